Source: an optimization exercise on an open RTL-to-GDS flow (aim: a short achievable clock period and few clock cycles per item). Production flows keep margins and buffers that such runs may drop. The RTL was checked by simulation tests, not by an equivalence proof against the original design. Runs are listed by start time; runs that overlapped did not see each other's results, and the first one shown may already differ from the original design. Not every run is shown, and edits may drop behaviour that the tests do not exercise. Power figures rest on the tool's default switching activity, not on a simulated workload.

**flow/run.sh**
```bash
#!/bin/bash
# synth_recipe.tcl (not shown) runs the flow's synth.tcl, then flattens the netlist and writes it again
# the make line also repeats each setting of config.mk as NAME=value (left out here)
make -C /OpenROAD-flow-scripts/flow DESIGN_CONFIG=/design/flow/config.mk WORK_HOME=/design/flow/orfs CLKGATE_MAP_FILE= SYNTH_SCRIPT=/design/flow/synth_recipe.tcl finish
```
**flow/config.mk**
```make
export PLATFORM = sky130hd
export DESIGN_NAME = rv_exec_top
export DESIGN_NICKNAME = rv_exec_top
export VERILOG_FILES = /design/flow/design.v
export SDC_FILE = /design/flow/constraint.sdc
export NUM_CORES = 4
export LEC_CHECK = 0
export CAP_MARGIN = 20
export CORE_MARGIN = 2
export CORE_UTILIZATION = 40
export SLEW_MARGIN = 20
```
**flow/constraint.sdc**
```tcl
create_clock -name core_clock -period 5.5 [get_ports {in_clk}]
set_input_delay 1.1000 -clock core_clock [delete_from_list [all_inputs] [get_ports {in_clk}]]
set_output_delay 1.1000 -clock core_clock [all_outputs]
set_load 0.01 [all_outputs]
```
**flow/design.v**
```verilog
`default_nettype none
package rv_exec_pkg;
  localparam int NUM_REGS     = 32;
  localparam int XLEN_DEFAULT = 32;
  localparam logic [4:0] REG_X0 = 5'd0;
  localparam logic [4:0] OP_LUI   = 5'd0;
  localparam logic [4:0] OP_AUIPC = 5'd1;
  localparam logic [4:0] OP_ADDI  = 5'd2;
  localparam logic [4:0] OP_SLTI  = 5'd3;
  localparam logic [4:0] OP_SLTIU = 5'd4;
  localparam logic [4:0] OP_XORI  = 5'd5;
  localparam logic [4:0] OP_ORI   = 5'd6;
  localparam logic [4:0] OP_ANDI  = 5'd7;
  localparam logic [4:0] OP_SLLI  = 5'd8;
  localparam logic [4:0] OP_SRLI  = 5'd9;
  localparam logic [4:0] OP_SRAI  = 5'd10;
  localparam logic [4:0] OP_ADD   = 5'd11;
  localparam logic [4:0] OP_SUB   = 5'd12;
  localparam logic [4:0] OP_SLL   = 5'd13;
  localparam logic [4:0] OP_SLT   = 5'd14;
  localparam logic [4:0] OP_SLTU  = 5'd15;
  localparam logic [4:0] OP_XOR   = 5'd16;
  localparam logic [4:0] OP_SRL   = 5'd17;
  localparam logic [4:0] OP_SRA   = 5'd18;
  localparam logic [4:0] OP_OR    = 5'd19;
  localparam logic [4:0] OP_AND   = 5'd20;
endpackage
`default_nettype wire
`default_nettype none
import rv_exec_pkg::*;
module rv_regfile
#(
  parameter int XLEN = XLEN_DEFAULT
) (
  input  logic            in_clk,
  input  logic            in_rst,
  input  logic [4:0]      raddr1_i,
  input  logic [4:0]      raddr2_i,
  output logic [XLEN-1:0]      rdata1_o,
  output logic [XLEN-1:0]      rdata2_o,
  input  logic            we_i,
  input  logic [4:0]      waddr_i,
  input  logic [XLEN-1:0] wdata_i
);
  logic [XLEN-1:0] regs [NUM_REGS];
  always_ff @(posedge in_clk or negedge in_rst) begin
    if (!in_rst) begin
      for (int i = 0; i < NUM_REGS; i++) begin
        regs[i] <= '0;
      end
    end else if (we_i && waddr_i != REG_X0) begin
      regs[waddr_i] <= wdata_i;
    end
  end
  always_comb begin
    if (raddr1_i == REG_X0) begin
      rdata1_o = '0;
    end else if (we_i && raddr1_i == waddr_i) begin
      rdata1_o = wdata_i;
    end else begin
      rdata1_o = regs[raddr1_i];
    end
  end
  always_comb begin
    if (raddr2_i == REG_X0) begin
      rdata2_o = '0;
    end else if (we_i && raddr2_i == waddr_i) begin
      rdata2_o = wdata_i;
    end else begin
      rdata2_o = regs[raddr2_i];
    end
  end
endmodule
`default_nettype wire
`default_nettype none
import rv_exec_pkg::*;
module rv_issue
#(
  parameter int XLEN = XLEN_DEFAULT
) (
  input  logic            in_clk,
  input  logic            in_rst,
  input  logic            instr_valid_i,
  output logic                 instr_ready_o,
  input  logic [4:0]        op_i,
  input  logic [4:0]      rd_i,
  input  logic [4:0]      rs1_i,
  input  logic [4:0]      rs2_i,
  input  logic [XLEN-1:0] imm_i,
  input  logic [XLEN-1:0] pc_i,
  output logic [4:0]           raddr1_o,
  output logic [4:0]           raddr2_o,
  input  logic [XLEN-1:0] rdata1_i,
  input  logic [XLEN-1:0] rdata2_i,
  input  logic            wb_done_i,
  input  logic [4:0]      wb_rd_i,
  output logic                 iss_valid_o,
  input  logic            alu_ready_i,
  output logic [4:0]             iss_op_o,
  output logic [4:0]           iss_rd_o,
  output logic [XLEN-1:0]      iss_a_o,
  output logic [XLEN-1:0]      iss_b_o,
  output logic [XLEN-1:0]      iss_imm_o,
  output logic [XLEN-1:0]      iss_pc_o
);
  logic [NUM_REGS-1:0] busy;
  logic [NUM_REGS-1:0] busy_nxt;
  logic [NUM_REGS-1:0] release_mask;
  logic [NUM_REGS-1:0] busy_eff;
  logic                hazard;
  logic                slot_free;
  logic                accept;
  logic                uses_rs2;
  assign raddr1_o = rs1_i;
  assign raddr2_o = rs2_i;
  always_comb begin
    release_mask = '0;
    if (wb_done_i) begin
      release_mask[wb_rd_i] = 1'b1;
    end
  end
  assign busy_eff = busy & ~release_mask;
  always_comb begin
    case (op_i)
      OP_ADD, OP_SUB, OP_SLL, OP_SLT, OP_SLTU,
      OP_XOR, OP_SRL, OP_SRA, OP_OR, OP_AND: uses_rs2 = 1'b1;
      default:                               uses_rs2 = 1'b0;
    endcase
  end
  assign hazard = busy_eff[rs1_i] |
                  (uses_rs2 & busy_eff[rs2_i]) |
                  busy_eff[rd_i];
  assign slot_free     = !iss_valid_o || alu_ready_i;
  assign instr_ready_o = slot_free && !hazard;
  assign accept        = instr_valid_i && instr_ready_o;
  always_comb begin
    busy_nxt = busy & ~release_mask;
    if (accept && rd_i != REG_X0) begin
      busy_nxt[rd_i] = 1'b1;
    end
  end
  always_ff @(posedge in_clk or negedge in_rst) begin
    if (!in_rst) begin
      busy        <= '0;
      iss_valid_o <= 1'b0;
    end else begin
      busy <= busy_nxt;
      if (accept) begin
        iss_valid_o <= 1'b1;
      end else if (alu_ready_i) begin
        iss_valid_o <= 1'b0;
      end
    end
  end
  always_ff @(posedge in_clk) begin
    if (accept) begin
      iss_op_o  <= op_i;
      iss_rd_o  <= rd_i;
      iss_a_o   <= rdata1_i;
      iss_b_o   <= rdata2_i;
      iss_imm_o <= imm_i;
      iss_pc_o  <= pc_i;
    end
  end
endmodule
`default_nettype wire
`default_nettype none
import rv_exec_pkg::*;
module rv_alu
#(
  parameter int XLEN = XLEN_DEFAULT
) (
  input  logic            in_clk,
  input  logic            in_rst,
  input  logic            iss_valid_i,
  output logic                 alu_ready_o,
  input  logic [4:0]        iss_op_i,
  input  logic [4:0]      iss_rd_i,
  input  logic [XLEN-1:0] iss_a_i,
  input  logic [XLEN-1:0] iss_b_i,
  input  logic [XLEN-1:0] iss_imm_i,
  input  logic [XLEN-1:0] iss_pc_i,
  output logic                 alu_valid_o,
  input  logic            wb_ready_i,
  output logic [4:0]           alu_rd_o,
  output logic [XLEN-1:0]      alu_result_o
);
  localparam int SHW = $clog2(XLEN);
  logic [XLEN-1:0] opnd_b;
  logic [SHW-1:0]  shamt;
  logic            lt_s;
  logic            lt_u;
  logic [XLEN-1:0] result;
  logic            load;
  logic            uses_rs2;
  always_comb begin
    case (iss_op_i)
      OP_ADD, OP_SUB, OP_SLL, OP_SLT, OP_SLTU,
      OP_XOR, OP_SRL, OP_SRA, OP_OR, OP_AND: uses_rs2 = 1'b1;
      default:                               uses_rs2 = 1'b0;
    endcase
  end
  assign opnd_b = uses_rs2 ? iss_b_i : iss_imm_i;
  assign shamt  = opnd_b[SHW-1:0];
  assign lt_s   = $signed(iss_a_i) < $signed(opnd_b);
  assign lt_u   = iss_a_i < opnd_b;
  always_comb begin
    case (iss_op_i)
      OP_LUI:           result = iss_imm_i;
      OP_AUIPC:         result = iss_pc_i + iss_imm_i;
      OP_ADDI, OP_ADD:  result = iss_a_i + opnd_b;
      OP_SUB:           result = iss_a_i - opnd_b;
      OP_SLTI, OP_SLT:  result = {{(XLEN-1){1'b0}}, lt_s};
      OP_SLTIU, OP_SLTU: result = {{(XLEN-1){1'b0}}, lt_u};
      OP_XORI, OP_XOR:  result = iss_a_i ^ opnd_b;
      OP_ORI, OP_OR:    result = iss_a_i | opnd_b;
      OP_ANDI, OP_AND:  result = iss_a_i & opnd_b;
      OP_SLLI, OP_SLL:  result = iss_a_i << shamt;
      OP_SRLI, OP_SRL:  result = iss_a_i >> shamt;
      OP_SRAI, OP_SRA:  result = $unsigned($signed(iss_a_i) >>> shamt);
      default:          result = '0;
    endcase
  end
  assign alu_ready_o = !alu_valid_o || wb_ready_i;
  assign load        = iss_valid_i && alu_ready_o;
  always_ff @(posedge in_clk or negedge in_rst) begin
    if (!in_rst) begin
      alu_valid_o <= 1'b0;
    end else if (load) begin
      alu_valid_o <= 1'b1;
    end else if (wb_ready_i) begin
      alu_valid_o <= 1'b0;
    end
  end
  always_ff @(posedge in_clk) begin
    if (load) begin
      alu_rd_o     <= iss_rd_i;
      alu_result_o <= result;
    end
  end
endmodule
`default_nettype wire
`default_nettype none
import rv_exec_pkg::*;
module rv_writeback
#(
  parameter int XLEN = XLEN_DEFAULT
) (
  input  logic            in_clk,
  input  logic            in_rst,
  input  logic            alu_valid_i,
  output logic                 wb_ready_o,
  input  logic [4:0]      alu_rd_i,
  input  logic [XLEN-1:0] alu_result_i,
  output logic                 res_valid_o,
  input  logic            res_ready_i,
  output logic [4:0]           res_rd_o,
  output logic [XLEN-1:0]      res_data_o,
  output logic                 we_o,
  output logic [4:0]           waddr_o,
  output logic [XLEN-1:0]      wdata_o,
  output logic                 wb_done_o,
  output logic [4:0]           wb_rd_o
);
  logic res_hs;
  logic load;
  assign res_hs     = res_valid_o && res_ready_i;
  assign wb_ready_o = !res_valid_o || res_ready_i;
  assign load       = alu_valid_i && wb_ready_o;
  always_ff @(posedge in_clk or negedge in_rst) begin
    if (!in_rst) begin
      res_valid_o <= 1'b0;
    end else if (load) begin
      res_valid_o <= 1'b1;
    end else if (res_ready_i) begin
      res_valid_o <= 1'b0;
    end
  end
  always_ff @(posedge in_clk) begin
    if (load) begin
      res_rd_o   <= alu_rd_i;
      res_data_o <= alu_result_i;
    end
  end
  assign we_o    = res_hs && res_rd_o != REG_X0;
  assign waddr_o = res_rd_o;
  assign wdata_o = res_data_o;
  assign wb_done_o = res_hs;
  assign wb_rd_o   = res_rd_o;
endmodule
`default_nettype wire
`default_nettype none
import rv_exec_pkg::*;
module rv_exec_top
#(
  parameter int XLEN = XLEN_DEFAULT
) (
  input  logic            in_clk,
  input  logic            in_rst,
  input  logic            instr_valid_i,
  output logic                 instr_ready_o,
  input  logic [4:0]        op_i,
  input  logic [4:0]      rd_i,
  input  logic [4:0]      rs1_i,
  input  logic [4:0]      rs2_i,
  input  logic [XLEN-1:0] imm_i,
  input  logic [XLEN-1:0] pc_i,
  output logic                 res_valid_o,
  input  logic            res_ready_i,
  output logic [4:0]           res_rd_o,
  output logic [XLEN-1:0]      res_data_o
);
  logic [4:0]      raddr1;
  logic [4:0]      raddr2;
  logic [XLEN-1:0] rdata1;
  logic [XLEN-1:0] rdata2;
  logic            we;
  logic [4:0]      waddr;
  logic [XLEN-1:0] wdata;
  logic            iss_valid;
  logic            alu_ready;
  logic [4:0]        iss_op;
  logic [4:0]      iss_rd;
  logic [XLEN-1:0] iss_a;
  logic [XLEN-1:0] iss_b;
  logic [XLEN-1:0] iss_imm;
  logic [XLEN-1:0] iss_pc;
  logic            alu_valid;
  logic            wb_ready;
  logic [4:0]      alu_rd;
  logic [XLEN-1:0] alu_result;
  logic            wb_done;
  logic [4:0]      wb_rd;
  rv_regfile #(.XLEN(XLEN)) u_regfile (
    .in_clk   (in_clk),
    .in_rst   (in_rst),
    .raddr1_i (raddr1),
    .raddr2_i (raddr2),
    .rdata1_o (rdata1),
    .rdata2_o (rdata2),
    .we_i     (we),
    .waddr_i  (waddr),
    .wdata_i  (wdata)
  );
  rv_issue #(.XLEN(XLEN)) u_issue (
    .in_clk        (in_clk),
    .in_rst        (in_rst),
    .instr_valid_i (instr_valid_i),
    .instr_ready_o (instr_ready_o),
    .op_i          (op_i),
    .rd_i          (rd_i),
    .rs1_i         (rs1_i),
    .rs2_i         (rs2_i),
    .imm_i         (imm_i),
    .pc_i          (pc_i),
    .raddr1_o      (raddr1),
    .raddr2_o      (raddr2),
    .rdata1_i      (rdata1),
    .rdata2_i      (rdata2),
    .wb_done_i     (wb_done),
    .wb_rd_i       (wb_rd),
    .iss_valid_o   (iss_valid),
    .alu_ready_i   (alu_ready),
    .iss_op_o      (iss_op),
    .iss_rd_o      (iss_rd),
    .iss_a_o       (iss_a),
    .iss_b_o       (iss_b),
    .iss_imm_o     (iss_imm),
    .iss_pc_o      (iss_pc)
  );
  rv_alu #(.XLEN(XLEN)) u_alu (
    .in_clk       (in_clk),
    .in_rst       (in_rst),
    .iss_valid_i  (iss_valid),
    .alu_ready_o  (alu_ready),
    .iss_op_i     (iss_op),
    .iss_rd_i     (iss_rd),
    .iss_a_i      (iss_a),
    .iss_b_i      (iss_b),
    .iss_imm_i    (iss_imm),
    .iss_pc_i     (iss_pc),
    .alu_valid_o  (alu_valid),
    .wb_ready_i   (wb_ready),
    .alu_rd_o     (alu_rd),
    .alu_result_o (alu_result)
  );
  rv_writeback #(.XLEN(XLEN)) u_writeback (
    .in_clk       (in_clk),
    .in_rst       (in_rst),
    .alu_valid_i  (alu_valid),
    .wb_ready_o   (wb_ready),
    .alu_rd_i     (alu_rd),
    .alu_result_i (alu_result),
    .res_valid_o  (res_valid_o),
    .res_ready_i  (res_ready_i),
    .res_rd_o     (res_rd_o),
    .res_data_o   (res_data_o),
    .we_o         (we),
    .waddr_o      (waddr),
    .wdata_o      (wdata),
    .wb_done_o    (wb_done),
    .wb_rd_o      (wb_rd)
  );
endmodule
`default_nettype wire
```
==> metrics.yaml, run 1 <==
timing:
  final.period_utilization_pct: 96.3
  fin_crit_ns: 5.30
  maxSlewHeadroom_pct: 7.96
  finalSetupViolCount: 0
  fmax_mhz: 189
  worst_pin_slew_ns: 1.37
  rsz0062_at_grt: "false"
  fin_hold_ws_ns: 0.322
  final.setup.worst_slack_ns: 0.202
  skew_ns: 0.0689
  slew_violations: 0
  finalHoldViolCount: 0
route:
  drc_errors: 0
  drt_wl_total_mm: 363
  drtPass1Iterations: 13
  drtIter0Drc: 13058
  via_count: 65799
  wire_per_inst_um: 40.6
  ant_nets: 0
  routed_via_density: 7.36
setup_path:
  path_class: "reg2out"
  critPathRequiredTime_ns: 4.40
  r2r_cells: 14
  r2r-start: "u_alu.uses_rs2"
  rrSetupSlack_ns: 0.37
  endpoint_kind: "primary output"
  critPathArrivalTime_ns: 4.20
  cp-startpoint: "u_writeback.res_rd_o[1]"
  reg2reg_to: "u_alu.alu_result_o[31]"
  crit_end: "instr_ready_o"
  crit_path_start_kind: "flop"
  crit_fanout: 12
power:
  switchingPower_w: 0.0121
  powerDensity_nw_per_um2: 414
  vdd_ir_drop_max_mv: 0.353
  clkPwrFrac_pct: 29.3
  share_comb_of_total_power_pct: 27.3
  total_power_w: 0.0336
  leakagePower_nw: 35.1
  p_seq_share_pct: 43.4
  switching_share_pct: 36.1
  p_int_w: 0.0215
final_layout:
  areaGrowthSynthToFinish_pct: 16.4
  final_layout_size_suffix_gt1_share_pct: 28.1
  finalNonFillerCells: 8937
  fin_util_pct: 46.8
  nFillCells: 15899
  nets: 6716
yosys:
  seq_area_frac_synth_pct: 46.0
  synthTopCellsByArea: "dfrtp_1 (37%), mux2_2 (16%), edfxtp_1 (9.1%), a22oi_1 (4.1%), a221oi_1 (3.6%)"
  synth_top_area_cell: "dfrtp_1"
  synthesis.area_um2: 69800
  synthFlopType: "dfrtp_1"
  synth.distinct_cells: 86
  syn_inst: 6354
  synth_edf_count: 212
  syn_avg_cell_area_um2: 11.0
  synth.top_cell.area_share_pct: 36.8
  synth_nets: 6585
  async_flop_share_pct: 82.8
  ys_warn_count: 5
  yosys_register_bits: 1240
floorplan:
  num_rows: 153
  die_height_um: 422
  fp.dieW_um: 422
  coreArea_um2: 174000
  initial_utilization_pct: 40.2
  dieArea_um2: 178000
  ios: 127
placed_design:
  dp_hpwl_mm: 228
  globalplace.congestion: 1.03
  port_buffers: 126
  dp_slack_ns: 0.0521
  dpl.cell_count: 8660
cts:
  cts_hold_buffers: 0
  clk_latency_ns: 0.85
  h-tree-depth: 4
  cts_buffers: 143
  path_clk_slew_ns: 0.05
  clock-root-buffer: "clkbuf_16"
  clock_path_buffers: 3
  tritoncts: "built"
  clock-sinks: 1240
run_status:
  outcome: "timing/DRC/antenna clean"
global_route:
  grt_pass1_wl_mm: 500
  grt_usage_pct: 39.5
  antenna_found_initial: 28
  grt_pass1_vias: 62489
  grt_max_degree: 121
  grt_overflow: 0
min_path:
  hold_class: "in2async"
run:
  max-cap-violations: 0
[power groups by stage]
stage                     logic (W)  registers (W)  clock network [W]
after floorplan             0.00567         0.0136                  0
after global placement      0.00867         0.0145                  0
after detailed placement    0.00878         0.0145                  0
after CTS                   0.00883         0.0144            0.00987
after global routing        0.00965         0.0147             0.0102
final                       0.00918         0.0146            0.00985
[state kept, by name, indices dropped and copies added, names as in the netlist]
name / count
u_regfile.regs: 992
u_alu.alu_result_o: 32
u_issue.busy: 32
u_issue.iss_a_o: 32
u_issue.iss_b_o: 32
u_issue.iss_imm_o: 32
u_issue.iss_pc_o: 32
u_writeback.res_data_o: 32
u_alu.alu_rd_o: 5
u_issue.iss_op_o: 5
u_issue.iss_rd_o: 5
u_writeback.res_rd_o: 5
u_alu.alu_valid_o: 1
u_alu.uses_rs2: 1
u_issue.iss_valid_o: 1
u_writeback.res_valid_o: 1
[kinds of logic after synthesis]
logic type                 synth area share (%)
DFF                                        46.0
muxes                                      19.5
adders and majority gates                  2.60
and+or+nand+nor                            7.87
xor gates and xnor gates                  0.640
buffers and inverters                      3.81
AOI/OAI and AO/OA                          19.6
[final cells by class]
| cell class | count | area, um2 | area share, % |
|---|---|---|---|
| Antenna cell | 18 | 45.0 | 0.0554 |
| Clock buffer | 204 | 4150 | 5.11 |
| Clock inverter | 50 | 616 | 0.758 |
| Inverter | 118 | 452 | 0.556 |
| Multi-Input combinational cell | 4430 | 35700 | 44.0 |
| Sequential cell | 1240 | 32100 | 39.5 |
| Tap cell | 2325 | 2910 | 3.58 |
| Timing Repair Buffer | 552 | 5250 | 6.46 |
[worst min-delay path by stage]
stage                                from                         to  slack, ns  depth (start not counted)
floorplan             u_issue.iss_rd_o[0]          u_alu.alu_rd_o[0]       0.40                          0
global placement      u_issue.iss_rd_o[4]          u_alu.alu_rd_o[4]       0.40                          0
detailed placement  u_alu.alu_result_o[1]  u_writeback.res_data_o[1]       0.40                          0
CTS                                in_rst     u_regfile.regs[20][23]       0.39                          1
global route                       in_rst      u_regfile.regs[8][27]       0.37                          1
finish                             in_rst      u_regfile.regs[8][27]       0.32                          1
[stage by stage]
stage / TNS [ns] / cell area (um2)
4_1_cts: 0 / 81100
6_report: 0 / 81200
3_3_place_gp: 0 / 76300
2_1_floorplan: -3.93 / 69900
3_5_place_dp: 0 / 76300
5_1_grt: 0 / 81200
[critical path: stages, from the launching register on]
cell           delay (ns)
edfxtp_1             0.42
buf_4                0.21
nor4_4               0.60
or3b_1               0.40
o21ai_2              0.13
mux4_2               0.49
or4_1                0.48
o211ai_1             0.12
a311oi_1             0.07
nor3b_4              0.18
dlygate4sd2_1        0.30
[synthesized netlist by cell type, types with 22 or more instances]
master,n
nor4_1,27
inv_1,112
a221oi_1,290
o211ai_1,48
a22oi_1,385
a31oi_1,29
dfrtp_1,1027
a222oi_1,50
a22o_1,199
o31ai_1,52
o2111ai_1,24
a21oi_1,250
mux2_2,1016
xnor2_1,28
edfxtp_1,212
a221o_1,22
xor2_1,23
nand4_1,125
nand2b_1,34
ha_1,140
o21ai_0,263
clkbuf_1,379
a21o_1,38
nand2_1,278
nand3_1,117
mux4_2,23
mux2i_1,161
and3_1,26
o22ai_1,43
buf_1,144
nor3_1,121
buf_2,36
a211oi_1,41
nor2_1,334
[layout by cell type (no fill, tap or decap), types with 48 or more instances in the layout]
master	instances
dfrtp_1	1027
mux2_2	1016
a22oi_1	385
buf_4	363
nor2_1	290
a221oi_1	290
a21oi_1	250
o21ai_0	247
nand2_1	243
edfxtp_1	212
a22o_1	199
mux2i_1	158
clkbuf_16	144
ha_1	139
nand4_1	125
clkdlybuf4s50_1	118
nand3_1	115
inv_1	107
nor3_1	100
buf_12	64
o31ai_1	52
a222oi_1	50
o211ai_1	48
[layer usage]
metal / GRT usage (%) / routed length [um]
met5: 0.887 / 444
met1: 47.9 / 128000
met3: 17.2 / 53100
met2: 55.6 / 146000
met4: 28.2 / 34400
[repair_timing]
| item | 4_1_cts | 5_1_grt |
|---|---|---|
| hold endpoints to repair | 0 | 0 |
| pin swaps | 2 | 1 |
| setup buffers | 3 | 1 |
| gates cloned | 0 | 0 |
| gates resized for setup | 12 | 7 |
| setup endpoints to repair | 1 | 1 |
Testbench counts, summed over its fixed seeds: cycles 18,069, items 12,000.
==> inputs of run 2 (changes only) <==
==> flow/design.v (replaced) <==
`default_nettype none
package rv_exec_pkg;
  localparam int NUM_REGS     = 32;
  localparam int XLEN_DEFAULT = 32;
  localparam logic [4:0] REG_X0 = 5'd0;
  localparam logic [4:0] OP_LUI   = 5'd0;
  localparam logic [4:0] OP_AUIPC = 5'd1;
  localparam logic [4:0] OP_ADDI  = 5'd2;
  localparam logic [4:0] OP_SLTI  = 5'd3;
  localparam logic [4:0] OP_SLTIU = 5'd4;
  localparam logic [4:0] OP_XORI  = 5'd5;
  localparam logic [4:0] OP_ORI   = 5'd6;
  localparam logic [4:0] OP_ANDI  = 5'd7;
  localparam logic [4:0] OP_SLLI  = 5'd8;
  localparam logic [4:0] OP_SRLI  = 5'd9;
  localparam logic [4:0] OP_SRAI  = 5'd10;
  localparam logic [4:0] OP_ADD   = 5'd11;
  localparam logic [4:0] OP_SUB   = 5'd12;
  localparam logic [4:0] OP_SLL   = 5'd13;
  localparam logic [4:0] OP_SLT   = 5'd14;
  localparam logic [4:0] OP_SLTU  = 5'd15;
  localparam logic [4:0] OP_XOR   = 5'd16;
  localparam logic [4:0] OP_SRL   = 5'd17;
  localparam logic [4:0] OP_SRA   = 5'd18;
  localparam logic [4:0] OP_OR    = 5'd19;
  localparam logic [4:0] OP_AND   = 5'd20;
endpackage
`default_nettype wire
`default_nettype none
import rv_exec_pkg::*;
module rv_regfile
#(
  parameter int XLEN = XLEN_DEFAULT
) (
  input  logic                in_clk,
  input  logic                in_rst,
  input  logic [NUM_REGS-1:0] rsel1_i,
  input  logic [NUM_REGS-1:0] rsel2_i,
  output logic [XLEN-1:0]     rdata1_o,
  output logic [XLEN-1:0]     rdata2_o,
  input  logic [NUM_REGS-1:0] wsel_i,
  input  logic [XLEN-1:0]     wdata_i
);
  logic [XLEN-1:0] regs [1:NUM_REGS-1];
  for (genvar i = 1; i < NUM_REGS; i++) begin : g_reg
    always_ff @(posedge in_clk or negedge in_rst) begin
      if (!in_rst) begin
        regs[i] <= '0;
      end else if (wsel_i[i]) begin
        regs[i] <= wdata_i;
      end
    end
  end
  always_comb begin
    rdata1_o = '0;
    rdata2_o = '0;
    for (int i = 1; i < NUM_REGS; i++) begin
      rdata1_o = rdata1_o | (regs[i] & {XLEN{rsel1_i[i]}});
      rdata2_o = rdata2_o | (regs[i] & {XLEN{rsel2_i[i]}});
    end
  end
endmodule
`default_nettype wire
`default_nettype none
import rv_exec_pkg::*;
module rv_issue
#(
  parameter int XLEN = XLEN_DEFAULT
) (
  input  logic                in_clk,
  input  logic                in_rst,
  input  logic                accept_i,
  input  logic [4:0]          op_i,
  input  logic [4:0]          rd_i,
  input  logic [4:0]          rs1_i,
  input  logic [4:0]          rs2_i,
  input  logic [XLEN-1:0]     imm_i,
  input  logic [XLEN-1:0]     pc_i,
  output logic [NUM_REGS-1:0] rsel1_o,
  output logic [NUM_REGS-1:0] rsel2_o,
  input  logic [XLEN-1:0]     rdata1_i,
  input  logic [XLEN-1:0]     rdata2_i,
  input  logic                r_valid_i,
  input  logic [4:0]          r_rd_i,
  input  logic [XLEN-1:0]     r_data_i,
  output logic                x_valid_o,
  output logic [4:0]          x_rd_o,
  output logic [XLEN-1:0]     x_a_o,
  output logic [XLEN-1:0]     x_b_o,
  output logic                x_fwd_a_o,
  output logic                x_fwd_b_o,
  output logic                x_inv_o,
  output logic                x_signed_o,
  output logic                x_sel_add_o,
  output logic                x_sel_lt_o,
  output logic                x_sel_xor_o,
  output logic                x_sel_or_o,
  output logic                x_sel_and_o,
  output logic                x_sel_sll_o,
  output logic                x_sel_sr_o,
  output logic                x_sra_o
);
  logic                d_valid;
  logic [4:0]          d_op;
  logic [4:0]          d_rd;
  logic [4:0]          d_rs1;
  logic [4:0]          d_rs2;
  logic [NUM_REGS-1:0] d_rsel1;
  logic [NUM_REGS-1:0] d_rsel2;
  logic [XLEN-1:0]     d_imm;
  logic [XLEN-1:0]     d_pc;
  always_ff @(posedge in_clk or negedge in_rst) begin
    if (!in_rst) begin
      d_valid <= 1'b0;
    end else begin
      d_valid <= accept_i;
    end
  end
  always_ff @(posedge in_clk) begin
    d_op    <= op_i;
    d_rd    <= rd_i;
    d_rs1   <= rs1_i;
    d_rs2   <= rs2_i;
    d_imm   <= imm_i;
    d_pc    <= pc_i;
    for (int i = 0; i < NUM_REGS; i++) begin
      d_rsel1[i] <= (rs1_i == 5'(i));
      d_rsel2[i] <= (rs2_i == 5'(i));
    end
  end
  assign rsel1_o = d_rsel1;
  assign rsel2_o = d_rsel2;
  logic uses_rs1;
  logic uses_rs2;
  logic inv;
  logic sgn;
  logic sel_add, sel_lt, sel_xor, sel_or, sel_and, sel_sll, sel_sr, sra;
  logic a_pc;
  always_comb begin
    uses_rs1 = 1'b1;
    uses_rs2 = 1'b0;
    inv      = 1'b0;
    sgn      = 1'b0;
    sel_add  = 1'b0;
    sel_lt   = 1'b0;
    sel_xor  = 1'b0;
    sel_or   = 1'b0;
    sel_and  = 1'b0;
    sel_sll  = 1'b0;
    sel_sr   = 1'b0;
    sra      = 1'b0;
    a_pc     = 1'b0;
    case (d_op)
      OP_LUI:   begin uses_rs1 = 1'b0; sel_add = 1'b1; end
      OP_AUIPC: begin uses_rs1 = 1'b0; a_pc = 1'b1; sel_add = 1'b1; end
      OP_ADDI:  begin sel_add = 1'b1; end
      OP_SLTI:  begin sel_lt = 1'b1; inv = 1'b1; sgn = 1'b1; end
      OP_SLTIU: begin sel_lt = 1'b1; inv = 1'b1; end
      OP_XORI:  begin sel_xor = 1'b1; end
      OP_ORI:   begin sel_or = 1'b1; end
      OP_ANDI:  begin sel_and = 1'b1; end
      OP_SLLI:  begin sel_sll = 1'b1; end
      OP_SRLI:  begin sel_sr = 1'b1; end
      OP_SRAI:  begin sel_sr = 1'b1; sra = 1'b1; end
      OP_ADD:   begin uses_rs2 = 1'b1; sel_add = 1'b1; end
      OP_SUB:   begin uses_rs2 = 1'b1; sel_add = 1'b1; inv = 1'b1; end
      OP_SLL:   begin uses_rs2 = 1'b1; sel_sll = 1'b1; end
      OP_SLT:   begin uses_rs2 = 1'b1; sel_lt = 1'b1; inv = 1'b1; sgn = 1'b1; end
      OP_SLTU:  begin uses_rs2 = 1'b1; sel_lt = 1'b1; inv = 1'b1; end
      OP_XOR:   begin uses_rs2 = 1'b1; sel_xor = 1'b1; end
      OP_SRL:   begin uses_rs2 = 1'b1; sel_sr = 1'b1; end
      OP_SRA:   begin uses_rs2 = 1'b1; sel_sr = 1'b1; sra = 1'b1; end
      OP_OR:    begin uses_rs2 = 1'b1; sel_or = 1'b1; end
      OP_AND:   begin uses_rs2 = 1'b1; sel_and = 1'b1; end
      default:  ;
    endcase
  end
  logic            byp1, byp2;
  logic            fwd1, fwd2;
  logic [XLEN-1:0] src1, src2;
  logic [XLEN-1:0] a_nxt, b_nxt;
  assign byp1 = r_valid_i && (r_rd_i == d_rs1) && (d_rs1 != REG_X0);
  assign byp2 = r_valid_i && (r_rd_i == d_rs2) && (d_rs2 != REG_X0);
  assign fwd1 = x_valid_o && (x_rd_o == d_rs1) && (d_rs1 != REG_X0);
  assign fwd2 = x_valid_o && (x_rd_o == d_rs2) && (d_rs2 != REG_X0);
  assign src1 = byp1 ? r_data_i : rdata1_i;
  assign src2 = byp2 ? r_data_i : rdata2_i;
  always_comb begin
    if (a_pc) begin
      a_nxt = d_pc;
    end else if (uses_rs1) begin
      a_nxt = src1;
    end else begin
      a_nxt = '0;
    end
  end
  assign b_nxt = (uses_rs2 ? src2 : d_imm) ^ {XLEN{inv}};
  always_ff @(posedge in_clk or negedge in_rst) begin
    if (!in_rst) begin
      x_valid_o <= 1'b0;
    end else begin
      x_valid_o <= d_valid;
    end
  end
  always_ff @(posedge in_clk) begin
    x_rd_o      <= d_rd;
    x_a_o       <= a_nxt;
    x_b_o       <= b_nxt;
    x_fwd_a_o   <= uses_rs1 && fwd1;
    x_fwd_b_o   <= uses_rs2 && fwd2;
    x_inv_o     <= inv;
    x_signed_o  <= sgn;
    x_sel_add_o <= sel_add;
    x_sel_lt_o  <= sel_lt;
    x_sel_xor_o <= sel_xor;
    x_sel_or_o  <= sel_or;
    x_sel_and_o <= sel_and;
    x_sel_sll_o <= sel_sll;
    x_sel_sr_o  <= sel_sr;
    x_sra_o     <= sra;
  end
endmodule
`default_nettype wire
`default_nettype none
import rv_exec_pkg::*;
module rv_alu
#(
  parameter int XLEN = XLEN_DEFAULT
) (
  input  logic                in_clk,
  input  logic                in_rst,
  input  logic                x_valid_i,
  input  logic [4:0]          x_rd_i,
  input  logic [XLEN-1:0]     x_a_i,
  input  logic [XLEN-1:0]     x_b_i,
  input  logic                x_fwd_a_i,
  input  logic                x_fwd_b_i,
  input  logic                x_inv_i,
  input  logic                x_signed_i,
  input  logic                x_sel_add_i,
  input  logic                x_sel_lt_i,
  input  logic                x_sel_xor_i,
  input  logic                x_sel_or_i,
  input  logic                x_sel_and_i,
  input  logic                x_sel_sll_i,
  input  logic                x_sel_sr_i,
  input  logic                x_sra_i,
  output logic                r_valid_o,
  output logic [4:0]          r_rd_o,
  output logic [XLEN-1:0]     r_data_o,
  output logic [NUM_REGS-1:0] r_wsel_o
);
  localparam int SHW = $clog2(XLEN);
  logic [XLEN-1:0] r_fwd;
  logic [XLEN-1:0] a;
  logic [XLEN-1:0] b;
  logic [XLEN:0]   sum;
  logic [SHW-1:0]  shamt;
  logic [XLEN-1:0] sll;
  logic [XLEN-1:0] sr;
  logic [XLEN-1:0] result;
  assign a = x_fwd_a_i ? r_fwd : x_a_i;
  assign b = x_fwd_b_i ? (r_fwd ^ {XLEN{x_inv_i}}) : x_b_i;
  assign sum = {x_signed_i & a[XLEN-1], a} + {~x_signed_i | b[XLEN-1], b} + {{XLEN{1'b0}}, x_inv_i};
  assign shamt = b[SHW-1:0];
  assign sll   = a << shamt;
  assign sr    = $unsigned($signed({x_sra_i & a[XLEN-1], a}) >>> shamt);
  always_comb begin
    result = ({XLEN{x_sel_add_i}} & sum[XLEN-1:0])
           | ({XLEN{x_sel_xor_i}} & (a ^ b))
           | ({XLEN{x_sel_or_i}}  & (a | b))
           | ({XLEN{x_sel_and_i}} & (a & b))
           | ({XLEN{x_sel_sll_i}} & sll)
           | ({XLEN{x_sel_sr_i}}  & sr);
    result[0] = result[0] | (x_sel_lt_i & sum[XLEN]);
  end
  always_ff @(posedge in_clk or negedge in_rst) begin
    if (!in_rst) begin
      r_valid_o <= 1'b0;
      r_wsel_o  <= '0;
    end else begin
      r_valid_o <= x_valid_i;
      for (int i = 0; i < NUM_REGS; i++) begin
        r_wsel_o[i] <= x_valid_i && (x_rd_i == 5'(i)) && (i != 0);
      end
    end
  end
  always_ff @(posedge in_clk) begin
    r_fwd <= result;
    r_rd_o <= x_rd_i;
  end
  always_ff @(posedge in_clk) begin
    if (x_valid_i) begin
      r_data_o <= result;
    end
  end
endmodule
`default_nettype wire
`default_nettype none
import rv_exec_pkg::*;
module rv_writeback
#(
  parameter int XLEN   = XLEN_DEFAULT,
  parameter int QDEPTH = 4
) (
  input  logic            in_clk,
  input  logic            in_rst,
  input  logic            instr_valid_i,
  output logic            instr_ready_o,
  output logic            accept_o,
  input  logic            r_valid_i,
  input  logic [4:0]      r_rd_i,
  input  logic [XLEN-1:0] r_data_i,
  output logic            res_valid_o,
  input  logic            res_ready_i,
  output logic [4:0]      res_rd_o,
  output logic [XLEN-1:0] res_data_o
);
  localparam int CAP = QDEPTH + 1;
  localparam int CW  = $clog2(CAP + 1);
  localparam int PW  = $clog2(QDEPTH);
  logic [CW-1:0] owed;
  logic          pop;
  logic          rdy_inc;
  logic          rdy_same;
  assign accept_o = instr_valid_i && instr_ready_o;
  assign pop      = res_valid_o && res_ready_i;
  assign rdy_inc  = (owed + CW'(1)) < CW'(CAP);
  assign rdy_same = owed < CW'(CAP);
  always_ff @(posedge in_clk or negedge in_rst) begin
    if (!in_rst) begin
      owed          <= '0;
      instr_ready_o <= 1'b1;
    end else begin
      case ({accept_o, pop})
        2'b10: begin
          owed          <= owed + CW'(1);
          instr_ready_o <= rdy_inc;
        end
        2'b01: begin
          owed          <= owed - CW'(1);
          instr_ready_o <= 1'b1;
        end
        default: begin
          instr_ready_o <= rdy_same;
        end
      endcase
    end
  end
  logic [4:0]      q_rd   [QDEPTH];
  logic [XLEN-1:0] q_data [QDEPTH];
  logic [PW-1:0]   wptr;
  logic [PW-1:0]   rptr;
  logic            q_empty;
  logic [PW:0]     q_cnt;
  logic            out_free;
  logic            q_push;
  logic            q_pop;
  assign q_empty  = (q_cnt == '0);
  assign out_free = !res_valid_o || res_ready_i;
  assign q_pop    = out_free && !q_empty;
  assign q_push   = r_valid_i && !(out_free && q_empty);
  always_ff @(posedge in_clk or negedge in_rst) begin
    if (!in_rst) begin
      wptr        <= '0;
      rptr        <= '0;
      q_cnt       <= '0;
      res_valid_o <= 1'b0;
    end else begin
      if (q_push) wptr <= (wptr == PW'(QDEPTH - 1)) ? '0 : wptr + PW'(1);
      if (q_pop)  rptr <= (rptr == PW'(QDEPTH - 1)) ? '0 : rptr + PW'(1);
      q_cnt <= q_cnt + (PW+1)'(q_push) - (PW+1)'(q_pop);
      if (out_free) res_valid_o <= !q_empty || r_valid_i;
    end
  end
  always_ff @(posedge in_clk) begin
    if (r_valid_i) begin
      q_rd[wptr]   <= r_rd_i;
      q_data[wptr] <= r_data_i;
    end
  end
  always_ff @(posedge in_clk) begin
    if (out_free) begin
      if (!q_empty) begin
        res_rd_o   <= q_rd[rptr];
        res_data_o <= q_data[rptr];
      end else begin
        res_rd_o   <= r_rd_i;
        res_data_o <= r_data_i;
      end
    end
  end
endmodule
`default_nettype wire
`default_nettype none
import rv_exec_pkg::*;
module rv_exec_top
#(
  parameter int XLEN = XLEN_DEFAULT
) (
  input  logic            in_clk,
  input  logic            in_rst,
  input  logic            instr_valid_i,
  output logic                 instr_ready_o,
  input  logic [4:0]        op_i,
  input  logic [4:0]      rd_i,
  input  logic [4:0]      rs1_i,
  input  logic [4:0]      rs2_i,
  input  logic [XLEN-1:0] imm_i,
  input  logic [XLEN-1:0] pc_i,
  output logic                 res_valid_o,
  input  logic            res_ready_i,
  output logic [4:0]           res_rd_o,
  output logic [XLEN-1:0]      res_data_o
);
  logic                accept;
  logic [NUM_REGS-1:0] rsel1;
  logic [NUM_REGS-1:0] rsel2;
  logic [XLEN-1:0]     rdata1;
  logic [XLEN-1:0]     rdata2;
  logic                x_valid;
  logic [4:0]          x_rd;
  logic [XLEN-1:0]     x_a;
  logic [XLEN-1:0]     x_b;
  logic                x_fwd_a;
  logic                x_fwd_b;
  logic                x_inv;
  logic                x_signed;
  logic                x_sel_add;
  logic                x_sel_lt;
  logic                x_sel_xor;
  logic                x_sel_or;
  logic                x_sel_and;
  logic                x_sel_sll;
  logic                x_sel_sr;
  logic                x_sra;
  logic                r_valid;
  logic [4:0]          r_rd;
  logic [XLEN-1:0]     r_data;
  logic [NUM_REGS-1:0] r_wsel;
  rv_regfile #(.XLEN(XLEN)) u_regfile (
    .in_clk   (in_clk),
    .in_rst   (in_rst),
    .rsel1_i  (rsel1),
    .rsel2_i  (rsel2),
    .rdata1_o (rdata1),
    .rdata2_o (rdata2),
    .wsel_i   (r_wsel),
    .wdata_i  (r_data)
  );
  rv_issue #(.XLEN(XLEN)) u_issue (
    .in_clk      (in_clk),
    .in_rst      (in_rst),
    .accept_i    (accept),
    .op_i        (op_i),
    .rd_i        (rd_i),
    .rs1_i       (rs1_i),
    .rs2_i       (rs2_i),
    .imm_i       (imm_i),
    .pc_i        (pc_i),
    .rsel1_o     (rsel1),
    .rsel2_o     (rsel2),
    .rdata1_i    (rdata1),
    .rdata2_i    (rdata2),
    .r_valid_i   (r_valid),
    .r_rd_i      (r_rd),
    .r_data_i    (r_data),
    .x_valid_o   (x_valid),
    .x_rd_o      (x_rd),
    .x_a_o       (x_a),
    .x_b_o       (x_b),
    .x_fwd_a_o   (x_fwd_a),
    .x_fwd_b_o   (x_fwd_b),
    .x_inv_o     (x_inv),
    .x_signed_o  (x_signed),
    .x_sel_add_o (x_sel_add),
    .x_sel_lt_o  (x_sel_lt),
    .x_sel_xor_o (x_sel_xor),
    .x_sel_or_o  (x_sel_or),
    .x_sel_and_o (x_sel_and),
    .x_sel_sll_o (x_sel_sll),
    .x_sel_sr_o  (x_sel_sr),
    .x_sra_o     (x_sra)
  );
  rv_alu #(.XLEN(XLEN)) u_alu (
    .in_clk      (in_clk),
    .in_rst      (in_rst),
    .x_valid_i   (x_valid),
    .x_rd_i      (x_rd),
    .x_a_i       (x_a),
    .x_b_i       (x_b),
    .x_fwd_a_i   (x_fwd_a),
    .x_fwd_b_i   (x_fwd_b),
    .x_inv_i     (x_inv),
    .x_signed_i  (x_signed),
    .x_sel_add_i (x_sel_add),
    .x_sel_lt_i  (x_sel_lt),
    .x_sel_xor_i (x_sel_xor),
    .x_sel_or_i  (x_sel_or),
    .x_sel_and_i (x_sel_and),
    .x_sel_sll_i (x_sel_sll),
    .x_sel_sr_i  (x_sel_sr),
    .x_sra_i     (x_sra),
    .r_valid_o   (r_valid),
    .r_rd_o      (r_rd),
    .r_data_o    (r_data),
    .r_wsel_o    (r_wsel)
  );
  rv_writeback #(.XLEN(XLEN)) u_writeback (
    .in_clk        (in_clk),
    .in_rst        (in_rst),
    .instr_valid_i (instr_valid_i),
    .instr_ready_o (instr_ready_o),
    .accept_o      (accept),
    .r_valid_i     (r_valid),
    .r_rd_i        (r_rd),
    .r_data_i      (r_data),
    .res_valid_o   (res_valid_o),
    .res_ready_i   (res_ready_i),
    .res_rd_o      (res_rd_o),
    .res_data_o    (res_data_o)
  );
endmodule
`default_nettype wire
--- a/flow/config.mk
+++ b/flow/config.mk
@@ -5,7 +5,9 @@
 export SDC_FILE = /design/flow/constraint.sdc
 export NUM_CORES = 4
 export LEC_CHECK = 0
+export ABC_CLOCK_PERIOD_IN_PS = 2000
 export CAP_MARGIN = 20
 export CORE_MARGIN = 2
 export CORE_UTILIZATION = 40
+export SETUP_SLACK_MARGIN = 3.3
 export SLEW_MARGIN = 20
==> run 2 against run 1 <==
  * Still clean on timing, DRC and antenna
  * Via count down 5.4%
  * Total power up 15%
  * First-iteration DRC count is 17% lower
  * Hold slack lost 0.047 ns
  * Cell area increased by 11%
  * Critical path depth grew 3
  * Critical path type is now reg2reg
  * Critical endpoint is now u_alu.r_data_o[0]
  * Highest routed layer unchanged
==> metrics.yaml, run 2 <==
power:
  vdd_ir_drop_max_mv: 0.264  # -25%
  leakagePower_nw: 37.8  # +7.9%
  switchingPower_w: 0.0134  # +10%
  clkPwrFrac_pct: 29.2  # about the same
  switching_share_pct: 34.5  # -1.5 points
  p_int_w: 0.0254  # +18%
  share_comb_of_total_power_pct: 26.9  # -0.4 points
  p_seq_share_pct: 43.9  # +0.5 points
  powerDensity_nw_per_um2: 429  # +3.6%
final_layout:
  largest_reg_flops: 992  # unchanged
  top_regs: "u_regfile.regs x992, u_writeback.q_data x128"
  final_cell_mix: "mux2_2 (1040), dfrtp_1 (1001), a22oi_1 (382)"
  layout_commonest_cell: "mux2_2"
  top_register: "u_regfile.regs"
  areaGrowthSynthToFinish_pct: 25.3
  finalNonFillerCells: 8752  # -2.1%
  nets: 6416  # -4.5%
  final_layout_size_suffix_gt1_share_pct: 40.5  # +12 points
  fin_util_pct: 50.5  # +3.8 points
yosys:
  synth_xor_area_share_pct: 1.33  # +0.69 points
  synth.top_cell.area_share_pct: 36.0  # -0.85 points
  synth_compound_area_share_pct: 16.3  # -3.3 points
  synth_edf_count: 217  # +2.4%
  synthAdderAreaFrac_pct: 1.47  # -1.1 points
  synthSimpleGateAreaFrac_pct: 5.29  # -2.6 points
  synth_comb_area_leader: "multiplexers"
  async_flop_share_pct: 68.0  # -15 points
  seq_area_frac_synth_pct: 52.6  # +6.6 points
  synthFlopType: "dfrtp_1"
  ys_warn_count: 5  # unchanged
  synthesis.area_um2: 72100  # +3.4%
  synth_top_area_cell: "dfrtp_1"
  synth_nets: 6084  # -7.6%
  yosys_register_bits: 1527  # +23%
  synthTopCellsByArea: "dfrtp_1 (36%), mux2_2 (16%), edfxtp_1 (9.0%), dfxtp_1 (7.5%), a22oi_1 (4.0%)"
  syn_avg_cell_area_um2: 12.2  # +11%
  synth_mux_area_share_pct: 19.5  # +0.033 points
  synth_commonest_cells: "mux2_2 (1045), dfrtp_1 (1037), a22oi_1 (383)"
  syn_inst: 5913  # -6.9%
  synth.distinct_cells: 83  # -3.5%
  synth.most_common_cell: "mux2_2"
setup_path:
  critPathArrivalTime_ns: 4.42  # +0.22 ns
  path_class: "reg2reg"
  rrSetupSlack_ns: 1.65  # +1.28 ns
  r2r-start: "u_issue.x_fwd_b_o"
  crit_path_start_kind: "flop"
  r2r_cells: 13  # -1
  reg2reg_to: "u_alu.r_data_o[0]"
  cp-startpoint: "u_issue.x_fwd_b_o"
  crit_end: "u_alu.r_data_o[0]"
  endpoint_kind: "flop"
  critPathRequiredTime_ns: 6.07  # +1.67 ns
  crit_fanout: 6  # -6
cts:
  cts_buffers: 160  # +12%
  cts_hold_buffers: 0  # unchanged
  clock-sinks: 1527  # +23%
  h-tree-depth: 4  # unchanged
  path_clk_slew_ns: 0.07  # +0.02 ns
  tritoncts: "built"
  clock_path_buffers: 3  # unchanged
  clock-root-buffer: "clkbuf_16"
  clk_latency_ns: 0.85  # about the same
floorplan:
  ios: 127  # unchanged
  dieArea_um2: 184000  # +3.3%
  coreArea_um2: 179000  # +3.0%
  num_rows: 155  # +1.3%
  fp.dieW_um: 429  # +1.7%
  die_height_um: 429  # +1.7%
  initial_utilization_pct: 40.3  # +0.15 points
run:
  max-cap-violations: 0  # unchanged
placed_design:
  dp_hpwl_mm: 200  # -12%
  port_buffers: 126  # unchanged
  globalplace.congestion: 1.02  # -1.5%
  dpl.cell_count: 8055  # -7.0%
route:
  drt_wl_total_mm: 359  # -0.96%
  drtPass1Iterations: 13  # unchanged
  routed_via_density: 7.11  # -3.4%
  wire_per_inst_um: 41.0  # +1.1%
  drc_errors: 0  # unchanged
  ant_nets: 0  # unchanged
  via_count: 62263  # -5.4%
  drtIter0Drc: 10888  # -17%
timing:
  fin_hold_ws_ns: 0.275  # -0.0471 ns
  slew_violations: 0  # unchanged
  maxSlewHeadroom_pct: 15.5  # +7.5 points
  finalHoldViolCount: 0  # unchanged
  rsz0062_at_grt: "true"
  fmax_mhz: 260  # +38%
  setup_tns_ns: 0  # unchanged
  final.period_utilization_pct: 70.1  # -26 points
  worst_pin_slew_ns: 1.27  # -0.102 ns
  fin_crit_ns: 3.85  # -1.45 ns
  finalSetupViolCount: 0  # unchanged
  skew_ns: 0.0487  # -0.0201 ns
min_path:
  hold_class: "in2async"
global_route:
  grt_pass1_vias: 58857  # -5.8%
  grt_pass1_wl_mm: 477  # -4.6%
  antenna_found_initial: 18  # -36%
  grt_max_degree: 132  # +9.1%
  grt_usage_pct: 36.9  # -2.6 points
  grt_overflow: 0  # unchanged
run_status:
  outcome: "timing/DRC/antenna clean"
==> run 2: cells by family (layout without fill, tap and decap cells) <==
logic type	count (synthesis)	count (layout)
flip-flops	1527	1527
XOR/XNOR	109	109
AND/OR/NAND/NOR	797	798
adder cells (fa/ha/maj)	83	83
AO/OA/AOI/OAI	1529	1529
buffers and inverters	651	1118
other	0	16
multiplexers	1217	1217
==> run 2: how the worst min path moves through the flow <==
| stage | from | endpoint | slack, ns | cells after the start |
|---|---|---|---|---|
| floorplan | u_issue.d_rd[0] | u_issue.x_rd_o[0] | 0.31 | 0 |
| CTS | in_rst | u_regfile.regs[9][23] | 0.27 | 1 |
| global placement | u_issue.sel_sll | u_issue.x_sel_sll_o | 0.31 | 0 |
| detailed placement | u_issue.sel_xor | u_issue.x_sel_xor_o | 0.31 | 0 |
| global route | in_rst | u_regfile.regs[14][21] | 0.32 | 1 |
| finish | in_rst | u_regfile.regs[14][21] | 0.27 | 1 |
==> run 2: routing by layer <==
metal	routed length, um	part of all wire, %	vias up	track usage [%]
met5	675	0.19	-	0.859
met4	35600	9.9	22	29.4
met3	49100	14	1926	13.9
met2	149000	41	5610	52.7
met1	125000	35	31207	44.3
li1	-	-	23498	-
==> run 2: area by class of cell <==
cell class | count | area [um2]
fill | 15280 | 88400
sequential | 1527 | 38200
multi-input combinational | 3736 | 35000
timing repair buffer | 729 | 8380
clock buffer | 231 | 4630
tap | 2355 | 2950
clock inverter | 67 | 787
inverter | 91 | 373
antenna | 16 | 40.0
==> run 2: worst max-delay path: stages (launching register included) <==
cell,delay (ns)
dfxtp_4,0.40
buf_12,0.15
buf_4,0.14
a21oi_4,0.18
inv_2,0.08
fa_2,0.40
and2b_2,0.26
o2111ai_4,0.13
a2111o_1,0.52
a21oi_4,0.30
a211oi_4,0.11
o31ai_2,0.27
mux2i_2,0.14
or4_4,0.49
==> run 2: power by group through the flow <==
stage / sequential, W / clock [W] / combinational (W)
2_1_floorplan: 0.0161 / 0 / 0.00570
3_3_place_gp: 0.0170 / 0 / 0.00847
3_5_place_dp: 0.0170 / 0 / 0.00859
4_1_cts: 0.0168 / 0.0113 / 0.00948
5_1_grt: 0.0172 / 0.0118 / 0.0109
6_report: 0.0170 / 0.0113 / 0.0104
==> run 2: what timing repair did <==
action | in CTS | in global routing
endpoints found under the setup margin | 206 | 199
pin swaps | 112 | 238
cloned | 11 | 21
setup buffers | 161 | 189
resized for setup | 745 | 436
==> run 2: stage by stage <==
step	instance area [um2]	total power, W	worst slack, ns
final	90400	0.0388	1.65
after global routing	90300	0.0399	1.54
after CTS	86000	0.0376	1.71
after detailed placement	76400	0.0256	1.12
after global placement	76400	0.0254	1.12
after floorplan	72400	0.0218	1.60
Testbench counts for the RTL of run 2, summed over its fixed seeds: cycles 12,032, items 12,000.
==> inputs of run 3 (changes only) <==
--- a/flow/design.v
+++ b/flow/design.v
@@ -83,53 +83,53 @@
   input  logic                r_valid_i,
   input  logic [4:0]          r_rd_i,
   input  logic [XLEN-1:0]     r_data_i,
+  input  logic [XLEN-1:0]     x_res_i,
   output logic                x_valid_o,
   output logic [4:0]          x_rd_o,
   output logic [XLEN-1:0]     x_a_o,
   output logic [XLEN-1:0]     x_b_o,
-  output logic                x_fwd_a_o,
-  output logic                x_fwd_b_o,
   output logic                x_inv_o,
   output logic                x_signed_o,
   output logic                x_sel_add_o,
   output logic                x_sel_lt_o,
-  output logic                x_sel_xor_o,
-  output logic                x_sel_or_o,
-  output logic                x_sel_and_o,
-  output logic                x_sel_sll_o,
-  output logic                x_sel_sr_o,
+  output logic                x_log_and_o,
+  output logic                x_log_xor_o,
+  output logic [3:0]          x_shl_h_o,
+  output logic [3:0]          x_shr_h_o,
+  output logic [3:0]          x_sh_m_o,
+  output logic                x_sh_4_o,
   output logic                x_sra_o
 );
-  logic                d_valid;
-  logic [4:0]          d_op;
-  logic [4:0]          d_rd;
-  logic [4:0]          d_rs1;
-  logic [4:0]          d_rs2;
-  logic [NUM_REGS-1:0] d_rsel1;
-  logic [NUM_REGS-1:0] d_rsel2;
-  logic [XLEN-1:0]     d_imm;
-  logic [XLEN-1:0]     d_pc;
+  logic                f_valid;
+  logic [4:0]          f_op;
+  logic [4:0]          f_rd;
+  logic [4:0]          f_rs1;
+  logic [4:0]          f_rs2;
+  logic [NUM_REGS-1:0] f_rsel1;
+  logic [NUM_REGS-1:0] f_rsel2;
+  logic [XLEN-1:0]     f_imm;
+  logic [XLEN-1:0]     f_pc;
   always_ff @(posedge in_clk or negedge in_rst) begin
     if (!in_rst) begin
-      d_valid <= 1'b0;
+      f_valid <= 1'b0;
     end else begin
-      d_valid <= accept_i;
+      f_valid <= accept_i;
     end
   end
   always_ff @(posedge in_clk) begin
-    d_op    <= op_i;
-    d_rd    <= rd_i;
-    d_rs1   <= rs1_i;
-    d_rs2   <= rs2_i;
-    d_imm   <= imm_i;
-    d_pc    <= pc_i;
+    f_op  <= op_i;
+    f_rd  <= rd_i;
+    f_rs1 <= rs1_i;
+    f_rs2 <= rs2_i;
+    f_imm <= imm_i;
+    f_pc  <= pc_i;
     for (int i = 0; i < NUM_REGS; i++) begin
-      d_rsel1[i] <= (rs1_i == 5'(i));
-      d_rsel2[i] <= (rs2_i == 5'(i));
+      f_rsel1[i] <= (rs1_i == 5'(i));
+      f_rsel2[i] <= (rs2_i == 5'(i));
     end
   end
-  assign rsel1_o = d_rsel1;
-  assign rsel2_o = d_rsel2;
+  assign rsel1_o = f_rsel1;
+  assign rsel2_o = f_rsel2;
   logic uses_rs1;
   logic uses_rs2;
   logic inv;
@@ -150,7 +150,7 @@
     sel_sr   = 1'b0;
     sra      = 1'b0;
     a_pc     = 1'b0;
-    case (d_op)
+    case (f_op)
       OP_LUI:   begin uses_rs1 = 1'b0; sel_add = 1'b1; end
       OP_AUIPC: begin uses_rs1 = 1'b0; a_pc = 1'b1; sel_add = 1'b1; end
       OP_ADDI:  begin sel_add = 1'b1; end
@@ -176,25 +176,87 @@
     endcase
   end
   logic            byp1, byp2;
-  logic            fwd1, fwd2;
   logic [XLEN-1:0] src1, src2;
-  logic [XLEN-1:0] a_nxt, b_nxt;
-  assign byp1 = r_valid_i && (r_rd_i == d_rs1) && (d_rs1 != REG_X0);
-  assign byp2 = r_valid_i && (r_rd_i == d_rs2) && (d_rs2 != REG_X0);
-  assign fwd1 = x_valid_o && (x_rd_o == d_rs1) && (d_rs1 != REG_X0);
-  assign fwd2 = x_valid_o && (x_rd_o == d_rs2) && (d_rs2 != REG_X0);
+  logic [XLEN-1:0] a_base, b_base;
+  assign byp1 = r_valid_i && (r_rd_i == f_rs1) && (f_rs1 != REG_X0);
+  assign byp2 = r_valid_i && (r_rd_i == f_rs2) && (f_rs2 != REG_X0);
   assign src1 = byp1 ? r_data_i : rdata1_i;
   assign src2 = byp2 ? r_data_i : rdata2_i;
   always_comb begin
     if (a_pc) begin
-      a_nxt = d_pc;
+      a_base = f_pc;
     end else if (uses_rs1) begin
-      a_nxt = src1;
+      a_base = src1;
+    end else begin
+      a_base = '0;
+    end
+  end
+  assign b_base = uses_rs2 ? src2 : f_imm;
+  logic            d_valid;
+  logic [4:0]      d_rd;
+  logic [XLEN-1:0] d_a;
+  logic [XLEN-1:0] d_b;
+  logic            d_fx1, d_fx2;    
+  logic            d_fr1, d_fr2;    
+  logic            d_inv;
+  logic            d_sgn;
+  logic            d_sel_add, d_sel_lt, d_log_and, d_log_xor;
+  logic            d_sel_sll, d_sel_sr, d_sra;
+  always_ff @(posedge in_clk or negedge in_rst) begin
+    if (!in_rst) begin
+      d_valid <= 1'b0;
+    end else begin
+      d_valid <= f_valid;
+    end
+  end
+  always_ff @(posedge in_clk) begin
+    d_rd      <= f_rd;
+    d_a       <= a_base;
+    d_b       <= b_base;
+    d_fx1     <= uses_rs1 && d_valid && (d_rd == f_rs1) && (f_rs1 != REG_X0);
+    d_fx2     <= uses_rs2 && d_valid && (d_rd == f_rs2) && (f_rs2 != REG_X0);
+    d_fr1     <= uses_rs1 && x_valid_o && (x_rd_o == f_rs1) && (f_rs1 != REG_X0);
+    d_fr2     <= uses_rs2 && x_valid_o && (x_rd_o == f_rs2) && (f_rs2 != REG_X0);
+    d_inv     <= inv;
+    d_sgn     <= sgn;
+    d_sel_add <= sel_add;
+    d_sel_lt  <= sel_lt;
+    d_log_and <= sel_and || sel_or;
+    d_log_xor <= sel_xor || sel_or;
+    d_sel_sll <= sel_sll;
+    d_sel_sr  <= sel_sr;
+    d_sra     <= sra;
+  end
+  logic [XLEN-1:0] a_nxt, b_nxt;
+  always_comb begin
+    if (d_fx1) begin
+      a_nxt = x_res_i;
+    end else if (d_fr1) begin
+      a_nxt = r_data_i;
+    end else begin
+      a_nxt = d_a;
+    end
+    a_nxt = a_nxt ^ {XLEN{d_inv}};
+  end
+  always_comb begin
+    if (d_fx2) begin
+      b_nxt = x_res_i;
+    end else if (d_fr2) begin
+      b_nxt = r_data_i;
     end else begin
-      a_nxt = '0;
+      b_nxt = d_b;
+    end
+  end
+  logic [4:0] shamt;
+  logic [3:0] sh_h;
+  logic [3:0] sh_m;
+  assign shamt = b_nxt[4:0];
+  always_comb begin
+    for (int k = 0; k < 4; k++) begin
+      sh_h[k] = (shamt[1:0] == 2'(k));
+      sh_m[k] = (shamt[3:2] == 2'(k));
     end
   end
-  assign b_nxt = (uses_rs2 ? src2 : d_imm) ^ {XLEN{inv}};
   always_ff @(posedge in_clk or negedge in_rst) begin
     if (!in_rst) begin
       x_valid_o <= 1'b0;
@@ -206,18 +268,17 @@
     x_rd_o      <= d_rd;
     x_a_o       <= a_nxt;
     x_b_o       <= b_nxt;
-    x_fwd_a_o   <= uses_rs1 && fwd1;
-    x_fwd_b_o   <= uses_rs2 && fwd2;
-    x_inv_o     <= inv;
-    x_signed_o  <= sgn;
-    x_sel_add_o <= sel_add;
-    x_sel_lt_o  <= sel_lt;
-    x_sel_xor_o <= sel_xor;
-    x_sel_or_o  <= sel_or;
-    x_sel_and_o <= sel_and;
-    x_sel_sll_o <= sel_sll;
-    x_sel_sr_o  <= sel_sr;
-    x_sra_o     <= sra;
+    x_inv_o     <= d_inv;
+    x_signed_o  <= d_sgn;
+    x_sel_add_o <= d_sel_add;
+    x_sel_lt_o  <= d_sel_lt;
+    x_log_and_o <= d_log_and;
+    x_log_xor_o <= d_log_xor;
+    x_shl_h_o   <= sh_h & {4{d_sel_sll}};
+    x_shr_h_o   <= sh_h & {4{d_sel_sr}};
+    x_sh_m_o    <= sh_m;
+    x_sh_4_o    <= shamt[4];
+    x_sra_o     <= d_sra;
   end
 endmodule
 `default_nettype wire
@@ -233,47 +294,89 @@
   input  logic [4:0]          x_rd_i,
   input  logic [XLEN-1:0]     x_a_i,
   input  logic [XLEN-1:0]     x_b_i,
-  input  logic                x_fwd_a_i,
-  input  logic                x_fwd_b_i,
   input  logic                x_inv_i,
   input  logic                x_signed_i,
   input  logic                x_sel_add_i,
   input  logic                x_sel_lt_i,
-  input  logic                x_sel_xor_i,
-  input  logic                x_sel_or_i,
-  input  logic                x_sel_and_i,
-  input  logic                x_sel_sll_i,
-  input  logic                x_sel_sr_i,
+  input  logic                x_log_and_i,
+  input  logic                x_log_xor_i,
+  input  logic [3:0]          x_shl_h_i,
+  input  logic [3:0]          x_shr_h_i,
+  input  logic [3:0]          x_sh_m_i,
+  input  logic                x_sh_4_i,
   input  logic                x_sra_i,
+  output logic [XLEN-1:0]     x_res_o,
   output logic                r_valid_o,
   output logic [4:0]          r_rd_o,
   output logic [XLEN-1:0]     r_data_o,
   output logic [NUM_REGS-1:0] r_wsel_o
 );
-  localparam int SHW = $clog2(XLEN);
-  logic [XLEN-1:0] r_fwd;
-  logic [XLEN-1:0] a;
-  logic [XLEN-1:0] b;
-  logic [XLEN:0]   sum;
-  logic [SHW-1:0]  shamt;
-  logic [XLEN-1:0] sll;
-  logic [XLEN-1:0] sr;
+  localparam int W  = XLEN + 1;
+  localparam int LV = $clog2(W);
+  logic [W-1:0] ea;
+  logic [W-1:0] eb;
+  logic [W-1:0] g;
+  logic [W-1:0] p;
+  logic [W-1:0] gg [LV+1];
+  logic [W-1:0] pp [LV+1];
+  logic [W-1:0] cy;
+  assign ea = {~x_signed_i | x_a_i[XLEN-1], x_a_i};
+  assign eb = {x_signed_i & x_b_i[XLEN-1], x_b_i};
+  assign g  = ea & eb;
+  assign p  = ea ^ eb;
+  assign gg[0] = g;
+  assign pp[0] = p;
+  for (genvar l = 0; l < LV; l++) begin : g_lvl
+    for (genvar i = 0; i < W; i++) begin : g_bit
+      if (i >= (1 << l)) begin : g_op
+        assign gg[l+1][i] = gg[l][i] | (pp[l][i] & gg[l][i-(1<<l)]);
+        assign pp[l+1][i] = pp[l][i] & pp[l][i-(1<<l)];
+      end else begin : g_pass
+        assign gg[l+1][i] = gg[l][i];
+        assign pp[l+1][i] = pp[l][i];
+      end
+    end
+  end
+  assign cy = {gg[LV][W-2:0], 1'b0};
+  logic [XLEN-1:0] l1, l2, sll;
+  logic [XLEN-1:0] r1, r2, sr;
+  logic            fill;
+  assign fill = x_sra_i & x_a_i[XLEN-1];
+  always_comb begin
+    l1 = '0;
+    r1 = '0;
+    for (int k = 0; k < 4; k++) begin
+      l1 = l1 | ({XLEN{x_shl_h_i[k]}} & (x_a_i << k));
+      r1 = r1 | ({XLEN{x_shr_h_i[k]}} & XLEN'($signed({fill, x_a_i}) >>> k));
+    end
+    l2 = '0;
+    r2 = '0;
+    for (int k = 0; k < 4; k++) begin
+      l2 = l2 | ({XLEN{x_sh_m_i[k]}} & (l1 << (4 * k)));
+      r2 = r2 | ({XLEN{x_sh_m_i[k]}} & XLEN'($signed({fill, r1}) >>> (4 * k)));
+    end
+    sll = x_sh_4_i ? (l2 << 16) : l2;
+    sr  = x_sh_4_i ? XLEN'($signed({fill, r2}) >>> 16) : r2;
+  end
+  logic [XLEN-1:0] other;
+  logic [XLEN-1:0] sp;
+  logic [XLEN-1:0] r0;
+  logic [XLEN-1:0] r1s;
   logic [XLEN-1:0] result;
-  assign a = x_fwd_a_i ? r_fwd : x_a_i;
-  assign b = x_fwd_b_i ? (r_fwd ^ {XLEN{x_inv_i}}) : x_b_i;
-  assign sum = {x_signed_i & a[XLEN-1], a} + {~x_signed_i | b[XLEN-1], b} + {{XLEN{1'b0}}, x_inv_i};
-  assign shamt = b[SHW-1:0];
-  assign sll   = a << shamt;
-  assign sr    = $unsigned($signed({x_sra_i & a[XLEN-1], a}) >>> shamt);
+  assign other = ({XLEN{x_log_and_i}} & g[XLEN-1:0])
+               | ({XLEN{x_log_xor_i}} & p[XLEN-1:0])
+               | sll | sr;
+  assign sp  = p[XLEN-1:0] ^ {XLEN{x_inv_i}};
+  assign r0  = ({XLEN{x_sel_add_i}} &  sp) | other;
+  assign r1s = ({XLEN{x_sel_add_i}} & ~sp) | other;
   always_comb begin
-    result = ({XLEN{x_sel_add_i}} & sum[XLEN-1:0])
-           | ({XLEN{x_sel_xor_i}} & (a ^ b))
-           | ({XLEN{x_sel_or_i}}  & (a | b))
-           | ({XLEN{x_sel_and_i}} & (a & b))
-           | ({XLEN{x_sel_sll_i}} & sll)
-           | ({XLEN{x_sel_sr_i}}  & sr);
-    result[0] = result[0] | (x_sel_lt_i & sum[XLEN]);
+    for (int i = 1; i < XLEN; i++) begin
+      result[i] = cy[i] ? r1s[i] : r0[i];
+    end
+    result[0] = cy[XLEN] ? (r0[0] | (x_sel_lt_i & p[XLEN]))
+                         : (r0[0] | (x_sel_lt_i & ~p[XLEN]));
   end
+  assign x_res_o = result;
   always_ff @(posedge in_clk or negedge in_rst) begin
     if (!in_rst) begin
       r_valid_o <= 1'b0;
@@ -286,13 +389,8 @@
     end
   end
   always_ff @(posedge in_clk) begin
-    r_fwd <= result;
-    r_rd_o <= x_rd_i;
-  end
-  always_ff @(posedge in_clk) begin
-    if (x_valid_i) begin
-      r_data_o <= result;
-    end
+    r_rd_o   <= x_rd_i;
+    r_data_o <= result;
   end
 endmodule
 `default_nettype wire
@@ -301,7 +399,7 @@
 module rv_writeback
 #(
   parameter int XLEN   = XLEN_DEFAULT,
-  parameter int QDEPTH = 4
+  parameter int QDEPTH = 5
 ) (
   input  logic            in_clk,
   input  logic            in_rst,
@@ -379,8 +477,11 @@
       q_data[wptr] <= r_data_i;
     end
   end
-  always_ff @(posedge in_clk) begin
-    if (out_free) begin
+  always_ff @(posedge in_clk or negedge in_rst) begin
+    if (!in_rst) begin
+      res_rd_o   <= '0;
+      res_data_o <= '0;
+    end else if (out_free) begin
       if (!q_empty) begin
         res_rd_o   <= q_rd[rptr];
         res_data_o <= q_data[rptr];
@@ -422,17 +523,17 @@
   logic [4:0]          x_rd;
   logic [XLEN-1:0]     x_a;
   logic [XLEN-1:0]     x_b;
-  logic                x_fwd_a;
-  logic                x_fwd_b;
+  logic [XLEN-1:0]     x_res;
   logic                x_inv;
   logic                x_signed;
   logic                x_sel_add;
   logic                x_sel_lt;
-  logic                x_sel_xor;
-  logic                x_sel_or;
-  logic                x_sel_and;
-  logic                x_sel_sll;
-  logic                x_sel_sr;
+  logic                x_log_and;
+  logic                x_log_xor;
+  logic [3:0]          x_shl_h;
+  logic [3:0]          x_shr_h;
+  logic [3:0]          x_sh_m;
+  logic                x_sh_4;
   logic                x_sra;
   logic                r_valid;
   logic [4:0]          r_rd;
@@ -465,21 +566,21 @@
     .r_valid_i   (r_valid),
     .r_rd_i      (r_rd),
     .r_data_i    (r_data),
+    .x_res_i     (x_res),
     .x_valid_o   (x_valid),
     .x_rd_o      (x_rd),
     .x_a_o       (x_a),
     .x_b_o       (x_b),
-    .x_fwd_a_o   (x_fwd_a),
-    .x_fwd_b_o   (x_fwd_b),
     .x_inv_o     (x_inv),
     .x_signed_o  (x_signed),
     .x_sel_add_o (x_sel_add),
     .x_sel_lt_o  (x_sel_lt),
-    .x_sel_xor_o (x_sel_xor),
-    .x_sel_or_o  (x_sel_or),
-    .x_sel_and_o (x_sel_and),
-    .x_sel_sll_o (x_sel_sll),
-    .x_sel_sr_o  (x_sel_sr),
+    .x_log_and_o (x_log_and),
+    .x_log_xor_o (x_log_xor),
+    .x_shl_h_o   (x_shl_h),
+    .x_shr_h_o   (x_shr_h),
+    .x_sh_m_o    (x_sh_m),
+    .x_sh_4_o    (x_sh_4),
     .x_sra_o     (x_sra)
   );
   rv_alu #(.XLEN(XLEN)) u_alu (
@@ -489,18 +590,18 @@
     .x_rd_i      (x_rd),
     .x_a_i       (x_a),
     .x_b_i       (x_b),
-    .x_fwd_a_i   (x_fwd_a),
-    .x_fwd_b_i   (x_fwd_b),
     .x_inv_i     (x_inv),
     .x_signed_i  (x_signed),
     .x_sel_add_i (x_sel_add),
     .x_sel_lt_i  (x_sel_lt),
-    .x_sel_xor_i (x_sel_xor),
-    .x_sel_or_i  (x_sel_or),
-    .x_sel_and_i (x_sel_and),
-    .x_sel_sll_i (x_sel_sll),
-    .x_sel_sr_i  (x_sel_sr),
+    .x_log_and_i (x_log_and),
+    .x_log_xor_i (x_log_xor),
+    .x_shl_h_i   (x_shl_h),
+    .x_shr_h_i   (x_shr_h),
+    .x_sh_m_i    (x_sh_m),
+    .x_sh_4_i    (x_sh_4),
     .x_sra_i     (x_sra),
+    .x_res_o     (x_res),
     .r_valid_o   (r_valid),
     .r_rd_o      (r_rd),
     .r_data_o    (r_data),
--- a/flow/config.mk
+++ b/flow/config.mk
@@ -8,6 +8,6 @@
 export ABC_CLOCK_PERIOD_IN_PS = 2000
 export CAP_MARGIN = 20
 export CORE_MARGIN = 2
-export CORE_UTILIZATION = 40
+export CORE_UTILIZATION = 65
 export SETUP_SLACK_MARGIN = 3.3
 export SLEW_MARGIN = 20
==> run 3 against run 2 <==
  * Critical path depth is 1 lower
  * Die area is 36% lower
  * Flip-flop and latch count rose by 98
  * Core utilization increased by 29 points
  * Largest cell class unchanged
==> metrics.yaml, run 3 <==
floorplan:
  ios: 127  # unchanged
  die_height_um: 344  # -20%
  num_rows: 124  # -20%
  initial_utilization_pct: 65.6  # +25 points
  fp.dieW_um: 344  # -20%
  dieArea_um2: 118000  # -36%
  coreArea_um2: 115000  # -36%
route:
  wire_per_inst_um: 42.1  # +2.5%
  drt_wl_total_mm: 345  # -3.8%
  ant_nets: 0  # unchanged
  drtPass1Iterations: 22  # +9
  via_count: 68255  # +9.6%
  drtIter0Drc: 14806  # +36%
  routed_via_density: 8.32  # +17%
  drc_errors: 0  # unchanged
global_route:
  grt_usage_pct: 53.6  # +17 points
  antenna_found_initial: 31  # +13
  grt_pass1_vias: 61470  # +4.4%
  grt_overflow: 0  # unchanged
  grt_pass1_wl_mm: 449  # -5.9%
  grt_max_degree: 125  # -5.3%
run_status:
  outcome: "timing/DRC/antenna clean"
yosys:
  synthesis.area_um2: 75100  # +4.1%
  synth.top_cell.area_share_pct: 35.9  # -0.052 points
  synth.most_common_cell: "dfrtp_1"
  synth_top_area_cell: "dfrtp_1"
  synthFlopType: "dfrtp_1"
  synth_edf_count: 185  # -15%
  yosys_register_bits: 1625  # +6.4%
  syn_avg_cell_area_um2: 11.9  # -2.4%
  synth_nets: 6442  # +5.9%
  synth_commonest_cells: "dfrtp_1 (1078), mux2_2 (1000), a22oi_1 (521)"
  ys_warn_count: 7  # +2
  syn_inst: 6304  # +6.6%
  synthTopCellsByArea: "dfrtp_1 (36%), mux2_2 (15%), dfxtp_1 (9.6%), edfxtp_1 (7.4%), a22oi_1 (5.2%)"
  synth.distinct_cells: 89  # +7.2%
  seq_area_frac_synth_pct: 53.0  # +0.39 points
  async_flop_share_pct: 66.4  # -1.6 points
power:
  total_power_w: 0.0369  # -4.7%
  switching_share_pct: 33.0  # -1.5 points
  clkPwrFrac_pct: 31.0  # +1.8 points
  p_int_w: 0.0247  # -2.5%
  leakagePower_nw: 39.1  # +3.4%
  p_seq_share_pct: 45.9  # +2.0 points
  powerDensity_nw_per_um2: 405  # -5.7%
  vdd_ir_drop_max_mv: 0.377  # +43%
  share_comb_of_total_power_pct: 23.0  # -3.9 points
  switchingPower_w: 0.0122  # -9.0%
cts:
  clock_path_buffers: 3  # unchanged
  clock-root-buffer: "clkbuf_16"
  cts_hold_buffers: 0  # unchanged
  clock-sinks: 1625  # +6.4%
  h-tree-depth: 4  # unchanged
  path_clk_slew_ns: 0.06  # about the same
  cts_buffers: 162  # +1.3%
  tritoncts: "built"
  clk_latency_ns: 0.84  # about the same
setup_path:
  crit_end: "u_issue.x_shr_h_o[3]"
  critPathRequiredTime_ns: 6.20  # +0.13 ns
  crit_path_start_kind: "flop"
  cp-startpoint: "u_issue.x_a_o[1]"
  r2r-start: "u_issue.x_a_o[1]"
  r2r_cells: 12  # -1
  critPathArrivalTime_ns: 3.42  # -1.00 ns
  path_class: "reg2reg"
  endpoint_kind: "flop"
  rrSetupSlack_ns: 2.78  # +1.13 ns
  reg2reg_to: "u_issue.x_shr_h_o[3]"
  crit_fanout: 5  # -1
placed_design:
  globalplace.congestion: 1.00  # -1.3%
  dpl.cell_count: 7477  # -7.2%
  dp_hpwl_mm: 170  # -15%
  place_area_um2: 77800  # +1.9%
  port_buffers: 126  # unchanged
final_layout:
  largest_reg_flops: 992  # unchanged
  final_layout_size_suffix_gt1_share_pct: 37.5  # -3.0 points
  top_regs: "u_regfile.regs x992, u_writeback.q_data x160"
  finalNonFillerCells: 8208  # -6.2%
  areaGrowthSynthToFinish_pct: 21.5
  final_cell_mix: "dfrtp_1 (1042), mux2_2 (1000), a22oi_1 (488)"
  top_register: "u_regfile.regs"
  layout_commonest_cell: "dfrtp_1"
  stdcell_area_um2: 91300  # +0.99%
  nets: 6647  # +3.6%
timing:
  skew_ns: 0.0448  # -0.00394 ns
  slew_violations: 0  # unchanged
  fin_crit_ns: 2.72  # -1.13 ns
  finalSetupViolCount: 0  # unchanged
  setup_tns_ns: 0  # unchanged
  fmax_mhz: 368  # +42%
  maxSlewHeadroom_pct: 14.0  # -1.5 points
  rsz0062_at_grt: "true"
  worst_pin_slew_ns: 1.29  # +0.0220 ns
  final.period_utilization_pct: 49.4  # -21 points
  finalHoldViolCount: 0  # unchanged
min_path:
  hold_class: "reg2reg"
run:
  max-cap-violations: 0  # unchanged
## run 3: worst min path at each step
| stage | endpoint | startpoint | slack (ns) | cells after the start |
|---|---|---|---|---|
| 4_1_cts | u_issue.x_sra_o | u_issue.d_sra | 0.33 | 0 |
| 3_3_place_gp | u_issue.d_sel_add | u_issue.sel_add | 0.31 | 0 |
| 2_1_floorplan | u_issue.d_inv | u_issue.inv | 0.31 | 0 |
| 6_report | u_issue.x_sra_o | u_issue.d_sra | 0.33 | 0 |
| 5_1_grt | u_issue.x_sra_o | u_issue.d_sra | 0.33 | 0 |
| 3_5_place_dp | u_issue.d_inv | u_issue.inv | 0.31 | 0 |
## run 3: kinds of logic (layout without fill, tap and decap cells)
group | Yosys count | count (layout) | share of synthesized area [%]
DFF | 1625 | 1625 | 53.0
other | 0 | 50 | 0
muxes | 1119 | 1119 | 17.2
AOI/OAI and AO/OA | 1725 | 1726 | 17.8
and+or+nand+nor | 932 | 943 | 6.03
xor gates and xnor gates | 116 | 116 | 1.35
buffers and inverters | 737 | 1067 | 3.84
adders and majority gates | 50 | 50 | 0.843
## run 3: power by group through the flow
stage,Combinational [W],Clock [W],Sequential [W]
6_report,0.00851,0.0115,0.0170
5_1_grt,0.00888,0.0118,0.0171
4_1_cts,0.00760,0.0113,0.0167
3_5_place_dp,0.00699,0,0.0169
3_3_place_gp,0.00682,0,0.0168
2_1_floorplan,0.00501,0,0.0160
## run 3: cell type report
| class | instances | area (um2) |
|---|---|---|
| tap | 1512 | 1890 |
| clock buffer | 232 | 4650 |
| timing repair buffer | 685 | 7830 |
| sequential | 1625 | 40200 |
| antenna | 50 | 125 |
| multi-input combinational | 3954 | 35500 |
| clock inverter | 69 | 776 |
| inverter | 81 | 314 |
| fill | 6828 | 23200 |
## run 3: critical path, cell delays in order (launching register included)
cell and delay (ns):
dfxtp_4 0.36, ha_4 0.27, a211oi_4 0.08, buf_4 0.15, o21ai_4 0.20, a311oi_4 0.13
buf_6 0.16, nand4bb_4 0.23, and2_4 0.21, a2111oi_4 0.31, buf_4 0.21, a31oi_4 0.10
nor2b_1 0.18
## run 3: layer usage
metal | vias up | part of all wire, % | wire length [um] | track usage, %
met3 | 3043 | 17 | 60300 | 27.3
li1 | 24731 | - | - | -
met2 | 7458 | 38 | 132000 | 72.6
met5 | - | 0.43 | 1480 | 2.00
met4 | 53 | 12 | 41200 | 40.8
met1 | 32970 | 32 | 110000 | 64.6
## run 3: repair_timing
| action | in CTS | in global routing |
|---|---|---|
| resized for setup | 664 | 421 |
| endpoints found under the setup margin | 344 | 313 |
| endpoints found under the hold margin | 0 | 0 |
| pin swaps | 128 | 219 |
| cloned | 15 | 34 |
| setup buffers | 109 | 222 |
## run 3: metrics by stage
step | worst slack (ns) | util, % | hold slack, ns
after CTS | 2.83 | 75.5 | 0.326
after global placement | 2.21 | 68.0 | 0.310
after detailed placement | 2.18 | 68.0 | 0.315
final | 2.78 | 79.7 | 0.325
after floorplan | 3.00 | - | 0.310
after global routing | 2.71 | 79.6 | 0.328
Testbench counts for the RTL of run 3, summed over its fixed seeds: cycles 12,040, items 12,000.
==> inputs of run 4 (changes only) <==
--- a/flow/design.v
+++ b/flow/design.v
@@ -76,6 +76,7 @@
   input  logic [4:0]          rs2_i,
   input  logic [XLEN-1:0]     imm_i,
   input  logic [XLEN-1:0]     pc_i,
+  output logic                hold_o,
   output logic [NUM_REGS-1:0] rsel1_o,
   output logic [NUM_REGS-1:0] rsel2_o,
   input  logic [XLEN-1:0]     rdata1_i,
@@ -83,23 +84,50 @@
   input  logic                r_valid_i,
   input  logic [4:0]          r_rd_i,
   input  logic [XLEN-1:0]     r_data_i,
-  input  logic [XLEN-1:0]     x_res_i,
-  output logic                x_valid_o,
-  output logic [4:0]          x_rd_o,
-  output logic [XLEN-1:0]     x_a_o,
-  output logic [XLEN-1:0]     x_b_o,
-  output logic                x_inv_o,
-  output logic                x_signed_o,
-  output logic                x_sel_add_o,
-  output logic                x_sel_lt_o,
-  output logic                x_log_and_o,
-  output logic                x_log_xor_o,
-  output logic [3:0]          x_shl_h_o,
-  output logic [3:0]          x_shr_h_o,
-  output logic [3:0]          x_sh_m_o,
-  output logic                x_sh_4_o,
-  output logic                x_sra_o
+  output logic                d_valid_o,
+  output logic [4:0]          d_rd_o,
+  output logic [XLEN-1:0]     d_a_o,
+  output logic [XLEN-1:0]     d_b_o,
+  output logic                d_fx1_o,
+  output logic                d_fx2_o,
+  output logic                d_fr1_o,
+  output logic                d_fr2_o,
+  output logic                d_inv_o,
+  output logic                d_sgn_o,
+  output logic                d_sel_add_o,
+  output logic                d_sel_lt_o,
+  output logic                d_log_and_o,
+  output logic                d_log_xor_o,
+  output logic                d_sel_sll_o,
+  output logic                d_sel_sr_o,
+  output logic                d_sra_o
 );
+  logic            s_valid;
+  logic [4:0]      s_op;
+  logic [4:0]      s_rd;
+  logic [4:0]      s_rs1;
+  logic [4:0]      s_rs2;
+  logic [XLEN-1:0] s_imm;
+  logic [XLEN-1:0] s_pc;
+  logic            f_stall;
+  assign hold_o = f_stall && (s_valid || accept_i);
+  always_ff @(posedge in_clk or negedge in_rst) begin
+    if (!in_rst) begin
+      s_valid <= 1'b0;
+    end else begin
+      s_valid <= hold_o;
+    end
+  end
+  always_ff @(posedge in_clk) begin
+    if (!s_valid) begin
+      s_op  <= op_i;
+      s_rd  <= rd_i;
+      s_rs1 <= rs1_i;
+      s_rs2 <= rs2_i;
+      s_imm <= imm_i;
+      s_pc  <= pc_i;
+    end
+  end
   logic                f_valid;
   logic [4:0]          f_op;
   logic [4:0]          f_rd;
@@ -109,23 +137,72 @@
   logic [NUM_REGS-1:0] f_rsel2;
   logic [XLEN-1:0]     f_imm;
   logic [XLEN-1:0]     f_pc;
+  logic                f_fx1, f_fx2;
+  logic                f_fr1, f_fr2;
+  logic                f_shift;
+  logic [4:0]          n_op;
+  logic [4:0]          n_rd;
+  logic [4:0]          n_rs1;
+  logic [4:0]          n_rs2;
+  logic [XLEN-1:0]     n_imm;
+  logic [XLEN-1:0]     n_pc;
+  always_comb begin
+    if (s_valid) begin
+      n_op  = s_op;
+      n_rd  = s_rd;
+      n_rs1 = s_rs1;
+      n_rs2 = s_rs2;
+      n_imm = s_imm;
+      n_pc  = s_pc;
+    end else begin
+      n_op  = op_i;
+      n_rd  = rd_i;
+      n_rs1 = rs1_i;
+      n_rs2 = rs2_i;
+      n_imm = imm_i;
+      n_pc  = pc_i;
+    end
+  end
+  logic n_rs1_used, n_rs2_used, n_shift;
+  always_comb begin
+    n_rs1_used = (n_op != OP_LUI) && (n_op != OP_AUIPC);
+    n_rs2_used = (n_op >= OP_ADD);
+    n_shift    = (n_op == OP_SLLI) || (n_op == OP_SRLI) || (n_op == OP_SRAI) ||
+                 (n_op == OP_SLL)  || (n_op == OP_SRL)  || (n_op == OP_SRA);
+  end
   always_ff @(posedge in_clk or negedge in_rst) begin
     if (!in_rst) begin
       f_valid <= 1'b0;
+      f_fx1   <= 1'b0;
+      f_fx2   <= 1'b0;
+      f_fr1   <= 1'b0;
+      f_fr2   <= 1'b0;
+    end else if (!f_stall) begin
+      f_valid <= s_valid || accept_i;
+      f_fx1   <= n_rs1_used && f_valid && (f_rd == n_rs1) && (n_rs1 != REG_X0);
+      f_fx2   <= n_rs2_used && f_valid && (f_rd == n_rs2) && (n_rs2 != REG_X0);
+      f_fr1   <= n_rs1_used && d_valid_o && (d_rd_o == n_rs1) && (n_rs1 != REG_X0);
+      f_fr2   <= n_rs2_used && d_valid_o && (d_rd_o == n_rs2) && (n_rs2 != REG_X0);
     end else begin
-      f_valid <= accept_i;
+      f_fx1   <= 1'b0;
+      f_fx2   <= 1'b0;
+      f_fr1   <= f_fx1;
+      f_fr2   <= f_fx2;
     end
   end
   always_ff @(posedge in_clk) begin
-    f_op  <= op_i;
-    f_rd  <= rd_i;
-    f_rs1 <= rs1_i;
-    f_rs2 <= rs2_i;
-    f_imm <= imm_i;
-    f_pc  <= pc_i;
-    for (int i = 0; i < NUM_REGS; i++) begin
-      f_rsel1[i] <= (rs1_i == 5'(i));
-      f_rsel2[i] <= (rs2_i == 5'(i));
+    if (!f_stall) begin
+      f_op  <= n_op;
+      f_rd  <= n_rd;
+      f_rs1 <= n_rs1;
+      f_rs2 <= n_rs2;
+      f_imm <= n_imm;
+      f_pc  <= n_pc;
+      f_shift <= n_shift;
+      for (int i = 0; i < NUM_REGS; i++) begin
+        f_rsel1[i] <= (n_rs1 == 5'(i));
+        f_rsel2[i] <= (n_rs2 == 5'(i));
+      end
     end
   end
   assign rsel1_o = f_rsel1;
@@ -192,93 +269,38 @@
     end
   end
   assign b_base = uses_rs2 ? src2 : f_imm;
-  logic            d_valid;
-  logic [4:0]      d_rd;
-  logic [XLEN-1:0] d_a;
-  logic [XLEN-1:0] d_b;
-  logic            d_fx1, d_fx2;    
-  logic            d_fr1, d_fr2;    
-  logic            d_inv;
-  logic            d_sgn;
-  logic            d_sel_add, d_sel_lt, d_log_and, d_log_xor;
-  logic            d_sel_sll, d_sel_sr, d_sra;
-  always_ff @(posedge in_clk or negedge in_rst) begin
-    if (!in_rst) begin
-      d_valid <= 1'b0;
-    end else begin
-      d_valid <= f_valid;
-    end
-  end
-  always_ff @(posedge in_clk) begin
-    d_rd      <= f_rd;
-    d_a       <= a_base;
-    d_b       <= b_base;
-    d_fx1     <= uses_rs1 && d_valid && (d_rd == f_rs1) && (f_rs1 != REG_X0);
-    d_fx2     <= uses_rs2 && d_valid && (d_rd == f_rs2) && (f_rs2 != REG_X0);
-    d_fr1     <= uses_rs1 && x_valid_o && (x_rd_o == f_rs1) && (f_rs1 != REG_X0);
-    d_fr2     <= uses_rs2 && x_valid_o && (x_rd_o == f_rs2) && (f_rs2 != REG_X0);
-    d_inv     <= inv;
-    d_sgn     <= sgn;
-    d_sel_add <= sel_add;
-    d_sel_lt  <= sel_lt;
-    d_log_and <= sel_and || sel_or;
-    d_log_xor <= sel_xor || sel_or;
-    d_sel_sll <= sel_sll;
-    d_sel_sr  <= sel_sr;
-    d_sra     <= sra;
-  end
-  logic [XLEN-1:0] a_nxt, b_nxt;
-  always_comb begin
-    if (d_fx1) begin
-      a_nxt = x_res_i;
-    end else if (d_fr1) begin
-      a_nxt = r_data_i;
-    end else begin
-      a_nxt = d_a;
-    end
-    a_nxt = a_nxt ^ {XLEN{d_inv}};
-  end
-  always_comb begin
-    if (d_fx2) begin
-      b_nxt = x_res_i;
-    end else if (d_fr2) begin
-      b_nxt = r_data_i;
-    end else begin
-      b_nxt = d_b;
-    end
-  end
-  logic [4:0] shamt;
-  logic [3:0] sh_h;
-  logic [3:0] sh_m;
-  assign shamt = b_nxt[4:0];
-  always_comb begin
-    for (int k = 0; k < 4; k++) begin
-      sh_h[k] = (shamt[1:0] == 2'(k));
-      sh_m[k] = (shamt[3:2] == 2'(k));
-    end
-  end
+  logic dx1, dx2, dr1, dr2;
+  logic d_shift;
+  assign dx1 = f_fx1;
+  assign dx2 = f_fx2;
+  assign dr1 = f_fr1;
+  assign dr2 = f_fr2;
+  assign d_shift = d_sel_sll_o || d_sel_sr_o;
+  assign f_stall = f_valid && (((dx1 || dx2) && d_shift) || (dx2 && f_shift));
   always_ff @(posedge in_clk or negedge in_rst) begin
     if (!in_rst) begin
-      x_valid_o <= 1'b0;
+      d_valid_o <= 1'b0;
     end else begin
-      x_valid_o <= d_valid;
+      d_valid_o <= f_valid && !f_stall;
     end
   end
   always_ff @(posedge in_clk) begin
-    x_rd_o      <= d_rd;
-    x_a_o       <= a_nxt;
-    x_b_o       <= b_nxt;
-    x_inv_o     <= d_inv;
-    x_signed_o  <= d_sgn;
-    x_sel_add_o <= d_sel_add;
-    x_sel_lt_o  <= d_sel_lt;
-    x_log_and_o <= d_log_and;
-    x_log_xor_o <= d_log_xor;
-    x_shl_h_o   <= sh_h & {4{d_sel_sll}};
-    x_shr_h_o   <= sh_h & {4{d_sel_sr}};
-    x_sh_m_o    <= sh_m;
-    x_sh_4_o    <= shamt[4];
-    x_sra_o     <= d_sra;
+    d_rd_o      <= f_rd;
+    d_a_o       <= a_base;
+    d_b_o       <= b_base;
+    d_fx1_o     <= dx1;
+    d_fx2_o     <= dx2;
+    d_fr1_o     <= dr1;
+    d_fr2_o     <= dr2;
+    d_inv_o     <= inv;
+    d_sgn_o     <= sgn;
+    d_sel_add_o <= sel_add;
+    d_sel_lt_o  <= sel_lt;
+    d_log_and_o <= sel_and || sel_or;
+    d_log_xor_o <= sel_xor || sel_or;
+    d_sel_sll_o <= sel_sll;
+    d_sel_sr_o  <= sel_sr;
+    d_sra_o     <= sra;
   end
 endmodule
 `default_nettype wire
@@ -290,122 +312,292 @@
 ) (
   input  logic                in_clk,
   input  logic                in_rst,
-  input  logic                x_valid_i,
-  input  logic [4:0]          x_rd_i,
-  input  logic [XLEN-1:0]     x_a_i,
-  input  logic [XLEN-1:0]     x_b_i,
-  input  logic                x_inv_i,
-  input  logic                x_signed_i,
-  input  logic                x_sel_add_i,
-  input  logic                x_sel_lt_i,
-  input  logic                x_log_and_i,
-  input  logic                x_log_xor_i,
-  input  logic [3:0]          x_shl_h_i,
-  input  logic [3:0]          x_shr_h_i,
-  input  logic [3:0]          x_sh_m_i,
-  input  logic                x_sh_4_i,
-  input  logic                x_sra_i,
-  output logic [XLEN-1:0]     x_res_o,
+  input  logic                d_valid_i,
+  input  logic [4:0]          d_rd_i,
+  input  logic [XLEN-1:0]     d_a_i,
+  input  logic [XLEN-1:0]     d_b_i,
+  input  logic                d_fx1_i,
+  input  logic                d_fx2_i,
+  input  logic                d_fr1_i,
+  input  logic                d_fr2_i,
+  input  logic                d_inv_i,
+  input  logic                d_sgn_i,
+  input  logic                d_sel_add_i,
+  input  logic                d_sel_lt_i,
+  input  logic                d_log_and_i,
+  input  logic                d_log_xor_i,
+  input  logic                d_sel_sll_i,
+  input  logic                d_sel_sr_i,
+  input  logic                d_sra_i,
+  output logic                x_valid_o,
+  output logic [4:0]          x_rd_o,
   output logic                r_valid_o,
   output logic [4:0]          r_rd_o,
   output logic [XLEN-1:0]     r_data_o,
   output logic [NUM_REGS-1:0] r_wsel_o
 );
   localparam int W  = XLEN + 1;
-  localparam int LV = $clog2(W);
+  logic [XLEN-1:0] x_a;
+  logic [XLEN-1:0] x_b;
+  logic            x_inv;
+  logic            x_sgn;
+  logic            x_sel_add;
+  logic            x_sel_lt;
+  logic            x_log_and;
+  logic            x_log_xor;
+  logic [3:0]      x_shl_h;
+  logic [3:0]      x_shr_h;
+  logic [3:0]      x_sh_m;
+  logic            x_sh_4;
+  logic            x_sra;
   logic [W-1:0] ea;
   logic [W-1:0] eb;
   logic [W-1:0] g;
   logic [W-1:0] p;
-  logic [W-1:0] gg [LV+1];
-  logic [W-1:0] pp [LV+1];
   logic [W-1:0] cy;
-  assign ea = {~x_signed_i | x_a_i[XLEN-1], x_a_i};
-  assign eb = {x_signed_i & x_b_i[XLEN-1], x_b_i};
+  assign ea = {~x_sgn | x_a[XLEN-1], x_a};
+  assign eb = {x_sgn & x_b[XLEN-1], x_b};
   assign g  = ea & eb;
   assign p  = ea ^ eb;
-  assign gg[0] = g;
-  assign pp[0] = p;
-  for (genvar l = 0; l < LV; l++) begin : g_lvl
-    for (genvar i = 0; i < W; i++) begin : g_bit
-      if (i >= (1 << l)) begin : g_op
-        assign gg[l+1][i] = gg[l][i] | (pp[l][i] & gg[l][i-(1<<l)]);
-        assign pp[l+1][i] = pp[l][i] & pp[l][i-(1<<l)];
-      end else begin : g_pass
-        assign gg[l+1][i] = gg[l][i];
-        assign pp[l+1][i] = pp[l][i];
-      end
-    end
-  end
-  assign cy = {gg[LV][W-2:0], 1'b0};
+  rv_carry #(.W(W)) u_carry (
+    .a_i  (ea),
+    .b_i  (eb),
+    .cy_o (cy)
+  );
   logic [XLEN-1:0] l1, l2, sll;
-  logic [XLEN-1:0] r1, r2, sr;
+  logic [XLEN-1:0] q1, q2, sr;
   logic            fill;
-  assign fill = x_sra_i & x_a_i[XLEN-1];
+  assign fill = x_sra & x_a[XLEN-1];
   always_comb begin
     l1 = '0;
-    r1 = '0;
+    q1 = '0;
     for (int k = 0; k < 4; k++) begin
-      l1 = l1 | ({XLEN{x_shl_h_i[k]}} & (x_a_i << k));
-      r1 = r1 | ({XLEN{x_shr_h_i[k]}} & XLEN'($signed({fill, x_a_i}) >>> k));
+      l1 = l1 | ({XLEN{x_shl_h[k]}} & (x_a << k));
+      q1 = q1 | ({XLEN{x_shr_h[k]}} & XLEN'($signed({fill, x_a}) >>> k));
     end
     l2 = '0;
-    r2 = '0;
+    q2 = '0;
     for (int k = 0; k < 4; k++) begin
-      l2 = l2 | ({XLEN{x_sh_m_i[k]}} & (l1 << (4 * k)));
-      r2 = r2 | ({XLEN{x_sh_m_i[k]}} & XLEN'($signed({fill, r1}) >>> (4 * k)));
+      l2 = l2 | ({XLEN{x_sh_m[k]}} & (l1 << (4 * k)));
+      q2 = q2 | ({XLEN{x_sh_m[k]}} & XLEN'($signed({fill, q1}) >>> (4 * k)));
     end
-    sll = x_sh_4_i ? (l2 << 16) : l2;
-    sr  = x_sh_4_i ? XLEN'($signed({fill, r2}) >>> 16) : r2;
+    sll = x_sh_4 ? (l2 << 16) : l2;
+    sr  = x_sh_4 ? XLEN'($signed({fill, q2}) >>> 16) : q2;
   end
   logic [XLEN-1:0] other;
   logic [XLEN-1:0] sp;
-  logic [XLEN-1:0] r0;
-  logic [XLEN-1:0] r1s;
+  logic [XLEN-1:0] res_c0;    
+  logic [XLEN-1:0] res_c1;    
+  logic [XLEN-1:0] csel;      
+  logic [XLEN-1:0] fast;
   logic [XLEN-1:0] result;
-  assign other = ({XLEN{x_log_and_i}} & g[XLEN-1:0])
-               | ({XLEN{x_log_xor_i}} & p[XLEN-1:0])
-               | sll | sr;
-  assign sp  = p[XLEN-1:0] ^ {XLEN{x_inv_i}};
-  assign r0  = ({XLEN{x_sel_add_i}} &  sp) | other;
-  assign r1s = ({XLEN{x_sel_add_i}} & ~sp) | other;
+  assign other = ({XLEN{x_log_and}} & g[XLEN-1:0])
+               | ({XLEN{x_log_xor}} & p[XLEN-1:0]);
+  assign sp = p[XLEN-1:0] ^ {XLEN{x_inv}};
+  assign csel = {cy[XLEN-1:1], cy[XLEN]};
   always_comb begin
-    for (int i = 1; i < XLEN; i++) begin
-      result[i] = cy[i] ? r1s[i] : r0[i];
+    res_c0 = ({XLEN{x_sel_add}} &  sp) | other;
+    res_c1 = ({XLEN{x_sel_add}} & ~sp) | other;
+    res_c0[0] = ({x_sel_add} & sp[0]) | other[0] | (x_sel_lt & ~p[XLEN]);
+    res_c1[0] = ({x_sel_add} & sp[0]) | other[0] | (x_sel_lt &  p[XLEN]);
+  end
+  rv_csel #(.W(XLEN)) u_sel_res (
+    .sel_i (csel),
+    .hi_i  (res_c1),
+    .lo_i  (res_c0),
+    .y_o   (fast)
+  );
+  assign result = fast | sll | sr;
+  logic [XLEN-1:0] base_a, base_b;
+  logic [XLEN-1:0] a_nxt, b_nxt;
+  logic [XLEN-1:0] a_c1, a_c0, b_c1, b_c0;
+  assign base_a = d_fr1_i ? r_data_o : d_a_i;
+  assign base_b = d_fr2_i ? r_data_o : d_b_i;
+  assign a_c1 = (d_fx1_i ? res_c1 : base_a) ^ {XLEN{d_inv_i}};
+  assign a_c0 = (d_fx1_i ? res_c0 : base_a) ^ {XLEN{d_inv_i}};
+  assign b_c1 =  d_fx2_i ? res_c1 : base_b;
+  assign b_c0 =  d_fx2_i ? res_c0 : base_b;
+  rv_csel #(.W(XLEN)) u_sel_a (
+    .sel_i (csel),
+    .hi_i  (a_c1),
+    .lo_i  (a_c0),
+    .y_o   (a_nxt)
+  );
+  rv_csel #(.W(XLEN)) u_sel_b (
+    .sel_i (csel),
+    .hi_i  (b_c1),
+    .lo_i  (b_c0),
+    .y_o   (b_nxt)
+  );
+  logic [4:0] shamt;
+  logic [3:0] sh_h;
+  logic [3:0] sh_m;
+  assign shamt = base_b[4:0];
+  always_comb begin
+    for (int k = 0; k < 4; k++) begin
+      sh_h[k] = (shamt[1:0] == 2'(k));
+      sh_m[k] = (shamt[3:2] == 2'(k));
     end
-    result[0] = cy[XLEN] ? (r0[0] | (x_sel_lt_i & p[XLEN]))
-                         : (r0[0] | (x_sel_lt_i & ~p[XLEN]));
   end
-  assign x_res_o = result;
+  always_ff @(posedge in_clk or negedge in_rst) begin
+    if (!in_rst) begin
+      x_valid_o <= 1'b0;
+    end else begin
+      x_valid_o <= d_valid_i;
+    end
+  end
+  always_ff @(posedge in_clk) begin
+    x_rd_o    <= d_rd_i;
+    x_a       <= a_nxt;
+    x_b       <= b_nxt;
+    x_inv     <= d_inv_i;
+    x_sgn     <= d_sgn_i;
+    x_sel_add <= d_sel_add_i;
+    x_sel_lt  <= d_sel_lt_i;
+    x_log_and <= d_log_and_i;
+    x_log_xor <= d_log_xor_i;
+    x_shl_h   <= sh_h & {4{d_sel_sll_i}};
+    x_shr_h   <= sh_h & {4{d_sel_sr_i}};
+    x_sh_m    <= sh_m;
+    x_sh_4    <= shamt[4];
+    x_sra     <= d_sra_i;
+  end
   always_ff @(posedge in_clk or negedge in_rst) begin
     if (!in_rst) begin
       r_valid_o <= 1'b0;
       r_wsel_o  <= '0;
     end else begin
-      r_valid_o <= x_valid_i;
+      r_valid_o <= x_valid_o;
       for (int i = 0; i < NUM_REGS; i++) begin
-        r_wsel_o[i] <= x_valid_i && (x_rd_i == 5'(i)) && (i != 0);
+        r_wsel_o[i] <= x_valid_o && (x_rd_o == 5'(i)) && (i != 0);
       end
     end
   end
   always_ff @(posedge in_clk) begin
-    r_rd_o   <= x_rd_i;
+    r_rd_o   <= x_rd_o;
     r_data_o <= result;
   end
 endmodule
+module rv_carry
+#(
+  parameter int W = 33
+) (
+  input  logic [W-1:0] a_i,
+  input  logic [W-1:0] b_i,
+  output logic [W-1:0] cy_o
+);
+  localparam int LV = $clog2(W);
+  logic [W-1:0] gg [LV+1];
+  logic [W-1:0] tt [LV+1];
+  assign gg[0] = ~(a_i & b_i);
+  assign tt[0] = ~(a_i | b_i);
+  function automatic logic pol(input integer l, input integer i);
+    integer n, k;
+    begin
+      n = 0;
+      for (k = 1; k <= l; k = k + 1) begin
+        if (i >= (1 << (k - 1))) n = n + 1;
+      end
+      pol = (n % 2) == 1;
+    end
+  endfunction
+  for (genvar l = 1; l <= LV; l++) begin : g_lvl
+    localparam int D = 1 << (l - 1);
+    for (genvar i = 0; i < W; i++) begin : g_bit
+      if (i >= D) begin : g_op
+        localparam logic PH = pol(l - 1, i);
+        localparam logic PL = pol(l - 1, i - D);
+        logic glo, tlo;
+        if (PH == PL) begin : g_same
+          assign glo = gg[l-1][i-D];
+          assign tlo = tt[l-1][i-D];
+        end else begin : g_flip
+          assign glo = ~gg[l-1][i-D];
+          assign tlo = ~tt[l-1][i-D];
+        end
+        if (PH) begin : g_pos
+          rv_pfx_p u_node (
+            .g_hi_i (gg[l-1][i]),
+            .t_hi_i (tt[l-1][i]),
+            .g_lo_i (glo),
+            .t_lo_i (tlo),
+            .gn_o   (gg[l][i]),
+            .tn_o   (tt[l][i])
+          );
+        end else begin : g_neg
+          rv_pfx_n u_node (
+            .gn_hi_i (gg[l-1][i]),
+            .tn_hi_i (tt[l-1][i]),
+            .gn_lo_i (glo),
+            .tn_lo_i (tlo),
+            .g_o     (gg[l][i]),
+            .t_o     (tt[l][i])
+          );
+        end
+      end else begin : g_pass
+        assign gg[l][i] = gg[l-1][i];
+        assign tt[l][i] = tt[l-1][i];
+      end
+    end
+  end
+  assign cy_o[0] = 1'b0;
+  for (genvar i = 1; i < W; i++) begin : g_out
+    if (pol(LV, i - 1)) begin : g_t
+      assign cy_o[i] = gg[LV][i-1];
+    end else begin : g_f
+      assign cy_o[i] = ~gg[LV][i-1];
+    end
+  end
+endmodule
+module rv_pfx_p (
+  input  logic g_hi_i,
+  input  logic t_hi_i,
+  input  logic g_lo_i,
+  input  logic t_lo_i,
+  output logic gn_o,
+  output logic tn_o
+);
+  assign gn_o = ~(g_hi_i | (t_hi_i & g_lo_i));
+  assign tn_o = ~(t_hi_i & t_lo_i);
+endmodule
+module rv_pfx_n (
+  input  logic gn_hi_i,
+  input  logic tn_hi_i,
+  input  logic gn_lo_i,
+  input  logic tn_lo_i,
+  output logic g_o,
+  output logic t_o
+);
+  assign g_o = ~(gn_hi_i & (tn_hi_i | gn_lo_i));
+  assign t_o = ~(tn_hi_i | tn_lo_i);
+endmodule
+module rv_csel
+#(
+  parameter int W = 31
+) (
+  input  logic [W-1:0] sel_i,
+  input  logic [W-1:0] hi_i,
+  input  logic [W-1:0] lo_i,
+  output logic [W-1:0] y_o
+);
+  for (genvar i = 0; i < W; i++) begin : g_bit
+    assign y_o[i] = sel_i[i] ? hi_i[i] : lo_i[i];
+  end
+endmodule
 `default_nettype wire
 `default_nettype none
 import rv_exec_pkg::*;
 module rv_writeback
 #(
   parameter int XLEN   = XLEN_DEFAULT,
-  parameter int QDEPTH = 5
+  parameter int QDEPTH = 6
 ) (
   input  logic            in_clk,
   input  logic            in_rst,
   input  logic            instr_valid_i,
   output logic            instr_ready_o,
   output logic            accept_o,
+  input  logic            hold_i,
   input  logic            r_valid_i,
   input  logic [4:0]      r_rd_i,
   input  logic [XLEN-1:0] r_data_i,
@@ -433,14 +625,14 @@
       case ({accept_o, pop})
         2'b10: begin
           owed          <= owed + CW'(1);
-          instr_ready_o <= rdy_inc;
+          instr_ready_o <= rdy_inc && !hold_i;
         end
         2'b01: begin
           owed          <= owed - CW'(1);
-          instr_ready_o <= 1'b1;
+          instr_ready_o <= !hold_i;
         end
         default: begin
-          instr_ready_o <= rdy_same;
+          instr_ready_o <= rdy_same && !hold_i;
         end
       endcase
     end
@@ -515,26 +707,30 @@
   output logic [XLEN-1:0]      res_data_o
 );
   logic                accept;
+  logic                hold;
   logic [NUM_REGS-1:0] rsel1;
   logic [NUM_REGS-1:0] rsel2;
   logic [XLEN-1:0]     rdata1;
   logic [XLEN-1:0]     rdata2;
+  logic                d_valid;
+  logic [4:0]          d_rd;
+  logic [XLEN-1:0]     d_a;
+  logic [XLEN-1:0]     d_b;
+  logic                d_fx1;
+  logic                d_fx2;
+  logic                d_fr1;
+  logic                d_fr2;
+  logic                d_inv;
+  logic                d_sgn;
+  logic                d_sel_add;
+  logic                d_sel_lt;
+  logic                d_log_and;
+  logic                d_log_xor;
+  logic                d_sel_sll;
+  logic                d_sel_sr;
+  logic                d_sra;
   logic                x_valid;
   logic [4:0]          x_rd;
-  logic [XLEN-1:0]     x_a;
-  logic [XLEN-1:0]     x_b;
-  logic [XLEN-1:0]     x_res;
-  logic                x_inv;
-  logic                x_signed;
-  logic                x_sel_add;
-  logic                x_sel_lt;
-  logic                x_log_and;
-  logic                x_log_xor;
-  logic [3:0]          x_shl_h;
-  logic [3:0]          x_shr_h;
-  logic [3:0]          x_sh_m;
-  logic                x_sh_4;
-  logic                x_sra;
   logic                r_valid;
   logic [4:0]          r_rd;
   logic [XLEN-1:0]     r_data;
@@ -559,6 +755,7 @@
     .rs2_i       (rs2_i),
     .imm_i       (imm_i),
     .pc_i        (pc_i),
+    .hold_o      (hold),
     .rsel1_o     (rsel1),
     .rsel2_o     (rsel2),
     .rdata1_i    (rdata1),
@@ -566,42 +763,46 @@
     .r_valid_i   (r_valid),
     .r_rd_i      (r_rd),
     .r_data_i    (r_data),
-    .x_res_i     (x_res),
-    .x_valid_o   (x_valid),
-    .x_rd_o      (x_rd),
-    .x_a_o       (x_a),
-    .x_b_o       (x_b),
-    .x_inv_o     (x_inv),
-    .x_signed_o  (x_signed),
-    .x_sel_add_o (x_sel_add),
-    .x_sel_lt_o  (x_sel_lt),
-    .x_log_and_o (x_log_and),
-    .x_log_xor_o (x_log_xor),
-    .x_shl_h_o   (x_shl_h),
-    .x_shr_h_o   (x_shr_h),
-    .x_sh_m_o    (x_sh_m),
-    .x_sh_4_o    (x_sh_4),
-    .x_sra_o     (x_sra)
+    .d_valid_o   (d_valid),
+    .d_rd_o      (d_rd),
+    .d_a_o       (d_a),
+    .d_b_o       (d_b),
+    .d_fx1_o     (d_fx1),
+    .d_fx2_o     (d_fx2),
+    .d_fr1_o     (d_fr1),
+    .d_fr2_o     (d_fr2),
+    .d_inv_o     (d_inv),
+    .d_sgn_o     (d_sgn),
+    .d_sel_add_o (d_sel_add),
+    .d_sel_lt_o  (d_sel_lt),
+    .d_log_and_o (d_log_and),
+    .d_log_xor_o (d_log_xor),
+    .d_sel_sll_o (d_sel_sll),
+    .d_sel_sr_o  (d_sel_sr),
+    .d_sra_o     (d_sra)
   );
   rv_alu #(.XLEN(XLEN)) u_alu (
     .in_clk      (in_clk),
     .in_rst      (in_rst),
-    .x_valid_i   (x_valid),
-    .x_rd_i      (x_rd),
-    .x_a_i       (x_a),
-    .x_b_i       (x_b),
-    .x_inv_i     (x_inv),
-    .x_signed_i  (x_signed),
-    .x_sel_add_i (x_sel_add),
-    .x_sel_lt_i  (x_sel_lt),
-    .x_log_and_i (x_log_and),
-    .x_log_xor_i (x_log_xor),
-    .x_shl_h_i   (x_shl_h),
-    .x_shr_h_i   (x_shr_h),
-    .x_sh_m_i    (x_sh_m),
-    .x_sh_4_i    (x_sh_4),
-    .x_sra_i     (x_sra),
-    .x_res_o     (x_res),
+    .d_valid_i   (d_valid),
+    .d_rd_i      (d_rd),
+    .d_a_i       (d_a),
+    .d_b_i       (d_b),
+    .d_fx1_i     (d_fx1),
+    .d_fx2_i     (d_fx2),
+    .d_fr1_i     (d_fr1),
+    .d_fr2_i     (d_fr2),
+    .d_inv_i     (d_inv),
+    .d_sgn_i     (d_sgn),
+    .d_sel_add_i (d_sel_add),
+    .d_sel_lt_i  (d_sel_lt),
+    .d_log_and_i (d_log_and),
+    .d_log_xor_i (d_log_xor),
+    .d_sel_sll_i (d_sel_sll),
+    .d_sel_sr_i  (d_sel_sr),
+    .d_sra_i     (d_sra),
+    .x_valid_o   (x_valid),
+    .x_rd_o      (x_rd),
     .r_valid_o   (r_valid),
     .r_rd_o      (r_rd),
     .r_data_o    (r_data),
@@ -613,6 +814,7 @@
     .instr_valid_i (instr_valid_i),
     .instr_ready_o (instr_ready_o),
     .accept_o      (accept),
+    .hold_i        (hold),
     .r_valid_i     (r_valid),
     .r_rd_i        (r_rd),
     .r_data_i      (r_data),
--- a/flow/config.mk
+++ b/flow/config.mk
@@ -8,6 +8,7 @@
 export ABC_CLOCK_PERIOD_IN_PS = 2000
 export CAP_MARGIN = 20
 export CORE_MARGIN = 2
-export CORE_UTILIZATION = 65
+export CORE_UTILIZATION = 80
 export SETUP_SLACK_MARGIN = 3.3
 export SLEW_MARGIN = 20
+export SYNTH_HIERARCHICAL = 1
==> run 4 against run 3 <==
  * The flow now stops in global routing
  * Synthesized area is 12% higher
  * Synthesized cell count is 11% higher
==> metrics.yaml, run 4 <==
run_status:
  outcome: "stopped before the end"
  lastStage: "global routing"
  error: "[ERROR GRT-0232] Routing congestion too high. Check the congestion heatmap in the GUI."
global_route:
  grt_max_degree: 135
  grt_usage_pct: 78.0
  grt_overflow: 9
yosys:
  ys_warn_count: 16  # +9
  synth_nets: 7146  # +11%
  synthesis.area_um2: 84500  # +12%
  syn_inst: 7011  # +11%
  syn_avg_cell_area_um2: 12.0  # +1.1%
cts:
  clock-root-buffer: "clkbuf_16"
  clock_path_buffers: 3  # unchanged
  h-tree-depth: 4  # unchanged
  cts_buffers: 169  # +4.3%
  cts_hold_buffers: 0  # unchanged
floorplan:
  num_rows: 119  # -4.0%
  die_height_um: 329  # -4.4%
  fp.dieW_um: 329  # -4.4%
  initial_utilization_pct: 80.5  # +15 points
  ios: 127  # unchanged
placed_design:
  globalplace.congestion: 1.04  # +3.3%
  place_area_um2: 86300  # +11%
  dp_hpwl_mm: 173  # +1.7%
  dp_slack_ns: 1.44  # -0.744 ns
  port_buffers: 126  # unchanged
timing:
  crit_endpoint: "u_issue.d_b_o[20]$_DFF_P_/D"
  worstEpCategory: "sequential cell input"
run 4: power groups by stage:
| stage | sequential (W) | combinational (W) | clock, W |
|---|---|---|---|
| floorplan | 0.0201 | 0.00924 | 0 |
| global placement | 0.0221 | 0.0113 | 0 |
| detailed placement | 0.0226 | 0.0118 | 0 |
| CTS | 0.0224 | 0.0139 | 0.0118 |
run 4: layer usage:
layer | GRT overflow | global-route usage (%)
met2 | 4 | 92.6
met1 | 0 | 80.3
met5 | 0 | 40.2
met3 | 0 | 63.8
met4 | 5 | 72.8
run 4: stage by stage:
step / hold WS, ns / power (W) / std cells
after floorplan: 0.310 / 0.0293 / 7011
after global placement: 0.310 / 0.0334 / 8042
after detailed placement: 0.313 / 0.0344 / 8042
after CTS: 0.323 / 0.0481 / 8529
run 4: worst min-delay path by stage:
stage,start,to,slack [ns],depth (start not counted)
after CTS,u_issue.inv,u_issue.d_inv_o,0.32,0
after detailed placement,u_issue.inv,u_issue.d_inv_o,0.31,0
after global placement,u_issue.inv,u_issue.d_inv_o,0.31,0
after floorplan,u_issue.d_log_and_o,u_alu.x_log_and,0.31,0
run 4: repair_timing:
| action | CTS |
|---|---|
| gates cloned | 16 |
| gates resized for setup | 747 |
| setup buffers | 159 |
| pin swaps | 215 |
| setup endpoints to repair | 556 |
Testbench counts for the RTL of run 4, summed over its fixed seeds: cycles 12,250, items 12,000.
==> inputs of run 5 (changes only) <==
--- a/flow/design.v
+++ b/flow/design.v
@@ -36,8 +36,8 @@
   input  logic                in_rst,
   input  logic [NUM_REGS-1:0] rsel1_i,
   input  logic [NUM_REGS-1:0] rsel2_i,
-  output logic [XLEN-1:0]     rdata1_o,
-  output logic [XLEN-1:0]     rdata2_o,
+  output logic [3:0][XLEN-1:0] rgrp1_o,
+  output logic [3:0][XLEN-1:0] rgrp2_o,
   input  logic [NUM_REGS-1:0] wsel_i,
   input  logic [XLEN-1:0]     wdata_i
 );
@@ -52,11 +52,13 @@
     end
   end
   always_comb begin
-    rdata1_o = '0;
-    rdata2_o = '0;
-    for (int i = 1; i < NUM_REGS; i++) begin
-      rdata1_o = rdata1_o | (regs[i] & {XLEN{rsel1_i[i]}});
-      rdata2_o = rdata2_o | (regs[i] & {XLEN{rsel2_i[i]}});
+    for (int k = 0; k < 4; k++) begin
+      rgrp1_o[k] = '0;
+      rgrp2_o[k] = '0;
+      for (int j = (k == 0) ? 1 : 0; j < 8; j++) begin
+        rgrp1_o[k] = rgrp1_o[k] | (regs[8*k+j] & {XLEN{rsel1_i[8*k+j]}});
+        rgrp2_o[k] = rgrp2_o[k] | (regs[8*k+j] & {XLEN{rsel2_i[8*k+j]}});
+      end
     end
   end
 endmodule
@@ -79,11 +81,11 @@
   output logic                hold_o,
   output logic [NUM_REGS-1:0] rsel1_o,
   output logic [NUM_REGS-1:0] rsel2_o,
-  input  logic [XLEN-1:0]     rdata1_i,
-  input  logic [XLEN-1:0]     rdata2_i,
-  input  logic                r_valid_i,
-  input  logic [4:0]          r_rd_i,
+  input  logic [3:0][XLEN-1:0] rgrp1_i,
+  input  logic [3:0][XLEN-1:0] rgrp2_i,
   input  logic [XLEN-1:0]     r_data_i,
+  input  logic                x_valid_i,
+  input  logic [4:0]          x_rd_i,
   output logic                d_valid_o,
   output logic [4:0]          d_rd_o,
   output logic [XLEN-1:0]     d_a_o,
@@ -128,24 +130,12 @@
       s_pc  <= pc_i;
     end
   end
-  logic                f_valid;
-  logic [4:0]          f_op;
-  logic [4:0]          f_rd;
-  logic [4:0]          f_rs1;
-  logic [4:0]          f_rs2;
-  logic [NUM_REGS-1:0] f_rsel1;
-  logic [NUM_REGS-1:0] f_rsel2;
-  logic [XLEN-1:0]     f_imm;
-  logic [XLEN-1:0]     f_pc;
-  logic                f_fx1, f_fx2;
-  logic                f_fr1, f_fr2;
-  logic                f_shift;
-  logic [4:0]          n_op;
-  logic [4:0]          n_rd;
-  logic [4:0]          n_rs1;
-  logic [4:0]          n_rs2;
-  logic [XLEN-1:0]     n_imm;
-  logic [XLEN-1:0]     n_pc;
+  logic [4:0]      n_op;
+  logic [4:0]      n_rd;
+  logic [4:0]      n_rs1;
+  logic [4:0]      n_rs2;
+  logic [XLEN-1:0] n_imm;
+  logic [XLEN-1:0] n_pc;
   always_comb begin
     if (s_valid) begin
       n_op  = s_op;
@@ -163,13 +153,41 @@
       n_pc  = pc_i;
     end
   end
-  logic n_rs1_used, n_rs2_used, n_shift;
+  logic n_rs1_used, n_rs2_used, n_shift, n_pc_used;
   always_comb begin
-    n_rs1_used = (n_op != OP_LUI) && (n_op != OP_AUIPC);
-    n_rs2_used = (n_op >= OP_ADD);
+    n_rs1_used = (n_op != OP_LUI) && (n_op != OP_AUIPC) && (n_rs1 != REG_X0);
+    n_rs2_used = (n_op >= OP_ADD) && (n_rs2 != REG_X0);
+    n_pc_used  = (n_op == OP_AUIPC);
     n_shift    = (n_op == OP_SLLI) || (n_op == OP_SRLI) || (n_op == OP_SRAI) ||
                  (n_op == OP_SLL)  || (n_op == OP_SRL)  || (n_op == OP_SRA);
   end
+  logic                f_valid;
+  logic [4:0]          f_op;
+  logic [4:0]          f_rd;
+  logic [XLEN-1:0]     f_imm;
+  logic [XLEN-1:0]     f_pc;
+  logic                f_shift;
+  logic                f_pc_used;
+  logic                f_imm_used;
+  logic [NUM_REGS-1:0] f_oh1, f_oh2;
+  logic [NUM_REGS-1:0] f_rsel1, f_rsel2;
+  logic                f_fx1, f_fx2;
+  logic                f_fr1, f_fr2;
+  logic                f_fb1, f_fb2;
+  logic [NUM_REGS-1:0] n_oh1, n_oh2;
+  logic                n_fx1, n_fx2, n_fr1, n_fr2, n_fb1, n_fb2;
+  always_comb begin
+    for (int i = 0; i < NUM_REGS; i++) begin
+      n_oh1[i] = n_rs1_used && (n_rs1 == 5'(i));
+      n_oh2[i] = n_rs2_used && (n_rs2 == 5'(i));
+    end
+    n_fx1 = n_rs1_used && f_valid   && (f_rd   == n_rs1);
+    n_fx2 = n_rs2_used && f_valid   && (f_rd   == n_rs2);
+    n_fr1 = n_rs1_used && d_valid_o && (d_rd_o == n_rs1);
+    n_fr2 = n_rs2_used && d_valid_o && (d_rd_o == n_rs2);
+    n_fb1 = n_rs1_used && x_valid_i && (x_rd_i == n_rs1);
+    n_fb2 = n_rs2_used && x_valid_i && (x_rd_i == n_rs2);
+  end
   always_ff @(posedge in_clk or negedge in_rst) begin
     if (!in_rst) begin
       f_valid <= 1'b0;
@@ -177,45 +195,49 @@
       f_fx2   <= 1'b0;
       f_fr1   <= 1'b0;
       f_fr2   <= 1'b0;
+      f_fb1   <= 1'b0;
+      f_fb2   <= 1'b0;
     end else if (!f_stall) begin
       f_valid <= s_valid || accept_i;
-      f_fx1   <= n_rs1_used && f_valid && (f_rd == n_rs1) && (n_rs1 != REG_X0);
-      f_fx2   <= n_rs2_used && f_valid && (f_rd == n_rs2) && (n_rs2 != REG_X0);
-      f_fr1   <= n_rs1_used && d_valid_o && (d_rd_o == n_rs1) && (n_rs1 != REG_X0);
-      f_fr2   <= n_rs2_used && d_valid_o && (d_rd_o == n_rs2) && (n_rs2 != REG_X0);
+      f_fx1   <= n_fx1;
+      f_fx2   <= n_fx2;
+      f_fr1   <= n_fr1;
+      f_fr2   <= n_fr2;
+      f_fb1   <= n_fb1;
+      f_fb2   <= n_fb2;
     end else begin
       f_fx1   <= 1'b0;
       f_fx2   <= 1'b0;
       f_fr1   <= f_fx1;
       f_fr2   <= f_fx2;
+      f_fb1   <= f_fr1;
+      f_fb2   <= f_fr2;
     end
   end
   always_ff @(posedge in_clk) begin
     if (!f_stall) begin
-      f_op  <= n_op;
-      f_rd  <= n_rd;
-      f_rs1 <= n_rs1;
-      f_rs2 <= n_rs2;
-      f_imm <= n_imm;
-      f_pc  <= n_pc;
-      f_shift <= n_shift;
-      for (int i = 0; i < NUM_REGS; i++) begin
-        f_rsel1[i] <= (n_rs1 == 5'(i));
-        f_rsel2[i] <= (n_rs2 == 5'(i));
-      end
+      f_op       <= n_op;
+      f_rd       <= n_rd;
+      f_imm      <= n_imm;
+      f_pc       <= n_pc;
+      f_shift    <= n_shift;
+      f_pc_used  <= n_pc_used;
+      f_imm_used <= (n_op < OP_ADD);
+      f_oh1      <= n_oh1;
+      f_oh2      <= n_oh2;
+      f_rsel1    <= n_oh1 & {NUM_REGS{!n_fb1}};
+      f_rsel2    <= n_oh2 & {NUM_REGS{!n_fb2}};
+    end else begin
+      f_rsel1    <= f_oh1 & {NUM_REGS{!f_fr1}};
+      f_rsel2    <= f_oh2 & {NUM_REGS{!f_fr2}};
     end
   end
   assign rsel1_o = f_rsel1;
   assign rsel2_o = f_rsel2;
-  logic uses_rs1;
-  logic uses_rs2;
   logic inv;
   logic sgn;
   logic sel_add, sel_lt, sel_xor, sel_or, sel_and, sel_sll, sel_sr, sra;
-  logic a_pc;
   always_comb begin
-    uses_rs1 = 1'b1;
-    uses_rs2 = 1'b0;
     inv      = 1'b0;
     sgn      = 1'b0;
     sel_add  = 1'b0;
@@ -226,10 +248,9 @@
     sel_sll  = 1'b0;
     sel_sr   = 1'b0;
     sra      = 1'b0;
-    a_pc     = 1'b0;
     case (f_op)
-      OP_LUI:   begin uses_rs1 = 1'b0; sel_add = 1'b1; end
-      OP_AUIPC: begin uses_rs1 = 1'b0; a_pc = 1'b1; sel_add = 1'b1; end
+      OP_LUI:   begin sel_add = 1'b1; end
+      OP_AUIPC: begin sel_add = 1'b1; end
       OP_ADDI:  begin sel_add = 1'b1; end
       OP_SLTI:  begin sel_lt = 1'b1; inv = 1'b1; sgn = 1'b1; end
       OP_SLTIU: begin sel_lt = 1'b1; inv = 1'b1; end
@@ -239,44 +260,24 @@
       OP_SLLI:  begin sel_sll = 1'b1; end
       OP_SRLI:  begin sel_sr = 1'b1; end
       OP_SRAI:  begin sel_sr = 1'b1; sra = 1'b1; end
-      OP_ADD:   begin uses_rs2 = 1'b1; sel_add = 1'b1; end
-      OP_SUB:   begin uses_rs2 = 1'b1; sel_add = 1'b1; inv = 1'b1; end
-      OP_SLL:   begin uses_rs2 = 1'b1; sel_sll = 1'b1; end
-      OP_SLT:   begin uses_rs2 = 1'b1; sel_lt = 1'b1; inv = 1'b1; sgn = 1'b1; end
-      OP_SLTU:  begin uses_rs2 = 1'b1; sel_lt = 1'b1; inv = 1'b1; end
-      OP_XOR:   begin uses_rs2 = 1'b1; sel_xor = 1'b1; end
-      OP_SRL:   begin uses_rs2 = 1'b1; sel_sr = 1'b1; end
-      OP_SRA:   begin uses_rs2 = 1'b1; sel_sr = 1'b1; sra = 1'b1; end
-      OP_OR:    begin uses_rs2 = 1'b1; sel_or = 1'b1; end
-      OP_AND:   begin uses_rs2 = 1'b1; sel_and = 1'b1; end
+      OP_ADD:   begin sel_add = 1'b1; end
+      OP_SUB:   begin sel_add = 1'b1; inv = 1'b1; end
+      OP_SLL:   begin sel_sll = 1'b1; end
+      OP_SLT:   begin sel_lt = 1'b1; inv = 1'b1; sgn = 1'b1; end
+      OP_SLTU:  begin sel_lt = 1'b1; inv = 1'b1; end
+      OP_XOR:   begin sel_xor = 1'b1; end
+      OP_SRL:   begin sel_sr = 1'b1; end
+      OP_SRA:   begin sel_sr = 1'b1; sra = 1'b1; end
+      OP_OR:    begin sel_or = 1'b1; end
+      OP_AND:   begin sel_and = 1'b1; end
       default:  ;
     endcase
   end
-  logic            byp1, byp2;
-  logic [XLEN-1:0] src1, src2;
-  logic [XLEN-1:0] a_base, b_base;
-  assign byp1 = r_valid_i && (r_rd_i == f_rs1) && (f_rs1 != REG_X0);
-  assign byp2 = r_valid_i && (r_rd_i == f_rs2) && (f_rs2 != REG_X0);
-  assign src1 = byp1 ? r_data_i : rdata1_i;
-  assign src2 = byp2 ? r_data_i : rdata2_i;
-  always_comb begin
-    if (a_pc) begin
-      a_base = f_pc;
-    end else if (uses_rs1) begin
-      a_base = src1;
-    end else begin
-      a_base = '0;
-    end
-  end
-  assign b_base = uses_rs2 ? src2 : f_imm;
-  logic dx1, dx2, dr1, dr2;
   logic d_shift;
-  assign dx1 = f_fx1;
-  assign dx2 = f_fx2;
-  assign dr1 = f_fr1;
-  assign dr2 = f_fr2;
   assign d_shift = d_sel_sll_o || d_sel_sr_o;
-  assign f_stall = f_valid && (((dx1 || dx2) && d_shift) || (dx2 && f_shift));
+  assign f_stall = f_valid && (((f_fx1 || f_fx2) && d_shift) || (f_fx2 && f_shift));
+  logic [4:0][XLEN-1:0] d_ag;
+  logic [4:0][XLEN-1:0] d_bg;
   always_ff @(posedge in_clk or negedge in_rst) begin
     if (!in_rst) begin
       d_valid_o <= 1'b0;
@@ -285,13 +286,17 @@
     end
   end
   always_ff @(posedge in_clk) begin
+    for (int k = 0; k < 4; k++) begin
+      d_ag[k] <= rgrp1_i[k];
+      d_bg[k] <= rgrp2_i[k];
+    end
+    d_ag[4]     <= ({XLEN{f_fb1}} & r_data_i) | ({XLEN{f_pc_used}} & f_pc);
+    d_bg[4]     <= ({XLEN{f_fb2}} & r_data_i) | ({XLEN{f_imm_used}} & f_imm);
     d_rd_o      <= f_rd;
-    d_a_o       <= a_base;
-    d_b_o       <= b_base;
-    d_fx1_o     <= dx1;
-    d_fx2_o     <= dx2;
-    d_fr1_o     <= dr1;
-    d_fr2_o     <= dr2;
+    d_fx1_o     <= f_fx1;
+    d_fx2_o     <= f_fx2;
+    d_fr1_o     <= f_fr1;
+    d_fr2_o     <= f_fr2;
     d_inv_o     <= inv;
     d_sgn_o     <= sgn;
     d_sel_add_o <= sel_add;
@@ -302,6 +307,8 @@
     d_sel_sr_o  <= sel_sr;
     d_sra_o     <= sra;
   end
+  assign d_a_o = d_ag[0] | d_ag[1] | d_ag[2] | d_ag[3] | d_ag[4];
+  assign d_b_o = d_bg[0] | d_bg[1] | d_bg[2] | d_bg[3] | d_bg[4];
 endmodule
 `default_nettype wire
 `default_nettype none
@@ -590,7 +597,7 @@
 module rv_writeback
 #(
   parameter int XLEN   = XLEN_DEFAULT,
-  parameter int QDEPTH = 6
+  parameter int QDEPTH = 7
 ) (
   input  logic            in_clk,
   input  logic            in_rst,
@@ -606,7 +613,7 @@
   output logic [4:0]      res_rd_o,
   output logic [XLEN-1:0] res_data_o
 );
-  localparam int CAP = QDEPTH + 1;
+  localparam int CAP = QDEPTH;
   localparam int CW  = $clog2(CAP + 1);
   localparam int PW  = $clog2(QDEPTH);
   logic [CW-1:0] owed;
@@ -620,7 +627,7 @@
   always_ff @(posedge in_clk or negedge in_rst) begin
     if (!in_rst) begin
       owed          <= '0;
-      instr_ready_o <= 1'b1;
+      instr_ready_o <= 1'b0;
     end else begin
       case ({accept_o, pop})
         2'b10: begin
@@ -641,15 +648,13 @@
   logic [XLEN-1:0] q_data [QDEPTH];
   logic [PW-1:0]   wptr;
   logic [PW-1:0]   rptr;
-  logic            q_empty;
+  logic [PW-1:0]   rptr1;
   logic [PW:0]     q_cnt;
-  logic            out_free;
-  logic            q_push;
-  logic            q_pop;
-  assign q_empty  = (q_cnt == '0);
-  assign out_free = !res_valid_o || res_ready_i;
-  assign q_pop    = out_free && !q_empty;
-  assign q_push   = r_valid_i && !(out_free && q_empty);
+  logic [PW:0]     q_cnt_nxt;
+  logic [4:0]      hd0_rd, hd1_rd;
+  logic [XLEN-1:0] hd0_data, hd1_data;
+  assign rptr1     = (rptr == PW'(QDEPTH - 1)) ? '0 : rptr + PW'(1);
+  assign q_cnt_nxt = q_cnt + (PW+1)'(r_valid_i) - (PW+1)'(pop);
   always_ff @(posedge in_clk or negedge in_rst) begin
     if (!in_rst) begin
       wptr        <= '0;
@@ -657,10 +662,10 @@
       q_cnt       <= '0;
       res_valid_o <= 1'b0;
     end else begin
-      if (q_push) wptr <= (wptr == PW'(QDEPTH - 1)) ? '0 : wptr + PW'(1);
-      if (q_pop)  rptr <= (rptr == PW'(QDEPTH - 1)) ? '0 : rptr + PW'(1);
-      q_cnt <= q_cnt + (PW+1)'(q_push) - (PW+1)'(q_pop);
-      if (out_free) res_valid_o <= !q_empty || r_valid_i;
+      if (r_valid_i) wptr <= (wptr == PW'(QDEPTH - 1)) ? '0 : wptr + PW'(1);
+      if (pop)       rptr <= rptr1;
+      q_cnt       <= q_cnt_nxt;
+      res_valid_o <= (q_cnt_nxt != '0);
     end
   end
   always_ff @(posedge in_clk) begin
@@ -669,18 +674,29 @@
       q_data[wptr] <= r_data_i;
     end
   end
-  always_ff @(posedge in_clk or negedge in_rst) begin
-    if (!in_rst) begin
-      res_rd_o   <= '0;
-      res_data_o <= '0;
-    end else if (out_free) begin
-      if (!q_empty) begin
-        res_rd_o   <= q_rd[rptr];
-        res_data_o <= q_data[rptr];
-      end else begin
-        res_rd_o   <= r_rd_i;
-        res_data_o <= r_data_i;
-      end
+  always_comb begin
+    if (q_cnt >= (PW+1)'(1)) begin
+      hd0_rd   = q_rd[rptr];
+      hd0_data = q_data[rptr];
+    end else begin
+      hd0_rd   = r_rd_i;
+      hd0_data = r_data_i;
+    end
+    if (q_cnt >= (PW+1)'(2)) begin
+      hd1_rd   = q_rd[rptr1];
+      hd1_data = q_data[rptr1];
+    end else begin
+      hd1_rd   = r_rd_i;
+      hd1_data = r_data_i;
+    end
+  end
+  always_ff @(posedge in_clk) begin
+    if (pop) begin
+      res_rd_o   <= hd1_rd;
+      res_data_o <= hd1_data;
+    end else begin
+      res_rd_o   <= hd0_rd;
+      res_data_o <= hd0_data;
     end
   end
 endmodule
@@ -710,8 +726,8 @@
   logic                hold;
   logic [NUM_REGS-1:0] rsel1;
   logic [NUM_REGS-1:0] rsel2;
-  logic [XLEN-1:0]     rdata1;
-  logic [XLEN-1:0]     rdata2;
+  logic [3:0][XLEN-1:0] rgrp1;
+  logic [3:0][XLEN-1:0] rgrp2;
   logic                d_valid;
   logic [4:0]          d_rd;
   logic [XLEN-1:0]     d_a;
@@ -740,8 +756,8 @@
     .in_rst   (in_rst),
     .rsel1_i  (rsel1),
     .rsel2_i  (rsel2),
-    .rdata1_o (rdata1),
-    .rdata2_o (rdata2),
+    .rgrp1_o  (rgrp1),
+    .rgrp2_o  (rgrp2),
     .wsel_i   (r_wsel),
     .wdata_i  (r_data)
   );
@@ -758,11 +774,11 @@
     .hold_o      (hold),
     .rsel1_o     (rsel1),
     .rsel2_o     (rsel2),
-    .rdata1_i    (rdata1),
-    .rdata2_i    (rdata2),
-    .r_valid_i   (r_valid),
-    .r_rd_i      (r_rd),
+    .rgrp1_i     (rgrp1),
+    .rgrp2_i     (rgrp2),
     .r_data_i    (r_data),
+    .x_valid_i   (x_valid),
+    .x_rd_i      (x_rd),
     .d_valid_o   (d_valid),
     .d_rd_o      (d_rd),
     .d_a_o       (d_a),
==> flow/config.mk (replaced) <==
export PLATFORM = sky130hd
export DESIGN_NAME = rv_exec_top
export DESIGN_NICKNAME = rv_exec_top
export VERILOG_FILES = /design/flow/design.v
export SDC_FILE = /design/flow/constraint.sdc
export NUM_CORES = 4
export LEC_CHECK = 0
export CAP_MARGIN = 20
export CORE_MARGIN = 2
export CORE_UTILIZATION = 65
export CTS_CLUSTER_DIAMETER = 100
export CTS_CLUSTER_SIZE = 25
export SETUP_SLACK_MARGIN = 3.2
export SLEW_MARGIN = 20
export SYNTH_HIERARCHICAL = 1
==> run 5 against run 4 <==
  * The run now finishes clean
  * Synthesized area up 12%
  * Synthesized cell count is 12% higher
==> metrics.yaml, run 5 <==
power:
  vdd_ir_drop_max_mv: 0.393
  powerDensity_nw_per_um2: 442
  total_power_w: 0.0456
  leakagePower_nw: 42.9
setup_path:
  rrSetupSlack_ns: 3.10
  slowest_stage: "dfrtp_1"
  path_delay_family: "flip-flops"
  cp_slowest_stage_delay_ns: 0.45
  critPathArrivalTime_ns: 1.39
  crit_fanout: 2
  crit_path_start_kind: "flop"
  crit_chain: "buf_2"
  path_class: "reg2out"
  endpoint_kind: "primary output"
  critPathRequiredTime_ns: 4.40
  r2r_cells: 6
  r2r-start: "u_issue.d_bg[30]"
  reg2reg_to: "u_alu.x_b[30]"
  critPathBufInv: 1
cts:
  cts_buffers: 96  # -43%
  clock_path_buffers: 3  # unchanged
  clk_latency_ns: 0.79
  clock-root-buffer: "clkbuf_16"
  path_clk_slew_ns: 0.10
  tritoncts: "built"
  h-tree-depth: 3  # -1
  clock-sinks: 2104
route:
  drtPass1Iterations: 9
  ant_nets: 0
  drc_errors: 0
  wire_per_inst_um: 35.7
  via_count: 72451
  drt_wl_total_mm: 347
  routed_via_density: 7.45
  drtIter0Drc: 11236
final_layout:
  areaGrowthSynthToFinish_pct: 8.76
  top_regs: "u_regfile.regs x992, u_writeback.q_data x224"
  nets: 7849
  final_cell_mix: "a22oi_1 (1045), dfrtp_1 (1021), mux2_2 (1000)"
  top_register: "u_regfile.regs"
  stdcell_area_um2: 103000
  final_layout_size_suffix_gt1_share_pct: 28.9
  largest_reg_flops: 992
  layout_commonest_cell: "a22oi_1"
global_route:
  grt_usage_pct: 45.4
  antenna_found_initial: 35
  grt_pass1_vias: 69235
  grt_pass1_wl_mm: 487
  grt_overflow: 0
  grt_max_degree: 136
timing:
  slew_violations: 0
  fin_hold_ws_ns: 0.322
  finalSetupViolCount: 0
  skew_ns: 0.0442
  rsz0062_at_grt: "true"
  maxSlewHeadroom_pct: 12.7
  final.period_utilization_pct: 45.3
  fmax_mhz: 402
  worst_pin_slew_ns: 1.31
  fin_crit_ns: 2.49
  finalHoldViolCount: 0
  setup_tns_ns: 0
placed_design:
  dp_hpwl_mm: 208  # +20%
  globalplace.congestion: 0.968  # -6.6%
  place_area_um2: 96600  # +12%
  port_buffers: 126  # unchanged
min_path:
  hold_depth: 0
  hold_class: "reg2reg"
  worstHoldStart: "u_issue.sel_sll"
  min_to: "u_issue.d_sel_sll_o"
floorplan:
  dieArea_um2: 149000
  die_height_um: 386  # +17%
  initial_utilization_pct: 65.3  # -15 points
  ios: 127  # unchanged
  coreArea_um2: 145000
  num_rows: 140  # +18%
  fp.dieW_um: 386  # +17%
yosys:
  synth_nets: 7978  # +12%
  syn_avg_cell_area_um2: 12.1  # +0.50%
  synthesis.area_um2: 95000  # +12%
  syn_inst: 7844  # +12%
  ys_warn_count: 16  # unchanged
run_status:
  outcome: "timing/DRC/antenna clean"
run:
  max-cap-violations: 0
==> run 5: final cells by class <==
cell class,instances,area (um2)
Sequential cell,2104,51700
Fill cell,10381,42100
Multi-Input combinational cell,4930,41300
Timing Repair Buffer,456,4380
Clock buffer,170,2700
Tap cell,1917,2400
Inverter,124,503
Clock inverter,12,214
Timing Repair inverter,3,25.0
Antenna cell,10,25.0
==> run 5: through the flow <==
stage | utilization (%) | setup WS [ns] | std cells
floorplan | - | 2.65 | 7844
global placement | 66.4 | 1.96 | 9382
detailed placement | 66.5 | 1.90 | 9383
CTS | 70.2 | 2.99 | 9674
global route | 71.0 | 3.00 | 9717
finish | 71.0 | 3.01 | 9726
==> run 5: timing repair <==
action | CTS | global route
hold buffers | 0 | 0
gates cloned | 9 | 3
gates resized for setup | 607 | 189
endpoints found under the setup margin | 474 | 211
setup buffers | 100 | 39
pin swaps | 54 | 58
==> run 5: worst max path at each step <==
stage                                          from                 endpoint  slack, ns  depth (start not counted)
after floorplan                         res_ready_i  u_writeback.res_valid_o       2.65                         10
after global placement                     rs2_i[2]      u_issue.f_rsel2[30]       1.96                          6
after detailed placement                   rs2_i[1]      u_issue.f_rsel2[30]       1.90                          6
after CTS                 u_writeback.instr_ready_o            instr_ready_o       2.99                          1
after global routing      u_writeback.instr_ready_o            instr_ready_o       3.00                          1
final                     u_writeback.instr_ready_o            instr_ready_o       3.01                          1
==> run 5: layer usage <==
metal / GRT usage, % / up-vias / wire (um)
li1: - / 29427 / -
met3: 13.7 / 1336 / 44500
met5: 0 / - / 199
met1: 58.0 / 36286 / 126000
met2: 65.7 / 5372 / 147000
met4: 33.3 / 30 / 30500
==> run 5: report_power, final <==
part           internal, W  switching [W]  total (W)
Clock              0.00345        0.00511    0.00856
Sequential          0.0195        0.00337     0.0229
Combinational      0.00588        0.00830     0.0142
Total               0.0289         0.0168     0.0456
Testbench counts for the RTL of run 5, summed over its fixed seeds: cycles 12,250, items 12,000.
==> inputs of run 6 (changes only) <==
--- a/flow/design.v
+++ b/flow/design.v
@@ -79,6 +79,7 @@
   input  logic [XLEN-1:0]     imm_i,
   input  logic [XLEN-1:0]     pc_i,
   output logic                hold_o,
+  output logic                held_o,
   output logic [NUM_REGS-1:0] rsel1_o,
   output logic [NUM_REGS-1:0] rsel2_o,
   input  logic [3:0][XLEN-1:0] rgrp1_i,
@@ -113,6 +114,7 @@
   logic [XLEN-1:0] s_pc;
   logic            f_stall;
   assign hold_o = f_stall && (s_valid || accept_i);
+  assign held_o = s_valid;
   always_ff @(posedge in_clk or negedge in_rst) begin
     if (!in_rst) begin
       s_valid <= 1'b0;
@@ -605,6 +607,7 @@
   output logic            instr_ready_o,
   output logic            accept_o,
   input  logic            hold_i,
+  input  logic            held_i,
   input  logic            r_valid_i,
   input  logic [4:0]      r_rd_i,
   input  logic [XLEN-1:0] r_data_i,
@@ -618,14 +621,25 @@
   localparam int PW  = $clog2(QDEPTH);
   logic [CW-1:0] owed;
   logic          pop;
+  logic          started;
+  logic          rdy_int;
+  logic          q_any;
   logic          rdy_inc;
   logic          rdy_same;
-  assign accept_o = instr_valid_i && instr_ready_o;
-  assign pop      = res_valid_o && res_ready_i;
+  assign rdy_int  = started && (owed < CW'(CAP)) && !held_i;
+  assign accept_o = instr_valid_i && rdy_int;
+  assign pop      = q_any && res_ready_i;
   assign rdy_inc  = (owed + CW'(1)) < CW'(CAP);
   assign rdy_same = owed < CW'(CAP);
   always_ff @(posedge in_clk or negedge in_rst) begin
     if (!in_rst) begin
+      started <= 1'b0;
+    end else begin
+      started <= 1'b1;
+    end
+  end
+  always_ff @(posedge in_clk or negedge in_rst) begin
+    if (!in_rst) begin
       owed          <= '0;
       instr_ready_o <= 1'b0;
     end else begin
@@ -654,7 +668,16 @@
   logic [4:0]      hd0_rd, hd1_rd;
   logic [XLEN-1:0] hd0_data, hd1_data;
   assign rptr1     = (rptr == PW'(QDEPTH - 1)) ? '0 : rptr + PW'(1);
-  assign q_cnt_nxt = q_cnt + (PW+1)'(r_valid_i) - (PW+1)'(pop);
+  assign q_any     = (q_cnt != '0);
+  always_comb begin
+    case ({r_valid_i, pop})
+      2'b10:   q_cnt_nxt = q_cnt + (PW+1)'(1);
+      2'b01:   q_cnt_nxt = q_cnt - (PW+1)'(1);
+      default: q_cnt_nxt = q_cnt;
+    endcase
+  end
+  logic q_any_nxt;
+  assign q_any_nxt = (q_cnt >= (PW+1)'(2)) || r_valid_i || (q_any && !pop);
   always_ff @(posedge in_clk or negedge in_rst) begin
     if (!in_rst) begin
       wptr        <= '0;
@@ -665,7 +688,7 @@
       if (r_valid_i) wptr <= (wptr == PW'(QDEPTH - 1)) ? '0 : wptr + PW'(1);
       if (pop)       rptr <= rptr1;
       q_cnt       <= q_cnt_nxt;
-      res_valid_o <= (q_cnt_nxt != '0);
+      res_valid_o <= q_any_nxt;
     end
   end
   always_ff @(posedge in_clk) begin
@@ -724,6 +747,7 @@
 );
   logic                accept;
   logic                hold;
+  logic                held;
   logic [NUM_REGS-1:0] rsel1;
   logic [NUM_REGS-1:0] rsel2;
   logic [3:0][XLEN-1:0] rgrp1;
@@ -772,6 +796,7 @@
     .imm_i       (imm_i),
     .pc_i        (pc_i),
     .hold_o      (hold),
+    .held_o      (held),
     .rsel1_o     (rsel1),
     .rsel2_o     (rsel2),
     .rgrp1_i     (rgrp1),
@@ -831,6 +856,7 @@
     .instr_ready_o (instr_ready_o),
     .accept_o      (accept),
     .hold_i        (hold),
+    .held_i        (held),
     .r_valid_i     (r_valid),
     .r_rd_i        (r_rd),
     .r_data_i      (r_data),
==> run 6 against run 5 <==
  * Die area grew 0.37%
  * Non-clock buffer count is 2 higher
  * Critical path depth is 5 higher
  * Via count down 0.52%
  * Core utilization down 0.073 points
  * Cell area is essentially flat
  * Sequential share of layout area about the same
  * Clock power about the same
  * Sequential power decreased by 13%
  * Synthesized area rose by 0.37%
  * Highest routed layer unchanged
==> metrics.yaml, run 6 <==
run_status:
  outcome: "timing/DRC/antenna clean"
yosys:
  syn_avg_cell_area_um2: 12.2  # +0.97%
  synthesis.area_um2: 95300  # +0.37%
  synth_nets: 7932  # -0.58%
  ys_warn_count: 16  # unchanged
  syn_inst: 7798  # -0.59%
setup_path:
  path_class: "reg2reg"
  critPathArrivalTime_ns: 3.09  # +1.70 ns
  endpoint_kind: "flop"
  crit_path_start_kind: "flop"
  crit_fanout: 2  # unchanged
  cp_slowest_stage_delay_ns: 0.64  # +0.19 ns
  r2r-start: "u_issue.d_bg[23]"
  crit_chain: "nor3_1 -> nand2_1 -> nor2b_1 -> a211oi_1 -> a21oi_1 -> mux2_4"
  critPathRequiredTime_ns: 6.18  # +1.78 ns
  rrSetupSlack_ns: 3.09  # about the same
  slowest_stage: "nor3_1"
  r2r_cells: 6  # unchanged
  reg2reg_to: "u_alu.x_b[23]"
global_route:
  grt_overflow: 0  # unchanged
  grt_usage_pct: 44.7  # -0.73 points
  antenna_found_initial: 27  # -23%
  grt_max_degree: 142  # +4.4%
  grt_pass1_vias: 69613  # +0.55%
  grt_pass1_wl_mm: 486  # -0.26%
power:
  powerDensity_nw_per_um2: 374  # -15%
  p_seq_share_pct: 51.6  # +1.4 points
  switchingPower_w: 0.0131  # -22%
  clkPwrFrac_pct: 22.1  # +3.4 points
  share_comb_of_total_power_pct: 26.3  # -4.8 points
  leakagePower_nw: 43.4  # +1.1%
  switching_share_pct: 33.9  # -2.9 points
  vdd_ir_drop_max_mv: 0.279  # -29%
  p_int_w: 0.0256  # -11%
final_layout:
  nets: 7814  # -0.45%
  final_cell_mix: "a22oi_1 (1041), dfrtp_1 (1024), mux2_2 (1021)"
  layout_commonest_cell: "a22oi_1"
  largest_reg_flops: 992  # unchanged
  stdcell_area_um2: 103000  # about the same
  final_layout_size_suffix_gt1_share_pct: 29.6  # +0.65 points
  top_regs: "u_regfile.regs x992, u_writeback.q_data x224"
  multi_input_area_um2: 41500  # +0.35%
  areaGrowthSynthToFinish_pct: 8.37
  top_register: "u_regfile.regs"
  nFillCells: 10442  # +0.59%
  seqCellArea_um2: 51700  # about the same
route:
  drtIter0Drc: 11126  # -0.98%
  drt_wl_total_mm: 344  # -0.93%
  drtPass1Iterations: 10  # +1
  via_count: 72076  # -0.52%
  wire_per_inst_um: 35.5  # -0.57%
  drc_errors: 0  # unchanged
  ant_nets: 0  # unchanged
  routed_via_density: 7.44  # -0.16%
cts:
  clk_latency_ns: 0.78  # about the same
  clock-sinks: 2105  # +0.048%
  tritoncts: "built"
  h-tree-depth: 3  # unchanged
  path_clk_slew_ns: 0.12  # +0.02 ns
  clock-root-buffer: "clkbuf_16"
  cts_buffers: 96  # unchanged
  clock_path_buffers: 3  # unchanged
timing:
  worst_pin_slew_ns: 1.30  # -0.0115 ns
  fmax_mhz: 415  # +3.4%
  skew_ns: 0.0411  # -0.00309 ns
  setup_tns_ns: 0  # unchanged
  final.period_utilization_pct: 43.8  # -1.5 points
  slew_violations: 0  # unchanged
  rsz0062_at_grt: "true"
  maxSlewHeadroom_pct: 13.4  # +0.77 points
  fin_crit_ns: 2.41  # -0.0822 ns
  finalHoldViolCount: 0  # unchanged
  finalSetupViolCount: 0  # unchanged
run:
  max-cap-violations: 0  # unchanged
min_path:
  hold_class: "in2async"
floorplan:
  die_height_um: 387  # +0.19%
  num_rows: 140  # unchanged
  dieArea_um2: 150000  # +0.37%
  initial_utilization_pct: 65.5  # +0.17 points
  fp.dieW_um: 387  # +0.19%
  coreArea_um2: 146000  # +0.12%
  ios: 127  # unchanged
placed_design:
  dp_hpwl_mm: 211  # +1.4%
  globalplace.congestion: 0.976  # +0.84%
  place_area_um2: 97000  # +0.39%
  port_buffers: 126  # unchanged
-- run 6: changes by cell type in the layout (fill, tap and decap cells not counted), moves of 13 or more --
cell	previous run	this run
o22a_1	0	29
o211ai_1	46	18
o22ai_1	42	15
a2bb2oi_1	1	24
a221oi_1	29	8
mux2_2	1000	1021
o31ai_1	3	24
o21ai_0	95	82
-- run 6: routing by layer --
layer	GRT usage [%]	wire, um	share of wire (%)	vias up
met2	65.8	148000	43	5224
met3	13.9	42900	12	1349
li1	-	-	-	29252
met4	32.2	30800	8.9	22
met5	0	142	0.041	-
met1	56.0	123000	36	36229
-- run 6: timing repair --
action,4_1_cts,5_1_grt
gates resized for setup,535,225
setup buffers,88,49
setup endpoints to repair,531,216
gates cloned,5,4
pin swaps,39,62
hold buffers,0,0
-- run 6: power by group through the flow --
stage / clock (W) / combinational, W / sequential [W]
2_1_floorplan: 0 / 0.00619 / 0.0192
3_3_place_gp: 0 / 0.00840 / 0.0201
3_5_place_dp: 0 / 0.00862 / 0.0202
4_1_cts: 0.00856 / 0.00943 / 0.0198
5_1_grt: 0.00910 / 0.0107 / 0.0201
6_report: 0.00854 / 0.0102 / 0.0200
-- run 6: critical path: cells and delay by family (launching register included) --
family / cells / cell delay (ns)
AOI/OAI and AO/OA: 2 / 0.49
and+or+nand+nor: 3 / 1.11
muxes: 1 / 0.31
DFF: 1 / 0.42
-- run 6: how the worst max path moves through the flow --
| stage | start | end | cells past startpoint |
|---|---|---|---|
| finish | u_issue.d_bg[23] | u_alu.x_b[23] | 6 |
| global route | u_writeback.rptr[0] | u_writeback.res_data_o[8] | 7 |
| CTS | u_writeback.instr_ready_o | instr_ready_o | 1 |
| detailed placement | rs2_i[0] | u_issue.f_rsel2[31] | 6 |
| global placement | rs1_i[0] | u_issue.f_rsel1[15] | 6 |
| floorplan | u_writeback.wptr[1] | u_writeback.q_data[1][0] | 2 |
-- run 6: area by class of cell --
| class | instances | share of cell area (%) |
|---|---|---|
| diodes | 10 | 0.0242 |
| clock buffers | 173 | 2.67 |
| clock inverters | 9 | 0.157 |
| inverters | 113 | 0.443 |
| multi-input cells | 4903 | 40.1 |
| flip-flops and latches | 2105 | 50.1 |
| well taps | 1917 | 2.32 |
| repair buffers | 458 | 4.13 |
| repair inverters | 3 | 0.0254 |
-- run 6: stage by stage --
step | hold slack, ns | setup WS (ns) | total power, W | std cells | util (%)
floorplan | 0.310 | 2.86 | 0.0254 | 7798 | -
global placement | 0.313 | 1.93 | 0.0285 | 9350 | 66.6
detailed placement | 0.312 | 1.93 | 0.0289 | 9352 | 66.7
CTS | 0.330 | 3.07 | 0.0378 | 9627 | 70.0
global route | 0.344 | 3.03 | 0.0399 | 9682 | 71.0
finish | 0.311 | 3.09 | 0.0387 | 9691 | 71.0
Testbench counts for the RTL of run 6, summed over its fixed seeds: cycles 12,250, items 12,000.
==> inputs of run 7 (changes only) <==
--- a/flow/design.v
+++ b/flow/design.v
@@ -168,7 +168,6 @@
   logic [4:0]          f_rd;
   logic [XLEN-1:0]     f_imm;
   logic [XLEN-1:0]     f_pc;
-  logic                f_shift;
   logic                f_pc_used;
   logic                f_imm_used;
   logic [NUM_REGS-1:0] f_oh1, f_oh2;
@@ -222,7 +221,6 @@
       f_rd       <= n_rd;
       f_imm      <= n_imm;
       f_pc       <= n_pc;
-      f_shift    <= n_shift;
       f_pc_used  <= n_pc_used;
       f_imm_used <= (n_op < OP_ADD);
       f_oh1      <= n_oh1;
@@ -276,8 +274,8 @@
     endcase
   end
   logic d_shift;
-  assign d_shift = d_sel_sll_o || d_sel_sr_o;
-  assign f_stall = f_valid && (((f_fx1 || f_fx2) && d_shift) || (f_fx2 && f_shift));
+  assign d_shift = (d_sel_sll_o || d_sel_sr_o) && (d_fx1_o || d_fx2_o);
+  assign f_stall = f_valid && (f_fx1 || f_fx2) && d_shift;
   logic [4:0][XLEN-1:0] d_ag;
   logic [4:0][XLEN-1:0] d_bg;
   always_ff @(posedge in_clk or negedge in_rst) begin
@@ -354,10 +352,9 @@
   logic            x_sel_lt;
   logic            x_log_and;
   logic            x_log_xor;
-  logic [3:0]      x_shl_h;
-  logic [3:0]      x_shr_h;
-  logic [3:0]      x_sh_m;
-  logic            x_sh_4;
+  logic [XLEN-1:0] x_shv;       
+  logic            x_sll_slow;   
+  logic            x_sr_slow;    
   logic            x_sra;
   logic [W-1:0] ea;
   logic [W-1:0] eb;
@@ -373,26 +370,26 @@
     .b_i  (eb),
     .cy_o (cy)
   );
-  logic [XLEN-1:0] l1, l2, sll;
-  logic [XLEN-1:0] q1, q2, sr;
-  logic            fill;
-  assign fill = x_sra & x_a[XLEN-1];
+  logic [4:0]      xamt;
+  logic [3:0]      xsh_h;
+  logic [3:0]      xsh_m;
+  logic [XLEN-1:0] xsh;
+  assign xamt = x_b[4:0];
   always_comb begin
-    l1 = '0;
-    q1 = '0;
     for (int k = 0; k < 4; k++) begin
-      l1 = l1 | ({XLEN{x_shl_h[k]}} & (x_a << k));
-      q1 = q1 | ({XLEN{x_shr_h[k]}} & XLEN'($signed({fill, x_a}) >>> k));
+      xsh_h[k] = (xamt[1:0] == 2'(k));
+      xsh_m[k] = (xamt[3:2] == 2'(k));
     end
-    l2 = '0;
-    q2 = '0;
-    for (int k = 0; k < 4; k++) begin
-      l2 = l2 | ({XLEN{x_sh_m[k]}} & (l1 << (4 * k)));
-      q2 = q2 | ({XLEN{x_sh_m[k]}} & XLEN'($signed({fill, q1}) >>> (4 * k)));
-    end
-    sll = x_sh_4 ? (l2 << 16) : l2;
-    sr  = x_sh_4 ? XLEN'($signed({fill, q2}) >>> 16) : q2;
   end
+  rv_shift #(.XLEN(XLEN)) u_xshift (
+    .a_i     (x_a),
+    .shl_h_i (xsh_h & {4{x_sll_slow}}),
+    .shr_h_i (xsh_h & {4{x_sr_slow}}),
+    .m_i     (xsh_m),
+    .s4_i    (xamt[4]),
+    .fill_i  (x_sra & x_a[XLEN-1]),
+    .y_o     (xsh)
+  );
   logic [XLEN-1:0] other;
   logic [XLEN-1:0] sp;
   logic [XLEN-1:0] res_c0;    
@@ -401,7 +398,8 @@
   logic [XLEN-1:0] fast;
   logic [XLEN-1:0] result;
   assign other = ({XLEN{x_log_and}} & g[XLEN-1:0])
-               | ({XLEN{x_log_xor}} & p[XLEN-1:0]);
+               | ({XLEN{x_log_xor}} & p[XLEN-1:0])
+               | x_shv;
   assign sp = p[XLEN-1:0] ^ {XLEN{x_inv}};
   assign csel = {cy[XLEN-1:1], cy[XLEN]};
   always_comb begin
@@ -416,7 +414,7 @@
     .lo_i  (res_c0),
     .y_o   (fast)
   );
-  assign result = fast | sll | sr;
+  assign result = fast | xsh;
   logic [XLEN-1:0] base_a, base_b;
   logic [XLEN-1:0] a_nxt, b_nxt;
   logic [XLEN-1:0] a_c1, a_c0, b_c1, b_c0;
@@ -438,16 +436,28 @@
     .lo_i  (b_c0),
     .y_o   (b_nxt)
   );
-  logic [4:0] shamt;
-  logic [3:0] sh_h;
-  logic [3:0] sh_m;
-  assign shamt = base_b[4:0];
+  logic       d_sh_fast;
+  logic [4:0] damt;
+  logic [3:0] dsh_h;
+  logic [3:0] dsh_m;
+  logic [XLEN-1:0] d_shv;
+  assign d_sh_fast = !d_fx1_i && !d_fx2_i;
+  assign damt      = base_b[4:0];
   always_comb begin
     for (int k = 0; k < 4; k++) begin
-      sh_h[k] = (shamt[1:0] == 2'(k));
-      sh_m[k] = (shamt[3:2] == 2'(k));
+      dsh_h[k] = (damt[1:0] == 2'(k));
+      dsh_m[k] = (damt[3:2] == 2'(k));
     end
   end
+  rv_shift #(.XLEN(XLEN)) u_dshift (
+    .a_i     (base_a),
+    .shl_h_i (dsh_h & {4{d_sel_sll_i && d_sh_fast}}),
+    .shr_h_i (dsh_h & {4{d_sel_sr_i && d_sh_fast}}),
+    .m_i     (dsh_m),
+    .s4_i    (damt[4]),
+    .fill_i  (d_sra_i && d_sh_fast && base_a[XLEN-1]),
+    .y_o     (d_shv)
+  );
   always_ff @(posedge in_clk or negedge in_rst) begin
     if (!in_rst) begin
       x_valid_o <= 1'b0;
@@ -465,11 +475,10 @@
     x_sel_lt  <= d_sel_lt_i;
     x_log_and <= d_log_and_i;
     x_log_xor <= d_log_xor_i;
-    x_shl_h   <= sh_h & {4{d_sel_sll_i}};
-    x_shr_h   <= sh_h & {4{d_sel_sr_i}};
-    x_sh_m    <= sh_m;
-    x_sh_4    <= shamt[4];
-    x_sra     <= d_sra_i;
+    x_shv      <= d_shv;
+    x_sll_slow <= d_sel_sll_i && !d_sh_fast;
+    x_sr_slow  <= d_sel_sr_i && !d_sh_fast;
+    x_sra      <= d_sra_i && !d_sh_fast;
   end
   always_ff @(posedge in_clk or negedge in_rst) begin
     if (!in_rst) begin
@@ -580,6 +589,36 @@
   assign g_o = ~(gn_hi_i & (tn_hi_i | gn_lo_i));
   assign t_o = ~(tn_hi_i | tn_lo_i);
 endmodule
+module rv_shift
+#(
+  parameter int XLEN = 32
+) (
+  input  logic [XLEN-1:0] a_i,
+  input  logic [3:0]      shl_h_i,
+  input  logic [3:0]      shr_h_i,
+  input  logic [3:0]      m_i,
+  input  logic            s4_i,
+  input  logic            fill_i,
+  output logic [XLEN-1:0] y_o
+);
+  logic [XLEN-1:0] l1, l2;
+  logic [XLEN-1:0] q1, q2;
+  always_comb begin
+    l1 = '0;
+    q1 = '0;
+    for (int k = 0; k < 4; k++) begin
+      l1 = l1 | ({XLEN{shl_h_i[k]}} & (a_i << k));
+      q1 = q1 | ({XLEN{shr_h_i[k]}} & XLEN'($signed({fill_i, a_i}) >>> k));
+    end
+    l2 = '0;
+    q2 = '0;
+    for (int k = 0; k < 4; k++) begin
+      l2 = l2 | ({XLEN{m_i[k]}} & (l1 << (4 * k)));
+      q2 = q2 | ({XLEN{m_i[k]}} & XLEN'($signed({fill_i, q1}) >>> (4 * k)));
+    end
+    y_o = (s4_i ? (l2 << 16) : l2) | (s4_i ? XLEN'($signed({fill_i, q2}) >>> 16) : q2);
+  end
+endmodule
 module rv_csel
 #(
   parameter int W = 31
@@ -621,43 +660,33 @@
   localparam int PW  = $clog2(QDEPTH);
   logic [CW-1:0] owed;
   logic          pop;
-  logic          started;
   logic          rdy_int;
   logic          q_any;
   logic          rdy_inc;
   logic          rdy_same;
-  assign rdy_int  = started && (owed < CW'(CAP)) && !held_i;
+  assign rdy_int  = (owed < CW'(CAP)) && !held_i;
   assign accept_o = instr_valid_i && rdy_int;
   assign pop      = q_any && res_ready_i;
   assign rdy_inc  = (owed + CW'(1)) < CW'(CAP);
   assign rdy_same = owed < CW'(CAP);
   always_ff @(posedge in_clk or negedge in_rst) begin
     if (!in_rst) begin
-      started <= 1'b0;
-    end else begin
-      started <= 1'b1;
-    end
-  end
-  always_ff @(posedge in_clk or negedge in_rst) begin
-    if (!in_rst) begin
-      owed          <= '0;
-      instr_ready_o <= 1'b0;
+      owed <= '0;
     end else begin
       case ({accept_o, pop})
-        2'b10: begin
-          owed          <= owed + CW'(1);
-          instr_ready_o <= rdy_inc && !hold_i;
-        end
-        2'b01: begin
-          owed          <= owed - CW'(1);
-          instr_ready_o <= !hold_i;
-        end
-        default: begin
-          instr_ready_o <= rdy_same && !hold_i;
-        end
+        2'b10:   owed <= owed + CW'(1);
+        2'b01:   owed <= owed - CW'(1);
+        default: ;
       endcase
     end
   end
+  always_ff @(posedge in_clk) begin
+    case ({accept_o, pop})
+      2'b10:   instr_ready_o <= rdy_inc && !hold_i;
+      2'b01:   instr_ready_o <= !hold_i;
+      default: instr_ready_o <= rdy_same && !hold_i;
+    endcase
+  end
   logic [4:0]      q_rd   [QDEPTH];
   logic [XLEN-1:0] q_data [QDEPTH];
   logic [PW-1:0]   wptr;
@@ -683,15 +712,16 @@
       wptr        <= '0;
       rptr        <= '0;
       q_cnt       <= '0;
-      res_valid_o <= 1'b0;
     end else begin
       if (r_valid_i) wptr <= (wptr == PW'(QDEPTH - 1)) ? '0 : wptr + PW'(1);
       if (pop)       rptr <= rptr1;
       q_cnt       <= q_cnt_nxt;
-      res_valid_o <= q_any_nxt;
     end
   end
   always_ff @(posedge in_clk) begin
+    res_valid_o <= q_any_nxt;
+  end
+  always_ff @(posedge in_clk) begin
     if (r_valid_i) begin
       q_rd[wptr]   <= r_rd_i;
       q_data[wptr] <= r_data_i;
==> run 7 against run 6 <==
  * First-iteration DRC count is 13% higher
  * Non-clock buffer count is 116 higher
  * Critical path depth is 8 higher
  * Global-route usage is 0.92 points higher
  * Die area is 4.0% higher
  * Synthesized cell count is 6.3% higher
  * Via count is 7.7% higher
  * Final cell count is 6.7% higher
  * Cell area is 6.6% higher
  * Register-to-register slack worse by 0.20 ns
  * Clock skew is 0.0030 ns lower
  * Clock-buffer cell count is 1 lower
  * Critical path type unchanged
==> metrics.yaml, run 7 <==
route:
  drt_wl_total_mm: 369  # +7.2%
  drtPass1Iterations: 11  # +1
  drc_errors: 0  # unchanged
  wire_per_inst_um: 35.7  # +0.50%
  drtIter0Drc: 12558  # +13%
  via_count: 77660  # +7.7%
  ant_nets: 0  # unchanged
  routed_via_density: 7.51  # +0.99%
run_status:
  outcome: "timing/DRC/antenna clean"
cts:
  tritoncts: "built"
  path_clk_slew_ns: 0.11  # about the same
  clock-root-buffer: "clkbuf_16"
  clk_latency_ns: 0.79  # about the same
  h-tree-depth: 3  # unchanged
  clock_path_buffers: 3  # unchanged
  cts_buffers: 97  # +1.0%
  clock-sinks: 2124  # +0.90%
  cts_hold_buffers: 0  # unchanged
final_layout:
  nets: 8346  # +6.8%
  fin_util_pct: 72.6  # +1.6 points
  top_register: "u_regfile.regs"
  top_regs: "u_regfile.regs x992, u_writeback.q_data x224"
  layout_commonest_cell: "a22oi_1"
  largest_reg_flops: 992  # unchanged
  final_cell_mix: "a22oi_1 (1047), dfrtp_1 (1030), mux2_2 (1019)"
  nFillCells: 10450  # +0.077%
  finalNonFillerCells: 10339  # +6.7%
  final_layout_size_suffix_gt1_share_pct: 32.9  # +3.3 points
  areaGrowthSynthToFinish_pct: 11.0
floorplan:
  initial_utilization_pct: 65.4  # -0.10 points
  fp.dieW_um: 395  # +2.0%
  dieArea_um2: 156000  # +4.0%
  coreArea_um2: 152000  # +4.2%
  num_rows: 143  # +2.1%
  ios: 127  # unchanged
  die_height_um: 395  # +2.0%
yosys:
  syn_inst: 8290  # +6.3%
  syn_avg_cell_area_um2: 12.0  # -2.1%
  ys_warn_count: 17  # +1
  synthesis.area_um2: 99200  # +4.1%
  synth_nets: 8424  # +6.2%
timing:
  rsz0062_at_grt: "true"
  skew_ns: 0.0381  # -0.00297 ns
  worst_pin_slew_ns: 1.17  # -0.126 ns
  fmax_mhz: 383  # -7.7%
  fin_crit_ns: 2.61  # +0.200 ns
  finalSetupViolCount: 0  # unchanged
  setup_tns_ns: 0  # unchanged
  slew_violations: 0  # unchanged
  final.setup.worst_slack_ns: 2.89  # -0.200 ns
  final.period_utilization_pct: 47.4  # +3.6 points
  finalHoldViolCount: 0  # unchanged
  maxSlewHeadroom_pct: 21.8  # +8.4 points
  fin_hold_ws_ns: 0.320  # +0.00922 ns
min_path:
  hold_class: "in2async"
power:
  powerDensity_nw_per_um2: 477  # +28%
  vdd_ir_drop_max_mv: 0.406  # +46%
  leakagePower_nw: 44.5  # +2.6%
setup_path:
  path_class: "reg2reg"
  critPathArrivalTime_ns: 3.31  # +0.22 ns
  crit_path_start_kind: "flop"
  critPathRequiredTime_ns: 6.20  # +0.02 ns
  endpoint_kind: "flop"
  crit_fanout: 6  # +4
run:
  max-cap-violations: 0  # unchanged
placed_design:
  port_buffers: 126  # unchanged
  dpl.cell_count: 9855  # +5.4%
  dp_slack_ns: 1.77  # -0.153 ns
  dp_hpwl_mm: 220  # +4.4%
  globalplace.congestion: 1.01  # +3.3%
global_route:
  grt_max_degree: 122  # -14%
  antenna_found_initial: 40  # +48%
  grt_pass1_vias: 74219  # +6.6%
  grt_usage_pct: 45.6  # +0.92 points
  grt_overflow: 0  # unchanged
  grt_pass1_wl_mm: 520  # +7.0%
-- run 7: repair_timing --
item	CTS	global route
pin swaps	264	195
endpoints found under the setup margin	558	288
gates resized for setup	893	295
setup buffers	169	69
gates cloned	42	8
-- run 7: layout make-up --
class	instances	area, um2	area share, %
inverters	111	448	0.407
clock buffers	172	2770	2.52
flip-flops and latches	2124	52000	47.3
multi-input cells	5301	46100	41.9
repair inverters	3	28.8	0.0261
well taps	2030	2540	2.31
clock inverters	10	224	0.203
repair buffers	574	5900	5.36
diodes	14	35.0	0.0318
-- run 7: through the flow --
step / power, W / area [um2]
6_report: 0.0526 / 110000
5_1_grt: 0.0542 / 110000
4_1_cts: 0.0510 / 108000
3_5_place_dp: 0.0411 / 101000
3_3_place_gp: 0.0403 / 100000
2_1_floorplan: 0.0346 / 99400
-- run 7: where the power goes --
group	switching [W]	internal (W)	total [W]
Clock	0.00517	0.00352	0.00870
Combinational	0.0111	0.00773	0.0188
Sequential	0.00447	0.0206	0.0250
Total	0.0207	0.0318	0.0526
-- run 7: critical path, stage by stage, from the launching register on --
cell and delay [ns]:
dfxtp_1 0.33, nor2_2 0.30, nand2_2 0.11, buf_6 0.13
mux2i_4 0.22, nand2_4 0.12, nor2_4 0.37, buf_8 0.20
buf_4 0.13, a22oi_2 0.06, nand2_2 0.13, buf_6 0.12
a21oi_1 0.06, nand2_1 0.10, a2bb2oi_1 0.18
-- run 7: final timing paths --
check | start | end | slack [ns] | depth (start not counted)
min in group core_clock | u_issue.d_sel_add_o | u_alu.x_sel_add | 0.32 | 0
max in group asynchronous | in_rst | u_regfile.regs[3][6] | 3.90 | 2
hold reg to reg | u_issue.d_sel_add_o | u_alu.x_sel_add | 0.32 | 0
setup / recovery | u_issue.d_bg[97] | u_alu.x_shv[23] | 2.89 | 14
setup reg to reg | u_issue.d_bg[97] | u_alu.x_shv[23] | 2.89 | 14
hold / removal | in_rst | u_regfile.regs[17][26] | 0.32 | 1
-- run 7: metal layers --
layer / share of wire, % / global-route usage, % / vias up
li1: - / - / 31331
met1: 35 / 57.4 / 38679
met2: 42 / 65.9 / 5947
met3: 13 / 14.9 / 1673
met4: 9.4 / 33.7 / 30
met5: 0.089 / 0.369 / -
Testbench counts for the RTL of run 7, summed over its fixed seeds: cycles 12,057, items 12,000.
==> inputs of run 8 (changes only) <==
--- a/flow/design.v
+++ b/flow/design.v
@@ -103,7 +103,10 @@
   output logic                d_log_xor_o,
   output logic                d_sel_sll_o,
   output logic                d_sel_sr_o,
-  output logic                d_sra_o
+  output logic                d_sra_o,
+  output logic [3:0]          d_sh_h_o,
+  output logic [3:0]          d_sh_m_o,
+  output logic                d_sh_4_o
 );
   logic            s_valid;
   logic [4:0]      s_op;
@@ -225,11 +228,11 @@
       f_imm_used <= (n_op < OP_ADD);
       f_oh1      <= n_oh1;
       f_oh2      <= n_oh2;
-      f_rsel1    <= n_oh1 & {NUM_REGS{!n_fb1}};
-      f_rsel2    <= n_oh2 & {NUM_REGS{!n_fb2}};
+      f_rsel1    <= n_oh1 & {NUM_REGS{!n_fb1 && !n_fr1}};
+      f_rsel2    <= n_oh2 & {NUM_REGS{!n_fb2 && !n_fr2}};
     end else begin
-      f_rsel1    <= f_oh1 & {NUM_REGS{!f_fr1}};
-      f_rsel2    <= f_oh2 & {NUM_REGS{!f_fr2}};
+      f_rsel1    <= f_oh1 & {NUM_REGS{!f_fr1 && !f_fx1}};
+      f_rsel2    <= f_oh2 & {NUM_REGS{!f_fr2 && !f_fx2}};
     end
   end
   assign rsel1_o = f_rsel1;
@@ -276,6 +279,19 @@
   logic d_shift;
   assign d_shift = (d_sel_sll_o || d_sel_sr_o) && (d_fx1_o || d_fx2_o);
   assign f_stall = f_valid && (f_fx1 || f_fx2) && d_shift;
+  logic [4:0] amt;
+  logic [3:0] amt_h;
+  logic [3:0] amt_m;
+  always_comb begin
+    amt = ({5{f_fb2 && !f_fr2}} & r_data_i[4:0]) | ({5{f_imm_used}} & f_imm[4:0]);
+    for (int k = 0; k < 4; k++) begin
+      amt = amt | rgrp2_i[k][4:0];
+    end
+    for (int k = 0; k < 4; k++) begin
+      amt_h[k] = (amt[1:0] == 2'(k));
+      amt_m[k] = (amt[3:2] == 2'(k));
+    end
+  end
   logic [4:0][XLEN-1:0] d_ag;
   logic [4:0][XLEN-1:0] d_bg;
   always_ff @(posedge in_clk or negedge in_rst) begin
@@ -290,8 +306,8 @@
       d_ag[k] <= rgrp1_i[k];
       d_bg[k] <= rgrp2_i[k];
     end
-    d_ag[4]     <= ({XLEN{f_fb1}} & r_data_i) | ({XLEN{f_pc_used}} & f_pc);
-    d_bg[4]     <= ({XLEN{f_fb2}} & r_data_i) | ({XLEN{f_imm_used}} & f_imm);
+    d_ag[4]     <= ({XLEN{f_fb1 && !f_fr1}} & r_data_i) | ({XLEN{f_pc_used}} & f_pc);
+    d_bg[4]     <= ({XLEN{f_fb2 && !f_fr2}} & r_data_i) | ({XLEN{f_imm_used}} & f_imm);
     d_rd_o      <= f_rd;
     d_fx1_o     <= f_fx1;
     d_fx2_o     <= f_fx2;
@@ -306,9 +322,12 @@
     d_sel_sll_o <= sel_sll;
     d_sel_sr_o  <= sel_sr;
     d_sra_o     <= sra;
+    d_sh_h_o    <= amt_h;
+    d_sh_m_o    <= amt_m;
+    d_sh_4_o    <= amt[4];
   end
-  assign d_a_o = d_ag[0] | d_ag[1] | d_ag[2] | d_ag[3] | d_ag[4];
-  assign d_b_o = d_bg[0] | d_bg[1] | d_bg[2] | d_bg[3] | d_bg[4];
+  assign d_a_o = d_ag[0] | d_ag[1] | d_ag[2] | d_ag[3] | d_ag[4] | ({XLEN{d_fr1_o}} & r_data_i);
+  assign d_b_o = d_bg[0] | d_bg[1] | d_bg[2] | d_bg[3] | d_bg[4] | ({XLEN{d_fr2_o}} & r_data_i);
 endmodule
 `default_nettype wire
 `default_nettype none
@@ -336,6 +355,9 @@
   input  logic                d_sel_sll_i,
   input  logic                d_sel_sr_i,
   input  logic                d_sra_i,
+  input  logic [3:0]          d_sh_h_i,
+  input  logic [3:0]          d_sh_m_i,
+  input  logic                d_sh_4_i,
   output logic                x_valid_o,
   output logic [4:0]          x_rd_o,
   output logic                r_valid_o,
@@ -418,8 +440,8 @@
   logic [XLEN-1:0] base_a, base_b;
   logic [XLEN-1:0] a_nxt, b_nxt;
   logic [XLEN-1:0] a_c1, a_c0, b_c1, b_c0;
-  assign base_a = d_fr1_i ? r_data_o : d_a_i;
-  assign base_b = d_fr2_i ? r_data_o : d_b_i;
+  assign base_a = d_a_i;
+  assign base_b = d_b_i;
   assign a_c1 = (d_fx1_i ? res_c1 : base_a) ^ {XLEN{d_inv_i}};
   assign a_c0 = (d_fx1_i ? res_c0 : base_a) ^ {XLEN{d_inv_i}};
   assign b_c1 =  d_fx2_i ? res_c1 : base_b;
@@ -442,11 +464,11 @@
   logic [3:0] dsh_m;
   logic [XLEN-1:0] d_shv;
   assign d_sh_fast = !d_fx1_i && !d_fx2_i;
-  assign damt      = base_b[4:0];
+  assign damt      = r_data_o[4:0];
   always_comb begin
     for (int k = 0; k < 4; k++) begin
-      dsh_h[k] = (damt[1:0] == 2'(k));
-      dsh_m[k] = (damt[3:2] == 2'(k));
+      dsh_h[k] = d_fr2_i ? (damt[1:0] == 2'(k)) : d_sh_h_i[k];
+      dsh_m[k] = d_fr2_i ? (damt[3:2] == 2'(k)) : d_sh_m_i[k];
     end
   end
   rv_shift #(.XLEN(XLEN)) u_dshift (
@@ -454,7 +476,7 @@
     .shl_h_i (dsh_h & {4{d_sel_sll_i && d_sh_fast}}),
     .shr_h_i (dsh_h & {4{d_sel_sr_i && d_sh_fast}}),
     .m_i     (dsh_m),
-    .s4_i    (damt[4]),
+    .s4_i    (d_fr2_i ? damt[4] : d_sh_4_i),
     .fill_i  (d_sra_i && d_sh_fast && base_a[XLEN-1]),
     .y_o     (d_shv)
   );
@@ -799,6 +821,9 @@
   logic                d_sel_sll;
   logic                d_sel_sr;
   logic                d_sra;
+  logic [3:0]          d_sh_h;
+  logic [3:0]          d_sh_m;
+  logic                d_sh_4;
   logic                x_valid;
   logic [4:0]          x_rd;
   logic                r_valid;
@@ -850,7 +875,10 @@
     .d_log_xor_o (d_log_xor),
     .d_sel_sll_o (d_sel_sll),
     .d_sel_sr_o  (d_sel_sr),
-    .d_sra_o     (d_sra)
+    .d_sra_o     (d_sra),
+    .d_sh_h_o    (d_sh_h),
+    .d_sh_m_o    (d_sh_m),
+    .d_sh_4_o    (d_sh_4)
   );
   rv_alu #(.XLEN(XLEN)) u_alu (
     .in_clk      (in_clk),
@@ -872,6 +900,9 @@
     .d_sel_sll_i (d_sel_sll),
     .d_sel_sr_i  (d_sel_sr),
     .d_sra_i     (d_sra),
+    .d_sh_h_i    (d_sh_h),
+    .d_sh_m_i    (d_sh_m),
+    .d_sh_4_i    (d_sh_4),
     .x_valid_o   (x_valid),
     .x_rd_o      (x_rd),
     .r_valid_o   (r_valid),
--- a/flow/config.mk
+++ b/flow/config.mk
@@ -9,7 +9,7 @@
 export CORE_MARGIN = 2
 export CORE_UTILIZATION = 65
 export CTS_CLUSTER_DIAMETER = 100
-export CTS_CLUSTER_SIZE = 25
+export CTS_CLUSTER_SIZE = 20
 export SETUP_SLACK_MARGIN = 3.2
 export SLEW_MARGIN = 20
 export SYNTH_HIERARCHICAL = 1
==> run 8 against run 7 <==
  * Still clean on timing, DRC and antenna
  * Combinational power barely moved
  * Routed wire length fell by 1.5%
  * Hold slack got worse by 0.020 ns
  * Sequential share of layout area rose by 0.20 points
  * Register-to-register slack improved by 0.07 ns
  * Final cell count rose by 0.79%
  * Global-route usage fell by 0.56 points
  * Critical endpoint is now u_alu.r_data_o[6]
  * Highest routed layer unchanged
==> metrics.yaml, run 8 <==
timing:
  fmax_mhz: 394  # +2.7%
  maxSlewHeadroom_pct: 9.19  # -13 points
  final.setup.worst_slack_ns: 2.96  # +0.0692 ns
  skew_ns: 0.0622  # +0.0241 ns
  fin_crit_ns: 2.54  # -0.0692 ns
  rsz0062_at_grt: "true"
  setup_tns_ns: 0  # unchanged
  finalHoldViolCount: 0  # unchanged
  finalSetupViolCount: 0  # unchanged
  final.period_utilization_pct: 46.2  # -1.3 points
  worst_pin_slew_ns: 1.35  # +0.177 ns
  slew_violations: 0  # unchanged
setup_path:
  crit_fanout: 16  # +10
  reg2reg_to: "u_alu.r_data_o[6]"
  cp_slowest_stage_delay_ns: 0.43  # +0.06 ns
  r2r_cells: 9  # -5
  slowest_stage: "dfxtp_4"
  crit_chain: "buf_6 -> and3b_2 -> buf_12 -> a22oi_1 -> nand2_2 -> a22o_1 -> a211oi_4 -> a21oi_2 -> or2_2"
  crit_path_start_kind: "flop"
  critPathRequiredTime_ns: 6.19  # about the same
  critPathArrivalTime_ns: 3.22  # -0.09 ns
  endpoint_kind: "flop"
  r2r-start: "u_alu.x_b[0]"
  rrSetupSlack_ns: 2.96  # +0.07 ns
  path_class: "reg2reg"
cts:
  cts_hold_buffers: 0  # unchanged
  clock_path_buffers: 3  # unchanged
  clk_latency_ns: 0.83  # +0.04 ns
  cts_buffers: 118  # +22%
  path_clk_slew_ns: 0.09  # -0.02 ns
  clock-root-buffer: "clkbuf_16"
  h-tree-depth: 3  # unchanged
  clock-sinks: 2133  # +0.42%
  tritoncts: "built"
route:
  ant_nets: 0  # unchanged
  route.met3.wl_mm: 50.2  # +1.5%
  drc_errors: 0  # unchanged
  wire_per_inst_um: 34.9  # -2.2%
  wl_met1_mm: 128  # -1.0%
  routed_via_density: 7.41  # -1.4%
  drt_wl_total_mm: 364  # -1.5%
  via_count: 77170  # -0.63%
  maxUsedRoutingLayer: "met5"
  wl_met2_mm: 152  # -2.3%
  drtPass1Iterations: 11  # unchanged
  drtIter0Drc: 11351  # -9.6%
floorplan:
  die_height_um: 394  # -0.22%
  ios: 127  # unchanged
  num_rows: 143  # unchanged
  fp.dieW_um: 394  # -0.22%
  dieArea_um2: 155000  # -0.43%
  initial_utilization_pct: 65.3  # -0.13 points
  coreArea_um2: 151000  # -0.24%
global_route:
  grt_max_degree: 135  # +11%
  antenna_found_initial: 34  # -15%
  grt_pass1_wl_mm: 512  # -1.5%
  grt_usage_pct: 45.1  # -0.56 points
  grt_pass1_vias: 73376  # -1.1%
  grt_overflow: 0  # unchanged
power:
  powerDensity_nw_per_um2: 480  # +0.54%
  total_power_w: 0.0528  # +0.48%
  vdd_ir_drop_max_mv: 0.383  # -5.7%
  leakagePower_nw: 44.6  # +0.18%
final_layout:
  fin_util_pct: 72.7  # +0.13 points
  top_regs: "u_regfile.regs x992, u_writeback.q_data x224"
  finalNonFillerCells: 10421  # +0.79%
  layout_commonest_cell: "a22oi_1"
  areaGrowthSynthToFinish_pct: 11.4
  top_register: "u_regfile.regs"
  largest_reg_flops: 992  # unchanged
  nets: 8395  # +0.59%
  final_layout_size_suffix_gt1_share_pct: 32.7  # -0.13 points
  final_cell_mix: "a22oi_1 (1081), dfrtp_1 (1026), mux2_2 (1011)"
placed_design:
  dp_hpwl_mm: 219  # -0.40%
  dp_slack_ns: 1.62  # -0.153 ns
  port_buffers: 126  # unchanged
  globalplace.congestion: 0.988  # -2.1%
  dpl.cell_count: 9907  # +0.53%
yosys:
  syn_inst: 8310  # +0.24%
  synthesis.area_um2: 98800  # -0.44%
  syn_avg_cell_area_um2: 11.9  # -0.67%
  synth_nets: 8444  # +0.24%
  ys_warn_count: 17  # unchanged
run_status:
  outcome: "timing/DRC/antenna clean"
min_path:
  hold_class: "in2async"
run:
  max-cap-violations: 0  # unchanged
[run 8: cell types whose count changed in the layout (fill, tap and decap cells not counted), moves of 30 or more]
cell and change:
a22oi_1 +34, nor3_1 -53, nor3_4 -35, a21oi_2 +52, nor2_1 +77, nor2b_1 -46
nand2_1 +30
[run 8: metal layers]
layer  GRT usage, %  vias to the layer above
met5              0                        -
met4           33.5                       20
met3           14.8                     1385
met2           64.4                     5677
met1           57.2                    38593
li1               -                    31495
[run 8: worst max path at each step]
stage	start	end	slack [ns]
3_5_place_dp	op_i[0]	u_issue.f_rsel2[23]	1.62
5_1_grt	u_issue.s_valid	u_issue.f_rsel1[20]	2.95
4_1_cts	u_alu.x_b[0]	u_alu.r_data_o[29]	3.06
6_report	u_alu.x_b[0]	u_alu.r_data_o[6]	2.96
2_1_floorplan	u_writeback.wptr[1]	u_writeback.q_data[1][0]	2.86
3_3_place_gp	op_i[0]	u_issue.f_rsel2[19]	1.69
[run 8: what timing repair did]
action / CTS / global route
gates cloned: 20 / 15
endpoints found under the hold margin: 0 / 0
pin swaps: 153 / 200
resized for setup: 709 / 386
setup buffers: 126 / 100
setup endpoints to repair: 444 / 256
[run 8: stage by stage]
step                      area [um2]  hold WS, ns
final                         110000        0.299
after global placement        100000        0.313
after floorplan                98900        0.310
after detailed placement      100000        0.312
after global routing          110000        0.335
after CTS                     107000        0.325
[run 8: layout make-up]
cell class              count  area [um2]
fillers                 10486       41300
repair buffers            578        5880
clock inverters            11         148
flip-flops and latches   2133       52200
clock buffers             215        3340
repair inverters            3        22.5
well taps                2030        2540
multi-input cells        5307       45300
inverters                 120         494
diodes                     24        60.1
[run 8: critical path, delay by kind of cell, from the launching register on]
kind / cells / cell delay (ns)
AND/OR/NAND/NOR: 3 / 0.70
AO/OA/AOI/OAI: 4 / 0.95
flip-flops: 1 / 0.43
buffers and inverters: 2 / 0.29
[run 8: power breakdown]
group | internal, W | switching (W)
logic | 0.00759 | 0.0112
registers | 0.0206 | 0.00401
clock network | 0.00414 | 0.00532
total | 0.0323 | 0.0205
Testbench counts for the RTL of run 8, summed over its fixed seeds: cycles 12,057, items 12,000.
==> inputs of run 9 (changes only) <==
--- a/flow/design.v
+++ b/flow/design.v
@@ -158,13 +158,61 @@
       n_pc  = pc_i;
     end
   end
+  logic i_rs1_used, i_rs2_used, i_shift, i_pc_used;
+  logic i_fx1, i_fx2, i_fr1, i_fr2, i_fb1, i_fb2;
+  always_comb begin
+    i_rs1_used = (op_i != OP_LUI) && (op_i != OP_AUIPC) && (rs1_i != REG_X0);
+    i_rs2_used = (op_i >= OP_ADD) && (rs2_i != REG_X0);
+    i_pc_used  = (op_i == OP_AUIPC);
+    i_shift    = (op_i == OP_SLLI) || (op_i == OP_SRLI) || (op_i == OP_SRAI) ||
+                 (op_i == OP_SLL)  || (op_i == OP_SRL)  || (op_i == OP_SRA);
+    i_fx1 = i_rs1_used && f_valid   && (f_rd   == rs1_i);
+    i_fx2 = i_rs2_used && f_valid   && (f_rd   == rs2_i);
+    i_fr1 = i_rs1_used && d_valid_o && (d_rd_o == rs1_i);
+    i_fr2 = i_rs2_used && d_valid_o && (d_rd_o == rs2_i);
+    i_fb1 = i_rs1_used && x_valid_i && (x_rd_i == rs1_i);
+    i_fb2 = i_rs2_used && x_valid_i && (x_rd_i == rs2_i);
+  end
+  logic s_rs1_used, s_rs2_used, s_shift, s_pc_used;
+  logic s_fx1, s_fx2, s_fb1, s_fb2;
+  always_ff @(posedge in_clk) begin
+    if (!s_valid) begin
+      s_rs1_used <= i_rs1_used;
+      s_rs2_used <= i_rs2_used;
+      s_pc_used  <= i_pc_used;
+      s_shift    <= i_shift;
+      s_fx1      <= i_fx1;
+      s_fx2      <= i_fx2;
+      s_fb1      <= i_fr1;
+      s_fb2      <= i_fr2;
+    end
+  end
   logic n_rs1_used, n_rs2_used, n_shift, n_pc_used;
+  logic n_fx1, n_fx2, n_fr1, n_fr2, n_fb1, n_fb2;
   always_comb begin
-    n_rs1_used = (n_op != OP_LUI) && (n_op != OP_AUIPC) && (n_rs1 != REG_X0);
-    n_rs2_used = (n_op >= OP_ADD) && (n_rs2 != REG_X0);
-    n_pc_used  = (n_op == OP_AUIPC);
-    n_shift    = (n_op == OP_SLLI) || (n_op == OP_SRLI) || (n_op == OP_SRAI) ||
-                 (n_op == OP_SLL)  || (n_op == OP_SRL)  || (n_op == OP_SRA);
+    if (s_valid) begin
+      n_rs1_used = s_rs1_used;
+      n_rs2_used = s_rs2_used;
+      n_pc_used  = s_pc_used;
+      n_shift    = s_shift;
+      n_fx1      = s_fx1;
+      n_fx2      = s_fx2;
+      n_fr1      = 1'b0;
+      n_fr2      = 1'b0;
+      n_fb1      = s_fb1;
+      n_fb2      = s_fb2;
+    end else begin
+      n_rs1_used = i_rs1_used;
+      n_rs2_used = i_rs2_used;
+      n_pc_used  = i_pc_used;
+      n_shift    = i_shift;
+      n_fx1      = i_fx1;
+      n_fx2      = i_fx2;
+      n_fr1      = i_fr1;
+      n_fr2      = i_fr2;
+      n_fb1      = i_fb1;
+      n_fb2      = i_fb2;
+    end
   end
   logic                f_valid;
   logic [4:0]          f_op;
@@ -172,6 +220,7 @@
   logic [XLEN-1:0]     f_imm;
   logic [XLEN-1:0]     f_pc;
   logic                f_pc_used;
+  logic                f_shift;
   logic                f_imm_used;
   logic [NUM_REGS-1:0] f_oh1, f_oh2;
   logic [NUM_REGS-1:0] f_rsel1, f_rsel2;
@@ -179,18 +228,11 @@
   logic                f_fr1, f_fr2;
   logic                f_fb1, f_fb2;
   logic [NUM_REGS-1:0] n_oh1, n_oh2;
-  logic                n_fx1, n_fx2, n_fr1, n_fr2, n_fb1, n_fb2;
   always_comb begin
     for (int i = 0; i < NUM_REGS; i++) begin
       n_oh1[i] = n_rs1_used && (n_rs1 == 5'(i));
       n_oh2[i] = n_rs2_used && (n_rs2 == 5'(i));
     end
-    n_fx1 = n_rs1_used && f_valid   && (f_rd   == n_rs1);
-    n_fx2 = n_rs2_used && f_valid   && (f_rd   == n_rs2);
-    n_fr1 = n_rs1_used && d_valid_o && (d_rd_o == n_rs1);
-    n_fr2 = n_rs2_used && d_valid_o && (d_rd_o == n_rs2);
-    n_fb1 = n_rs1_used && x_valid_i && (x_rd_i == n_rs1);
-    n_fb2 = n_rs2_used && x_valid_i && (x_rd_i == n_rs2);
   end
   always_ff @(posedge in_clk or negedge in_rst) begin
     if (!in_rst) begin
@@ -225,6 +267,7 @@
       f_imm      <= n_imm;
       f_pc       <= n_pc;
       f_pc_used  <= n_pc_used;
+      f_shift    <= n_shift;
       f_imm_used <= (n_op < OP_ADD);
       f_oh1      <= n_oh1;
       f_oh2      <= n_oh2;
@@ -276,9 +319,16 @@
       default:  ;
     endcase
   end
-  logic d_shift;
-  assign d_shift = (d_sel_sll_o || d_sel_sr_o) && (d_fx1_o || d_fx2_o);
-  assign f_stall = f_valid && (f_fx1 || f_fx2) && d_shift;
+  logic stall_nxt;
+  assign stall_nxt = !f_stall && (s_valid || accept_i) &&
+                     (((n_fx1 || n_fx2) && f_valid && f_shift && f_fx1) || (n_fx2 && n_shift));
+  always_ff @(posedge in_clk or negedge in_rst) begin
+    if (!in_rst) begin
+      f_stall <= 1'b0;
+    end else begin
+      f_stall <= stall_nxt;
+    end
+  end
   logic [4:0] amt;
   logic [3:0] amt_h;
   logic [3:0] amt_m;
@@ -375,8 +425,10 @@
   logic            x_log_and;
   logic            x_log_xor;
   logic [XLEN-1:0] x_shv;       
-  logic            x_sll_slow;   
-  logic            x_sr_slow;    
+  logic [3:0]      xsh_l;        
+  logic [3:0]      xsh_r;        
+  logic [3:0]      xsh_m;
+  logic            xsh_4;
   logic            x_sra;
   logic [W-1:0] ea;
   logic [W-1:0] eb;
@@ -392,23 +444,13 @@
     .b_i  (eb),
     .cy_o (cy)
   );
-  logic [4:0]      xamt;
-  logic [3:0]      xsh_h;
-  logic [3:0]      xsh_m;
   logic [XLEN-1:0] xsh;
-  assign xamt = x_b[4:0];
-  always_comb begin
-    for (int k = 0; k < 4; k++) begin
-      xsh_h[k] = (xamt[1:0] == 2'(k));
-      xsh_m[k] = (xamt[3:2] == 2'(k));
-    end
-  end
   rv_shift #(.XLEN(XLEN)) u_xshift (
     .a_i     (x_a),
-    .shl_h_i (xsh_h & {4{x_sll_slow}}),
-    .shr_h_i (xsh_h & {4{x_sr_slow}}),
+    .shl_h_i (xsh_l),
+    .shr_h_i (xsh_r),
     .m_i     (xsh_m),
-    .s4_i    (xamt[4]),
+    .s4_i    (xsh_4),
     .fill_i  (x_sra & x_a[XLEN-1]),
     .y_o     (xsh)
   );
@@ -498,8 +540,10 @@
     x_log_and <= d_log_and_i;
     x_log_xor <= d_log_xor_i;
     x_shv      <= d_shv;
-    x_sll_slow <= d_sel_sll_i && !d_sh_fast;
-    x_sr_slow  <= d_sel_sr_i && !d_sh_fast;
+    xsh_l      <= dsh_h & {4{d_sel_sll_i && !d_sh_fast}};
+    xsh_r      <= dsh_h & {4{d_sel_sr_i && !d_sh_fast}};
+    xsh_m      <= dsh_m;
+    xsh_4      <= d_fr2_i ? damt[4] : d_sh_4_i;
     x_sra      <= d_sra_i && !d_sh_fast;
   end
   always_ff @(posedge in_clk or negedge in_rst) begin
==> run 9 against run 8 <==
  * Critical path depth is 4 lower
  * Critical endpoint is now u_issue.d_sh_4_o
  * Sequential power barely moved
  * Routed wire length shrank 2.2%
  * Total power down 0.30%
==> metrics.yaml, run 9 <==
cts:
  h-tree-depth: 3  # unchanged
  tritoncts: "built"
  clk_latency_ns: 0.81  # -0.02 ns
  clock-sinks: 2154  # +0.98%
  clock-root-buffer: "clkbuf_16"
  cts_buffers: 118  # unchanged
  path_clk_slew_ns: 0.09  # about the same
  cts_hold_buffers: 0  # unchanged
  clock_path_buffers: 3  # unchanged
timing:
  slew_violations: 0  # unchanged
  rsz0062_at_grt: "true"
  finalHoldViolCount: 0  # unchanged
  skew_ns: 0.0907  # +0.0284 ns
  finalSetupViolCount: 0  # unchanged
  fin_crit_ns: 2.51  # -0.0292 ns
  worst_pin_slew_ns: 1.23  # -0.118 ns
  maxSlewHeadroom_pct: 17.9  # +8.7 points
  setup_tns_ns: 0  # unchanged
  fmax_mhz: 399  # +1.2%
  final.period_utilization_pct: 45.6  # -0.53 points
yosys:
  syn_avg_cell_area_um2: 11.8  # -0.47%
  synth_nets: 8536  # +1.1%
  syn_inst: 8403  # +1.1%
  ys_warn_count: 17  # unchanged
  synthesis.area_um2: 99400  # +0.65%
setup_path:
  endpoint_kind: "flop"
  crit_fanout: 32  # +16
  crit_path_start_kind: "flop"
  critPathRequiredTime_ns: 6.10  # -0.09 ns
  r2r_cells: 5  # -4
  rrSetupSlack_ns: 2.99  # +0.03 ns
  path_class: "reg2reg"
  critPathArrivalTime_ns: 3.11  # -0.11 ns
final_layout:
  multi_input_area_um2: 44400  # -2.2%
  nFillCells: 10759  # +2.6%
  final_layout_size_suffix_gt1_share_pct: 29.7  # -3.0 points
  final_cell_mix: "a22oi_1 (1149), dfrtp_1 (1027), mux2_2 (1011)"
  nets: 8401  # +0.071%
  layout_commonest_cell: "a22oi_1"
  largest_reg_flops: 992  # unchanged
  top_regs: "u_regfile.regs x992, u_writeback.q_data x224"
  top_register: "u_regfile.regs"
  seqCellArea_um2: 52700  # +0.86%
  areaGrowthSynthToFinish_pct: 9.32
  finalNonFillerCells: 10415  # -0.058%
floorplan:
  dieArea_um2: 156000  # +0.64%
  die_height_um: 395  # +0.32%
  num_rows: 143  # unchanged
  initial_utilization_pct: 65.4  # +0.19 points
  fp.dieW_um: 395  # +0.32%
  ios: 127  # unchanged
  coreArea_um2: 152000  # +0.35%
power:
  vdd_ir_drop_max_mv: 0.355  # -7.2%
  powerDensity_nw_per_um2: 484  # +0.96%
  leakagePower_nw: 44.1  # -1.2%
  total_power_w: 0.0527  # -0.30%
min_path:
  hold_depth: 0
  hold_class: "reg2reg"
route:
  routed_via_density: 7.36  # -0.61%
  wire_per_inst_um: 34.2  # -2.1%
  ant_nets: 0  # unchanged
  drt_wl_total_mm: 356  # -2.2%
  drc_errors: 0  # unchanged
  drtPass1Iterations: 11  # unchanged
  drtIter0Drc: 11619  # +2.4%
  via_count: 76652  # -0.67%
placed_design:
  dpl.cell_count: 10002  # +0.96%
  globalplace.congestion: 1.00  # +1.4%
  dp_hpwl_mm: 217  # -1.1%
  port_buffers: 126  # unchanged
global_route:
  globalRouteMet2Util_pct: 65.2  # +0.81 points
  grt_pass1_vias: 73816  # +0.60%
  grt_busiest_layer: "met2"
  antenna_found_initial: 31  # -8.8%
  grtUsageMet1_pct: 56.1  # -1.1 points
  grt_pass1_wl_mm: 506  # -1.1%
  met3_usage_pct: 13.2  # -1.6 points
  grt_usage_pct: 44.2  # -0.82 points
  grt_max_degree: 131  # -3.0%
  grt_overflow: 0  # unchanged
run_status:
  outcome: "timing/DRC/antenna clean"
run:
  max-cap-violations: 0  # unchanged
-- run 9: area by class of cell --
cell class | count | area share, %
inverter | 118 | 0.428
clock buffer | 217 | 3.11
antenna | 13 | 0.0299
multi-input combinational | 5360 | 40.8
tap | 2030 | 2.34
sequential | 2154 | 48.5
clock inverter | 7 | 0.131
timing repair buffer | 516 | 4.67
-- run 9: metrics by stage --
stage               utilization, %  cell area [um2]  hold slack (ns)  worst slack, ns
detailed placement            66.5           101000            0.312             1.57
global placement              66.4           101000            0.316             1.58
CTS                           70.3           107000            0.332             3.08
finish                        71.5           109000            0.333             2.99
floorplan                        -            99700            0.310             2.86
global route                  71.5           109000            0.343             2.99
-- run 9: worst paths after layout --
kind	to	startpoint
worst min-delay path	u_alu.x_sel_lt	u_issue.d_sel_lt_o
worst max-delay path	u_issue.d_sh_4_o	u_issue.f_rsel2[22]
max in group asynchronous	u_regfile.regs[28][24]	in_rst
min in group asynchronous	u_issue.f_fb1	in_rst
worst max register to register	u_issue.d_sh_4_o	u_issue.f_rsel2[22]
worst min register to register	u_alu.x_sel_lt	u_issue.d_sel_lt_o
-- run 9: critical path: stages (launching register included) --
cell and delay, ns:
dfxtp_1 0.31, buf_4 0.31, a22oi_1 0.30, nand4_1 0.56
nor4_2 0.65, nand2b_1 0.15
-- run 9: repair_timing --
action	in CTS	in global routing
setup buffers	77	82
pin swaps	42	119
gates resized for setup	579	262
endpoints found under the setup margin	493	202
cloned	9	8
-- run 9: routing by layer --
metal / vias up / wire length (um)
met1: 38426 / 128000
li1: 31550 / -
met2: 5302 / 152000
met5: - / 117
met4: 18 / 30900
met3: 1356 / 44300
-- run 9: where the power goes --
group	switching (W)	total [W]	leakage, nW	internal, W
clock	0.00533	0.00951	1.66	0.00418
combinational	0.0109	0.0184	18.9	0.00753
sequential	0.00392	0.0247	23.5	0.0208
total	0.0201	0.0527	44.1	0.0325
Testbench counts for the RTL of run 9, summed over its fixed seeds: cycles 12,106, items 12,000.
==> inputs of run 10 (changes only) <==
--- a/flow/design.v
+++ b/flow/design.v
@@ -85,8 +85,6 @@
   input  logic [3:0][XLEN-1:0] rgrp1_i,
   input  logic [3:0][XLEN-1:0] rgrp2_i,
   input  logic [XLEN-1:0]     r_data_i,
-  input  logic                x_valid_i,
-  input  logic [4:0]          x_rd_i,
   output logic                d_valid_o,
   output logic [4:0]          d_rd_o,
   output logic [XLEN-1:0]     d_a_o,
@@ -160,6 +158,18 @@
   end
   logic i_rs1_used, i_rs2_used, i_shift, i_pc_used;
   logic i_fx1, i_fx2, i_fr1, i_fr2, i_fb1, i_fb2;
+  logic       e_valid;
+  logic [4:0] e_rd;
+  always_ff @(posedge in_clk or negedge in_rst) begin
+    if (!in_rst) begin
+      e_valid <= 1'b0;
+    end else begin
+      e_valid <= d_valid_o;
+    end
+  end
+  always_ff @(posedge in_clk) begin
+    e_rd <= d_rd_o;
+  end
   always_comb begin
     i_rs1_used = (op_i != OP_LUI) && (op_i != OP_AUIPC) && (rs1_i != REG_X0);
     i_rs2_used = (op_i >= OP_ADD) && (rs2_i != REG_X0);
@@ -170,8 +180,8 @@
     i_fx2 = i_rs2_used && f_valid   && (f_rd   == rs2_i);
     i_fr1 = i_rs1_used && d_valid_o && (d_rd_o == rs1_i);
     i_fr2 = i_rs2_used && d_valid_o && (d_rd_o == rs2_i);
-    i_fb1 = i_rs1_used && x_valid_i && (x_rd_i == rs1_i);
-    i_fb2 = i_rs2_used && x_valid_i && (x_rd_i == rs2_i);
+    i_fb1 = i_rs1_used && e_valid && (e_rd == rs1_i);
+    i_fb2 = i_rs2_used && e_valid && (e_rd == rs2_i);
   end
   logic s_rs1_used, s_rs2_used, s_shift, s_pc_used;
   logic s_fx1, s_fx2, s_fb1, s_fb2;
@@ -418,6 +428,7 @@
   localparam int W  = XLEN + 1;
   logic [XLEN-1:0] x_a;
   logic [XLEN-1:0] x_b;
+  logic [NUM_REGS-1:0] x_wsel;   
   logic            x_inv;
   logic            x_sgn;
   logic            x_sel_add;
@@ -531,6 +542,9 @@
   end
   always_ff @(posedge in_clk) begin
     x_rd_o    <= d_rd_i;
+    for (int i = 0; i < NUM_REGS; i++) begin
+      x_wsel[i] <= (d_rd_i == 5'(i)) && (i != 0);
+    end
     x_a       <= a_nxt;
     x_b       <= b_nxt;
     x_inv     <= d_inv_i;
@@ -552,9 +566,7 @@
       r_wsel_o  <= '0;
     end else begin
       r_valid_o <= x_valid_o;
-      for (int i = 0; i < NUM_REGS; i++) begin
-        r_wsel_o[i] <= x_valid_o && (x_rd_o == 5'(i)) && (i != 0);
-      end
+      r_wsel_o  <= x_wsel & {NUM_REGS{x_valid_o}};
     end
   end
   always_ff @(posedge in_clk) begin
@@ -901,8 +913,6 @@
     .rgrp1_i     (rgrp1),
     .rgrp2_i     (rgrp2),
     .r_data_i    (r_data),
-    .x_valid_i   (x_valid),
-    .x_rd_i      (x_rd),
     .d_valid_o   (d_valid),
     .d_rd_o      (d_rd),
     .d_a_o       (d_a),
--- a/flow/config.mk
+++ b/flow/config.mk
@@ -7,7 +7,7 @@
 export LEC_CHECK = 0
 export CAP_MARGIN = 20
 export CORE_MARGIN = 2
-export CORE_UTILIZATION = 65
+export CORE_UTILIZATION = 72
 export CTS_CLUSTER_DIAMETER = 100
 export CTS_CLUSTER_SIZE = 20
 export SETUP_SLACK_MARGIN = 3.2
==> run 10 against run 9 <==
  * Final cell count decreased by 1.1%
  * Clock-buffer cell count is 1 higher
  * Non-clock buffer count decreased by 5
  * First-iteration DRC count up 20%
  * Maximum frequency fell by 0.13%
  * Cell area grew 0.89%
  * Clock skew fell by 0.025 ns
  * Clock power is 2% higher
==> metrics.yaml, run 10 <==
global_route:
  antenna_found_initial: 35  # +13%
  grt_max_degree: 166  # +27%
  grt_pass1_vias: 75741  # +2.6%
  grt_pass1_wl_mm: 505  # -0.20%
  met3_usage_pct: 18.9  # +5.7 points
  grt_busiest_layer: "met2"
  grt_usage_pct: 48.7  # +4.4 points
  globalRouteMet2Util_pct: 68.9  # +3.6 points
  grtUsageMet1_pct: 59.6  # +3.5 points
  grt_overflow: 0  # unchanged
route:
  wire_per_inst_um: 34.7  # +1.5%
  drc_errors: 0  # unchanged
  drtPass1Iterations: 35  # +24
  routed_via_density: 7.66  # +4.1%
  drtIter0Drc: 13955  # +20%
  ant_nets: 0  # unchanged
  drt_wl_total_mm: 357  # +0.36%
  via_count: 78907  # +2.9%
timing:
  finalSetupViolCount: 0  # unchanged
  final.period_utilization_pct: 45.7  # +0.059 points
  setup_tns_ns: 0  # unchanged
  fmax_mhz: 398  # -0.13%
  finalHoldViolCount: 0  # unchanged
  maxSlewHeadroom_pct: 16.7  # -1.3 points
  rsz0062_at_grt: "true"
  fin_hold_ws_ns: 0.239  # -0.0943 ns
  fin_crit_ns: 2.51  # +0.00325 ns
  skew_ns: 0.0658  # -0.0249 ns
  slew_violations: 0  # unchanged
  worst_pin_slew_ns: 1.25  # +0.0188 ns
power:
  leakagePower_nw: 44.7  # +1.5%
  clkPwrFrac_pct: 18.1  # about the same
  p_seq_share_pct: 47.5  # +0.5 points
  total_power_w: 0.0534  # +1.5%
  vdd_ir_drop_max_mv: 0.447  # +26%
  p_int_w: 0.0328  # +0.97%
  powerDensity_nw_per_um2: 487  # +0.60%
  switching_share_pct: 38.6  # +0.32 points
  switchingPower_w: 0.0206  # +2.4%
  share_comb_of_total_power_pct: 34.3  # -0.7 points
cts:
  h-tree-depth: 3  # unchanged
  cts_buffers: 120  # +1.7%
  tritoncts: "built"
  clock-sinks: 2191  # +1.7%
  path_clk_slew_ns: 0.09  # about the same
  clock-root-buffer: "clkbuf_16"
  clk_latency_ns: 0.82  # about the same
  cts_hold_buffers: 0  # unchanged
  clock_path_buffers: 3  # unchanged
setup_path:
  crit_chain: "nor2_4 -> buf_6 -> nand2_8 -> nor2_4 -> buf_6 -> buf_12 -> a22oi_1 -> nand2_1 -> a22oi_1 -> and4_1 -> a21oi_1"
  endpoint_kind: "flop"
  r2r-start: "u_issue.d_fx2_o"
  cp_slowest_stage_delay_ns: 0.41  # -0.24 ns
  reg2reg_to: "u_alu.x_shv[10]"
  crit_fanout: 8  # -75%
  crit_path_start_kind: "flop"
  critPathArrivalTime_ns: 3.21  # +0.10 ns
  slowest_stage: "dfxtp_4"
  path_class: "reg2reg"
  rrSetupSlack_ns: 2.99  # about the same
  r2r_cells: 11  # +6
  critPathRequiredTime_ns: 6.20  # +0.10 ns
floorplan:
  coreArea_um2: 139000  # -8.5%
  ios: 127  # unchanged
  num_rows: 137  # -4.2%
  initial_utilization_pct: 72.2  # +6.8 points
  fp.dieW_um: 377  # -4.5%
  die_height_um: 377  # -4.5%
  dieArea_um2: 142000  # -8.8%
final_layout:
  seqCellArea_um2: 53400  # +1.4%
  largest_reg_flops: 992  # unchanged
  layout_commonest_cell: "a22oi_1"
  top_register: "u_regfile.regs"
  nets: 8439  # +0.45%
  multi_input_area_um2: 44700  # +0.87%
  fin_util_pct: 78.9  # +7.3 points
  areaGrowthSynthToFinish_pct: 9.23  # about the same
  final_layout_size_suffix_gt1_share_pct: 29.7  # -0.058 points
  finalNonFillerCells: 10302  # -1.1%
  top_regs: "u_regfile.regs x992, u_writeback.q_data x224"
  final_cell_mix: "a22oi_1 (1151), dfrtp_1 (1029), mux2_2 (1015)"
  nFillCells: 8459  # -21%
min_path:
  hold_class: "in2async"
run_status:
  outcome: "timing/DRC/antenna clean"
placed_design:
  dp_hpwl_mm: 211  # -2.5%
  dpl.cell_count: 9872  # -1.3%
  port_buffers: 126  # unchanged
  globalplace.congestion: 0.993  # -0.86%
yosys:
  synth_nets: 8569  # +0.39%
  syn_avg_cell_area_um2: 11.9  # +0.58%
  syn_inst: 8436  # +0.39%
  synthesis.area_um2: 100000  # +0.98%
  ys_warn_count: 17  # unchanged
run:
  max-cap-violations: 0  # unchanged
run 10: area by class of cell:
| cell class | count | area share [%] |
|---|---|---|
| multi-input cells | 5364 | 40.8 |
| repair buffers | 511 | 4.57 |
| flip-flops and latches | 2191 | 48.7 |
| clock inverters | 10 | 0.191 |
| clock buffers | 218 | 3.09 |
| well taps | 1876 | 2.14 |
| diodes | 14 | 0.0320 |
| inverters | 118 | 0.428 |
run 10: worst max-delay path: cells and delay by family (launching register included):
kind	cells	cell delay, ns
AO/OA/AOI/OAI	3	0.30
buffers and inverters	3	0.52
AND/OR/NAND/NOR	5	1.13
flip-flops	1	0.41
run 10: timing repair:
action,CTS,global route
setup endpoints to repair,488,243
setup buffers,89,82
pin swaps,33,101
cloned,8,7
resized for setup,556,299
run 10: power by group through the flow:
stage | sequential (W) | combinational (W) | clock, W
after global routing | 0.0257 | 0.0190 | 0.0103
after global placement | 0.0251 | 0.0148 | 0
after floorplan | 0.0236 | 0.0113 | 0
after CTS | 0.0251 | 0.0167 | 0.00968
final | 0.0254 | 0.0184 | 0.00970
after detailed placement | 0.0254 | 0.0153 | 0
run 10: how the worst max path moves through the flow:
stage                                   start                   to  slack, ns  depth (start not counted)
global placement                     rs1_i[1]   u_issue.f_rsel1[2]       1.67                          6
detailed placement                   rs1_i[1]   u_issue.f_rsel1[2]       1.63                          6
finish                        u_issue.d_fx2_o      u_alu.x_shv[10]       2.99                         11
CTS                 u_writeback.res_data_o[0]        res_data_o[0]       3.08                          1
global route                  u_issue.d_fx2_o      u_alu.x_shv[19]       2.98                         10
floorplan                            rs2_i[0]  u_issue.f_rsel2[21]       2.74                          7
run 10: layer usage:
metal	wire length (um)	up-vias
met5	461	-
met4	33400	40
met3	52900	1760
met2	149000	6468
met1	121000	38927
li1	-	31712
run 10: per-stage QoR:
| stage | instance area, um2 | setup WS [ns] |
|---|---|---|
| global route | 110000 | 2.98 |
| global placement | 102000 | 1.67 |
| floorplan | 101000 | 2.74 |
| detailed placement | 102000 | 1.63 |
| CTS | 108000 | 3.08 |
| finish | 110000 | 2.99 |
Testbench counts for the RTL of run 10, summed over its fixed seeds: cycles 12,106, items 12,000.
==> inputs of run 11 (changes only) <==
--- a/flow/config.mk
+++ b/flow/config.mk
@@ -5,11 +5,11 @@
 export SDC_FILE = /design/flow/constraint.sdc
 export NUM_CORES = 4
 export LEC_CHECK = 0
-export CAP_MARGIN = 20
+export CAP_MARGIN = 50
 export CORE_MARGIN = 2
 export CORE_UTILIZATION = 72
 export CTS_CLUSTER_DIAMETER = 100
 export CTS_CLUSTER_SIZE = 20
 export SETUP_SLACK_MARGIN = 3.2
-export SLEW_MARGIN = 20
+export SLEW_MARGIN = 50
 export SYNTH_HIERARCHICAL = 1
==> run 11 against run 10 <==
  * Die area stayed put
  * Hold slack better by 0.018 ns
  * Cell area is essentially flat
  * Final cell count is 0.17% lower
  * Flip-flop and latch count unchanged
  * Clock skew shrank 0.020 ns
  * Setup slack improved by 0.049 ns
  * Critical endpoint is now u_alu.x_shv[11]
==> metrics.yaml, run 11 <==
yosys:
  synthesis.area_um2: 100000  # unchanged
  synth_nets: 8569  # unchanged
  syn_avg_cell_area_um2: 11.9  # unchanged
  ys_warn_count: 17  # unchanged
  syn_inst: 8436  # unchanged
placed_design:
  dpl.cell_count: 9887  # +0.15%
  globalplace.congestion: 0.993  # unchanged
  place_area_um2: 102000  # +0.56%
  dp_hpwl_mm: 213  # +0.59%
  port_buffers: 126  # unchanged
route:
  drt_wl_total_mm: 353  # -1.2%
  drtPass1Iterations: 22  # -37%
  via_count: 78275  # -0.80%
  wire_per_inst_um: 34.3  # -1.0%
  ant_nets: 0  # unchanged
  drc_errors: 0  # unchanged
  routed_via_density: 7.61  # -0.63%
  drtIter0Drc: 12985  # -7.0%
final_layout:
  finalNonFillerCells: 10284  # -0.17%
  stdcell_area_um2: 110000  # about the same
  top_register: "u_regfile.regs"
  layout_commonest_cell: "a22oi_1"
  nets: 8421  # -0.21%
  nFillCells: 8512  # +0.63%
  areaGrowthSynthToFinish_pct: 9.22  # about the same
  fin_util_pct: 78.9  # about the same
  largest_reg_flops: 992  # unchanged
  final_cell_mix: "a22oi_1 (1150), dfrtp_1 (1027), mux2_2 (1015)"
  top_regs: "u_regfile.regs x992, u_writeback.q_data x224"
  final_layout_size_suffix_gt1_share_pct: 29.5  # -0.12 points
timing:
  finalHoldViolCount: 0  # unchanged
  skew_ns: 0.0462  # -0.0196 ns
  maxSlewHeadroom_pct: 46.6  # +30 points
  fin_hold_ws_ns: 0.257  # +0.0182 ns
  setup_tns_ns: 0  # unchanged
  rsz0062_at_grt: "true"
  worst_pin_slew_ns: 0.794  # -0.456 ns
  final.period_utilization_pct: 44.8  # -0.88 points
  finalSetupViolCount: 0  # unchanged
  fmax_mhz: 406  # +2.0%
  fin_crit_ns: 2.46  # -0.0485 ns
  slew_violations: 0  # unchanged
setup_path:
  cp_slowest_stage_delay_ns: 0.34  # -0.07 ns
  r2r-start: "u_alu.r_data_o[6]"
  path_class: "reg2reg"
  crit_path_start_kind: "flop"
  critPathRequiredTime_ns: 6.16  # -0.04 ns
  rrSetupSlack_ns: 3.04  # +0.05 ns
  reg2reg_to: "u_alu.x_shv[11]"
  r2r_cells: 9  # -2
  critPathArrivalTime_ns: 3.12  # -0.09 ns
  endpoint_kind: "flop"
  crit_fanout: 27  # +19
  crit_chain: "buf_4 -> buf_12 -> a21oi_4 -> nand2_4 -> a22oi_1 -> nand2_1 -> a222oi_1 -> and4_1 -> a21oi_1"
  slowest_stage: "a222oi_1"
cts:
  path_clk_slew_ns: 0.08  # about the same
  clk_latency_ns: 0.81  # about the same
  h-tree-depth: 3  # unchanged
  clock-sinks: 2191  # unchanged
  clock_path_buffers: 3  # unchanged
  cts_buffers: 120  # unchanged
  clock-root-buffer: "clkbuf_16"
  tritoncts: "built"
power:
  switchingPower_w: 0.0204  # -0.84%
  leakagePower_nw: 44.6  # -0.21%
  share_comb_of_total_power_pct: 34.1  # -0.2 points
  switching_share_pct: 38.4  # -0.18 points
  clkPwrFrac_pct: 18.1  # about the same
  powerDensity_nw_per_um2: 486  # -0.38%
  p_seq_share_pct: 47.7  # +0.2 points
  p_int_w: 0.0328  # about the same
  vdd_ir_drop_max_mv: 0.538  # +20%
global_route:
  grt_max_degree: 129  # -22%
  globalRouteMet2Util_pct: 68.5  # -0.34 points
  grt_pass1_wl_mm: 502  # -0.71%
  grt_pass1_vias: 74987  # -1.0%
  grtUsageMet1_pct: 60.3  # +0.70 points
  met3_usage_pct: 17.4  # -1.4 points
  grt_usage_pct: 48.3  # -0.39 points
  grt_busiest_layer: "met2"
  grt_overflow: 0  # unchanged
  antenna_found_initial: 33  # -5.7%
floorplan:
  initial_utilization_pct: 72.2  # unchanged
  num_rows: 137  # unchanged
  dieArea_um2: 142000  # unchanged
  die_height_um: 377  # unchanged
  fp.dieW_um: 377  # unchanged
  coreArea_um2: 139000  # unchanged
  ios: 127  # unchanged
run_status:
  outcome: "timing/DRC/antenna clean"
run:
  max-cap-violations: 0  # unchanged
min_path:
  hold_class: "in2async"
-- run 11: cell count changes in the layout (fill, tap and decap cells not counted), sizes merged, moves of 2 or more --
cell / before / now
buf: 421 / 409
clkinv: 4 / 8
dlymetal6s2s: 5 / 1
nand2: 502 / 498
inv: 119 / 116
clkbuf: 224 / 226
diode: 14 / 12
dlygate4sd2: 6 / 8
o21ai: 197 / 195
-- run 11: how the worst max path moves through the flow --
stage / from / end / slack, ns / cells after the start
floorplan: rs2_i[0] / u_issue.f_rsel2[21] / 2.74 / 7
global placement: rs1_i[1] / u_issue.f_rsel1[2] / 1.67 / 6
detailed placement: rs1_i[1] / u_issue.f_rsel1[2] / 1.62 / 6
CTS: u_writeback.res_data_o[0] / res_data_o[0] / 3.09 / 1
global route: u_issue.d_ag[42] / u_alu.x_shv[10] / 3.00 / 8
finish: u_alu.r_data_o[6] / u_alu.x_shv[11] / 3.04 / 9
-- run 11: through the flow --
stage	power, W	setup WS [ns]
final	0.0532	3.04
after global routing	0.0548	3.00
after CTS	0.0515	3.09
after detailed placement	0.0409	1.62
after global placement	0.0399	1.67
after floorplan	0.0349	2.74
-- run 11: layer usage --
| metal | share of wire [%] | vias to the layer above |
|---|---|---|
| li1 | - | 31665 |
| met1 | 35 | 38720 |
| met4 | 9.4 | 34 |
| met5 | 0.063 | - |
| met2 | 42 | 6252 |
| met3 | 14 | 1604 |
-- run 11: final cells by class --
cell class / count / area (um2) / share of cell area, %
Clock buffer: 221 / 3420 / 3.12
Sequential cell: 2191 / 53500 / 48.8
Timing Repair inverter: 1 / 8.76 / 0.00799
Multi-Input combinational cell: 5358 / 44600 / 40.7
Timing Repair Buffer: 498 / 5090 / 4.64
Antenna cell: 12 / 30.0 / 0.0274
Inverter: 118 / 485 / 0.443
Tap cell: 1876 / 2350 / 2.14
Clock inverter: 9 / 150 / 0.137
-- run 11: timing repair --
item,CTS,global route
gates resized for setup,537,248
endpoints found under the setup margin,422,205
setup buffers,79,58
hold buffers,0,0
pin swaps,36,93
gates cloned,8,3
hold endpoints to repair,0,0
-- run 11: power groups by stage --
| stage | logic (W) | clock network, W | registers (W) |
|---|---|---|---|
| floorplan | 0.0113 | 0 | 0.0236 |
| global placement | 0.0148 | 0 | 0.0251 |
| detailed placement | 0.0155 | 0 | 0.0254 |
| CTS | 0.0168 | 0.00962 | 0.0251 |
| global route | 0.0189 | 0.0102 | 0.0257 |
| finish | 0.0182 | 0.00964 | 0.0254 |
-- run 11: critical path: cells and delay by family (launching register included) --
family,cells,cell delay [ns]
buffers and inverters,2,0.47
AND/OR/NAND/NOR,3,0.63
AO/OA/AOI/OAI,4,0.89
flip-flops,1,0.32
==> inputs of run 12 (changes only) <==
--- a/flow/design.v
+++ b/flow/design.v
@@ -104,7 +104,14 @@
   output logic                d_sra_o,
   output logic [3:0]          d_sh_h_o,
   output logic [3:0]          d_sh_m_o,
-  output logic                d_sh_4_o
+  output logic                d_sh_4_o,
+  output logic [3:0]          d_shl_o,
+  output logic [3:0]          d_shr_o,
+  output logic [3:0]          d_shm_o,
+  output logic                d_sh4_o,
+  output logic                d_shl_fr_o,
+  output logic                d_shr_fr_o,
+  output logic                d_sh_fr_o
 );
   logic            s_valid;
   logic [4:0]      s_op;
@@ -352,6 +359,9 @@
       amt_m[k] = (amt[3:2] == 2'(k));
     end
   end
+  logic sh_l, sh_r;
+  assign sh_l = sel_sll && !f_fx1 && !f_fx2;
+  assign sh_r = sel_sr && !f_fx1 && !f_fx2;
   logic [4:0][XLEN-1:0] d_ag;
   logic [4:0][XLEN-1:0] d_bg;
   always_ff @(posedge in_clk or negedge in_rst) begin
@@ -385,6 +395,13 @@
     d_sh_h_o    <= amt_h;
     d_sh_m_o    <= amt_m;
     d_sh_4_o    <= amt[4];
+    d_shl_o     <= amt_h & {4{sh_l && !f_fr2}};
+    d_shr_o     <= amt_h & {4{sh_r && !f_fr2}};
+    d_shm_o     <= amt_m & {4{!f_fr2}};
+    d_sh4_o     <= amt[4] && !f_fr2;
+    d_shl_fr_o  <= sh_l && f_fr2;
+    d_shr_fr_o  <= sh_r && f_fr2;
+    d_sh_fr_o   <= (sel_sll || sel_sr) && f_fr2;
   end
   assign d_a_o = d_ag[0] | d_ag[1] | d_ag[2] | d_ag[3] | d_ag[4] | ({XLEN{d_fr1_o}} & r_data_i);
   assign d_b_o = d_bg[0] | d_bg[1] | d_bg[2] | d_bg[3] | d_bg[4] | ({XLEN{d_fr2_o}} & r_data_i);
@@ -418,6 +435,13 @@
   input  logic [3:0]          d_sh_h_i,
   input  logic [3:0]          d_sh_m_i,
   input  logic                d_sh_4_i,
+  input  logic [3:0]          d_shl_i,
+  input  logic [3:0]          d_shr_i,
+  input  logic [3:0]          d_shm_i,
+  input  logic                d_sh4_i,
+  input  logic                d_shl_fr_i,
+  input  logic                d_shr_fr_i,
+  input  logic                d_sh_fr_i,
   output logic                x_valid_o,
   output logic [4:0]          x_rd_o,
   output logic                r_valid_o,
@@ -435,7 +459,11 @@
   logic            x_sel_lt;
   logic            x_log_and;
   logic            x_log_xor;
-  logic [XLEN-1:0] x_shv;       
+  logic [XLEN-1:0] x_shl2;      
+  logic [XLEN-1:0] x_shr2;      
+  logic            x_sh16;
+  logic            x_shfill;
+  logic [XLEN-1:0] x_shv;
   logic [3:0]      xsh_l;        
   logic [3:0]      xsh_r;        
   logic [3:0]      xsh_m;
@@ -463,8 +491,12 @@
     .m_i     (xsh_m),
     .s4_i    (xsh_4),
     .fill_i  (x_sra & x_a[XLEN-1]),
+    .l_o     (),
+    .r_o     (),
     .y_o     (xsh)
   );
+  assign x_shv = (x_sh16 ? (x_shl2 << 16) : x_shl2)
+               | (x_sh16 ? {{16{x_shfill}}, x_shr2[XLEN-1:16]} : x_shr2);
   logic [XLEN-1:0] other;
   logic [XLEN-1:0] sp;
   logic [XLEN-1:0] res_c0;    
@@ -515,7 +547,6 @@
   logic [4:0] damt;
   logic [3:0] dsh_h;
   logic [3:0] dsh_m;
-  logic [XLEN-1:0] d_shv;
   assign d_sh_fast = !d_fx1_i && !d_fx2_i;
   assign damt      = r_data_o[4:0];
   always_comb begin
@@ -524,14 +555,27 @@
       dsh_m[k] = d_fr2_i ? (damt[3:2] == 2'(k)) : d_sh_m_i[k];
     end
   end
-  rv_shift #(.XLEN(XLEN)) u_dshift (
+  logic [3:0] rsh_h;
+  logic [3:0] rsh_m;
+  always_comb begin
+    for (int k = 0; k < 4; k++) begin
+      rsh_h[k] = (damt[1:0] == 2'(k));
+      rsh_m[k] = (damt[3:2] == 2'(k));
+    end
+  end
+  logic [XLEN-1:0] d_shl2, d_shr2;
+  logic            d_shfill;
+  assign d_shfill = d_sra_i && d_sh_fast && base_a[XLEN-1];
+  rv_shift #(.XLEN(XLEN), .BY16(0)) u_dshift (
     .a_i     (base_a),
-    .shl_h_i (dsh_h & {4{d_sel_sll_i && d_sh_fast}}),
-    .shr_h_i (dsh_h & {4{d_sel_sr_i && d_sh_fast}}),
-    .m_i     (dsh_m),
-    .s4_i    (d_fr2_i ? damt[4] : d_sh_4_i),
-    .fill_i  (d_sra_i && d_sh_fast && base_a[XLEN-1]),
-    .y_o     (d_shv)
+    .shl_h_i (d_shl_i | (rsh_h & {4{d_shl_fr_i}})),
+    .shr_h_i (d_shr_i | (rsh_h & {4{d_shr_fr_i}})),
+    .m_i     (d_shm_i | (rsh_m & {4{d_sh_fr_i}})),
+    .s4_i    (1'b0),
+    .fill_i  (d_shfill),
+    .l_o     (d_shl2),
+    .r_o     (d_shr2),
+    .y_o     ()
   );
   always_ff @(posedge in_clk or negedge in_rst) begin
     if (!in_rst) begin
@@ -553,7 +597,10 @@
     x_sel_lt  <= d_sel_lt_i;
     x_log_and <= d_log_and_i;
     x_log_xor <= d_log_xor_i;
-    x_shv      <= d_shv;
+    x_shl2     <= d_shl2;
+    x_shr2     <= d_shr2;
+    x_sh16     <= d_sh4_i | (damt[4] && d_sh_fr_i);
+    x_shfill   <= d_shfill;
     xsh_l      <= dsh_h & {4{d_sel_sll_i && !d_sh_fast}};
     xsh_r      <= dsh_h & {4{d_sel_sr_i && !d_sh_fast}};
     xsh_m      <= dsh_m;
@@ -669,7 +716,8 @@
 endmodule
 module rv_shift
 #(
-  parameter int XLEN = 32
+  parameter int XLEN = 32,
+  parameter bit BY16 = 1
 ) (
   input  logic [XLEN-1:0] a_i,
   input  logic [3:0]      shl_h_i,
@@ -677,6 +725,8 @@
   input  logic [3:0]      m_i,
   input  logic            s4_i,
   input  logic            fill_i,
+  output logic [XLEN-1:0] l_o,
+  output logic [XLEN-1:0] r_o,
   output logic [XLEN-1:0] y_o
 );
   logic [XLEN-1:0] l1, l2;
@@ -694,7 +744,13 @@
       l2 = l2 | ({XLEN{m_i[k]}} & (l1 << (4 * k)));
       q2 = q2 | ({XLEN{m_i[k]}} & XLEN'($signed({fill_i, q1}) >>> (4 * k)));
     end
-    y_o = (s4_i ? (l2 << 16) : l2) | (s4_i ? XLEN'($signed({fill_i, q2}) >>> 16) : q2);
+    l_o = l2;
+    r_o = q2;
+    if (BY16) begin
+      y_o = (s4_i ? (l2 << 16) : l2) | (s4_i ? XLEN'($signed({fill_i, q2}) >>> 16) : q2);
+    end else begin
+      y_o = '0;
+    end
   end
 endmodule
 module rv_csel
@@ -880,6 +936,13 @@
   logic [3:0]          d_sh_h;
   logic [3:0]          d_sh_m;
   logic                d_sh_4;
+  logic [3:0]          d_shl;
+  logic [3:0]          d_shr;
+  logic [3:0]          d_shm;
+  logic                d_sh4;
+  logic                d_shl_fr;
+  logic                d_shr_fr;
+  logic                d_sh_fr;
   logic                x_valid;
   logic [4:0]          x_rd;
   logic                r_valid;
@@ -932,7 +995,14 @@
     .d_sra_o     (d_sra),
     .d_sh_h_o    (d_sh_h),
     .d_sh_m_o    (d_sh_m),
-    .d_sh_4_o    (d_sh_4)
+    .d_sh_4_o    (d_sh_4),
+    .d_shl_o     (d_shl),
+    .d_shr_o     (d_shr),
+    .d_shm_o     (d_shm),
+    .d_sh4_o     (d_sh4),
+    .d_shl_fr_o  (d_shl_fr),
+    .d_shr_fr_o  (d_shr_fr),
+    .d_sh_fr_o   (d_sh_fr)
   );
   rv_alu #(.XLEN(XLEN)) u_alu (
     .in_clk      (in_clk),
@@ -957,6 +1027,13 @@
     .d_sh_h_i    (d_sh_h),
     .d_sh_m_i    (d_sh_m),
     .d_sh_4_i    (d_sh_4),
+    .d_shl_i     (d_shl),
+    .d_shr_i     (d_shr),
+    .d_shm_i     (d_shm),
+    .d_sh4_i     (d_sh4),
+    .d_shl_fr_i  (d_shl_fr),
+    .d_shr_fr_i  (d_shr_fr),
+    .d_sh_fr_i   (d_sh_fr),
     .x_valid_o   (x_valid),
     .x_rd_o      (x_rd),
     .r_valid_o   (r_valid),
==> flow/config.mk (replaced) <==
export PLATFORM = sky130hd
export DESIGN_NAME = rv_exec_top
export DESIGN_NICKNAME = rv_exec_top
export VERILOG_FILES = /design/flow/design.v
export SDC_FILE = /design/flow/constraint.sdc
export NUM_CORES = 4
export LEC_CHECK = 0
export CAP_MARGIN = 20
export CORE_MARGIN = 2
export CORE_UTILIZATION = 65
export CTS_CLUSTER_DIAMETER = 100
export CTS_CLUSTER_SIZE = 20
export SETUP_SLACK_MARGIN = 3.2
export SLEW_MARGIN = 20
export SYNTH_HIERARCHICAL = 1
==> run 12 against run 11 <==
  * Still clean
  * Register-to-register slack improved by 0.02 ns
  * Hold slack improved by 0.074 ns
  * Core utilization is 7.6 points lower
  * Setup slack improved by 0.023 ns
  * Final cell count is 3.5% higher
  * Synthesized cell count grew 2.3%
  * Clock-buffer cell count grew 10
  * Synthesized area up 2.1%
  * Combinational power is 8% lower
  * Largest cell class unchanged
==> metrics.yaml, run 12 <==
run_status:
  outcome: "timing/DRC/antenna clean"
setup_path:
  crit_fanout: 30  # +11%
  path_class: "reg2reg"
  r2r_cells: 4  # -5
  crit_path_start_kind: "flop"
  critPathArrivalTime_ns: 3.17  # +0.05 ns
  slowest_stage: "clkinvlp_2"
  cp_slowest_stage_delay_ns: 0.81  # +0.47 ns
  critPathRequiredTime_ns: 6.23  # +0.07 ns
  endpoint_kind: "flop"
  crit_chain: "buf_4 -> clkinvlp_2 -> a41oi_1 -> or2_2"
final_layout:
  final_layout_size_suffix_gt1_share_pct: 27.9  # -1.6 points
  layout_commonest_cell: "mux2_2"
  final_cell_mix: "mux2_2 (1026), dfrtp_1 (1019), a22oi_1 (1004)"
  largest_reg_flops: 992  # unchanged
  top_regs: "u_regfile.regs x992, u_writeback.q_data x224"
  areaGrowthSynthToFinish_pct: 8.69
  nets: 8586  # +2.0%
  fin_util_pct: 71.2  # -7.6 points
  top_register: "u_regfile.regs"
  nFillCells: 11108  # +30%
floorplan:
  coreArea_um2: 156000  # +12%
  die_height_um: 401  # +6.3%
  num_rows: 145  # +5.8%
  dieArea_um2: 161000  # +13%
  fp.dieW_um: 401  # +6.3%
  initial_utilization_pct: 65.6  # -6.7 points
  ios: 127  # unchanged
power:
  p_int_w: 0.0326  # -0.65%
  vdd_ir_drop_max_mv: 0.422  # -21%
  p_seq_share_pct: 47.6  # about the same
  powerDensity_nw_per_um2: 465  # -4.2%
  share_comb_of_total_power_pct: 32.1  # -2.0 points
  switchingPower_w: 0.0193  # -5.8%
  clkPwrFrac_pct: 20.3  # +2.2 points
  switching_share_pct: 37.1  # -1.2 points
  leakagePower_nw: 45.6  # +2.3%
route:
  routed_via_density: 7.46  # -2.0%
  wire_per_inst_um: 35.2  # +2.6%
  drtPass1Iterations: 10  # -55%
  ant_nets: 0  # unchanged
  drc_errors: 0  # unchanged
  via_count: 79354  # +1.4%
  drtIter0Drc: 12152  # -6.4%
  drt_wl_total_mm: 375  # +6.2%
timing:
  maxSlewHeadroom_pct: 15.0  # -32 points
  fin_hold_ws_ns: 0.331  # +0.0745 ns
  setup_tns_ns: 0  # unchanged
  skew_ns: 0.0540  # +0.00786 ns
  slew_violations: 0  # unchanged
  worst_pin_slew_ns: 1.27  # +0.478 ns
  fmax_mhz: 410  # +0.92%
  finalHoldViolCount: 0  # unchanged
  finalSetupViolCount: 0  # unchanged
  final.period_utilization_pct: 44.4  # -0.41 points
  rsz0062_at_grt: "true"
  fin_crit_ns: 2.44  # -0.0226 ns
cts:
  cts_buffers: 132  # +10%
  tritoncts: "built"
  clock_path_buffers: 3  # unchanged
  clk_latency_ns: 0.84  # +0.03 ns
  h-tree-depth: 4  # +1
  clock-root-buffer: "clkbuf_16"
  clock-sinks: 2241  # +2.3%
  path_clk_slew_ns: 0.08  # about the same
  cts_hold_buffers: 0  # unchanged
global_route:
  grt_pass1_wl_mm: 530  # +5.6%
  antenna_found_initial: 40  # +21%
  grt_pass1_vias: 76736  # +2.3%
  grt_overflow: 0  # unchanged
  grt_max_degree: 141  # +9.3%
  grt_usage_pct: 45.2  # -3.1 points
yosys:
  ys_warn_count: 18  # +1
  synthesis.area_um2: 103000  # +2.1%
  syn_avg_cell_area_um2: 11.9  # -0.15%
  syn_inst: 8628  # +2.3%
  synth_nets: 8761  # +2.2%
min_path:
  hold_class: "in2async"
placed_design:
  globalplace.congestion: 0.984  # -0.87%
  port_buffers: 126  # unchanged
  dp_hpwl_mm: 234  # +10%
run:
  max-cap-violations: 0  # unchanged
run 12: final cells by class:
cell class | instances | area (um2) | area share, %
timing repair buffer | 469 | 4460 | 4.01
inverter | 138 | 581 | 0.521
clock inverter | 13 | 183 | 0.164
tap | 2058 | 2570 | 2.31
timing repair inverter | 2 | 13.8 | 0.0124
multi-input combinational | 5469 | 45300 | 40.6
antenna | 20 | 50.0 | 0.0449
sequential | 2241 | 54400 | 48.9
clock buffer | 231 | 3820 | 3.43
run 12: per-stage QoR:
step           power, W  cell area [um2]  instances  setup slack, ns
4_1_cts          0.0505           110000      10567             3.05
2_1_floorplan    0.0337           103000       8628             2.86
3_5_place_dp     0.0395           104000      10250             1.70
5_1_grt          0.0535           111000      10626             3.06
6_report         0.0519           111000      10641             3.06
3_3_place_gp     0.0388           104000      10248             1.74
run 12: worst max-delay path: cells and delay by family (launching register included):
kind | cells | cell delay (ns)
simple gates | 1 | 0.18
buf+inv | 2 | 1.20
compound gates | 1 | 0.63
flops | 1 | 0.32
run 12: what timing repair did:
action / 4_1_cts / 5_1_grt
setup buffers: 70 / 51
cloned: 3 / 3
hold endpoints to repair: 0 / 0
pin swaps: 37 / 32
setup endpoints to repair: 429 / 298
resized for setup: 508 / 218
run 12: power groups by stage:
stage | clock network (W) | registers (W) | logic [W]
6_report | 0.0105 | 0.0247 | 0.0167
3_5_place_dp | 0 | 0.0248 | 0.0146
3_3_place_gp | 0 | 0.0246 | 0.0142
5_1_grt | 0.0111 | 0.0250 | 0.0174
4_1_cts | 0.0105 | 0.0245 | 0.0155
2_1_floorplan | 0 | 0.0233 | 0.0104
run 12: metal layers:
layer  up-vias  GRT usage, %  wire [um]
li1      32389             -          -
met1     39522          56.5     132000
met2      5977          65.7     160000
met3      1452          13.8      48100
met4        14          35.2      34100
met5         -             0        103
run 12: path summary, 6_finish.rpt:
kind / start / to / slack [ns]
hold reg to reg: u_issue.d_sgn_o / u_alu.x_sgn / 0.33
min in group core_clock: u_issue.d_sgn_o / u_alu.x_sgn / 0.33
hold / removal: in_rst / u_regfile.regs[12][13] / 0.33
setup reg to reg: u_alu.xsh_4 / u_alu.r_data_o[9] / 3.06
setup / recovery: u_alu.xsh_4 / u_alu.r_data_o[9] / 3.06
max in group asynchronous: in_rst / u_regfile.regs[23][4] / 3.77
Testbench counts for the RTL of run 12, summed over its fixed seeds: cycles 12,106, items 12,000.
==> inputs of run 13 (changes only) <==
--- a/flow/config.mk
+++ b/flow/config.mk
@@ -5,11 +5,11 @@
 export SDC_FILE = /design/flow/constraint.sdc
 export NUM_CORES = 4
 export LEC_CHECK = 0
-export CAP_MARGIN = 20
+export CAP_MARGIN = 50
 export CORE_MARGIN = 2
 export CORE_UTILIZATION = 65
 export CTS_CLUSTER_DIAMETER = 100
 export CTS_CLUSTER_SIZE = 20
 export SETUP_SLACK_MARGIN = 3.2
-export SLEW_MARGIN = 20
+export SLEW_MARGIN = 50
 export SYNTH_HIERARCHICAL = 1
==> run 13 against run 12 <==
  * Cell area increased by 0.31%
  * Largest power group unchanged
  * Sequential share of layout area decreased by 0.13 points
  * Maximum frequency increased by 1.0%
  * Flip-flop and latch count unchanged
  * Still clean on timing, DRC and antenna
  * Critical endpoint is now u_alu.r_data_o[0]
  * Hold slack got worse by 0.11 ns
  * Combinational power about the same
  * Via count increased by 0.25%
  * First-iteration DRC count decreased by 1.7%
  * Sequential power about the same
  * Setup slack improved by 0.024 ns
  * Total power increased by 0.24%
==> metrics.yaml, run 13 <==
route:
  drtPass1Iterations: 11  # +1
  via_count: 79550  # +0.25%
  drtIter0Drc: 11950  # -1.7%
  routed_via_density: 7.46  # about the same
  ant_nets: 0  # unchanged
  drc_errors: 0  # unchanged
  drt_wl_total_mm: 374  # about the same
  wire_per_inst_um: 35.1  # -0.24%
power:
  share_comb_of_total_power_pct: 32.5  # +0.4 points
  vdd_ir_drop_max_mv: 0.383  # -9.3%
  clkPwrFrac_pct: 20.2  # about the same
  powerDensity_nw_per_um2: 465  # about the same
  switching_share_pct: 37.3  # +0.11 points
  p_int_w: 0.0326  # about the same
  leakagePower_nw: 45.8  # +0.39%
  p_seq_share_pct: 47.3  # -0.3 points
  switchingPower_w: 0.0194  # +0.53%
placed_design:
  place_area_um2: 105000  # +0.54%
  port_buffers: 126  # unchanged
  dpl.cell_count: 10259  # +0.088%
  dp_hpwl_mm: 235  # +0.35%
  globalplace.congestion: 0.984  # unchanged
cts:
  clock-sinks: 2241  # unchanged
  clock_path_buffers: 3  # unchanged
  path_clk_slew_ns: 0.09  # about the same
  cts_buffers: 132  # unchanged
  tritoncts: "built"
  h-tree-depth: 4  # unchanged
  clock-root-buffer: "clkbuf_16"
  clk_latency_ns: 0.82  # -0.02 ns
final_layout:
  top_regs: "u_regfile.regs x992, u_writeback.q_data x224"
  nets: 8607  # +0.24%
  layout_commonest_cell: "mux2_2"
  fin_util_pct: 71.5  # +0.22 points
  areaGrowthSynthToFinish_pct: 9.02
  top_register: "u_regfile.regs"
  nFillCells: 11108  # unchanged
  stdcell_area_um2: 112000  # +0.31%
  seqCellArea_um2: 54500  # about the same
  finalNonFillerCells: 10660  # +0.18%
  largest_reg_flops: 992  # unchanged
  final_cell_mix: "mux2_2 (1026), dfrtp_1 (1020), a22oi_1 (1002)"
  multi_input_area_um2: 45300  # about the same
  final_layout_size_suffix_gt1_share_pct: 28.1  # +0.19 points
floorplan:
  dieArea_um2: 161000  # unchanged
  fp.dieW_um: 401  # unchanged
  num_rows: 145  # unchanged
  initial_utilization_pct: 65.6  # unchanged
  ios: 127  # unchanged
  coreArea_um2: 156000  # unchanged
  die_height_um: 401  # unchanged
yosys:
  syn_inst: 8628  # unchanged
  synthesis.area_um2: 103000  # unchanged
  ys_warn_count: 18  # unchanged
  syn_avg_cell_area_um2: 11.9  # unchanged
  synth_nets: 8761  # unchanged
timing:
  finalHoldViolCount: 0  # unchanged
  fin_crit_ns: 2.42  # -0.0244 ns
  worst_pin_slew_ns: 0.851  # -0.421 ns
  maxSlewHeadroom_pct: 43.1  # +28 points
  finalSetupViolCount: 0  # unchanged
  final.period_utilization_pct: 43.9  # -0.44 points
  setup_tns_ns: 0  # unchanged
  slew_violations: 0  # unchanged
  skew_ns: 0.0334  # -0.0206 ns
  fmax_mhz: 414  # +1.0%
  rsz0062_at_grt: "true"
  fin_hold_ws_ns: 0.219  # -0.112 ns
global_route:
  antenna_found_initial: 29  # -28%
  grt_pass1_vias: 76277  # -0.60%
  grt_usage_pct: 44.9  # -0.27 points
  grt_max_degree: 140  # -0.71%
  grt_pass1_wl_mm: 528  # -0.34%
  grt_overflow: 0  # unchanged
setup_path:
  crit_fanout: 31  # +3.3%
  r2r_cells: 6  # +2
  critPathRequiredTime_ns: 6.20  # -0.03 ns
  critPathArrivalTime_ns: 3.11  # -0.06 ns
  endpoint_kind: "flop"
  path_class: "reg2reg"
  crit_path_start_kind: "flop"
run:
  max-cap-violations: 0  # unchanged
run_status:
  outcome: "timing/DRC/antenna clean"
min_path:
  hold_class: "in2async"
-- run 13: worst paths after layout --
path	slack, ns	to	start
max	3.08	u_alu.r_data_o[0]	u_alu.xsh_r[2]
min	0.22	u_regfile.regs[9][17]	in_rst
max reg2reg	3.08	u_alu.r_data_o[0]	u_alu.xsh_r[2]
min reg2reg	0.32	u_alu.x_sel_add	u_issue.d_sel_add_o
max in group asynchronous	3.78	u_regfile.regs[22][12]	in_rst
min in group core_clock	0.32	u_alu.x_sel_add	u_issue.d_sel_add_o
-- run 13: layout make-up --
cell class | count | area share (%)
well taps | 2058 | 2.30
flip-flops and latches | 2241 | 48.7
repair inverters | 1 | 0.00448
inverters | 138 | 0.513
multi-input cells | 5469 | 40.5
diodes | 18 | 0.0403
clock buffers | 227 | 3.33
repair buffers | 491 | 4.26
clock inverters | 17 | 0.260
-- run 13: per-stage QoR --
stage	worst slack, ns	total power, W
4_1_cts	3.07	0.0504
6_report	3.08	0.0520
2_1_floorplan	2.86	0.0337
5_1_grt	3.02	0.0536
3_3_place_gp	1.74	0.0388
3_5_place_dp	1.81	0.0396
-- run 13: per-layer routing --
metal	share of wire (%)	wire, um	track usage [%]	vias to the layer above
li1	-	-	-	32436
met2	43	160000	65.9	5930
met1	35	132000	56.3	39671
met5	0.024	90	0	-
met3	13	48100	13.6	1499
met4	9.2	34500	33.3	14
-- run 13: critical path: stages, from the launching register on --
cell       delay (ns)
dfxtp_1          0.32
buf_6            0.19
a22oi_2          0.39
a21boi_0         0.17
a2111oi_2        0.53
a32oi_1          0.31
or2_2            0.38
-- run 13: what timing repair did --
item | in CTS | in global routing
endpoints found under the setup margin | 352 | 269
resized for setup | 457 | 195
gates cloned | 1 | 3
pin swaps | 36 | 35
setup buffers | 66 | 61
hold buffers | 0 | 0
-- run 13: power by group through the flow --
stage | clock, W | sequential [W] | combinational [W]
6_report | 0.0105 | 0.0246 | 0.0169
3_3_place_gp | 0 | 0.0246 | 0.0142
5_1_grt | 0.0111 | 0.0249 | 0.0176
4_1_cts | 0.0105 | 0.0245 | 0.0155
2_1_floorplan | 0 | 0.0233 | 0.0104
3_5_place_dp | 0 | 0.0248 | 0.0148
==> inputs of run 14 (changes only) <==
--- a/flow/design.v
+++ b/flow/design.v
@@ -772,7 +772,7 @@
 module rv_writeback
 #(
   parameter int XLEN   = XLEN_DEFAULT,
-  parameter int QDEPTH = 7
+  parameter int QDEPTH = 6
 ) (
   input  logic            in_clk,
   input  logic            in_rst,
==> run 14 against run 13 <==
  * Register-to-register slack better by 0.03 ns
  * Maximum frequency is 0.45% higher
  * Setup slack improved by 0.011 ns
  * Sequential share of layout area shrank 0.16 points
  * Still clean
  * Total power shrank 3.2%
  * Clock power decreased by 6%
  * Synthesized area is 1.8% lower
  * Routed wire length fell by 1.4%
  * Non-clock buffer count is 14 lower
  * First-iteration DRC count up 1.9%
  * Synthesized cell count shrank 1.9%
==> metrics.yaml, run 14 <==
timing:
  final.period_utilization_pct: 43.7  # -0.20 points
  skew_ns: 0.0276  # -0.00579 ns
  fmax_mhz: 416  # +0.45%
  worst_pin_slew_ns: 0.831  # -0.0205 ns
  slew_violations: 0  # unchanged
  setup_tns_ns: 0  # unchanged
  finalSetupViolCount: 0  # unchanged
  fin_crit_ns: 2.41  # -0.0108 ns
  rsz0062_at_grt: "true"
  finalHoldViolCount: 0  # unchanged
  maxSlewHeadroom_pct: 44.2  # +1.1 points
final_layout:
  final_layout_size_suffix_gt1_share_pct: 28.2  # +0.11 points
  largest_reg_flops: 992  # unchanged
  top_regs: "u_regfile.regs x992, u_writeback.q_data x192"
  layout_commonest_cell: "dfrtp_1"
  nets: 8425  # -2.1%
  multi_input_area_um2: 44900  # -0.97%
  fin_util_pct: 71.4  # -0.087 points
  final_cell_mix: "dfrtp_1 (1026), mux2_2 (1008), a22oi_1 (1004)"
  nFillCells: 10982  # -1.1%
  top_register: "u_regfile.regs"
  areaGrowthSynthToFinish_pct: 9.14
  finalNonFillerCells: 10457  # -1.9%
  seqCellArea_um2: 53400  # -2.0%
global_route:
  globalRouteMet2Util_pct: 65.8  # about the same
  grt_usage_pct: 45.3  # +0.37 points
  grt_pass1_wl_mm: 518  # -1.8%
  antenna_found_initial: 37  # +28%
  grt_overflow: 0  # unchanged
  grt_pass1_vias: 74220  # -2.7%
  grtUsageMet1_pct: 56.6  # +0.28 points
  grt_busiest_layer: "met2"
  met3_usage_pct: 14.6  # +0.99 points
  grt_max_degree: 118  # -16%
route:
  ant_nets: 0  # unchanged
  wire_per_inst_um: 35.3  # +0.49%
  drtIter0Drc: 12182  # +1.9%
  via_count: 77176  # -3.0%
  routed_via_density: 7.38  # -1.1%
  drc_errors: 0  # unchanged
  drtPass1Iterations: 10  # -1
  drt_wl_total_mm: 369  # -1.4%
setup_path:
  endpoint_kind: "primary output"
  critPathArrivalTime_ns: 1.31  # -1.80 ns
  slowest_stage: "dfxtp_4"
  crit_path_start_kind: "flop"
  crit_fanout: 1  # -97%
  cp_slowest_stage_delay_ns: 0.37  # -0.16 ns
  critPathBufInv: 1  # unchanged
  path_class: "reg2out"
  path_delay_family: "flip-flops"
  crit_chain: "buf_6"
  critPathRequiredTime_ns: 4.40  # -1.80 ns
power:
  powerDensity_nw_per_um2: 458  # -1.5%
  vdd_ir_drop_max_mv: 0.344  # -10%
  leakagePower_nw: 45.4  # -0.80%
yosys:
  syn_avg_cell_area_um2: 11.9  # +0.10%
  synthesis.area_um2: 101000  # -1.8%
  synth_nets: 8594  # -1.9%
  ys_warn_count: 18  # unchanged
  syn_inst: 8461  # -1.9%
cts:
  clock_path_buffers: 3  # unchanged
  clock-sinks: 2204  # -1.7%
  clk_latency_ns: 0.82  # about the same
  cts_buffers: 121  # -8.3%
  clock-root-buffer: "clkbuf_16"
  path_clk_slew_ns: 0.09  # about the same
  tritoncts: "built"
  h-tree-depth: 3  # -1
floorplan:
  coreArea_um2: 154000  # -1.6%
  fp.dieW_um: 397  # -0.91%
  ios: 127  # unchanged
  num_rows: 144  # -0.69%
  dieArea_um2: 158000  # -1.8%
  die_height_um: 397  # -0.91%
  initial_utilization_pct: 65.4  # -0.15 points
run_status:
  outcome: "timing/DRC/antenna clean"
run:
  max-cap-violations: 0  # unchanged
placed_design:
  dp_hpwl_mm: 229  # -2.3%
  port_buffers: 126  # unchanged
  dpl.cell_count: 10087  # -1.7%
  globalplace.congestion: 1.02  # +3.4%
min_path:
  hold_class: "in2async"
[run 14: final timing paths]
check	startpoint	end	slack, ns	cells after the start
min in group core_clock	u_issue.d_sel_lt_o	u_alu.x_sel_lt	0.33	0
max reg2reg	u_alu.xsh_4	u_alu.r_data_o[13]	3.11	4
max	u_writeback.res_data_o[0]	res_data_o[0]	3.09	1
max in group asynchronous	in_rst	u_regfile.regs[22][8]	3.83	5
min	in_rst	u_issue.f_fr2	0.23	2
min reg2reg	u_issue.d_sel_lt_o	u_alu.x_sel_lt	0.33	0
[run 14: routing by layer]
metal  wire length (um)  part of all wire [%]
met5                167                 0.045
met4              32500                   8.8
met3              47300                    13
met2             158000                    43
met1             132000                    36
[run 14: per-stage QoR]
step / worst slack [ns] / hold slack, ns / area, um2 / power [W]
6_report: 3.09 / 0.230 / 110000 / 0.0503
5_1_grt: 3.07 / 0.229 / 110000 / 0.0519
4_1_cts: 3.07 / 0.222 / 108000 / 0.0488
2_1_floorplan: 2.41 / 0.310 / 101000 / 0.0329
3_3_place_gp: 1.96 / 0.315 / 102000 / 0.0379
3_5_place_dp: 1.95 / 0.315 / 103000 / 0.0386
[run 14: cell type report]
cell class                      count  area share [%]
Sequential cell                  2204            48.6
Antenna cell                       15          0.0342
Clock buffer                      224            3.21
Tap cell                         2044            2.33
Clock inverter                      5          0.0980
Timing Repair inverter              2         0.00911
Multi-Input combinational cell   5330            40.9
Inverter                          156           0.561
Timing Repair Buffer              477            4.32
[run 14: repair_timing]
item / 4_1_cts / 5_1_grt
resized for setup: 501 / 196
setup endpoints to repair: 465 / 290
gates cloned: 2 / 4
pin swaps: 27 / 41
hold buffers: 0 / 0
setup buffers: 51 / 58
[run 14: where the power goes]
part / switching, W / internal (W) / leakage, nW
Clock: 0.00550 / 0.00434 / 1.71
Combinational: 0.00946 / 0.00667 / 19.6
Sequential: 0.00376 / 0.0206 / 24.1
Total: 0.0187 / 0.0316 / 45.4
Testbench counts for the RTL of run 14, summed over its fixed seeds: cycles 12,106, items 12,000.
==> inputs of run 15 (changes only) <==
--- a/flow/design.v
+++ b/flow/design.v
@@ -503,7 +503,6 @@
   logic [XLEN-1:0] res_c1;    
   logic [XLEN-1:0] csel;      
   logic [XLEN-1:0] fast;
-  logic [XLEN-1:0] result;
   assign other = ({XLEN{x_log_and}} & g[XLEN-1:0])
                | ({XLEN{x_log_xor}} & p[XLEN-1:0])
                | x_shv;
@@ -521,7 +520,6 @@
     .lo_i  (res_c0),
     .y_o   (fast)
   );
-  assign result = fast | xsh;
   logic [XLEN-1:0] base_a, base_b;
   logic [XLEN-1:0] a_nxt, b_nxt;
   logic [XLEN-1:0] a_c1, a_c0, b_c1, b_c0;
@@ -607,6 +605,9 @@
     xsh_4      <= d_fr2_i ? damt[4] : d_sh_4_i;
     x_sra      <= d_sra_i && !d_sh_fast;
   end
+  logic [XLEN-1:0] r_fast;
+  logic [XLEN-1:0] r_sh;
+  assign r_data_o = r_fast | r_sh;
   always_ff @(posedge in_clk or negedge in_rst) begin
     if (!in_rst) begin
       r_valid_o <= 1'b0;
@@ -618,7 +619,8 @@
   end
   always_ff @(posedge in_clk) begin
     r_rd_o   <= x_rd_o;
-    r_data_o <= result;
+    r_fast   <= fast;
+    r_sh     <= xsh;
   end
 endmodule
 module rv_carry
--- a/flow/config.mk
+++ b/flow/config.mk
@@ -7,7 +7,7 @@
 export LEC_CHECK = 0
 export CAP_MARGIN = 50
 export CORE_MARGIN = 2
-export CORE_UTILIZATION = 65
+export CORE_UTILIZATION = 63
 export CTS_CLUSTER_DIAMETER = 100
 export CTS_CLUSTER_SIZE = 20
 export SETUP_SLACK_MARGIN = 3.2
==> run 15 against run 14 <==
  * Critical path type unchanged
  * Register-to-register slack got worse by 0.02 ns
  * Highest routed layer unchanged
  * Routed wire length is 0.95% lower
  * Clock power rose by 7%
  * Setup slack worse by 0.025 ns
==> metrics.yaml, run 15 <==
final_layout:
  finalNonFillerCells: 10543  # +0.82%
  seqCellArea_um2: 53900  # +1.0%
  final_cell_mix: "dfrtp_1 (1026), a22oi_1 (1018), mux2_2 (1007)"
  largest_reg_flops: 992  # unchanged
  multi_input_area_um2: 44300  # -1.2%
  areaGrowthSynthToFinish_pct: 8.80
  top_regs: "u_regfile.regs x992, u_writeback.q_data x192"
  top_register: "u_regfile.regs"
  final_layout_size_suffix_gt1_share_pct: 26.6  # -1.6 points
  fin_util_pct: 68.8  # -2.6 points
  nets: 8459  # +0.40%
  nFillCells: 11870  # +8.1%
  layout_commonest_cell: "dfrtp_1"
route:
  via_count: 76909  # -0.35%
  routed_via_density: 7.29  # -1.2%
  drt_wl_total_mm: 366  # -0.95%
  drtPass1Iterations: 9  # -1
  drc_errors: 0  # unchanged
  drtIter0Drc: 11662  # -4.3%
  wire_per_inst_um: 34.7  # -1.8%
  ant_nets: 0  # unchanged
timing:
  fin_hold_ws_ns: 0.170  # -0.0603 ns
  finalSetupViolCount: 0  # unchanged
  fin_crit_ns: 2.43  # +0.0247 ns
  worst_pin_slew_ns: 0.820  # -0.0111 ns
  final.period_utilization_pct: 44.2  # +0.45 points
  skew_ns: 0.0489  # +0.0213 ns
  maxSlewHeadroom_pct: 45.3  # +1.1 points
  fmax_mhz: 411  # -1.0%
  setup_tns_ns: 0  # unchanged
  rsz0062_at_grt: "true"
  slew_violations: 0  # unchanged
  finalHoldViolCount: 0  # unchanged
setup_path:
  crit_path_start_kind: "flop"
  critPathArrivalTime_ns: 1.33  # +0.02 ns
  critPathBufInv: 1  # unchanged
  r2r_cells: 5  # +1
  path_class: "reg2out"
  reg2reg_to: "u_alu.x_shr2[12]"
  crit_chain: "buf_6"
  endpoint_kind: "primary output"
  critPathRequiredTime_ns: 4.40  # about the same
  path_delay_family: "flip-flops"
  cp_slowest_stage_delay_ns: 0.37  # about the same
  slowest_stage: "dfxtp_4"
  rrSetupSlack_ns: 3.09  # -0.02 ns
  cp-startpoint: "u_writeback.res_data_o[0]"
  crit_fanout: 1  # unchanged
  r2r-start: "u_issue.d_ag[49]"
cts:
  cts_hold_buffers: 0  # unchanged
  h-tree-depth: 4  # +1
  clk_latency_ns: 0.85  # +0.03 ns
  clock_path_buffers: 3  # unchanged
  cts_buffers: 131  # +8.3%
  clock-sinks: 2236  # +1.5%
  clock-root-buffer: "clkbuf_16"
  path_clk_slew_ns: 0.09  # about the same
  tritoncts: "built"
placed_design:
  dp_hpwl_mm: 233  # +1.6%
  port_buffers: 126  # unchanged
  globalplace.congestion: 1.00  # -1.6%
  dpl.cell_count: 10190  # +1.0%
global_route:
  grt_pass1_wl_mm: 518  # about the same
  grt_max_degree: 109  # -7.6%
  grt_pass1_vias: 73245  # -1.3%
  grt_usage_pct: 43.7  # -1.6 points
  antenna_found_initial: 34  # -8.1%
  grt_overflow: 0  # unchanged
floorplan:
  initial_utilization_pct: 63.2  # -2.2 points
  coreArea_um2: 160000  # +4.0%
  num_rows: 147  # +2.1%
  ios: 127  # unchanged
  dieArea_um2: 164000  # +3.7%
  fp.dieW_um: 405  # +1.8%
  die_height_um: 405  # +1.8%
power:
  vdd_ir_drop_max_mv: 0.419  # +22%
  leakagePower_nw: 45.7  # +0.61%
  powerDensity_nw_per_um2: 465  # +1.6%
yosys:
  synthesis.area_um2: 101000  # +0.55%
  ys_warn_count: 18  # unchanged
  synth_nets: 8630  # +0.42%
  syn_inst: 8497  # +0.43%
  syn_avg_cell_area_um2: 11.9  # +0.12%
min_path:
  hold_class: "in2async"
run:
  max-cap-violations: 0  # unchanged
run_status:
  outcome: "timing/DRC/antenna clean"
-- run 15: layout make-up --
cell class / instances / area share [%]
Timing Repair Buffer: 462 / 4.13
Clock buffer: 224 / 3.33
Antenna cell: 22 / 0.0500
Inverter: 160 / 0.590
Sequential cell: 2236 / 49.0
Multi-Input combinational cell: 5335 / 40.3
Tap cell: 2086 / 2.37
Clock inverter: 18 / 0.292
-- run 15: worst max-delay path by stage --
| stage | endpoint | depth (start not counted) |
|---|---|---|
| 2_1_floorplan | u_writeback.q_data[0][0] | 2 |
| 3_3_place_gp | u_issue.f_rsel2[1] | 6 |
| 3_5_place_dp | u_writeback.q_cnt[2] | 7 |
| 4_1_cts | res_data_o[0] | 1 |
| 5_1_grt | res_data_o[0] | 1 |
| 6_report | res_data_o[0] | 1 |
-- run 15: what timing repair did --
action                                  4_1_cts  5_1_grt
endpoints found under the setup margin      460      309
gates cloned                                  5        2
setup buffers                                42       36
gates resized for setup                     413      181
pin swaps                                    16       24
-- run 15: where the power goes --
part / leakage [nW] / switching (W) / internal [W]
Clock: 1.88 / 0.00575 / 0.00472
Sequential: 24.4 / 0.00368 / 0.0208
Combinational: 19.5 / 0.00970 / 0.00654
-- run 15: metal layers --
metal / GRT usage (%) / wire length, um
met1: 57.0 / 136000
met2: 63.3 / 157000
met3: 12.5 / 44800
met4: 29.6 / 27700
met5: 0 / 161
-- run 15: through the flow --
step                total power, W  cell area, um2  worst slack (ns)
floorplan                   0.0333          101000              2.41
global placement            0.0386          103000              1.91
detailed placement          0.0393          104000              1.90
CTS                         0.0502          109000              3.03
global route                0.0529          110000              3.03
finish                      0.0512          110000              3.07
Testbench counts for the RTL of run 15, summed over its fixed seeds: cycles 12,106, items 12,000.
==> inputs of run 16 (changes only) <==
--- a/flow/config.mk
+++ b/flow/config.mk
@@ -7,8 +7,8 @@
 export LEC_CHECK = 0
 export CAP_MARGIN = 50
 export CORE_MARGIN = 2
-export CORE_UTILIZATION = 63
-export CTS_CLUSTER_DIAMETER = 100
+export CORE_UTILIZATION = 65
+export CTS_CLUSTER_DIAMETER = 120
 export CTS_CLUSTER_SIZE = 20
 export SETUP_SLACK_MARGIN = 3.2
 export SLEW_MARGIN = 50
==> run 16 against run 15 <==
  * Flip-flop and latch count stayed put
  * Clock power hardly changed
  * Final cell count is 0.56% lower
  * Critical path type unchanged
==> metrics.yaml, run 16 <==
run_status:
  outcome: "timing/DRC/antenna clean"
cts:
  cts_buffers: 130  # -0.76%
  cts_hold_buffers: 0  # unchanged
  path_clk_slew_ns: 0.08  # about the same
  clock-root-buffer: "clkbuf_16"
  clk_latency_ns: 0.83  # -0.02 ns
  tritoncts: "built"
  h-tree-depth: 4  # unchanged
  clock_path_buffers: 3  # unchanged
  clock-sinks: 2236  # unchanged
setup_path:
  path_delay_family: "flip-flops"
  critPathArrivalTime_ns: 1.32  # about the same
  crit_path_start_kind: "flop"
  crit_chain: "buf_6"
  critPathBufInv: 1  # unchanged
  critPathRequiredTime_ns: 4.40  # about the same
  crit_fanout: 1  # unchanged
  path_class: "reg2out"
  endpoint_kind: "primary output"
  cp_slowest_stage_delay_ns: 0.37  # about the same
  slowest_stage: "dfxtp_4"
power:
  powerDensity_nw_per_um2: 466  # +0.15%
  total_power_w: 0.0512  # about the same
  p_seq_share_pct: 48.1  # +0.2 points
  switching_share_pct: 37.4  # +0.053 points
  switchingPower_w: 0.0191  # about the same
  vdd_ir_drop_max_mv: 0.359  # -14%
  p_int_w: 0.0320  # -0.14%
  clkPwrFrac_pct: 20.3  # about the same
  leakagePower_nw: 45.6  # -0.20%
  share_comb_of_total_power_pct: 31.7  # about the same
yosys:
  syn_inst: 8497  # unchanged
  synth_nets: 8630  # unchanged
  synthesis.area_um2: 101000  # unchanged
  ys_warn_count: 18  # unchanged
  syn_avg_cell_area_um2: 11.9  # unchanged
timing:
  finalHoldViolCount: 0  # unchanged
  fmax_mhz: 414  # +0.57%
  worst_pin_slew_ns: 0.858  # +0.0384 ns
  slew_violations: 0  # unchanged
  finalSetupViolCount: 0  # unchanged
  final.period_utilization_pct: 43.9  # -0.25 points
  maxSlewHeadroom_pct: 42.6  # -2.7 points
  rsz0062_at_grt: "true"
  skew_ns: 0.0452  # -0.00377 ns
  setup_tns_ns: 0  # unchanged
  fin_crit_ns: 2.42  # -0.0137 ns
placed_design:
  port_buffers: 126  # unchanged
  globalplace.congestion: 0.994  # -0.73%
  dp_hpwl_mm: 232  # -0.70%
  place_area_um2: 103000  # -0.16%
  dpl.cell_count: 10139  # -0.50%
floorplan:
  die_height_um: 399  # -1.5%
  num_rows: 144  # -2.0%
  fp.dieW_um: 399  # -1.5%
  ios: 127  # unchanged
  coreArea_um2: 154000  # -3.5%
  initial_utilization_pct: 65.5  # +2.3 points
  dieArea_um2: 159000  # -3.0%
route:
  drc_errors: 0  # unchanged
  wire_per_inst_um: 35.3  # +1.9%
  drt_wl_total_mm: 371  # +1.4%
  routed_via_density: 7.45  # +2.1%
  drtIter0Drc: 12089  # +3.7%
  drtPass1Iterations: 9  # unchanged
  ant_nets: 0  # unchanged
  via_count: 78075  # +1.5%
final_layout:
  final_cell_mix: "dfrtp_1 (1020), a22oi_1 (1019), mux2_2 (1007)"
  top_regs: "u_regfile.regs x992, u_writeback.q_data x192"
  top_register: "u_regfile.regs"
  finalNonFillerCells: 10484  # -0.56%
  fin_util_pct: 71.1  # +2.4 points
  largest_reg_flops: 992  # unchanged
  areaGrowthSynthToFinish_pct: 8.58
  nets: 8450  # -0.11%
  final_layout_size_suffix_gt1_share_pct: 26.3  # -0.30 points
  layout_commonest_cell: "dfrtp_1"
  stdcell_area_um2: 110000  # -0.20%
global_route:
  grt_max_degree: 129  # +18%
  antenna_found_initial: 29  # -15%
  grt_overflow: 0  # unchanged
  grt_pass1_vias: 74630  # +1.9%
  grt_usage_pct: 45.7  # +2.0 points
  grt_pass1_wl_mm: 524  # +1.2%
min_path:
  hold_class: "in2async"
run:
  max-cap-violations: 0  # unchanged
run 16: area by class of cell:
class                   instances  area, um2
inverters                     160        654
well taps                    2044       2560
flip-flops and latches       2236      53900
clock buffers                 223       3640
diodes                         16       40.0
repair buffers                449       4510
repair inverters                2       17.5
fillers                     10959      44500
clock inverters                16        282
multi-input cells            5338      44200
run 16: through the flow:
step | hold WS, ns | setup slack, ns
final | 0.153 | 3.08
after floorplan | 0.310 | 2.41
after CTS | 0.116 | 2.87
after global routing | 0.132 | 3.06
after global placement | 0.314 | 1.88
after detailed placement | 0.312 | 1.90
run 16: power by group through the flow:
stage / combinational [W] / clock [W] / sequential, W
after global routing: 0.0169 / 0.0110 / 0.0249
after CTS: 0.0152 / 0.0104 / 0.0243
after global placement: 0.0141 / 0 / 0.0244
after floorplan: 0.0103 / 0 / 0.0230
after detailed placement: 0.0147 / 0 / 0.0246
final: 0.0162 / 0.0104 / 0.0246
run 16: metal layers:
metal,global-route usage (%),up-vias,wire [um]
met5,0.847,-,326
met4,33.8,20,34600
met3,15.2,1533,48600
met2,65.3,5833,155000
met1,57.8,38896,132000
li1,-,31793,-
run 16: worst paths after layout:
| kind | start | slack (ns) | depth (start not counted) | end |
|---|---|---|---|---|
| setup / recovery | u_writeback.res_data_o[20] | 3.08 | 1 | res_data_o[20] |
| hold / removal | in_rst | 0.15 | 1 | u_regfile.regs[13][3] |
| setup reg to reg | u_alu.r_fast[18] | 3.16 | 7 | u_alu.x_shl2[28] |
| hold reg to reg | u_issue.d_log_xor_o | 0.32 | 0 | u_alu.x_log_xor |
| max in group asynchronous | in_rst | 3.99 | 4 | u_regfile.regs[20][13] |
| min in group core_clock | u_issue.d_log_xor_o | 0.32 | 0 | u_alu.x_log_xor |
run 16: timing repair:
item	CTS	global route
gates cloned	6	6
setup buffers	34	35
setup endpoints to repair	344	246
gates resized for setup	415	169
pin swaps	12	24

what the ideal ports hide:
Ports are ideal in the flow. The routed layouts listed here were re-timed in OpenROAD.
Step 1, drivers: a clkbuf_16 drives in_clk and a buf_2 each remaining input, both assumed.
Step 2 times the ports against the registers' clock, not the clock port: input delays grow and output delays shrink by t, the midpoint of the rising clock arrivals with the driver on.
a / b / c = no drivers / after step 1 / after step 2; a / b = the first two.
run	shift t [ns]	slack for setup (ns)	worst hold slack (ns)	slew at the worst register clock pin (ns)
run 1	0.904	0.202 / 0.111 / 0.005	0.322 / 0.283 / 0.407	0.07 / 0.07
run 2	0.912	1.647 / 1.647 / 1.647	0.275 / 0.253 / 0.326	0.07 / 0.07
run 3	0.903	2.780 / 2.780 / 2.535	0.325 / 0.315 / 0.325	0.07 / 0.07
run 5	0.855	3.011 / 2.926 / 2.386	0.322 / 0.322 / 0.322	0.11 / 0.11
run 6	0.848	3.093 / 3.026 / 2.498	0.311 / 0.286 / 0.326	0.12 / 0.12
run 7	0.861	2.892 / 2.892 / 2.417	0.320 / 0.284 / 0.320	0.11 / 0.11
run 8	0.881	2.962 / 2.962 / 2.202	0.299 / 0.269 / 0.328	0.09 / 0.09
run 9	0.845	2.991 / 2.991 / 2.460	0.333 / 0.325 / 0.333	0.10 / 0.10
run 10	0.867	2.988 / 2.988 / 2.435	0.239 / 0.208 / 0.330	0.10 / 0.10
run 11	0.871	3.036 / 3.031 / 2.426	0.257 / 0.225 / 0.329	0.10 / 0.10
run 12	0.895	3.059 / 3.000 / 2.384	0.331 / 0.334 / 0.334	0.10 / 0.10
run 13	0.890	3.083 / 3.008 / 2.416	0.219 / 0.315 / 0.320	0.10 / 0.10
run 14	0.895	3.094 / 3.005 / 2.460	0.230 / 0.193 / 0.334	0.10 / 0.10
run 15	0.912	3.069 / 2.984 / 2.426	0.170 / 0.135 / 0.334	0.10 / 0.10
run 16	0.888	3.083 / 2.998 / 2.386	0.153 / 0.126 / 0.320	0.10 / 0.10
After both steps setup and hold are still met in every run listed. The setup slack of run 8, which loses most, moves by 0.000 ns with the drivers and by -0.760 ns with both steps.
